What follows belongs to an exercise in optimizing a design on an open flow for small area, a short achievable clock period and few clock cycles per item; a production flow would make more cautious choices. Only simulation tests tie the RTL to the original design; equivalence was not proved. Order is by start time. A run may have started before the one above it ended, and the first run may already hold edits. Not every run is shown, and edits may drop behaviour that the tests do not exercise. No activity file was given, so power comes from the tool's default toggle rates.

[design/flow/design.v]
package anffl_tex_pkg;
  localparam logic [2:0] ST_LOAD   = 3'd0;
  localparam logic [2:0] ST_AVG    = 3'd1;
  localparam logic [2:0] ST_SEARCH = 3'd2;
  localparam logic [2:0] ST_INDEX  = 3'd3;
  localparam logic [2:0] ST_OUT    = 3'd4;
  localparam int ERR_W = 13;
  localparam int OFS_R    = 0;
  localparam int OFS_B    = 8;
  localparam int OFS_G    = 16;
  localparam int OFS_FLIP = 24;
  localparam int OFS_DIFF = 25;
  localparam int OFS_CW1  = 26;
  localparam int OFS_CW0  = 29;
  localparam int OFS_IDX  = 32;
  function automatic logic [7:0] etc1_mod(
    input logic [2:0] t, input logic mag);
    logic [7:0] m;
    case (t)
      3'd0:    m = mag ? 8'd8   : 8'd2;
      3'd1:    m = mag ? 8'd17  : 8'd5;
      3'd2:    m = mag ? 8'd29  : 8'd9;
      3'd3:    m = mag ? 8'd42  : 8'd13;
      3'd4:    m = mag ? 8'd60  : 8'd18;
      3'd5:    m = mag ? 8'd80  : 8'd24;
      3'd6:    m = mag ? 8'd106 : 8'd33;
      default: m = mag ? 8'd183 : 8'd47;
    endcase
    etc1_mod = m;
  endfunction
  function automatic logic [3:0] q4(input logic [10:0] sum);
    logic [11:0] v;
    v = 12'(sum[10:3]) * 12'd15 + 12'd128;
    q4 = v[11:8];
  endfunction
  function automatic logic [9:0] chan_err(
    input logic [7:0] b, input logic [7:0] px,
    input logic [2:0] t, input logic [1:0] c);
    logic signed [9:0] m, r, d;
    m = $signed({2'b00, etc1_mod(t, c[0])});
    r = c[1] ? $signed({2'b00, b}) - m
             : $signed({2'b00, b}) + m;
    if (r < 10'sd0) r = 10'sd0;
    else if (r > 10'sd255) r = 10'sd255;
    d = r - $signed({2'b00, px});
    chan_err = d[9] ? 10'(-d) : 10'(d);
  endfunction
  function automatic logic [9:0] cand_err(
    input logic [23:0] b, input logic [23:0] px,
    input logic [2:0] t, input logic [1:0] c);
    cand_err = chan_err(b[23:16], px[23:16], t, c)
         + chan_err(b[15:8], px[15:8], t, c)
         + chan_err(b[7:0], px[7:0], t, c);
  endfunction
endpackage
module anffl_tex_etc1_texel_err
(
  input  logic [23:0] base_i,
  input  logic [23:0] texel_i,
  input  logic [2:0]  tbl_i,
  output logic [1:0]  code_o,
  output logic [9:0]  err_o
);
  logic [9:0] e0, e1, e2, e3;
  assign e0 = anffl_tex_pkg::cand_err(base_i, texel_i, tbl_i, 2'd0);
  assign e1 = anffl_tex_pkg::cand_err(base_i, texel_i, tbl_i, 2'd1);
  assign e2 = anffl_tex_pkg::cand_err(base_i, texel_i, tbl_i, 2'd2);
  assign e3 = anffl_tex_pkg::cand_err(base_i, texel_i, tbl_i, 2'd3);
  always_comb begin
    code_o = 2'd0;
    err_o  = e0;
    if (e1 < err_o) begin
      code_o = 2'd1;
      err_o  = e1;
    end
    if (e2 < err_o) begin
      code_o = 2'd2;
      err_o  = e2;
    end
    if (e3 < err_o) begin
      code_o = 2'd3;
      err_o  = e3;
    end
  end
endmodule
module anffl_tex_etc1_encoder
(
  input  logic        clk,
  input  logic        rst_n,
  input  logic        in_valid,
  output logic        in_ready,
  input  logic [23:0] in_texel,
  output logic        out_valid,
  input  logic        out_ready,
  output logic [63:0] out_block,
  output logic        busy
);
  logic [2:0]       state_q, state_d;
  logic [3:0]       cnt_q;
  logic [23:0]      tex_q [16];
  logic [10:0]      sum_q [2][3];
  logic [23:0]      base_q [2];
  logic [2:0]       t_q, k_q;
  logic [anffl_tex_pkg::ERR_W-1:0] acc_q [2];
  logic [anffl_tex_pkg::ERR_W-1:0] acc_d [2];
  logic [anffl_tex_pkg::ERR_W-1:0] best_q [2];
  logic [2:0]       bt_q [2];
  logic             ov_q;
  logic [63:0]      blk_q;
  logic [1:0]       code [2];
  logic [9:0]       err [2];
  logic [3:0]       pos [2];
  logic             acc_in;
  assign in_ready  = (state_q == anffl_tex_pkg::ST_LOAD);
  assign busy      = (state_q != anffl_tex_pkg::ST_LOAD);
  assign out_valid = ov_q;
  assign out_block = blk_q;
  assign acc_in        = in_valid & in_ready;
  for (genvar s = 0; s < 2; s++) begin : g_sb
    localparam logic SB = 1'(s);
    anffl_tex_etc1_texel_err u_err (
      .base_i (base_q[s]),
      .texel_i(tex_q[{k_q[2:1], SB, k_q[0]}]),
      .tbl_i  ((state_q == anffl_tex_pkg::ST_INDEX) ? bt_q[s] : t_q),
      .code_o (code[s]),
      .err_o  (err[s])
    );
    assign pos[s]   = {k_q[2:1], ~SB, ~k_q[0]};
    assign acc_d[s] = acc_q[s] + anffl_tex_pkg::ERR_W'(err[s]);
  end
  always_comb begin
    state_d = state_q;
    unique case (state_q)
      anffl_tex_pkg::ST_LOAD:
        if (acc_in && cnt_q == 4'd15) state_d = anffl_tex_pkg::ST_AVG;
      anffl_tex_pkg::ST_AVG:
        state_d = anffl_tex_pkg::ST_SEARCH;
      anffl_tex_pkg::ST_SEARCH:
        if (t_q == 3'd7 && k_q == 3'd7) state_d = anffl_tex_pkg::ST_INDEX;
      anffl_tex_pkg::ST_INDEX:
        if (k_q == 3'd7) state_d = anffl_tex_pkg::ST_OUT;
      anffl_tex_pkg::ST_OUT:
        if (ov_q && out_ready) state_d = anffl_tex_pkg::ST_LOAD;
      default:
        state_d = anffl_tex_pkg::ST_LOAD;
    endcase
  end
  always_ff @(posedge clk or negedge rst_n) begin
    if (!rst_n) begin
      state_q <= anffl_tex_pkg::ST_LOAD;
      cnt_q   <= '0;
      t_q     <= '0;
      k_q     <= '0;
      ov_q    <= 1'b0;
      blk_q   <= '0;
      for (int i = 0; i < 16; i++) tex_q[i] <= '0;
      for (int s = 0; s < 2; s++) begin
        base_q[s] <= '0;
        acc_q[s]  <= '0;
        best_q[s] <= '1;
        bt_q[s]   <= '0;
        for (int c = 0; c < 3; c++) sum_q[s][c] <= '0;
      end
    end else begin
      state_q <= state_d;
      ov_q    <= (state_q == anffl_tex_pkg::ST_OUT) && !(ov_q && out_ready);
      case (state_q)
        anffl_tex_pkg::ST_LOAD: if (acc_in) begin
          tex_q[cnt_q] <= in_texel;
          cnt_q <= cnt_q + 4'd1;
          for (int c = 0; c < 3; c++)
            sum_q[cnt_q[1]][c] <= sum_q[cnt_q[1]][c]
                                + 11'(in_texel[8*c +: 8]);
        end
        anffl_tex_pkg::ST_AVG: begin
          for (int s = 0; s < 2; s++) begin
            for (int c = 0; c < 3; c++) begin
              base_q[s][8*c +: 8] <= {2{anffl_tex_pkg::q4(sum_q[s][c])}};
              sum_q[s][c] <= '0;
            end
            acc_q[s]  <= '0;
            best_q[s] <= '1;
            bt_q[s]   <= '0;
          end
          t_q <= '0;
          k_q <= '0;
          blk_q[anffl_tex_pkg::OFS_R +: 8] <= {anffl_tex_pkg::q4(sum_q[0][2]), anffl_tex_pkg::q4(sum_q[1][2])};
          blk_q[anffl_tex_pkg::OFS_G +: 8] <= {anffl_tex_pkg::q4(sum_q[0][1]), anffl_tex_pkg::q4(sum_q[1][1])};
          blk_q[anffl_tex_pkg::OFS_B +: 8] <= {anffl_tex_pkg::q4(sum_q[0][0]), anffl_tex_pkg::q4(sum_q[1][0])};
          blk_q[anffl_tex_pkg::OFS_DIFF]   <= 1'b0;
          blk_q[anffl_tex_pkg::OFS_FLIP]   <= 1'b0;
        end
        anffl_tex_pkg::ST_SEARCH: begin
          for (int s = 0; s < 2; s++) begin
            if (k_q == 3'd7) begin
              acc_q[s] <= '0;
              if (acc_d[s] < best_q[s]) begin
                best_q[s] <= acc_d[s];
                bt_q[s]   <= t_q;
              end
            end else begin
              acc_q[s] <= acc_d[s];
            end
          end
          k_q <= k_q + 3'd1;
          if (k_q == 3'd7) t_q <= t_q + 3'd1;
        end
        anffl_tex_pkg::ST_INDEX: begin
          for (int s = 0; s < 2; s++)
            blk_q[anffl_tex_pkg::OFS_IDX + int'({pos[s], 1'b0}) +: 2] <= code[s];
          blk_q[anffl_tex_pkg::OFS_CW0 +: 3] <= bt_q[0];
          blk_q[anffl_tex_pkg::OFS_CW1 +: 3] <= bt_q[1];
          k_q <= k_q + 3'd1;
        end
        default: ;
      endcase
    end
  end
endmodule
[design/flow/run.sh]
#!/bin/bash
# synth_recipe.tcl (not shown) runs the flow's synth.tcl, then flattens the netlist and writes it again
# the make line also repeats each setting of config.mk as NAME=value (left out here)
make -C /OpenROAD-flow-scripts/flow DESIGN_CONFIG=/design/flow/config.mk WORK_HOME=/design/flow/orfs CLKGATE_MAP_FILE= SYNTH_SCRIPT=/design/flow/synth_recipe.tcl finish
[design/flow/config.mk]
export PLATFORM = sky130hd
export DESIGN_NAME = anffl_tex_etc1_encoder
export DESIGN_NICKNAME = anffl_tex_etc1_encoder
export VERILOG_FILES = /design/flow/design.v
export SDC_FILE = /design/flow/constraint.sdc
export NUM_CORES = 4
export LEC_CHECK = 0
export CAP_MARGIN = 20
export CORE_MARGIN = 2
export CORE_UTILIZATION = 40
export SLEW_MARGIN = 20
[design/flow/constraint.sdc]
create_clock -name core_clock -period 17.0 [get_ports {clk}]
set_input_delay 3.4000 -clock core_clock [delete_from_list [all_inputs] [get_ports {clk}]]
set_output_delay 3.4000 -clock core_clock [all_outputs]
set_load 0.01 [all_outputs]
==> summary.md, run 1 <==
| Metric | Value |
|---|---|
| Status | `complete, no violations` |
| CP required | `17,560 ps` |
| Yosys warnings | `20` |
| Clk slew on worst S/H paths | `about 60 ps` |
| Final antenna-violating net count | `0` |
| Slew at the pin closest to its max-slew limit | `1110 ps` |
| Met1 Use GR | `0.329` |
| Top-count cell post-synth | `ha_1` |
| R2r endpoint | `best_q[1][4]` |
| Vias in the first global route | `44,900` |
| Via count | `45,100` |
| CTS tree | `built` |
| Gr busiest metal | `met2` |
| Worst Hold End | `sum_q[2][1]` |
| PortBufs | `between 90 and 100` |
| I/O Pins | `95` |
| Die height | `381 um` |
| Total grt overflow | `0` |
| First-pass DRT Iterations | `6` |
| Worst r2r path cells | `84` |
| Fin crit share | `0.950` |
| Slew headroom | `0.254` |
| Register area share after synthesis | `0.270` |
| Clk latency of the worst-skew pair | `650 ps` |
| Arr. time, crit path | `16,700 ps` |
| CP max stage cell | `fa_1` |
| Avg WL per Cell | `21.6 um` |
| Max FO, Critical Path | `6` |
| Slowest stage delay, CP | `approximately 510 ps` |
| Clock Skew | `about 47 ps` |
| Final WL | `177,000 um` |
| Largest net degree at the start of global routing | `159` |
| Net count, final | `7,216` |
| Die Width | `381 um` |
| Crit start category | `flip-flop` |
| Placed insts | `8,021` |
| Met3 track demand over resource | `0.0299` |
| Max-slew violations | `0` |
| Routability-driven placement congestion ratio | `0.973` |
| HP Start | `sum_q[2][1]` |
| Final min period | `16,140 ps` |
| Total CTS buffers | `71` |
| Area leader, netlist | `dfrtp_1` |
| Final-report hold violation count | `0` |
| Gr usage total | `0.240` |
| CTS sink count | `610` |
| CP endpoint kind | `flip-flop` |
| R2r setup slk | `between 800 and 900 ps` |
| Mapped Area | `56,700 sq um` |
| CTS H-tree lvls | `3` |
| Vias/cell | `between 5 and 6` |
| Synth async-reset ratio | `1.00` |
| Initial core utilization | `0.402` |
| Max_cap viols | `0` |
| Post-synth top flop | `dfrtp_1` |
| Worst hold path stage count | `2` |
| Dpl hpwl | `138,000 um` |
| Drc violations | `0` |
| Clock root cell | `clkbuf_16` |
| Hold_ws | `466 ps` |
| Core area | `141,000 sq um` |
| Synth Instances | `a little over 6,000` |
| Area share of the largest cell type after synthesis | `0.258` |
| Initial DRC count | `3,326` |
| Reg2reg start | `state_q[2]` |
| Non-Filler Instances | `between 8,000 and 9,000` |
| Most common cell on crit path | `a21o_1` |
| Synth-to-layout area growth | `13.3%` |
| Syn Area/Cell | `9.40 sq um` |
| Post-synth EDFFs | `0` |
| Sum of negative setup slack | `0 ps` |
| Hold Path Class | `reg -> reg` |
| Endpoints failing setup | `0` |
| First-pass GRT wire length | `269,000 um` |
| Synth top cells by count | `742 x ha_1, 584 x dfrtp_1, 508 x nor2_1, 476 x nand2_1, 462 x mux2_2` |
| WS Path Type | `reg -> reg` |
| Die ar. | `145,000 sq um` |
| Rows | `roughly 140` |
| Antenna violations before repair | `9` |
| Fin util | `0.455` |
| Met2 Usage GRT | `0.389` |
| Largest cells by area after synthesis | `dfrtp_1 26%, ha_1 16%, mux2_2 9.2%, fa_1 7.2%, xnor2_1 4.6%` |
| Clock Tree Buf Depth | `3` |
| Fraction of layout cells with a size suffix above 1 | `0.171` |
| Post-synth cell types | `84` |
| Seq cells post-synth | `610` |
| Fmax | `62.0 MHz` |
## kinds of logic (layout without fill, tap and decap cells)
logic type / after synthesis / after routing / synth area share
xor gates and xnor gates: 490 / 490 / 0.0758
adders and majority gates: 949 / 949 / 0.236
muxes: 497 / 497 / 0.0980
and+or+nand+nor: 1542 / 1543 / 0.125
buffers and inverters: 576 / 833 / 0.0385
DFF: 610 / 610 / 0.270
AOI/OAI and AO/OA: 1372 / 1372 / 0.157
other: 0 / 1 / 0
## flip-flops by register name, summed over array words and instances, names as in the netlist
name and count:
t_q 3, sum_q 66, blk_q 64, best_q 26, bt_q 6, acc_q 26, ov_q 1, state_q 3
cnt_q 4, tex_q 384, base_q 24, k_q 3
## stage by stage
step,setup WS (ps),cell area (sq um)
2_1_floorplan,71.3,56700
3_5_place_dp,-205,61000
4_1_cts,52.5,63400
5_1_grt,-42.8,64300
6_report,858,64300
3_3_place_gp,102,61000
## cells in the final DEF, fill, tap and decap left out, drive strengths merged, types with 15 or more instances in the layout
cell type / synthesis / final
a211oi: 21 / 21
a21o: 210 / 210
a21oi: 387 / 387
a221oi: 31 / 31
a22o: 61 / 61
a22oi: 120 / 120
a31oi: 27 / 27
and2: 47 / 47
buf: 35 / 241
clkbuf: 169 / 100
clkdlybuf4s50: 0 / 93
clkinv: 2 / 19
dfrtp: 584 / 584
dfstp: 26 / 26
fa: 205 / 205
ha: 742 / 742
inv: 370 / 371
mux2: 463 / 463
mux2i: 34 / 34
nand2: 478 / 478
nand2b: 108 / 108
nand3: 67 / 67
nand4: 23 / 23
nor2: 510 / 510
nor2b: 75 / 75
nor3: 70 / 70
o211ai: 29 / 29
o21a: 23 / 23
o21ai: 269 / 269
o21bai: 99 / 99
o31ai: 15 / 15
or2: 64 / 65
or3: 53 / 53
xnor2: 298 / 298
xor2: 192 / 192
## metal layers
metal,vias to the layer above,part of all wire
li1,21400,-
met1,22300,0.46
met2,1065,0.45
met3,265,0.048
met4,2,0.038
met5,-,0.000062
## final cells by class
cell class | instances | area (sq um)
diodes | 1 | 2.50
clock inverters | 27 | 377
fillers | 13600 | 77000
inverters | 372 | 1400
clock buffers | 99 | 2040
repair buffers | 335 | 2890
well taps | 1890 | 2360
flip-flops and latches | 610 | 15300
multi-input cells | 4851 | 39900
## worst max path at each step
| stage | from | endpoint | slack [ps] | cells after the start |
|---|---|---|---|---|
| final | state_q[2] | best_q[1][4] | 860 | 84 |
| after global routing | state_q[2] | best_q[1][4] | -40 | 88 |
| after CTS | state_q[2] | best_q[0][7] | 50 | 88 |
| after detailed placement | state_q[2] | best_q[1][9] | -200 | 80 |
| after global placement | state_q[2] | best_q[1][3] | 100 | 88 |
| after floorplan | state_q[1] | best_q[1][10] | 70 | 87 |
## critical path, delay by kind of cell (launching register included)
family,cells,cell delay (ps)
compound gates,38,6840
xor+xnor,3,450
fa+ha+maj,10,3000
buf+inv,8,1050
flops,1,360
mux,4,900
simple gates,21,3470
## repair_timing
action,CTS,global route
endpoints found under the setup margin,26,36
cloned,0,3
pin swaps,0,50
setup buffers,0,34
gates resized for setup,10,163
hold buffers,0,0
Testbench counts, summed over its fixed seeds: cycles 34,944, blocks 384.
Power of run 1 is left out: the tool's default activity adds up to more than one toggle a clock period on the data nets, which glitch-free logic cannot reach.
==> inputs of run 2 (changes only) <==
==> design/flow/design.v (replaced) <==
package anffl_tex_pkg;
  localparam int OFS_R    = 0;
  localparam int OFS_B    = 8;
  localparam int OFS_G    = 16;
  localparam int OFS_FLIP = 24;
  localparam int OFS_DIFF = 25;
  localparam int OFS_CW1  = 26;
  localparam int OFS_CW0  = 29;
  localparam int OFS_IDX  = 32;
  localparam int AW = 14;    
  function automatic int mod_small(input int t);
    case (t)
      0: mod_small = 2;   1: mod_small = 5;   2: mod_small = 9;   3: mod_small = 13;
      4: mod_small = 18;  5: mod_small = 24;  6: mod_small = 33;  default: mod_small = 47;
    endcase
  endfunction
  function automatic int mod_large(input int t);
    case (t)
      0: mod_large = 8;   1: mod_large = 17;  2: mod_large = 29;  3: mod_large = 42;
      4: mod_large = 60;  5: mod_large = 80;  6: mod_large = 106; default: mod_large = 183;
    endcase
  endfunction
  function automatic int z_width(input int t);
    case (t)
      0: z_width = 7;   1: z_width = 8;   2: z_width = 9;   3: z_width = 9;
      4: z_width = 10;  5: z_width = 10;  6: z_width = 10;  default: z_width = 11;
    endcase
  endfunction
  function automatic int acc_width(input int t);
    case (t)
      0: acc_width = 10;  1: acc_width = 11;  2: acc_width = 12;  3: acc_width = 12;
      4: acc_width = 13;  5: acc_width = 13;  default: acc_width = 14;
    endcase
  endfunction
  function automatic int nbits(input int v);
    nbits = 1;
    while ((1 << nbits) <= v) nbits++;
  endfunction
  function automatic logic [3:0] q4(input logic [10:0] sum);
    logic [11:0] v;
    v = 12'(sum[10:3]) * 12'd15 + 12'd128;
    q4 = v[11:8];
  endfunction
  function automatic logic [7:0] clamp_loss(input int m, input logic [3:0] x);
    int v;
    v = m - 17 * int'(x);
    clamp_loss = (v > 0) ? 8'(v) : 8'd0;
  endfunction
endpackage
module anffl_tex_etc1_texel_err #(
  parameter int SM = 2,
  parameter int LG = 8,
  parameter int ZW = 11
) (
  input  logic [23:0]   a_i,      
  input  logic [2:0]    pos_i,    
  input  logic [11:0]   q_i,      
  output logic [ZW-1:0] z01_o,    
  output logic          c01_o,    
  output logic [ZW-1:0] z23_o,    
  output logic          c23_o     
);
  localparam int WS = anffl_tex_pkg::nbits(SM);
  localparam int WL = anffl_tex_pkg::nbits(LG);
  logic [WS-1:0] ms [3];
  logic [WL-1:0] ml [3];
  logic [WS-1:0] gsp [3], gsn [3];
  logic [WL-1:0] glp [3], gln [3];
  always_comb
    for (int c = 0; c < 3; c++) begin
      logic [7:0] a;
      logic [3:0] q;
      a = a_i[8*c +: 8];
      q = q_i[4*c +: 4];
      ms[c]  = (a < 8'(SM)) ? a[WS-1:0] : WS'(SM);
      ml[c]  = (a < 8'(LG)) ? a[WL-1:0] : WL'(LG);
      gsp[c] = WS'(anffl_tex_pkg::clamp_loss(SM, 4'd15 - q));
      gsn[c] = WS'(anffl_tex_pkg::clamp_loss(SM, q));
      glp[c] = WL'(anffl_tex_pkg::clamp_loss(LG, 4'd15 - q));
      gln[c] = WL'(anffl_tex_pkg::clamp_loss(LG, q));
    end
  logic [ZW-1:0] z [4];
  always_comb begin
    z[0] = ZW'(3 * (LG - SM))
         + ZW'({pos_i[0] ? ms[0] : WS'(0), 1'b0}) + ZW'(gsp[0])
         + ZW'({pos_i[1] ? ms[1] : WS'(0), 1'b0}) + ZW'(gsp[1])
         + ZW'({pos_i[2] ? ms[2] : WS'(0), 1'b0}) + ZW'(gsp[2]);
    z[1] = ZW'({pos_i[0] ? ml[0] : WL'(0), 1'b0}) + ZW'(glp[0])
         + ZW'({pos_i[1] ? ml[1] : WL'(0), 1'b0}) + ZW'(glp[1])
         + ZW'({pos_i[2] ? ml[2] : WL'(0), 1'b0}) + ZW'(glp[2]);
    z[2] = ZW'(3 * (LG - SM))
         + ZW'({pos_i[0] ? WS'(0) : ms[0], 1'b0}) + ZW'(gsn[0])
         + ZW'({pos_i[1] ? WS'(0) : ms[1], 1'b0}) + ZW'(gsn[1])
         + ZW'({pos_i[2] ? WS'(0) : ms[2], 1'b0}) + ZW'(gsn[2]);
    z[3] = ZW'({pos_i[0] ? WL'(0) : ml[0], 1'b0}) + ZW'(gln[0])
         + ZW'({pos_i[1] ? WL'(0) : ml[1], 1'b0}) + ZW'(gln[1])
         + ZW'({pos_i[2] ? WL'(0) : ml[2], 1'b0}) + ZW'(gln[2]);
  end
  assign c01_o = z[1] > z[0];
  assign z01_o = c01_o ? z[1] : z[0];
  assign c23_o = z[3] > z[2];
  assign z23_o = c23_o ? z[3] : z[2];
endmodule
module anffl_tex_etc1_encoder
(
  input  logic        clk,
  input  logic        rst_n,
  input  logic        in_valid,
  output logic        in_ready,
  input  logic [23:0] in_texel,
  output logic        out_valid,
  input  logic        out_ready,
  output logic [63:0] out_block,
  output logic        busy
);
  localparam int AW = anffl_tex_pkg::AW;
  logic [3:0] ph, widx;
  logic       pend, run_q, done_pend, fill, ov, wr_d;
  logic [2:0] nblk;
  logic       start, ev0, wr, ta, tb;
  assign start     = (ph == 4'd0) && pend && (!done_pend || !ov);
  assign ev0       = (ph == 4'd0) ? start : run_q;
  assign in_ready  = (ph == widx) && (!pend || start);
  assign wr        = in_valid && in_ready;
  assign ta        = (ph == 4'd1) && done_pend && !ov && !fill;
  assign tb        = (ph == 4'd3) && fill;
  assign out_valid = ov;
  assign busy      = (nblk != 3'd0);
  always_ff @(posedge clk or negedge rst_n) begin
    if (!rst_n) begin
      ph        <= '0;
      widx      <= '0;
      pend      <= 1'b0;
      run_q     <= 1'b0;
      done_pend <= 1'b0;
      fill      <= 1'b0;
      ov        <= 1'b0;
      wr_d      <= 1'b0;
      nblk      <= '0;
    end else begin
      ph   <= ph + 4'd1;
      wr_d <= wr;
      if (wr) widx <= widx + 4'd1;
      if (wr && widx == 4'd15) pend <= 1'b1;
      else if (start)          pend <= 1'b0;
      if (ph == 4'd0) run_q <= start;
      if (ph == 4'd15 && run_q) done_pend <= 1'b1;
      else if (tb)              done_pend <= 1'b0;
      if (ta)      fill <= 1'b1;
      else if (tb) fill <= 1'b0;
      if (tb)                   ov <= 1'b1;
      else if (ov && out_ready) ov <= 1'b0;
      nblk <= nblk + 3'((wr && widx == 4'd15) ? 1 : 0)
                   - 3'((ov && out_ready) ? 1 : 0);
    end
  end
  logic [23:0] tr [16];
  always_ff @(posedge clk) begin
    for (int i = 0; i < 15; i++) tr[i] <= tr[i+1];
    tr[15] <= wr ? in_texel : tr[0];
  end
  logic [10:0] sum [2][3];
  logic [3:0]  tj;
  logic        tfirst;
  logic [3:0]  qb [2][3];
  assign tj     = ph - 4'd1;
  assign tfirst = (tj[3:2] == 2'd0) && !tj[0];
  always_ff @(posedge clk) begin
    for (int s = 0; s < 2; s++) begin
      logic upd;
      upd = wr_d && (tj[1] == 1'(s));
      for (int c = 0; c < 3; c++)
        sum[s][c] <= ((upd && tfirst) ? 11'd0 : sum[s][c])
                   + (upd ? 11'(tr[15][8*c +: 8]) : 11'd0);
    end
    if (ph == 4'd15) for (int c = 0; c < 3; c++) qb[0][c] <= anffl_tex_pkg::q4(sum[0][c]);
    if (ph == 4'd1)  for (int c = 0; c < 3; c++) qb[1][c] <= anffl_tex_pkg::q4(sum[1][c]);
  end
  logic [23:0] a1;
  logic [2:0]  pos1;
  logic [11:0] q1;
  logic        v1;
  always_ff @(posedge clk) begin
    for (int c = 0; c < 3; c++) begin
      logic [3:0] qc;
      logic [8:0] d;
      qc = qb[ph[1]][c];
      d  = {1'b0, tr[0][8*c +: 8]} - {1'b0, qc, qc};
      a1[8*c +: 8] <= d[8] ? 8'(-d) : d[7:0];
      pos1[c]      <= !d[8] && (d != 9'd0);
      q1[4*c +: 4] <= qc;
    end
  end
  always_ff @(posedge clk or negedge rst_n)
    if (!rst_n) v1 <= 1'b0; else v1 <= ev0;
  logic v2;
  logic signed [AW-1:0] acc [2][8];
  logic [15:0]          cnew;
  logic [3:0]           j2;
  logic                 jfirst;
  assign j2     = ph - 4'd2;
  assign jfirst = (j2[3:2] == 2'd0) && !j2[0];
  for (genvar t = 0; t < 8; t++) begin : g_tbl
    localparam int ZW = anffl_tex_pkg::z_width(t);
    localparam int TW = anffl_tex_pkg::acc_width(t);
    localparam int LG = anffl_tex_pkg::mod_large(t);
    logic [ZW-1:0] z01, z23, z01_q, z23_q, zb;
    logic          c01, c23, c01_q, c23_q, hi;
    anffl_tex_etc1_texel_err #(
      .SM(anffl_tex_pkg::mod_small(t)),
      .LG(LG),
      .ZW(ZW)
    ) u_err (
      .a_i  (a1),
      .pos_i(pos1),
      .q_i  (q1),
      .z01_o(z01),
      .c01_o(c01),
      .z23_o(z23),
      .c23_o(c23)
    );
    always_ff @(posedge clk) begin
      z01_q <= z01;
      c01_q <= c01;
      z23_q <= z23;
      c23_q <= c23;
    end
    assign hi = z23_q > z01_q;
    assign zb = hi ? z23_q : z01_q;
    assign cnew[2*t +: 2] = hi ? {1'b1, c23_q} : {1'b0, c01_q};
    logic signed [TW-1:0] tacc [2];
    always_ff @(posedge clk)
      for (int s = 0; s < 2; s++) begin
        logic upd;
        upd = v2 && (j2[1] == 1'(s));
        tacc[s] <= ((upd && jfirst) ? TW'(24 * LG) : tacc[s])
                 - (upd ? TW'(zb) : TW'(0));
      end
    assign acc[0][t] = AW'(tacc[0]);
    assign acc[1][t] = AW'(tacc[1]);
  end
  always_ff @(posedge clk or negedge rst_n)
    if (!rst_n) v2 <= 1'b0; else v2 <= v1;
  logic [15:0] cr [16];
  always_ff @(posedge clk) begin
    for (int i = 0; i < 15; i++) cr[i] <= cr[i+1];
    cr[15] <= v2 ? cnew : cr[0];
  end
  logic [7:0] win;
  logic [2:0] bt;
  always_ff @(posedge clk)
    for (int t = 0; t < 8; t++) begin
      logic w;
      w = 1'b1;
      for (int u = 0; u < 8; u++) begin
        if (u < t && !(acc[ph[1]][t] <  acc[ph[1]][u])) w = 1'b0;
        if (u > t && !(acc[ph[1]][t] <= acc[ph[1]][u])) w = 1'b0;
      end
      win[t] <= w;
    end
  always_comb begin
    bt = '0;
    for (int t = 0; t < 8; t++) if (win[t]) bt = bt | 3'(t);
  end
  logic [11:0] qo [2];
  logic [63:0] ob;
  always_ff @(posedge clk) begin
    if (ph == 4'd15 && run_q) begin
      for (int c = 0; c < 3; c++) begin
        qo[0][4*c +: 4] <= qb[0][c];
        qo[1][4*c +: 4] <= qb[1][c];
      end
    end
    if (ta) begin
      ob[anffl_tex_pkg::OFS_R + 4 +: 4] <= qo[0][8 +: 4];
      ob[anffl_tex_pkg::OFS_B + 4 +: 4] <= qo[0][0 +: 4];
      ob[anffl_tex_pkg::OFS_G + 4 +: 4] <= qo[0][4 +: 4];
      ob[anffl_tex_pkg::OFS_CW0 +: 3]   <= bt;
      for (int j = 0; j < 16; j++)
        if (j % 4 < 2) begin
          logic [15:0] cw;
          cw = cr[(j + 1) % 16];
          ob[anffl_tex_pkg::OFS_IDX + 2 * (4 * (j / 4) + 3 - j % 4) +: 2] <= cw[2 * bt +: 2];
        end
    end
    if (tb) begin
      ob[anffl_tex_pkg::OFS_R +: 4] <= qo[1][8 +: 4];
      ob[anffl_tex_pkg::OFS_B +: 4] <= qo[1][0 +: 4];
      ob[anffl_tex_pkg::OFS_G +: 4] <= qo[1][4 +: 4];
      ob[anffl_tex_pkg::OFS_CW1 +: 3] <= bt;
      for (int j = 0; j < 16; j++)
        if (j % 4 >= 2) begin
          logic [15:0] cw;
          cw = cr[(j + 15) % 16];
          ob[anffl_tex_pkg::OFS_IDX + 2 * (4 * (j / 4) + 3 - j % 4) +: 2] <= cw[2 * bt +: 2];
        end
    end
  end
  assign out_block = {ob[63:26], 2'b00, ob[23:0]};
endmodule
==> run 2 against run 1 <==
First-iteration DRC count rose by 99%. Still clean. Clock skew up 20 ps. Highest routed layer unchanged. Die area up 70%. Synthesized area increased by 71%. Largest cell class unchanged. Hold slack got worse by 170 ps. Utilization fell by 0.91 points. Register-to-register slack better by 5800 ps. Sequential share of layout area is 0.49 points higher. Critical endpoint is now g_tbl[6].z01_q[5].
==> summary.md, run 2 <==
| Metric | Value |
|---|---|
| Die Width | `496 um (+30%)` |
| WL met3 | `29,000 um (+240%)` |
| Die height | `496 um (+30%)` |
| Area leader, netlist | `dfxtp_1` |
| Syn Area/Cell | `9.31 sq um (-0.92%)` |
| Vias/cell | `5.57 (+1.1%)` |
| Die ar. | `246,000 sq um (+70%)` |
| WL met1 | `151,000 um (+86%)` |
| Core area | `241,000 sq um (+70%)` |
| Seq cells post-synth | `1,242 (+100%)` |
| Antenna violations before repair | `19 (+10)` |
| Top-count cell post-synth | `ha_1` |
| Most frequent cells in the layout | `1,440 x ha_1, 1,357 x inv_1, 1,098 x dfxtp_1` |
| I/O Pins | `95 (unchanged)` |
| Total of fill cells in the finished design | `23,000 (+70%)` |
| Mapped Area | `97,000 sq um (+71%)` |
| Final WL | `364,000 um (+110%)` |
| CP max stage cell | `clkinv_1` |
| Initial DRC count | `6,632 (+99%)` |
| Max FO, Critical Path | `45 (+39)` |
| Register area share after synthesis | `0.269 (-0.000897)` |
| First-pass DRT Iterations | `6 (unchanged)` |
| Post-synth top flop | `dfxtp_1` |
| Total CTS buffers | `138 (+94%)` |
| Hold Path Class | `reg -> reg` |
| Via count | `77,100 (+71%)` |
| Post-synth cell types | `88 (+4.8%)` |
| Endpoints failing setup | `0 (unchanged)` |
| DR top layer | `met5` |
| Crit start category | `flip-flop` |
| Yosys warnings | `79 (+300%)` |
| Synth top cells by count | `1,441 x ha_1, 1,358 x inv_1, 1,114 x dfxtp_1, 803 x nor2_1, 729 x nand2_1` |
| Met2 wire length | `157,000 um (+96%)` |
| Final-report hold violation count | `0 (unchanged)` |
| Status | `complete, no violations` |
| Clock Skew | `67.2 ps (+19.7 ps)` |
| Final min period | `10,300 ps (-5840 ps)` |
| Fmax | `97.1 MHz (+57%)` |
| Clock Tree Buf Depth | `3 (unchanged)` |
| Slowest stage delay, CP | `870 ps (+360 ps)` |
| CTS H-tree lvls | `4 (+1)` |
| Slew headroom | `0.170 (-0.0836)` |
| Max-slew violations | `0 (unchanged)` |
| Area share of the largest cell type after synthesis | `0.230 (-0.0276)` |
| CP required | `17,660 ps (+100 ps)` |
| Max_cap viols | `0 (unchanged)` |
| Hold_ws | `299 ps (-167 ps)` |
| Clock root cell | `clkbuf_16` |
| Post-cts resize count | `0 (-10)` |
| WS Path Type | `reg -> reg` |
| RSZ-0062 raised after global routing | `no` |
| Drc violations | `0 (unchanged)` |
| Arr. time, crit path | `10,960 ps (-5740 ps)` |
| CTS sink count | `1,242 (+100%)` |
| Most flop-heavy register | `tr` |
| Largest net degree at the start of global routing | `88 (-45%)` |
| Clk latency of the worst-skew pair | `830 ps (+180 ps)` |
| Max reg flops | `384 (unchanged)` |
| Dpl hpwl | `291,000 um (+110%)` |
| R2r setup slk | `6700 ps (+5840 ps)` |
| Routability-driven placement congestion ratio | `1.11 (+14%)` |
| First-pass GRT wire length | `526,000 um (+95%)` |
| Post-CTS Setup Bufs | `0 (unchanged)` |
| Vias in the first global route | `78,500 (+75%)` |
| Sum of negative setup slack | `0 ps (unchanged)` |
| Synth-to-layout area growth | `10.7%` |
| Final antenna-violating net count | `0 (unchanged)` |
| Clk slew on worst S/H paths | `60 ps (about the same)` |
| Synth Instances | `10,400 (+72%)` |
| Synth async-reset ratio | `0.0145 (-0.986)` |
| Total grt overflow | `0 (unchanged)` |
| Post-synth EDFFs | `110 (+110)` |
| Fraction of layout cells with a size suffix above 1 | `0.0728 (-0.0981)` |
| Commonest non-fill, non-tap cell in the layout | `ha_1` |
| Gr usage total | `0.292 (+0.0516)` |
| Fin crit share | `0.606 (-0.344)` |
| CTS tree | `built` |
| Initial core utilization | `0.403 (+0.00103)` |
| Hold-fix buffers, CTS | `0 (unchanged)` |
| Largest cells by area after synthesis | `dfxtp_1 23%, ha_1 19%, fa_1 14%, inv_1 5.3%, xnor2_1 3.7%` |
| Avg WL per Cell | `26.3 um (+22%)` |
| Largest registers | `tr (384), cr (256), g_tbl.tacc (198)` |
| PortBufs | `92 (-2.1%)` |
| CP endpoint kind | `flip-flop` |
| Slew at the pin closest to its max-slew limit | `1240 ps (+137 ps)` |
| Rows | `180 (+30%)` |
| Net count, final | `12,700 (+76%)` |
-- run 2: cell types whose count changed after synthesis, sizes merged, moves of 130 or more --
cell	change
inv	+990
ha	+699
nand2	+251
fa	+463
and2	+130
dfrtp	-566
a21oi	+140
dfxtp	+1114
mux2i	+214
nor2	+293
mux2	-343
-- run 2: cell families after synthesis --
| kind of cell | Yosys count | share of synthesized area |
|---|---|---|
| buffers and inverters | 1665 | 0.0648 |
| xor gates and xnor gates | 546 | 0.0493 |
| muxes | 400 | 0.0470 |
| AOI/OAI and AO/OA | 1642 | 0.107 |
| DFF | 1242 | 0.269 |
| and+or+nand+nor | 2805 | 0.139 |
| adders and majority gates | 2109 | 0.324 |
| other | 2 | 0.0000775 |
-- run 2: per-layer routing --
metal / up-vias / GRT usage
li1: 35100 / -
met1: 37800 / 0.369
met2: 3163 / 0.450
met3: 1021 / 0.0651
met4: 18 / 0.182
met5: - / 0
-- run 2: metrics by stage --
step	utilization	instances	setup slack (ps)	cell area, sq um
after detailed placement	0.425	13600	6740	102000
after floorplan	-	10400	8530	97000
after CTS	0.445	13800	6720	107000
after global placement	0.425	13600	6920	102000
final	0.446	13800	6700	107000
after global routing	0.446	13800	6380	107000
-- run 2: critical path, delay by kind of cell (launching register included) --
| family | cells | cell delay, ps |
|---|---|---|
| xor+xnor | 1 | 250 |
| flops | 1 | 310 |
| simple gates | 4 | 640 |
| fa+ha+maj | 9 | 3860 |
| buf+inv | 7 | 1650 |
| mux | 1 | 390 |
| compound gates | 11 | 3070 |
-- run 2: area by class of cell --
class	count	area [sq um]	share of cell area
Antenna cell	14	35.0	0.000326
Clock buffer	188	3830	0.0357
Clock inverter	65	1140	0.0107
Inverter	1365	5120	0.0477
Multi-Input combinational cell	7510	64800	0.604
Sequential cell	1242	26100	0.243
Tap cell	3185	3990	0.0371
Timing Repair Buffer	273	2290	0.0214
-- run 2: final timing paths --
check                               start                end  depth (start not counted)
worst max-delay path                q1[1]  g_tbl[6].z01_q[5]                         33
worst min-delay path            cr[7][14]          cr[6][14]                          0
worst max register to register      q1[1]  g_tbl[6].z01_q[5]                         33
worst min register to register  cr[7][14]          cr[6][14]                          0
max in group asynchronous           rst_n              ph[1]                          1
min in group asynchronous           rst_n            nblk[2]                          1
Testbench counts for the RTL of run 2, summed over its fixed seeds: cycles 6,432, blocks 384.
Power of run 2 is left out for the same reason.
==> inputs of run 3 (changes only) <==
--- a/design/flow/design.v
+++ b/design/flow/design.v
@@ -55,10 +55,7 @@
   input  logic [23:0]   a_i,      
   input  logic [2:0]    pos_i,    
   input  logic [11:0]   q_i,      
-  output logic [ZW-1:0] z01_o,    
-  output logic          c01_o,    
-  output logic [ZW-1:0] z23_o,    
-  output logic          c23_o     
+  output logic [4*ZW-1:0] z_o      
 );
   localparam int WS = anffl_tex_pkg::nbits(SM);
   localparam int WL = anffl_tex_pkg::nbits(LG);
@@ -96,10 +93,7 @@
          + ZW'({pos_i[1] ? WL'(0) : ml[1], 1'b0}) + ZW'(gln[1])
          + ZW'({pos_i[2] ? WL'(0) : ml[2], 1'b0}) + ZW'(gln[2]);
   end
-  assign c01_o = z[1] > z[0];
-  assign z01_o = c01_o ? z[1] : z[0];
-  assign c23_o = z[3] > z[2];
-  assign z23_o = c23_o ? z[3] : z[2];
+  assign z_o = {z[3], z[2], z[1], z[0]};
 endmodule
 module anffl_tex_etc1_encoder
 (
@@ -114,18 +108,31 @@
   output logic        busy
 );
   localparam int AW = anffl_tex_pkg::AW;
-  logic [3:0] ph, widx;
-  logic       pend, run_q, done_pend, fill, ov, wr_d;
-  logic [2:0] nblk;
+  logic [3:0] ph, widx, ph_n, widx_n;
+  logic       pend, run_q, done_pend, fill, ov, wr_d, rdy_q, busy_q;
+  logic       pend_n, run_n, done_n, fill_n, ov_n, start_n;
+  logic [2:0] nblk, nblk_n;
   logic       start, ev0, wr, ta, tb;
   assign start     = (ph == 4'd0) && pend && (!done_pend || !ov);
   assign ev0       = (ph == 4'd0) ? start : run_q;
-  assign in_ready  = (ph == widx) && (!pend || start);
-  assign wr        = in_valid && in_ready;
-  assign ta        = (ph == 4'd1) && done_pend && !ov && !fill;
-  assign tb        = (ph == 4'd3) && fill;
+  assign wr        = in_valid && rdy_q;
+  assign ta        = (ph == 4'd2) && done_pend && !ov && !fill;
+  assign tb        = (ph == 4'd4) && fill;
+  assign in_ready  = rdy_q;
   assign out_valid = ov;
-  assign busy      = (nblk != 3'd0);
+  assign busy      = busy_q;
+  always_comb begin
+    ph_n    = ph + 4'd1;
+    widx_n  = wr ? widx + 4'd1 : widx;
+    pend_n  = (wr && widx == 4'd15) ? 1'b1 : (start ? 1'b0 : pend);
+    run_n   = (ph == 4'd0) ? start : run_q;
+    done_n  = (ph == 4'd15 && run_q) ? 1'b1 : (tb ? 1'b0 : done_pend);
+    fill_n  = ta ? 1'b1 : (tb ? 1'b0 : fill);
+    ov_n    = tb ? 1'b1 : ((ov && out_ready) ? 1'b0 : ov);
+    nblk_n  = nblk + 3'((wr && widx == 4'd15) ? 1 : 0)
+                   - 3'((ov && out_ready) ? 1 : 0);
+    start_n = (ph_n == 4'd0) && pend_n && (!done_n || !ov_n);
+  end
   always_ff @(posedge clk or negedge rst_n) begin
     if (!rst_n) begin
       ph        <= '0;
@@ -137,21 +144,20 @@
       ov        <= 1'b0;
       wr_d      <= 1'b0;
       nblk      <= '0;
+      rdy_q     <= 1'b0;
+      busy_q    <= 1'b0;
     end else begin
-      ph   <= ph + 4'd1;
-      wr_d <= wr;
-      if (wr) widx <= widx + 4'd1;
-      if (wr && widx == 4'd15) pend <= 1'b1;
-      else if (start)          pend <= 1'b0;
-      if (ph == 4'd0) run_q <= start;
-      if (ph == 4'd15 && run_q) done_pend <= 1'b1;
-      else if (tb)              done_pend <= 1'b0;
-      if (ta)      fill <= 1'b1;
-      else if (tb) fill <= 1'b0;
-      if (tb)                   ov <= 1'b1;
-      else if (ov && out_ready) ov <= 1'b0;
-      nblk <= nblk + 3'((wr && widx == 4'd15) ? 1 : 0)
-                   - 3'((ov && out_ready) ? 1 : 0);
+      ph        <= ph_n;
+      widx      <= widx_n;
+      pend      <= pend_n;
+      run_q     <= run_n;
+      done_pend <= done_n;
+      fill      <= fill_n;
+      ov        <= ov_n;
+      wr_d      <= wr;
+      nblk      <= nblk_n;
+      rdy_q     <= (ph_n == widx_n) && (!pend_n || start_n);
+      busy_q    <= (nblk_n != 3'd0);
     end
   end
   logic [23:0] tr [16];
@@ -193,19 +199,21 @@
   end
   always_ff @(posedge clk or negedge rst_n)
     if (!rst_n) v1 <= 1'b0; else v1 <= ev0;
-  logic v2;
+  logic v2, v3;
   logic signed [AW-1:0] acc [2][8];
   logic [15:0]          cnew;
-  logic [3:0]           j2;
+  logic [3:0]           j3;
   logic                 jfirst;
-  assign j2     = ph - 4'd2;
-  assign jfirst = (j2[3:2] == 2'd0) && !j2[0];
+  assign j3     = ph - 4'd3;
+  assign jfirst = (j3[3:2] == 2'd0) && !j3[0];
   for (genvar t = 0; t < 8; t++) begin : g_tbl
     localparam int ZW = anffl_tex_pkg::z_width(t);
     localparam int TW = anffl_tex_pkg::acc_width(t);
     localparam int LG = anffl_tex_pkg::mod_large(t);
-    logic [ZW-1:0] z01, z23, z01_q, z23_q, zb;
-    logic          c01, c23, c01_q, c23_q, hi;
+    logic [4*ZW-1:0] z;
+    logic [ZW-1:0] z2 [4];
+    logic [ZW-1:0] z3;
+    logic [1:0]    c3;
     anffl_tex_etc1_texel_err #(
       .SM(anffl_tex_pkg::mod_small(t)),
       .LG(LG),
@@ -214,37 +222,43 @@
       .a_i  (a1),
       .pos_i(pos1),
       .q_i  (q1),
-      .z01_o(z01),
-      .c01_o(c01),
-      .z23_o(z23),
-      .c23_o(c23)
+      .z_o  (z)
     );
+    always_ff @(posedge clk) for (int k = 0; k < 4; k++) z2[k] <= z[k*ZW +: ZW];
     always_ff @(posedge clk) begin
-      z01_q <= z01;
-      c01_q <= c01;
-      z23_q <= z23;
-      c23_q <= c23;
-    end
-    assign hi = z23_q > z01_q;
-    assign zb = hi ? z23_q : z01_q;
-    assign cnew[2*t +: 2] = hi ? {1'b1, c23_q} : {1'b0, c01_q};
+      logic [ZW-1:0] z01, z23;
+      logic          c01, c23;
+      c01 = z2[1] > z2[0];
+      z01 = c01 ? z2[1] : z2[0];
+      c23 = z2[3] > z2[2];
+      z23 = c23 ? z2[3] : z2[2];
+      if (z23 > z01) begin z3 <= z23; c3 <= {1'b1, c23}; end
+      else           begin z3 <= z01; c3 <= {1'b0, c01}; end
+    end
+    assign cnew[2*t +: 2] = c3;
     logic signed [TW-1:0] tacc [2];
     always_ff @(posedge clk)
       for (int s = 0; s < 2; s++) begin
         logic upd;
-        upd = v2 && (j2[1] == 1'(s));
+        upd = v3 && (j3[1] == 1'(s));
         tacc[s] <= ((upd && jfirst) ? TW'(24 * LG) : tacc[s])
-                 - (upd ? TW'(zb) : TW'(0));
+                 - (upd ? TW'(z3) : TW'(0));
       end
     assign acc[0][t] = AW'(tacc[0]);
     assign acc[1][t] = AW'(tacc[1]);
   end
   always_ff @(posedge clk or negedge rst_n)
-    if (!rst_n) v2 <= 1'b0; else v2 <= v1;
+    if (!rst_n) begin
+      v2 <= 1'b0;
+      v3 <= 1'b0;
+    end else begin
+      v2 <= v1;
+      v3 <= v2;
+    end
   logic [15:0] cr [16];
   always_ff @(posedge clk) begin
     for (int i = 0; i < 15; i++) cr[i] <= cr[i+1];
-    cr[15] <= v2 ? cnew : cr[0];
+    cr[15] <= v3 ? cnew : cr[0];
   end
   logic [7:0] win;
   logic [2:0] bt;
==> run 3 against run 2 <==
Still clean. Utilization barely moved. Global-route usage fell by 0.85 points. Fmax rose by 37%. Sequential cell count rose by 225.
==> summary.md, run 3 <==
| Metric | Value |
|---|---|
| Status | `complete, no violations` |
| Synth-to-layout area growth | `10.9%` |
| Dpl hpwl | `289,000 um (-0.63%)` |
| Initial DRC count | `6,824 (+2.9%)` |
| Sum of negative setup slack | `0 ps (unchanged)` |
| FF+latch area | `30,600 sq um (+17%)` |
| I/O Pins | `95 (unchanged)` |
| Endpoints failing setup | `0 (unchanged)` |
| Total of fill cells in the finished design | `24,100 (+4.8%)` |
| Vias in the first global route | `80,200 (+2.1%)` |
| Synth async-reset ratio | `0.0143 (-0.000178)` |
| Net count, final | `13,100 (+3.3%)` |
| Fraction of layout cells with a size suffix above 1 | `0.0551 (-0.0177)` |
| Worst r2r path cells | `28 (-15%)` |
| Final min period | `7500 ps (-2800 ps)` |
| Die height | `507 um (+2.1%)` |
| Core area | `251,000 sq um (+4.4%)` |
| First-pass DRT Iterations | `9 (+3)` |
| R2r endpoint | `g_tbl[3].z2[1][8]` |
| Final WL | `368,000 um (+1.1%)` |
| Most frequent cells in the layout | `1,450 x inv_1, 1,432 x ha_1, 1,320 x dfxtp_1` |
| Synth Instances | `10,800 (+4.1%)` |
| Hold-fix buffers, CTS | `0 (unchanged)` |
| Clock Skew | `80.7 ps (+13.5 ps)` |
| Post-CTS Setup Bufs | `0 (unchanged)` |
| Die Width | `507 um (+2.1%)` |
| Worst Hold End | `tr[7][2]` |
| Area share of the largest cell type after synthesis | `0.264 (+0.0344)` |
| Vias/cell | `5.49 (-1.5%)` |
| Max reg flops | `384 (unchanged)` |
| Hold Path Class | `reg -> reg` |
| Routability-driven placement congestion ratio | `1.12 (+0.85%)` |
| DP Area | `107,000 sq um (+4.3%)` |
| RSZ-0062 raised after global routing | `no` |
| WS Path Type | `reg -> reg` |
| Clock root cell | `clkbuf_16` |
| Max FO, Critical Path | `32 (-29%)` |
| Post-synth EDFFs | `110 (unchanged)` |
| CTS sink count | `1,467 (+18%)` |
| Reg2reg start | `q1[1]` |
| Post-synth top flop | `dfxtp_1` |
| CP max stage cell | `o221ai_1` |
| Drc violations | `0 (unchanged)` |
| Design area | `112,000 sq um (+4.5%)` |
| Slew at the pin closest to its max-slew limit | `1370 ps (+125 ps)` |
| Clk slew on worst S/H paths | `60 ps (about the same)` |
| Max_cap viols | `0 (unchanged)` |
| HP Start | `tr[8][2]` |
| Synth top cells by count | `1,452 x inv_1, 1,434 x ha_1, 1,336 x dfxtp_1, 967 x nand2_1, 773 x nor2_1` |
| Largest net degree at the start of global routing | `97 (+10%)` |
| Commonest non-fill, non-tap cell in the layout | `inv_1` |
| Slowest stage delay, CP | `700 ps (-170 ps)` |
| R2r setup slk | `9500 ps (+2800 ps)` |
| Fin crit share | `0.441 (-0.164)` |
| Initial core utilization | `0.402 (about the same)` |
| First-pass GRT wire length | `535,000 um (+1.7%)` |
| Syn Area/Cell | `9.34 sq um (+0.28%)` |
| Max-slew violations | `0 (unchanged)` |
| Most flop-heavy register | `tr` |
| Avg WL per Cell | `25.4 um (-3.2%)` |
| Yosys warnings | `87 (+10%)` |
| Area of the multi-input gates | `64,100 sq um (-1.1%)` |
| Clk latency of the worst-skew pair | `850 ps (+20 ps)` |
| CP required | `17,660 ps (about the same)` |
| Largest cells by area after synthesis | `dfxtp_1 26%, ha_1 18%, fa_1 13%, inv_1 5.4%, nand2_1 3.6%` |
| Total CTS buffers | `156 (+13%)` |
| Via count | `79,400 (+2.9%)` |
| Clock Tree Buf Depth | `3 (unchanged)` |
| Area leader, netlist | `dfxtp_1` |
| Buf+Inv Stages, Crit Path | `8 (+1)` |
| Total grt overflow | `0 (unchanged)` |
| Gr usage total | `0.283 (-0.00855)` |
| Arr. time, crit path | `8160 ps (-2800 ps)` |
| CP endpoint kind | `flip-flop` |
| Crit-path leading delay family | `adder cells` |
| Antenna violations before repair | `37 (+18)` |
| Largest registers | `tr (384), g_tbl.z2 (296), cr (256)` |
| PortBufs | `92 (unchanged)` |
| Die ar. | `257,000 sq um (+4.3%)` |
| CTS H-tree lvls | `4 (unchanged)` |
| Seq cells post-synth | `1,467 (+18%)` |
| Post-cts resize count | `0 (unchanged)` |
| Worst hold path stage count | `0 (unchanged)` |
| Final-report hold violation count | `0 (unchanged)` |
| Rows | `184 (+2.2%)` |
| Crit start category | `flip-flop` |
| Register area share after synthesis | `0.302 (+0.0335)` |
| Slew headroom | `0.0607 (-0.110)` |
| Mapped Area | `101,000 sq um (+4.3%)` |
| Top-count cell post-synth | `inv_1` |
| Post-synth cell types | `93 (+5.7%)` |
| Final antenna-violating net count | `0 (unchanged)` |
| Fmax | `133 MHz (+37%)` |
| CTS tree | `built` |
| Most common cell on crit path | `inv_1` |
| Crit path depth | `28 (-15%)` |
==> run 3: cells by family after synthesis <==
logic type / synth area share
simple gates: 0.138
fa+ha+maj: 0.310
buf+inv: 0.0664
compound gates: 0.103
flops: 0.302
xor+xnor: 0.0448
mux: 0.0361
other cells: 0.0000742
==> run 3: stage by stage <==
stage | std cells | utilization | worst slack, ps | hold WS [ps]
2_1_floorplan | 10800 | - | 10390 | 310
3_3_place_gp | 14100 | 0.424 | 9840 | 310
3_5_place_dp | 14100 | 0.424 | 9770 | 312
4_1_cts | 14400 | 0.446 | 9680 | 289
5_1_grt | 14400 | 0.446 | 9240 | 292
6_report | 14500 | 0.446 | 9500 | 299
==> run 3: cell type report <==
type,instances,share of cell area
clock buffer,206,0.0397
multi-input combinational,7596,0.571
sequential,1467,0.273
clock inverter,80,0.00900
timing repair buffer,268,0.0202
inverter,1464,0.0490
antenna,36,0.000803
tap,3348,0.0373
==> run 3: routing by layer <==
layer,track usage,part of all wire
met4,0.187,0.078
met5,0,0.00017
met3,0.0694,0.083
met2,0.445,0.44
met1,0.344,0.40
==> run 3: worst max-delay path by stage <==
stage                              endpoint  slack, ps  startpoint
after CTS                 g_tbl[3].z2[1][8]       9680       q1[1]
after floorplan           g_tbl[6].z2[1][8]      10390       q1[0]
after global routing      g_tbl[3].z2[1][8]       9240       q1[1]
after global placement    g_tbl[3].z2[1][8]       9840       q1[1]
final                     g_tbl[3].z2[1][8]       9500       q1[1]
after detailed placement  g_tbl[3].z2[1][8]       9770       q1[1]
Testbench counts for the RTL of run 3, summed over its fixed seeds: cycles 6,440, blocks 384.
Power of run 3 is not shown: the default activity estimate is doubtful for this run.
==> inputs of run 4 (changes only) <==
--- a/design/flow/design.v
+++ b/design/flow/design.v
@@ -37,14 +37,37 @@
     while ((1 << nbits) <= v) nbits++;
   endfunction
   function automatic logic [3:0] q4(input logic [10:0] sum);
-    logic [11:0] v;
-    v = 12'(sum[10:3]) * 12'd15 + 12'd128;
-    q4 = v[11:8];
+    q4 = 4'd0;
+    for (int i = 0; i < 256; i++)
+      if (sum[10:3] == 8'(i)) q4 = 4'((i * 15 + 128) >> 8);
+  endfunction
+  function automatic logic gt_u(input logic [15:0] x, input logic [15:0] y);
+    logic g;
+    g = 1'b0;
+    for (int i = 0; i < 16; i++) g = (x[i] & !y[i]) | (!(x[i] ^ y[i]) & g);
+    gt_u = g;
   endfunction
   function automatic logic [7:0] clamp_loss(input int m, input logic [3:0] x);
-    int v;
-    v = m - 17 * int'(x);
-    clamp_loss = (v > 0) ? 8'(v) : 8'd0;
+    clamp_loss = 8'd0;
+    for (int i = 0; i < 16; i++)
+      if (x == 4'(i) && m > 17 * i) clamp_loss = 8'(m - 17 * i);
+  endfunction
+  function automatic logic lt_const(input logic [7:0] a, input int m);
+    logic lt, eq;
+    lt = 1'b0;
+    eq = 1'b1;
+    if (m > 255) lt_const = 1'b1;
+    else begin
+      for (int i = 7; i >= 0; i--) begin
+        if ((m >> i) & 1) begin
+          lt = lt | (eq & !a[i]);
+          eq = eq & a[i];
+        end else begin
+          eq = eq & !a[i];
+        end
+      end
+      lt_const = lt;
+    end
   endfunction
 endpackage
 module anffl_tex_etc1_texel_err #(
@@ -69,8 +92,8 @@
       logic [3:0] q;
       a = a_i[8*c +: 8];
       q = q_i[4*c +: 4];
-      ms[c]  = (a < 8'(SM)) ? a[WS-1:0] : WS'(SM);
-      ml[c]  = (a < 8'(LG)) ? a[WL-1:0] : WL'(LG);
+      ms[c]  = anffl_tex_pkg::lt_const(a, SM) ? a[WS-1:0] : WS'(SM);
+      ml[c]  = anffl_tex_pkg::lt_const(a, LG) ? a[WL-1:0] : WL'(LG);
       gsp[c] = WS'(anffl_tex_pkg::clamp_loss(SM, 4'd15 - q));
       gsn[c] = WS'(anffl_tex_pkg::clamp_loss(SM, q));
       glp[c] = WL'(anffl_tex_pkg::clamp_loss(LG, 4'd15 - q));
@@ -228,11 +251,11 @@
     always_ff @(posedge clk) begin
       logic [ZW-1:0] z01, z23;
       logic          c01, c23;
-      c01 = z2[1] > z2[0];
+      c01 = anffl_tex_pkg::gt_u(16'(z2[1]), 16'(z2[0]));
       z01 = c01 ? z2[1] : z2[0];
-      c23 = z2[3] > z2[2];
+      c23 = anffl_tex_pkg::gt_u(16'(z2[3]), 16'(z2[2]));
       z23 = c23 ? z2[3] : z2[2];
-      if (z23 > z01) begin z3 <= z23; c3 <= {1'b1, c23}; end
+      if (anffl_tex_pkg::gt_u(16'(z23), 16'(z01))) begin z3 <= z23; c3 <= {1'b1, c23}; end
       else           begin z3 <= z01; c3 <= {1'b0, c01}; end
     end
     assign cnew[2*t +: 2] = c3;
@@ -267,8 +290,11 @@
       logic w;
       w = 1'b1;
       for (int u = 0; u < 8; u++) begin
-        if (u < t && !(acc[ph[1]][t] <  acc[ph[1]][u])) w = 1'b0;
-        if (u > t && !(acc[ph[1]][t] <= acc[ph[1]][u])) w = 1'b0;
+        logic [15:0] xt, xu;
+        xt = 16'({!acc[ph[1]][t][AW-1], acc[ph[1]][t][AW-2:0]});
+        xu = 16'({!acc[ph[1]][u][AW-1], acc[ph[1]][u][AW-2:0]});
+        if (u < t && !anffl_tex_pkg::gt_u(xu, xt)) w = 1'b0;
+        if (u > t &&  anffl_tex_pkg::gt_u(xt, xu)) w = 1'b0;
       end
       win[t] <= w;
     end
==> run 4 against run 3 <==
Fmax is 25% higher. Cell count is 12% lower. Register-to-register slack better by 1500 ps. Via count is 16% lower. First-iteration DRC count is 27% lower. Clock skew is 3.5 ps higher. Synthesized cell count is 12% lower. Highest routed layer unchanged. Critical path depth is 10 lower. Synthesized area is 12% lower. Largest cell class unchanged. Sequential share of layout area is 3.1 points higher. Die area is 12% lower. Critical endpoint is now g_tbl[4].z2[3][9]. Count of clock-buffer cells in the layout is 3 higher.
==> summary.md, run 4 <==
| Metric | Value |
|---|---|
| Fin crit share | `0.352 (-0.0896)` |
| Worst r2r path cells | `18 (-36%)` |
| CTS H-tree lvls | `4 (unchanged)` |
| Die height | `477 um (-6.0%)` |
| Endpoints failing setup | `0 (unchanged)` |
| R2r endpoint | `g_tbl[4].z2[3][9]` |
| Gr usage total | `0.229 (-0.0541)` |
| Via count | `66,600 (-16%)` |
| Yosys warnings | `87 (unchanged)` |
| Largest registers | `tr (384), g_tbl.z2 (280), cr (256)` |
| Sum of negative setup slack | `0 ps (unchanged)` |
| Synth top cells by count | `1,319 x dfxtp_1, 1,203 x inv_1, 1,183 x ha_1, 896 x nand2_1, 619 x nor2_1` |
| Vias/cell | `5.26 (-4.1%)` |
| Clk latency of the worst-skew pair | `850 ps (about the same)` |
| Post-synth top flop | `dfxtp_1` |
| Clock Tree Buf Depth | `3 (unchanged)` |
| Worst hold path stage count | `0 (unchanged)` |
| Area share of the largest cell type after synthesis | `0.296 (+0.0312)` |
| Hold Path Class | `reg -> reg` |
| Synth Instances | `9,502 (-12%)` |
| Post-synth cell types | `102 (+9.7%)` |
| Total grt overflow | `0 (unchanged)` |
| Avg WL per Cell | `20.9 um (-18%)` |
| Fraction of layout cells with a size suffix above 1 | `0.0576 (+0.00250)` |
| Area leader, netlist | `dfxtp_1` |
| HP Start | `tr[11][7]` |
| Syn Area/Cell | `9.40 sq um (+0.66%)` |
| CP required | `17,720 ps (+60 ps)` |
| CTS tree | `built` |
| Post-cts resize count | `0 (unchanged)` |
| CP endpoint kind | `flip-flop` |
| Status | `complete, no violations` |
| Post-synth EDFFs | `110 (unchanged)` |
| Mapped Area | `89,300 sq um (-12%)` |
| DR top layer | `met5` |
| Fmax | `167 MHz (+25%)` |
| Register area share after synthesis | `0.338 (+0.0363)` |
| Post-CTS Setup Bufs | `0 (unchanged)` |
| First-pass GRT wire length | `402,000 um (-25%)` |
| Largest net degree at the start of global routing | `120 (+24%)` |
| Clock Skew | `84.2 ps (+3.49 ps)` |
| PwrDens | `199 nW/um^2` |
| Final min period | `5980 ps (-1520 ps)` |
| Die ar. | `227,000 sq um (-12%)` |
| Commonest non-fill, non-tap cell in the layout | `dfxtp_1` |
| Most frequent cells in the layout | `1,314 x dfxtp_1, 1,201 x inv_1, 1,183 x ha_1` |
| Vias in the first global route | `66,900 (-17%)` |
| Largest cells by area after synthesis | `dfxtp_1 30%, ha_1 17%, fa_1 11%, inv_1 5.1%, nand2_1 3.8%` |
| Drc violations | `0 (unchanged)` |
| Worst Hold End | `tr[10][7]` |
| Reg2reg start | `pos1[0]` |
| Seq cells post-synth | `1,450 (-1.2%)` |
| Die Width | `477 um (-6.0%)` |
| Initial DRC count | `4,985 (-27%)` |
| Peak supply drop | `0.302 mV` |
| Max_cap viols | `0 (unchanged)` |
| I/O Pins | `95 (unchanged)` |
| Initial core utilization | `0.402 (about the same)` |
| Hold-fix buffers, CTS | `0 (unchanged)` |
| Final antenna-violating net count | `0 (unchanged)` |
| Synth-to-layout area growth | `11.4%` |
| Most flop-heavy register | `tr` |
| Met2 wire length | `118,000 um (-27%)` |
| Routability-driven placement congestion ratio | `0.979 (-13%)` |
| WL met3 | `19,600 um (-36%)` |
| Max reg flops | `384 (unchanged)` |
| Core area | `222,000 sq um (-12%)` |
| Clk slew on worst S/H paths | `60 ps (about the same)` |
| Leak Pwr | `46.2 nW` |
| Hold_ws | `290 ps (-9.58 ps)` |
| Antenna violations before repair | `10 (-73%)` |
| Crit start category | `flip-flop` |
| R2r setup slk | `11,020 ps (+1520 ps)` |
| Synth async-reset ratio | `0.0145 (+0.000168)` |
| Arr. time, crit path | `6690 ps (-1470 ps)` |
| Slew headroom | `0.201 (+0.140)` |
| WS Path Type | `reg -> reg` |
| First-pass DRT Iterations | `8 (-1)` |
| Net count, final | `11,200 (-14%)` |
| Final WL | `265,000 um (-28%)` |
| Power Total | `0.0198 W` |
| Max-slew violations | `0 (unchanged)` |
| WL met1 | `115,000 um (-21%)` |
| Total CTS buffers | `160 (+2.6%)` |
| Final-report hold violation count | `0 (unchanged)` |
| RSZ-0062 raised after global routing | `no` |
| Max FO, Critical Path | `56 (+75%)` |
| Top-count cell post-synth | `dfxtp_1` |
| PortBufs | `92 (unchanged)` |
| Clock root cell | `clkbuf_16` |
| Rows | `173 (-6.0%)` |
| Dpl hpwl | `204,000 um (-30%)` |
| CTS sink count | `1,450 (-1.2%)` |
| Slew at the pin closest to its max-slew limit | `1170 ps (-205 ps)` |
[run 4: cell count changes after synthesis, sizes merged, moves of 71 or more]
cell,delta
mux2i,-95
ha,-251
nand2,-71
a21o,-78
fa,-174
inv,-257
xnor2,-143
nor2,-156
[run 4: worst max-delay path: stages, from the launching register on]
cell and delay [ps]:
dfxtp_4 770, buf_4 620, nand2b_1 530, nor2_1 110
ha_1 240, fa_1 400, xnor2_1 160, fa_1 540
inv_1 60, fa_1 500, fa_1 520, ha_1 310
a21o_1 180, a21oi_1 220, o21bai_1 100, a21oi_1 230
nor2b_1 70, o21ai_0 160, nand2b_1 90
[run 4: layout make-up]
| cell class | instances | area (sq um) |
|---|---|---|
| inverters | 1206 | 4530 |
| flip-flops and latches | 1450 | 30200 |
| diodes | 6 | 15.0 |
| clock buffers | 209 | 4500 |
| well taps | 2975 | 3720 |
| clock inverters | 91 | 1330 |
| multi-input cells | 6505 | 53300 |
| repair buffers | 220 | 1890 |
| fillers | 21200 | 123000 |
[run 4: power breakdown]
group	internal [W]	switching [W]	total, W
Combinational	0.00499	0.00701	0.0120
Clock	0.00217	0.00154	0.00371
Sequential	0.00389	0.000167	0.00406
Total	0.0111	0.00872	0.0198
[run 4: how the worst max path moves through the flow]
| stage | from | end | slack [ps] | cells after the start |
|---|---|---|---|---|
| 2_1_floorplan | in_valid | busy_q | 11940 | 9 |
| 3_3_place_gp | pos1[0] | g_tbl[4].z2[3][9] | 11190 | 18 |
| 6_report | pos1[0] | g_tbl[4].z2[3][9] | 11020 | 18 |
| 3_5_place_dp | in_valid | busy_q | 11150 | 11 |
| 5_1_grt | ph[1] | g_tbl[6].tacc[1][11] | 10630 | 18 |
| 4_1_cts | ph[1] | g_tbl[4].tacc[1][11] | 11100 | 18 |
[run 4: kinds of logic (layout without fill, tap and decap cells)]
kind of cell             count (synthesis)  count (layout)  share of synthesized area
AO/OA/AOI/OAI                         1583            1583                      0.113
XOR/XNOR                               352             352                     0.0345
adder cells (fa/ha/maj)               1677            1677                      0.276
buffers and inverters                 1550            1726                     0.0661
flip-flops                            1450            1450                      0.338
multiplexers                           271             271                     0.0311
other                                    2              11                  0.0000841
AND/OR/NAND/NOR                       2617            2617                      0.140
[run 4: metrics by stage]
step,setup slack [ps],instance area (sq um),instances,util
floorplan,11940,89300,9505,-
global placement,11190,93700,12400,0.422
detailed placement,11150,93700,12400,0.422
CTS,11100,99500,12700,0.448
global route,10630,99500,12700,0.448
finish,11020,99500,12700,0.448
[run 4: per-layer routing]
layer  up-vias  track usage
met5         -            0
met4         4       0.0921
met3       602       0.0490
met2      2293        0.366
met1     32000        0.300
li1      31800            -
Testbench counts for the RTL of run 4, summed over its fixed seeds: cycles 6,440, blocks 384.
==> inputs of run 5 (changes only) <==
--- a/design/flow/design.v
+++ b/design/flow/design.v
@@ -52,6 +52,16 @@
     for (int i = 0; i < 16; i++)
       if (x == 4'(i) && m > 17 * i) clamp_loss = 8'(m - 17 * i);
   endfunction
+  function automatic logic [7:0] clamp_loss3(input int m, input logic [1:0] n0,
+                                             input logic [1:0] n1, input logic [1:0] n2);
+    clamp_loss3 = 8'd0;
+    for (int i0 = 0; i0 < 4; i0++)
+      for (int i1 = 0; i1 < 4; i1++)
+        for (int i2 = 0; i2 < 4; i2++)
+          if (i0 + i1 + i2 <= 3 && n0 == 2'(i0) && n1 == 2'(i1) && n2 == 2'(i2))
+            clamp_loss3 = 8'(i0 * m + i1 * ((m > 17) ? m - 17 : 0)
+                             + i2 * ((m > 34) ? m - 34 : 0));
+  endfunction
   function automatic logic lt_const(input logic [7:0] a, input int m);
     logic lt, eq;
     lt = 1'b0;
@@ -78,15 +88,20 @@
   input  logic [23:0]   a_i,      
   input  logic [2:0]    pos_i,    
   input  logic [11:0]   q_i,      
+  input  logic [11:0]   n_i,      
   output logic [4*ZW-1:0] z_o      
 );
   localparam int WS = anffl_tex_pkg::nbits(SM);
   localparam int WL = anffl_tex_pkg::nbits(LG);
   logic [WS-1:0] ms [3];
   logic [WL-1:0] ml [3];
-  logic [WS-1:0] gsp [3], gsn [3];
   logic [WL-1:0] glp [3], gln [3];
-  always_comb
+  logic [1:0] np [3], nn [3];
+  always_comb begin
+    for (int j = 0; j < 3; j++) begin
+      np[j] = n_i[2*j +: 2];
+      nn[j] = n_i[6+2*j +: 2];
+    end
     for (int c = 0; c < 3; c++) begin
       logic [7:0] a;
       logic [3:0] q;
@@ -94,27 +109,40 @@
       q = q_i[4*c +: 4];
       ms[c]  = anffl_tex_pkg::lt_const(a, SM) ? a[WS-1:0] : WS'(SM);
       ml[c]  = anffl_tex_pkg::lt_const(a, LG) ? a[WL-1:0] : WL'(LG);
-      gsp[c] = WS'(anffl_tex_pkg::clamp_loss(SM, 4'd15 - q));
-      gsn[c] = WS'(anffl_tex_pkg::clamp_loss(SM, q));
       glp[c] = WL'(anffl_tex_pkg::clamp_loss(LG, 4'd15 - q));
       gln[c] = WL'(anffl_tex_pkg::clamp_loss(LG, q));
     end
+  end
+  logic [ZW-1:0] ksp, ksn, klp, kln;
+  always_comb begin
+    ksp = ZW'(anffl_tex_pkg::clamp_loss3(SM, np[0], np[1], np[2]));
+    ksn = ZW'(anffl_tex_pkg::clamp_loss3(SM, nn[0], nn[1], nn[2]));
+    if (LG <= 51) begin
+      klp = ZW'(anffl_tex_pkg::clamp_loss3(LG, np[0], np[1], np[2]));
+      kln = ZW'(anffl_tex_pkg::clamp_loss3(LG, nn[0], nn[1], nn[2]));
+    end else begin
+      klp = ZW'(glp[0]) + ZW'(glp[1]) + ZW'(glp[2]);
+      kln = ZW'(gln[0]) + ZW'(gln[1]) + ZW'(gln[2]);
+    end
+  end
   logic [ZW-1:0] z [4];
   always_comb begin
-    z[0] = ZW'(3 * (LG - SM))
-         + ZW'({pos_i[0] ? ms[0] : WS'(0), 1'b0}) + ZW'(gsp[0])
-         + ZW'({pos_i[1] ? ms[1] : WS'(0), 1'b0}) + ZW'(gsp[1])
-         + ZW'({pos_i[2] ? ms[2] : WS'(0), 1'b0}) + ZW'(gsp[2]);
-    z[1] = ZW'({pos_i[0] ? ml[0] : WL'(0), 1'b0}) + ZW'(glp[0])
-         + ZW'({pos_i[1] ? ml[1] : WL'(0), 1'b0}) + ZW'(glp[1])
-         + ZW'({pos_i[2] ? ml[2] : WL'(0), 1'b0}) + ZW'(glp[2]);
-    z[2] = ZW'(3 * (LG - SM))
-         + ZW'({pos_i[0] ? WS'(0) : ms[0], 1'b0}) + ZW'(gsn[0])
-         + ZW'({pos_i[1] ? WS'(0) : ms[1], 1'b0}) + ZW'(gsn[1])
-         + ZW'({pos_i[2] ? WS'(0) : ms[2], 1'b0}) + ZW'(gsn[2]);
-    z[3] = ZW'({pos_i[0] ? WL'(0) : ml[0], 1'b0}) + ZW'(gln[0])
-         + ZW'({pos_i[1] ? WL'(0) : ml[1], 1'b0}) + ZW'(gln[1])
-         + ZW'({pos_i[2] ? WL'(0) : ml[2], 1'b0}) + ZW'(gln[2]);
+    z[0] = ZW'(3 * (LG - SM)) + ksp
+         + ZW'({pos_i[0] ? ms[0] : WS'(0), 1'b0})
+         + ZW'({pos_i[1] ? ms[1] : WS'(0), 1'b0})
+         + ZW'({pos_i[2] ? ms[2] : WS'(0), 1'b0});
+    z[1] = klp
+         + ZW'({pos_i[0] ? ml[0] : WL'(0), 1'b0})
+         + ZW'({pos_i[1] ? ml[1] : WL'(0), 1'b0})
+         + ZW'({pos_i[2] ? ml[2] : WL'(0), 1'b0});
+    z[2] = ZW'(3 * (LG - SM)) + ksn
+         + ZW'({pos_i[0] ? WS'(0) : ms[0], 1'b0})
+         + ZW'({pos_i[1] ? WS'(0) : ms[1], 1'b0})
+         + ZW'({pos_i[2] ? WS'(0) : ms[2], 1'b0});
+    z[3] = kln
+         + ZW'({pos_i[0] ? WL'(0) : ml[0], 1'b0})
+         + ZW'({pos_i[1] ? WL'(0) : ml[1], 1'b0})
+         + ZW'({pos_i[2] ? WL'(0) : ml[2], 1'b0});
   end
   assign z_o = {z[3], z[2], z[1], z[0]};
 endmodule
@@ -152,10 +180,36 @@
     done_n  = (ph == 4'd15 && run_q) ? 1'b1 : (tb ? 1'b0 : done_pend);
     fill_n  = ta ? 1'b1 : (tb ? 1'b0 : fill);
     ov_n    = tb ? 1'b1 : ((ov && out_ready) ? 1'b0 : ov);
-    nblk_n  = nblk + 3'((wr && widx == 4'd15) ? 1 : 0)
-                   - 3'((ov && out_ready) ? 1 : 0);
+    case ({wr && widx == 4'd15, ov && out_ready})
+      2'b10:   nblk_n = nblk + 3'd1;
+      2'b01:   nblk_n = nblk - 3'd1;
+      default: nblk_n = nblk;
+    endcase
     start_n = (ph_n == 4'd0) && pend_n && (!done_n || !ov_n);
   end
+  logic inc_ok, dec_ok, busy_n, rdy_n;
+  logic [3:0] rdy_w;    
+  assign inc_ok = rdy_q && (widx == 4'd15);
+  assign dec_ok = ov;
+  always_comb begin
+    for (int k = 0; k < 4; k++) begin
+      logic       w, o, pn, dn, on, sn;
+      logic [3:0] wn;
+      w  = k[1] && rdy_q;
+      o  = k[0];
+      wn = w ? widx + 4'd1 : widx;
+      pn = (w && widx == 4'd15) ? 1'b1 : (start ? 1'b0 : pend);
+      on = tb ? 1'b1 : ((ov && o) ? 1'b0 : ov);
+      sn = (ph_n == 4'd0) && pn && (!done_n || !on);
+      rdy_w[k] = (ph_n == wn) && (!pn || sn);
+    end
+    rdy_n = rdy_w[{in_valid, out_ready}];
+    case ({in_valid && inc_ok, out_ready && dec_ok})
+      2'b10:   busy_n = 1'b1;
+      2'b01:   busy_n = (nblk > 3'd1);
+      default: busy_n = (nblk != 3'd0);
+    endcase
+  end
   always_ff @(posedge clk or negedge rst_n) begin
     if (!rst_n) begin
       ph        <= '0;
@@ -179,8 +233,8 @@
       ov        <= ov_n;
       wr_d      <= wr;
       nblk      <= nblk_n;
-      rdy_q     <= (ph_n == widx_n) && (!pend_n || start_n);
-      busy_q    <= (nblk_n != 3'd0);
+      rdy_q     <= rdy_n;
+      busy_q    <= busy_n;
     end
   end
   logic [23:0] tr [16];
@@ -189,15 +243,18 @@
     tr[15] <= wr ? in_texel : tr[0];
   end
   logic [10:0] sum [2][3];
-  logic [3:0]  tj;
-  logic        tfirst;
+  logic [1:0]  wsb;       
+  logic        tfirst;    
   logic [3:0]  qb [2][3];
-  assign tj     = ph - 4'd1;
-  assign tfirst = (tj[3:2] == 2'd0) && !tj[0];
+  always_ff @(posedge clk or negedge rst_n)
+    if (!rst_n) wsb <= '0;
+    else        wsb <= {wr && widx[1], wr && !widx[1]};
+  always_ff @(posedge clk)
+    tfirst <= (widx[3:2] == 2'd0) && !widx[0];
   always_ff @(posedge clk) begin
     for (int s = 0; s < 2; s++) begin
       logic upd;
-      upd = wr_d && (tj[1] == 1'(s));
+      upd = wsb[s];
       for (int c = 0; c < 3; c++)
         sum[s][c] <= ((upd && tfirst) ? 11'd0 : sum[s][c])
                    + (upd ? 11'(tr[15][8*c +: 8]) : 11'd0);
@@ -207,9 +264,20 @@
   end
   logic [23:0] a1;
   logic [2:0]  pos1;
-  logic [11:0] q1;
+  logic [11:0] q1, n1;
   logic        v1;
   always_ff @(posedge clk) begin
+    for (int j = 0; j < 3; j++) begin
+      logic [1:0] np, nn;
+      np = '0;
+      nn = '0;
+      for (int c = 0; c < 3; c++) begin
+        np = np + 2'(qb[ph[1]][c] == 4'(15 - j));
+        nn = nn + 2'(qb[ph[1]][c] == 4'(j));
+      end
+      n1[2*j +: 2]     <= np;
+      n1[6 + 2*j +: 2] <= nn;
+    end
     for (int c = 0; c < 3; c++) begin
       logic [3:0] qc;
       logic [8:0] d;
@@ -225,10 +293,15 @@
   logic v2, v3;
   logic signed [AW-1:0] acc [2][8];
   logic [15:0]          cnew;
-  logic [3:0]           j3;
-  logic                 jfirst;
-  assign j3     = ph - 4'd3;
-  assign jfirst = (j3[3:2] == 2'd0) && !j3[0];
+  logic                 sb1, sb2, sb3, fs1, fs2, fs3;
+  always_ff @(posedge clk) begin
+    sb1 <= ph[1];
+    fs1 <= (ph[3:2] == 2'd0) && !ph[0];
+    sb2 <= sb1;
+    fs2 <= fs1;
+    sb3 <= sb2;
+    fs3 <= fs2;
+  end
   for (genvar t = 0; t < 8; t++) begin : g_tbl
     localparam int ZW = anffl_tex_pkg::z_width(t);
     localparam int TW = anffl_tex_pkg::acc_width(t);
@@ -245,6 +318,7 @@
       .a_i  (a1),
       .pos_i(pos1),
       .q_i  (q1),
+      .n_i  (n1),
       .z_o  (z)
     );
     always_ff @(posedge clk) for (int k = 0; k < 4; k++) z2[k] <= z[k*ZW +: ZW];
@@ -263,8 +337,8 @@
     always_ff @(posedge clk)
       for (int s = 0; s < 2; s++) begin
         logic upd;
-        upd = v3 && (j3[1] == 1'(s));
-        tacc[s] <= ((upd && jfirst) ? TW'(24 * LG) : tacc[s])
+        upd = v3 && (sb3 == 1'(s));
+        tacc[s] <= ((upd && fs3) ? TW'(24 * LG) : tacc[s])
                  - (upd ? TW'(z3) : TW'(0));
       end
     assign acc[0][t] = AW'(tacc[0]);
==> run 5 against run 4 <==
Still clean on timing, DRC and antenna. Critical endpoint is now win[1]. Die area fell by 1.9%. Combinational power fell by 18%. Fmax rose by 5.9%. Clock power fell by 3%. Via count fell by 2.1%. Sequential cell count rose by 18. First-iteration DRC count fell by 10%.
==> summary.md, run 5 <==
| Metric | Value |
|---|---|
| I/O Pins | `95 (unchanged)` |
| Post-synth cell types | `97 (-4.9%)` |
| Synthesized-area fraction occupied by and/or/nand/nor cells | `0.138 (-0.00175)` |
| Main combinational cell family by area after synthesis | `adder cells` |
| Final-report hold violation count | `0 (unchanged)` |
| Peak supply drop | `0.193 mV (-36%)` |
| Post-cts resize count | `0 (unchanged)` |
| Worst Hold End | `tr[13][7]` |
| Final min period | `5650 ps (-332 ps)` |
| Synth top cells by count | `1,336 x dfxtp_1, 1,178 x inv_1, 1,098 x ha_1, 906 x nand2_1, 544 x nor2_1` |
| Largest cells by area after synthesis | `dfxtp_1 31%, ha_1 16%, fa_1 10%, inv_1 5.0%, nand2_1 3.9%` |
| Post-synth EDFFs | `110 (unchanged)` |
| Synth-to-layout area growth | `11.1%` |
| Net count, final | `11,000 (-2.4%)` |
| Mux cell area share after synthesis | `0.0331 (+0.00196)` |
| Dpl hpwl | `198,000 um (-2.7%)` |
| Adder-cell share of the synthesized area | `0.258 (-0.0186)` |
| Fraction of layout cells with a size suffix above 1 | `0.0603 (+0.00266)` |
| CTS sink count | `1,468 (+1.2%)` |
| Gr usage total | `0.227 (-0.00162)` |
| PortBufs | `92 (unchanged)` |
| Register area share after synthesis | `0.349 (+0.0107)` |
| Total grt overflow | `0 (unchanged)` |
| Total CTS buffers | `158 (-1.3%)` |
| Max reg flops | `384 (unchanged)` |
| WS Path Type | `reg -> reg` |
| CP endpoint kind | `flip-flop` |
| PwrDens | `179 nW/um^2 (-9.7%)` |
| Post-synth top flop | `dfxtp_1` |
| Mapped Area | `87,600 sq um (-1.9%)` |
| Final antenna-violating net count | `0 (unchanged)` |
| FF+latch area | `30,600 sq um (+1.2%)` |
| Die ar. | `223,000 sq um (-1.9%)` |
| Vias in the first global route | `65,100 (-2.8%)` |
| Clk slew on worst S/H paths | `70 ps (about the same)` |
| Via count | `65,200 (-2.1%)` |
| First-pass GRT wire length | `391,000 um (-2.7%)` |
| Slew at the pin closest to its max-slew limit | `1200 ps (+31.2 ps)` |
| Seq cells post-synth | `1,468 (+1.2%)` |
| Status | `complete, no violations` |
| Slew headroom | `0.201 (about the same)` |
| Endpoints failing setup | `0 (unchanged)` |
| Crit path cell chain | `buf_4, buf_4, mux2i_1, inv_1, ha_1, or3_1, o21ai_0, a21oi_1, a221o_1, a311oi_1, nand2_1, or4_1, nor3_2` |
| Area of the multi-input gates | `51,400 sq um (-3.6%)` |
| XOR/XNOR share of the synthesized area | `0.0316 (-0.00293)` |
| Clock Skew | `76.5 ps (-7.73 ps)` |
| Drc violations | `0 (unchanged)` |
| Routability-driven placement congestion ratio | `0.992 (+1.3%)` |
| Clock root cell | `clkbuf_16` |
| Final WL | `255,000 um (-3.6%)` |
| CP required | `17,760 ps (+40 ps)` |
| R2r setup slk | `11,350 ps (+330 ps)` |
| Worst hold path stage count | `0 (unchanged)` |
| Core area | `217,000 sq um (-2.1%)` |
| Initial core utilization | `0.403 (+0.000922)` |
| RSZ-0062 raised after global routing | `no` |
| CP max stage cell | `dfrtp_4` |
| Post-CTS Setup Bufs | `0 (unchanged)` |
| HP Start | `tr[14][7]` |
| Vias/cell | `5.26 (about the same)` |
| Worst r2r path cells | `13 (-5)` |
| Initial DRC count | `4,478 (-10%)` |
| Hold Path Class | `reg -> reg` |
| R2r endpoint | `win[1]` |
| Sum of negative setup slack | `0 ps (unchanged)` |
| Arr. time, crit path | `6400 ps (-290 ps)` |
| Largest net degree at the start of global routing | `76 (-37%)` |
| Antenna violations before repair | `10 (unchanged)` |
| Die Width | `472 um (-0.94%)` |
| CTS tree | `built` |
| Fin crit share | `0.332 (-0.0195)` |
| Clock Tree Buf Depth | `3 (unchanged)` |
| Buf+Inv Stages, Crit Path | `3 (+1)` |
| Leak Pwr | `45.0 nW (-2.6%)` |
| Most frequent cells in the layout | `1,332 x dfxtp_1, 1,176 x inv_1, 1,098 x ha_1` |
| Synth Instances | `9,377 (-1.3%)` |
| Top-count cell post-synth | `dfxtp_1` |
| Yosys warnings | `87 (unchanged)` |
| Fmax | `177 MHz (+5.9%)` |
| Hold-fix buffers, CTS | `0 (unchanged)` |
| Reg2reg start | `ph[1]` |
| Largest registers | `tr (384), g_tbl.z2 (278), cr (256)` |
| Total of fill cells in the finished design | `20,700 (-2.5%)` |
| Max_cap viols | `0 (unchanged)` |
| Clk latency of the worst-skew pair | `840 ps (about the same)` |
| Die height | `472 um (-0.94%)` |
| Max FO, Critical Path | `52 (-7.1%)` |
| Synth async-reset ratio | `0.0150 (+0.000504)` |
| Compound-Gate Fraction of Synth Area | `0.125 (+0.0110)` |
| Most common cell on crit path | `buf_4` |
| Slowest stage delay, CP | `1020 ps (+250 ps)` |
| Avg WL per Cell | `20.6 um (-1.5%)` |
| CTS H-tree lvls | `4 (unchanged)` |
| Commonest non-fill, non-tap cell in the layout | `dfxtp_1` |
| Rows | `171 (-1.2%)` |
| Area leader, netlist | `dfxtp_1` |
| Max-slew violations | `0 (unchanged)` |
| Crit-path leading delay family | `buffers and inverters` |
| Crit start category | `flip-flop` |
| Most flop-heavy register | `tr` |
| Syn Area/Cell | `9.35 sq um (-0.59%)` |
| First-pass DRT Iterations | `8 (unchanged)` |
| Area share of the largest cell type after synthesis | `0.305 (+0.00959)` |
| Fin util | `0.448 (about the same)` |
==> run 5: changes by cell type after synthesis, moves of 21 or more <==
cell / previous run / this run
or2_2: 26 / 64
inv_1: 1203 / 1178
and3_1: 68 / 30
a21oi_1: 476 / 497
ha_1: 1183 / 1098
nor2_1: 619 / 544
a211oi_1: 64 / 33
xnor2_1: 271 / 246
nor2b_1: 124 / 163
fa_1: 494 / 441
o21bai_1: 80 / 102
nand2b_1: 164 / 114
==> run 5: cell families after synthesis <==
kind of cell	after synthesis
other	1
muxes	281
AOI/OAI and AO/OA	1710
and+or+nand+nor	2538
DFF	1468
xor gates and xnor gates	316
buffers and inverters	1521
adders and majority gates	1542
==> run 5: area by class of cell <==
type,count,area share
diodes,3,0.0000771
multi-input cells,6389,0.528
inverters,1183,0.0457
clock buffers,214,0.0460
repair buffers,207,0.0183
clock inverters,75,0.0111
flip-flops and latches,1468,0.315
well taps,2854,0.0367
==> run 5: power by group <==
part | internal (W) | total, W | switching (W)
clock | 0.00211 | 0.00361 | 0.00150
sequential | 0.00382 | 0.00401 | 0.000194
combinational | 0.00393 | 0.00983 | 0.00590
total | 0.00986 | 0.0175 | 0.00760
==> run 5: how the worst max path moves through the flow <==
stage | start | to | slack, ps | cells past startpoint
floorplan | in_valid | busy_q | 12140 | 8
global placement | in_valid | busy_q | 11200 | 9
detailed placement | in_valid | busy_q | 11310 | 9
CTS | ph[1] | win[1] | 11410 | 13
global route | ph[1] | win[2] | 11060 | 13
finish | ph[1] | win[1] | 11350 | 13
==> run 5: metrics by stage <==
step                setup slack (ps)  power, W  cells  hold slack (ps)  area [sq um]
floorplan                      12140    0.0107   9378              310         87600
global placement               11200    0.0137  12100              310         91700
CTS                            11410    0.0175  12400              303         97300
detailed placement             11310    0.0138  12100              312         91700
finish                         11350    0.0175  12400              309         97300
global route                   11060    0.0189  12400              311         97300
==> run 5: metal layers <==
| metal | up-vias | share of wire | track usage | wire (um) |
|---|---|---|---|---|
| met1 | 31200 | 0.44 | 0.297 | 112000 |
| li1 | 31500 | - | - | - |
| met2 | 1962 | 0.45 | 0.369 | 116000 |
| met3 | 532 | 0.058 | 0.0369 | 14800 |
| met5 | - | 0.00026 | 0 | 67 |
| met4 | 10 | 0.048 | 0.101 | 12200 |
Testbench counts for the RTL of run 5, summed over its fixed seeds: cycles 6,440, blocks 384.
==> inputs of run 6 (changes only) <==
--- a/design/flow/design.v
+++ b/design/flow/design.v
@@ -167,8 +167,8 @@
   assign start     = (ph == 4'd0) && pend && (!done_pend || !ov);
   assign ev0       = (ph == 4'd0) ? start : run_q;
   assign wr        = in_valid && rdy_q;
-  assign ta        = (ph == 4'd2) && done_pend && !ov && !fill;
-  assign tb        = (ph == 4'd4) && fill;
+  assign ta        = (ph == 4'd3) && done_pend && !ov && !fill;
+  assign tb        = (ph == 4'd5) && fill;
   assign in_ready  = rdy_q;
   assign out_valid = ov;
   assign busy      = busy_q;
@@ -357,25 +357,29 @@
     for (int i = 0; i < 15; i++) cr[i] <= cr[i+1];
     cr[15] <= v3 ? cnew : cr[0];
   end
-  logic [7:0] win;
-  logic [2:0] bt;
-  always_ff @(posedge clk)
-    for (int t = 0; t < 8; t++) begin
-      logic w;
-      w = 1'b1;
-      for (int u = 0; u < 8; u++) begin
-        logic [15:0] xt, xu;
-        xt = 16'({!acc[ph[1]][t][AW-1], acc[ph[1]][t][AW-2:0]});
-        xu = 16'({!acc[ph[1]][u][AW-1], acc[ph[1]][u][AW-2:0]});
-        if (u < t && !anffl_tex_pkg::gt_u(xu, xt)) w = 1'b0;
-        if (u > t &&  anffl_tex_pkg::gt_u(xt, xu)) w = 1'b0;
+  logic [15:0] xs [8];       
+  logic [15:0] v1t [4], v2t [2];
+  logic        i1t [4];
+  logic [1:0]  i2t [2];
+  logic [2:0]  bt;
+  always_comb
+    for (int t = 0; t < 8; t++)
+      xs[t] = 16'({!acc[ph[1]][t][AW-1], acc[ph[1]][t][AW-2:0]});
+  always_ff @(posedge clk) begin
+    for (int p = 0; p < 4; p++) begin
+      i1t[p] <= anffl_tex_pkg::gt_u(xs[2*p], xs[2*p+1]);
+      v1t[p] <= anffl_tex_pkg::gt_u(xs[2*p], xs[2*p+1]) ? xs[2*p+1] : xs[2*p];
+    end
+    for (int p = 0; p < 2; p++)
+      if (anffl_tex_pkg::gt_u(v1t[2*p], v1t[2*p+1])) begin
+        v2t[p] <= v1t[2*p+1];
+        i2t[p] <= {1'b1, i1t[2*p+1]};
+      end else begin
+        v2t[p] <= v1t[2*p];
+        i2t[p] <= {1'b0, i1t[2*p]};
       end
-      win[t] <= w;
-    end
-  always_comb begin
-    bt = '0;
-    for (int t = 0; t < 8; t++) if (win[t]) bt = bt | 3'(t);
   end
+  assign bt = anffl_tex_pkg::gt_u(v2t[0], v2t[1]) ? {1'b1, i2t[1]} : {1'b0, i2t[0]};
   logic [11:0] qo [2];
   logic [63:0] ob;
   always_ff @(posedge clk) begin
@@ -393,7 +397,7 @@
       for (int j = 0; j < 16; j++)
         if (j % 4 < 2) begin
           logic [15:0] cw;
-          cw = cr[(j + 1) % 16];
+          cw = cr[j];
           ob[anffl_tex_pkg::OFS_IDX + 2 * (4 * (j / 4) + 3 - j % 4) +: 2] <= cw[2 * bt +: 2];
         end
     end
@@ -405,7 +409,7 @@
       for (int j = 0; j < 16; j++)
         if (j % 4 >= 2) begin
           logic [15:0] cw;
-          cw = cr[(j + 15) % 16];
+          cw = cr[(j + 14) % 16];
           ob[anffl_tex_pkg::OFS_IDX + 2 * (4 * (j / 4) + 3 - j % 4) +: 2] <= cw[2 * bt +: 2];
         end
     end
==> run 6 against run 5 <==
Still clean. Via count decreased by 7.2%. Fmax increased by 4.8%. Sequential cell count is 81 higher. Worst setup slack improved by 260 ps. Routed wire length shrank 8.1%. Clock skew rose by 3.3 ps.
==> summary.md, run 6 <==
| Metric | Value |
|---|---|
| Clk latency of the worst-skew pair | `840 ps (about the same)` |
| Final-report hold violation count | `0 (unchanged)` |
| Vias in the first global route | `60,000 (-7.8%)` |
| Worst r2r path cells | `18 (+5)` |
| DP Area | `88,500 sq um (-3.6%)` |
| Avg WL per Cell | `20.0 um (-3.0%)` |
| HP Start | `cr[2][3]` |
| Seq cells post-synth | `1,549 (+5.5%)` |
| Max reg flops | `384 (unchanged)` |
| Clock Skew | `79.7 ps (+3.25 ps)` |
| Via count | `60,600 (-7.2%)` |
| Hold-fix buffers, CTS | `0 (unchanged)` |
| Buf+Inv Stages, Crit Path | `5 (+2)` |
| CP required | `17,670 ps (-90 ps)` |
| CTS H-tree lvls | `4 (unchanged)` |
| Die height | `464 um (-1.7%)` |
| Sum of negative setup slack | `0 ps (unchanged)` |
| I/O Pins | `95 (unchanged)` |
| Synth async-reset ratio | `0.0142 (-0.000784)` |
| Antenna violations before repair | `19 (+9)` |
| PortBufs | `92 (unchanged)` |
| RSZ-0062 raised after global routing | `no` |
| Fraction of layout cells with a size suffix above 1 | `0.0650 (+0.00473)` |
| Total grt overflow | `0 (unchanged)` |
| Area leader, netlist | `dfxtp_1` |
| Clock root cell | `clkbuf_16` |
| Slowest stage delay, CP | `690 ps (-330 ps)` |
| Synth Instances | `8,809 (-6.1%)` |
| Peak supply drop | `0.216 mV (+12%)` |
| Final antenna-violating net count | `0 (unchanged)` |
| Commonest non-fill, non-tap cell in the layout | `dfxtp_1` |
| Post-synth EDFFs | `110 (unchanged)` |
| Status | `complete, no violations` |
| Die Width | `464 um (-1.7%)` |
| PwrDens | `182 nW/um^2 (+1.4%)` |
| Gr usage total | `0.215 (-0.0122)` |
| Max-slew violations | `0 (unchanged)` |
| Core area | `210,000 sq um (-3.4%)` |
| Largest net degree at the start of global routing | `76 (unchanged)` |
| Fin crit share | `0.317 (-0.0151)` |
| Post-CTS Setup Bufs | `0 (unchanged)` |
| Synth-to-layout area growth | `11.3%` |
| Arr. time, crit path | `6060 ps (-340 ps)` |
| Post-synth top flop | `dfxtp_1` |
| Crit-path leading delay family | `compound AO/OA/AOI/OAI gates` |
| Largest registers | `tr (384), g_tbl.z2 (278), cr (256)` |
| R2r endpoint | `g_tbl[4].z2[2][8]` |
| Register area share after synthesis | `0.380 (+0.0313)` |
| Max_cap viols | `0 (unchanged)` |
| Crit path depth | `18 (+5)` |
| Worst Hold End | `cr[1][3]` |
| Most common cell on crit path | `inv_1` |
| Final min period | `5390 ps (-257 ps)` |
| Initial DRC count | `4,615 (+3.1%)` |
| Design area | `94,200 sq um (-3.2%)` |
| Largest cells by area after synthesis | `dfxtp_1 33%, ha_1 12%, fa_1 10%, inv_1 5.2%, edfxtp_1 3.9%` |
| First-pass GRT wire length | `358,000 um (-8.4%)` |
| Post-synth cell types | `99 (+2.1%)` |
| Yosys warnings | `92 (+5.7%)` |
| Slew headroom | `0.213 (+0.0124)` |
| Drc violations | `0 (unchanged)` |
| Most flop-heavy register | `tr` |
| Fmax | `186 MHz (+4.8%)` |
| Syn Area/Cell | `9.61 sq um (+2.9%)` |
| Final WL | `234,000 um (-8.1%)` |
| Mapped Area | `84,700 sq um (-3.4%)` |
| Rows | `168 (-1.8%)` |
| Hold Path Class | `reg -> reg` |
| Worst hold path stage count | `0 (unchanged)` |
| CTS sink count | `1,549 (+5.5%)` |
| Post-cts resize count | `0 (unchanged)` |
| Dpl hpwl | `179,000 um (-9.7%)` |
| Total CTS buffers | `158 (unchanged)` |
| Crit path cell chain | `or3_1, buf_4, a21oi_1, o21ai_0, nor2_1, nor2_1, fa_1, inv_1, fa_1, inv_1, ha_1, inv_1, fa_1, inv_1, a21oi_1, o21bai_1, a21oi_1, o22ai_1` |
| Endpoints failing setup | `0 (unchanged)` |
| Net count, final | `10,100 (-7.9%)` |
| Slew at the pin closest to its max-slew limit | `1170 ps (-28.5 ps)` |
| Most frequent cells in the layout | `1,413 x dfxtp_1, 1,182 x inv_1, 836 x ha_1` |
| R2r setup slk | `11,610 ps (+260 ps)` |
| Reg2reg start | `a1[5]` |
| Vias/cell | `5.15 (-2.1%)` |
| Area share of the largest cell type after synthesis | `0.335 (+0.0298)` |
| CTS tree | `built` |
| CP endpoint kind | `flip-flop` |
| Leak Pwr | `42.9 nW (-4.6%)` |
| Crit start category | `flip-flop` |
| Die ar. | `215,000 sq um (-3.3%)` |
| Synth top cells by count | `1,417 x dfxtp_1, 1,183 x inv_1, 836 x ha_1, 742 x nand2_1, 519 x nor2_1` |
| Routability-driven placement congestion ratio | `0.968 (-2.5%)` |
| WS Path Type | `reg -> reg` |
| Clk slew on worst S/H paths | `60 ps (about the same)` |
| Clock Tree Buf Depth | `3 (unchanged)` |
| CP max stage cell | `a21oi_1` |
| First-pass DRT Iterations | `8 (unchanged)` |
| Max FO, Critical Path | `18 (-65%)` |
| Initial core utilization | `0.403 (about the same)` |
| Top-count cell post-synth | `dfxtp_1` |
-- run 6: power breakdown --
part / internal, W / switching [W] / total (W)
Clock: 0.00218 / 0.00153 / 0.00371
Sequential: 0.00400 / 0.000218 / 0.00422
Combinational: 0.00359 / 0.00562 / 0.00921
-- run 6: cells by family after synthesis --
group | share of synthesized area
buf+inv | 0.0690
simple gates | 0.123
compound gates | 0.117
xor+xnor | 0.0328
flops | 0.380
fa+ha+maj | 0.228
mux | 0.0493
other cells | 0.0000443
-- run 6: worst max path at each step --
| stage | start | end | slack (ps) |
|---|---|---|---|
| final | a1[5] | g_tbl[4].z2[2][8] | 11610 |
| after global routing | a1[7] | g_tbl[4].z2[0][8] | 11360 |
| after CTS | rdy_q | in_ready | 11590 |
| after detailed placement | in_valid | busy_q | 11340 |
| after global placement | in_valid | busy_q | 11270 |
| after floorplan | in_valid | nblk[2] | 12270 |
-- run 6: routing by layer --
| metal | global-route usage | wire length (um) |
|---|---|---|
| met2 | 0.338 | 104000 |
| met1 | 0.293 | 106000 |
| met4 | 0.0866 | 9920 |
| met5 | 0 | 38 |
| met3 | 0.0370 | 14400 |
-- run 6: area by class of cell --
type,count,area [sq um]
well taps,2805,3510
repair buffers,182,1600
inverters,1191,4470
flip-flops and latches,1549,32200
multi-input cells,5718,46700
diodes,12,30.0
fillers,19800,116000
clock inverters,80,1170
clock buffers,214,4550
-- run 6: stage by stage --
step	cells	total power [W]	utilization	setup WS (ps)	hold WS (ps)
after floorplan	8810	0.0103	-	12270	310
after global placement	11400	0.0132	0.421	11270	310
after detailed placement	11400	0.0134	0.421	11340	312
after CTS	11700	0.0172	0.449	11590	310
after global routing	11700	0.0184	0.449	11360	318
final	11800	0.0171	0.449	11610	313
Testbench counts for the RTL of run 6, summed over its fixed seeds: cycles 6,448, blocks 384.
==> inputs of run 7 (changes only) <==
--- a/design/flow/design.v
+++ b/design/flow/design.v
@@ -163,7 +163,8 @@
   logic       pend, run_q, done_pend, fill, ov, wr_d, rdy_q, busy_q;
   logic       pend_n, run_n, done_n, fill_n, ov_n, start_n;
   logic [2:0] nblk, nblk_n;
-  logic       start, ev0, wr, ta, tb;
+  logic       start, ev0, wr, ta, tb, idle;
+  logic       v1, v2, v3;
   assign start     = (ph == 4'd0) && pend && (!done_pend || !ov);
   assign ev0       = (ph == 4'd0) ? start : run_q;
   assign wr        = in_valid && rdy_q;
@@ -171,9 +172,11 @@
   assign tb        = (ph == 4'd5) && fill;
   assign in_ready  = rdy_q;
   assign out_valid = ov;
+  assign idle      = (widx == 4'd0) && !pend && !run_q && !done_pend && !fill
+                     && !v1 && !v2 && !v3;
   assign busy      = busy_q;
   always_comb begin
-    ph_n    = ph + 4'd1;
+    ph_n    = (ph == 4'd0 && idle && !wr) ? 4'd0 : ph + 4'd1;
     widx_n  = wr ? widx + 4'd1 : widx;
     pend_n  = (wr && widx == 4'd15) ? 1'b1 : (start ? 1'b0 : pend);
     run_n   = (ph == 4'd0) ? start : run_q;
@@ -194,14 +197,15 @@
   always_comb begin
     for (int k = 0; k < 4; k++) begin
       logic       w, o, pn, dn, on, sn;
-      logic [3:0] wn;
+      logic [3:0] wn, phk;
       w  = k[1] && rdy_q;
       o  = k[0];
       wn = w ? widx + 4'd1 : widx;
+      phk = (ph == 4'd0 && idle && !w) ? 4'd0 : ph + 4'd1;
       pn = (w && widx == 4'd15) ? 1'b1 : (start ? 1'b0 : pend);
       on = tb ? 1'b1 : ((ov && o) ? 1'b0 : ov);
-      sn = (ph_n == 4'd0) && pn && (!done_n || !on);
-      rdy_w[k] = (ph_n == wn) && (!pn || sn);
+      sn = (phk == 4'd0) && pn && (!done_n || !on);
+      rdy_w[k] = (phk == wn) && (!pn || sn);
     end
     rdy_n = rdy_w[{in_valid, out_ready}];
     case ({in_valid && inc_ok, out_ready && dec_ok})
@@ -265,7 +269,6 @@
   logic [23:0] a1;
   logic [2:0]  pos1;
   logic [11:0] q1, n1;
-  logic        v1;
   always_ff @(posedge clk) begin
     for (int j = 0; j < 3; j++) begin
       logic [1:0] np, nn;
@@ -290,7 +293,6 @@
   end
   always_ff @(posedge clk or negedge rst_n)
     if (!rst_n) v1 <= 1'b0; else v1 <= ev0;
-  logic v2, v3;
   logic signed [AW-1:0] acc [2][8];
   logic [15:0]          cnew;
   logic                 sb1, sb2, sb3, fs1, fs2, fs3;
==> run 7 against run 6 <==
Still clean. First-iteration DRC count is 4.2% lower. Register-to-register slack lost 320 ps. Synthesized area increased by 0.70%. Clock skew is 48 ps lower. Cell count up 1.3%. Via count increased by 1.5%. Utilization decreased by 0.28 points. Die area up 0.69%. Critical path type unchanged.
==> summary.md, run 7 <==
| Metric | Value |
|---|---|
| Vias/cell | `5.16 (+0.14%)` |
| Most common cell on crit path | `inv_1` |
| XOR/XNOR share of the synthesized area | `0.0323 (-0.000535)` |
| Final min period | `5710 ps (+322 ps)` |
| Dpl hpwl | `183,000 um (+2.3%)` |
| Worst r2r path cells | `18 (unchanged)` |
| Max_cap viols | `0 (unchanged)` |
| Slack of the critical path | `11,290 ps (-322 ps)` |
| Top-count cell post-synth | `dfxtp_1` |
| Total grt overflow | `0 (unchanged)` |
| Largest cells by area after synthesis | `dfxtp_1 33%, ha_1 12%, fa_1 10%, inv_1 5.2%, edfxtp_1 3.9%` |
| Main combinational cell family by area after synthesis | `adder cells` |
| Register area share after synthesis | `0.378 (-0.00264)` |
| R2r setup slk | `11,290 ps (-320 ps)` |
| Fin util | `0.446 (-0.00282)` |
| Gr usage total | `0.218 (+0.00261)` |
| CTS tree | `built` |
| Fraction of layout cells with a size suffix above 1 | `0.0619 (-0.00318)` |
| Post-synth top flop | `dfxtp_1` |
| Post-CTS Setup Bufs | `0 (unchanged)` |
| Routability-driven placement congestion ratio | `1.03 (+6.6%)` |
| RSZ-0062 raised after global routing | `no` |
| Clk slew on worst S/H paths | `60 ps (about the same)` |
| R2r endpoint | `g_tbl[4].z2[0][8]` |
| Final WL | `238,000 um (+1.7%)` |
| Hold-fix buffers, CTS | `0 (unchanged)` |
| Drc violations | `0 (unchanged)` |
| Core area | `212,000 sq um (+1.0%)` |
| Post-synth EDFFs | `110 (unchanged)` |
| Rows | `169 (+0.60%)` |
| Area leader, netlist | `dfxtp_1` |
| Commonest non-fill, non-tap cell in the layout | `dfxtp_1` |
| Arr. time, crit path | `6420 ps (+360 ps)` |
| Endpoints failing setup | `0 (unchanged)` |
| CTS H-tree lvls | `4 (unchanged)` |
| Adder-cell share of the synthesized area | `0.227 (-0.00134)` |
| Synth async-reset ratio | `0.0142 (unchanged)` |
| Max FO, Critical Path | `16 (-2)` |
| Post-synth cell types | `99 (unchanged)` |
| Hold Path Class | `reg -> reg` |
| Largest registers | `tr (384), g_tbl.z2 (278), cr (256)` |
| Final-report hold violation count | `0 (unchanged)` |
| Crit start category | `flip-flop` |
| Synth-to-layout area growth | `10.9%` |
| Via count | `61,400 (+1.5%)` |
| Mux cell area share after synthesis | `0.0495 (+0.000157)` |
| Fin crit share | `0.336 (+0.0189)` |
| Worst hold path stage count | `0 (unchanged)` |
| Synth Instances | `8,962 (+1.7%)` |
| Fmax | `175 MHz (-5.6%)` |
| Sum of negative setup slack | `0 ps (unchanged)` |
| First-pass GRT wire length | `363,000 um (+1.4%)` |
| Status | `complete, no violations` |
| Clock Skew | `31.8 ps (-47.9 ps)` |
| Reg2reg start | `a1[13]` |
| CTS sink count | `1,549 (unchanged)` |
| Slew headroom | `0.205 (-0.00826)` |
| Synthesized-area fraction occupied by and/or/nand/nor cells | `0.128 (+0.00474)` |
| Synth top cells by count | `1,417 x dfxtp_1, 1,188 x inv_1, 836 x ha_1, 755 x nand2_1, 594 x nor2_1` |
| Initial DRC count | `4,420 (-4.2%)` |
| Most frequent cells in the layout | `1,414 x dfxtp_1, 1,187 x inv_1, 836 x ha_1` |
| Compound-Gate Fraction of Synth Area | `0.117 (-0.000520)` |
| Clock root cell | `clkbuf_16` |
| Max reg flops | `384 (unchanged)` |
| Post-cts resize count | `0 (unchanged)` |
| Syn Area/Cell | `9.52 sq um (-1.0%)` |
| Net count, final | `10,200 (+1.4%)` |
| Max-slew violations | `0 (unchanged)` |
| CP required | `17,710 ps (+40 ps)` |
| Die Width | `466 um (+0.34%)` |
| Slowest stage delay, CP | `800 ps (+110 ps)` |
| Mapped Area | `85,300 sq um (+0.70%)` |
| Total CTS buffers | `161 (+1.9%)` |
| I/O Pins | `95 (unchanged)` |
| Die ar. | `217,000 sq um (+0.69%)` |
| Seq cells post-synth | `1,549 (unchanged)` |
| Area share of the largest cell type after synthesis | `0.333 (-0.00232)` |
| Avg WL per Cell | `20.0 um (+0.35%)` |
| Crit path cell chain | `or3_1, nor2_1, o21ai_0, o21ai_0, ha_1, inv_1, fa_1, inv_1, fa_1, inv_1, ha_1, inv_1, fa_1, inv_1, a21oi_1, o21bai_1, a21oi_1, o22ai_1` |
| Clock Tree Buf Depth | `3 (unchanged)` |
| Antenna violations before repair | `17 (-2)` |
| Most flop-heavy register | `tr` |
| Yosys warnings | `92 (unchanged)` |
| HP Start | `tr[14][21]` |
| Dpl ws | `11,470 ps (+137 ps)` |
| Total of fill cells in the finished design | `20,200 (+1.8%)` |
| Non-Filler Instances | `11,900 (+1.3%)` |
| Worst Hold End | `tr[13][21]` |
| Vias in the first global route | `61,100 (+1.8%)` |
| PortBufs | `92 (unchanged)` |
| WS Path Type | `reg -> reg` |
| First-pass DRT Iterations | `8 (unchanged)` |
| Setup crit start | `a1[13]` |
| Slew at the pin closest to its max-slew limit | `1190 ps (+22.3 ps)` |
| Final antenna-violating net count | `0 (unchanged)` |
| Largest net degree at the start of global routing | `66 (-13%)` |
| Placed insts | `11,600 (+1.3%)` |
| CP endpoint kind | `flip-flop` |
| Clk latency of the worst-skew pair | `820 ps (-20 ps)` |
| Initial core utilization | `0.402 (-0.00120)` |
| CP max stage cell | `dfxtp_1` |
| Die height | `466 um (+0.34%)` |
run 7: cell count changes in the layout (fill, tap and decap cells not counted), sizes merged, moves of 12 or more:
cell and delta:
and2 -12, nand2 +13, nand3 +38, nor2 +75, nor2b +18, o21ai +22
o21bai -29
run 7: cells by family (layout without fill, tap and decap cells):
logic type,count (synthesis),after routing
flops,1549,1549
buf+inv,1563,1670
simple gates,2301,2301
fa+ha+maj,1281,1281
mux,387,387
compound gates,1566,1566
other cells,1,16
xor+xnor,314,314
run 7: worst max-delay path by stage:
stage	to	slack, ps
after CTS	in_ready	11390
after floorplan	tr[15][10]	12500
after global placement	g_tbl[7].z2[1][10]	11560
after detailed placement	g_tbl[4].z2[0][8]	11470
after global routing	g_tbl[4].z2[0][8]	11120
final	g_tbl[4].z2[0][8]	11290
run 7: per-layer routing:
metal	up-vias	wire length, um	part of all wire	track usage
met3	448	15000	0.063	0.0376
met2	1792	106000	0.44	0.342
met1	29600	107000	0.45	0.295
li1	29600	-	-	-
met4	8	10500	0.044	0.0914
met5	-	57	0.00024	0
run 7: metrics by stage:
step	instance area, sq um	hold slack (ps)
2_1_floorplan	85300	310
3_3_place_gp	89000	309
3_5_place_dp	89000	312
4_1_cts	94500	294
5_1_grt	94600	309
6_report	94600	298
run 7: layout make-up:
| type | instances | area [sq um] | share of cell area |
|---|---|---|---|
| multi-input cells | 5851 | 47200 | 0.499 |
| clock buffers | 223 | 4720 | 0.0499 |
| repair buffers | 179 | 1570 | 0.0166 |
| diodes | 14 | 35.0 | 0.000370 |
| flip-flops and latches | 1549 | 32200 | 0.341 |
| inverters | 1197 | 4500 | 0.0475 |
| well taps | 2821 | 3530 | 0.0373 |
| clock inverters | 71 | 761 | 0.00804 |
run 7: worst max-delay path: cells and delay by family, from the launching register on:
kind / cells / cell delay [ps]
AND/OR/NAND/NOR: 2 / 1200
buffers and inverters: 5 / 290
AO/OA/AOI/OAI: 6 / 1480
flip-flops: 1 / 800
adder cells (fa/ha/maj): 5 / 1840
Testbench counts for the RTL of run 7, summed over its fixed seeds: cycles 6,328, blocks 384.
Power of run 7 is not shown: default switching activity piles up to over one toggle a cycle in this logic, so the estimate is an artifact.
==> inputs of run 8 (changes only) <==
--- a/design/flow/design.v
+++ b/design/flow/design.v
@@ -85,16 +85,16 @@
   parameter int LG = 8,
   parameter int ZW = 11
 ) (
-  input  logic [23:0]   a_i,      
-  input  logic [2:0]    pos_i,    
+  input  logic [23:0]   ap_i,     
+  input  logic [23:0]   an_i,     
   input  logic [11:0]   q_i,      
   input  logic [11:0]   n_i,      
   output logic [4*ZW-1:0] z_o      
 );
   localparam int WS = anffl_tex_pkg::nbits(SM);
   localparam int WL = anffl_tex_pkg::nbits(LG);
-  logic [WS-1:0] ms [3];
-  logic [WL-1:0] ml [3];
+  logic [WS-1:0] msp [3], msn [3];
+  logic [WL-1:0] mlp [3], mln [3];
   logic [WL-1:0] glp [3], gln [3];
   logic [1:0] np [3], nn [3];
   always_comb begin
@@ -103,12 +103,15 @@
       nn[j] = n_i[6+2*j +: 2];
     end
     for (int c = 0; c < 3; c++) begin
-      logic [7:0] a;
+      logic [7:0] ap, an;
       logic [3:0] q;
-      a = a_i[8*c +: 8];
-      q = q_i[4*c +: 4];
-      ms[c]  = anffl_tex_pkg::lt_const(a, SM) ? a[WS-1:0] : WS'(SM);
-      ml[c]  = anffl_tex_pkg::lt_const(a, LG) ? a[WL-1:0] : WL'(LG);
+      ap = ap_i[8*c +: 8];
+      an = an_i[8*c +: 8];
+      q  = q_i[4*c +: 4];
+      msp[c] = anffl_tex_pkg::lt_const(ap, SM) ? ap[WS-1:0] : WS'(SM);
+      msn[c] = anffl_tex_pkg::lt_const(an, SM) ? an[WS-1:0] : WS'(SM);
+      mlp[c] = anffl_tex_pkg::lt_const(ap, LG) ? ap[WL-1:0] : WL'(LG);
+      mln[c] = anffl_tex_pkg::lt_const(an, LG) ? an[WL-1:0] : WL'(LG);
       glp[c] = WL'(anffl_tex_pkg::clamp_loss(LG, 4'd15 - q));
       gln[c] = WL'(anffl_tex_pkg::clamp_loss(LG, q));
     end
@@ -128,21 +131,13 @@
   logic [ZW-1:0] z [4];
   always_comb begin
     z[0] = ZW'(3 * (LG - SM)) + ksp
-         + ZW'({pos_i[0] ? ms[0] : WS'(0), 1'b0})
-         + ZW'({pos_i[1] ? ms[1] : WS'(0), 1'b0})
-         + ZW'({pos_i[2] ? ms[2] : WS'(0), 1'b0});
+         + ZW'({msp[0], 1'b0}) + ZW'({msp[1], 1'b0}) + ZW'({msp[2], 1'b0});
     z[1] = klp
-         + ZW'({pos_i[0] ? ml[0] : WL'(0), 1'b0})
-         + ZW'({pos_i[1] ? ml[1] : WL'(0), 1'b0})
-         + ZW'({pos_i[2] ? ml[2] : WL'(0), 1'b0});
+         + ZW'({mlp[0], 1'b0}) + ZW'({mlp[1], 1'b0}) + ZW'({mlp[2], 1'b0});
     z[2] = ZW'(3 * (LG - SM)) + ksn
-         + ZW'({pos_i[0] ? WS'(0) : ms[0], 1'b0})
-         + ZW'({pos_i[1] ? WS'(0) : ms[1], 1'b0})
-         + ZW'({pos_i[2] ? WS'(0) : ms[2], 1'b0});
+         + ZW'({msn[0], 1'b0}) + ZW'({msn[1], 1'b0}) + ZW'({msn[2], 1'b0});
     z[3] = kln
-         + ZW'({pos_i[0] ? WL'(0) : ml[0], 1'b0})
-         + ZW'({pos_i[1] ? WL'(0) : ml[1], 1'b0})
-         + ZW'({pos_i[2] ? WL'(0) : ml[2], 1'b0});
+         + ZW'({mln[0], 1'b0}) + ZW'({mln[1], 1'b0}) + ZW'({mln[2], 1'b0});
   end
   assign z_o = {z[3], z[2], z[1], z[0]};
 endmodule
@@ -266,8 +261,7 @@
     if (ph == 4'd15) for (int c = 0; c < 3; c++) qb[0][c] <= anffl_tex_pkg::q4(sum[0][c]);
     if (ph == 4'd1)  for (int c = 0; c < 3; c++) qb[1][c] <= anffl_tex_pkg::q4(sum[1][c]);
   end
-  logic [23:0] a1;
-  logic [2:0]  pos1;
+  logic [23:0] ap1, an1;
   logic [11:0] q1, n1;
   always_ff @(posedge clk) begin
     for (int j = 0; j < 3; j++) begin
@@ -286,8 +280,8 @@
       logic [8:0] d;
       qc = qb[ph[1]][c];
       d  = {1'b0, tr[0][8*c +: 8]} - {1'b0, qc, qc};
-      a1[8*c +: 8] <= d[8] ? 8'(-d) : d[7:0];
-      pos1[c]      <= !d[8] && (d != 9'd0);
+      ap1[8*c +: 8] <= d[8] ? 8'd0 : d[7:0];
+      an1[8*c +: 8] <= d[8] ? 8'(-d) : 8'd0;
       q1[4*c +: 4] <= qc;
     end
   end
@@ -295,14 +289,13 @@
     if (!rst_n) v1 <= 1'b0; else v1 <= ev0;
   logic signed [AW-1:0] acc [2][8];
   logic [15:0]          cnew;
-  logic                 sb1, sb2, sb3, fs1, fs2, fs3;
+  logic       sb1, sb2;
+  logic [1:0] upd, ini;
   always_ff @(posedge clk) begin
     sb1 <= ph[1];
-    fs1 <= (ph[3:2] == 2'd0) && !ph[0];
     sb2 <= sb1;
-    fs2 <= fs1;
-    sb3 <= sb2;
-    fs3 <= fs2;
+    upd <= {v2 && sb2, v2 && !sb2};
+    ini <= {ph == 4'd3 && run_q, ph == 4'd1 && run_q};
   end
   for (genvar t = 0; t < 8; t++) begin : g_tbl
     localparam int ZW = anffl_tex_pkg::z_width(t);
@@ -317,8 +310,8 @@
       .LG(LG),
       .ZW(ZW)
     ) u_err (
-      .a_i  (a1),
-      .pos_i(pos1),
+      .ap_i (ap1),
+      .an_i (an1),
       .q_i  (q1),
       .n_i  (n1),
       .z_o  (z)
@@ -337,12 +330,8 @@
     assign cnew[2*t +: 2] = c3;
     logic signed [TW-1:0] tacc [2];
     always_ff @(posedge clk)
-      for (int s = 0; s < 2; s++) begin
-        logic upd;
-        upd = v3 && (sb3 == 1'(s));
-        tacc[s] <= ((upd && fs3) ? TW'(24 * LG) : tacc[s])
-                 - (upd ? TW'(z3) : TW'(0));
-      end
+      for (int s = 0; s < 2; s++)
+        tacc[s] <= ini[s] ? TW'(24 * LG) : tacc[s] - (upd[s] ? TW'(z3) : TW'(0));
     assign acc[0][t] = AW'(tacc[0]);
     assign acc[1][t] = AW'(tacc[1]);
   end
==> run 8 against run 7 <==
Still clean. Routed wire length down 6.5%. Worst setup slack better by 340 ps. Critical path depth decreased by 17. Count of clock-buffer cells in the layout decreased by 11. Clock skew grew 15 ps. Design area decreased by 1.7%. Cell count is 2.9% lower. First-iteration DRC count shrank 10%. Synthesized cell count fell by 3.8%. Highest routed layer is now met4.
==> summary.md, run 8 <==
| Metric | Value |
|---|---|
| Sum of negative setup slack | `0 ps (unchanged)` |
| Area leader, netlist | `dfxtp_1` |
| WS Path Type | `reg -> out` |
| Final antenna-violating net count | `0 (unchanged)` |
| Largest registers | `tr (384), g_tbl.z2 (278), cr (256)` |
| Top-count cell post-synth | `dfxtp_1` |
| Clock root cell | `clkbuf_16` |
| PortBufs | `92 (unchanged)` |
| Hold-fix buffers, CTS | `0 (unchanged)` |
| Initial DRC count | `3,968 (-10%)` |
| Final min period | `5370 ps (-337 ps)` |
| Post-CTS Setup Bufs | `0 (unchanged)` |
| Synth-to-layout area growth | `10.8%` |
| Fin util | `0.445 (-0.00122)` |
| Most frequent cells in the layout | `1,432 x dfxtp_1, 1,094 x inv_1, 836 x ha_1` |
| Largest net degree at the start of global routing | `74 (+12%)` |
| Max reg flops | `384 (unchanged)` |
| RSZ-0062 raised after global routing | `no` |
| Mapped Area | `84,000 sq um (-1.5%)` |
| Slew at the pin closest to its max-slew limit | `1190 ps (-3.97 ps)` |
| Commonest non-fill, non-tap cell in the layout | `dfxtp_1` |
| First-pass GRT wire length | `342,000 um (-5.8%)` |
| Via count | `59,000 (-4.0%)` |
| Yosys warnings | `108 (+17%)` |
| Crit-path leading delay family | `buffers and inverters` |
| Die Width | `462 um (-0.76%)` |
| CTS tree | `built` |
| Seq cells post-synth | `1,568 (+1.2%)` |
| Fin crit share | `0.316 (-0.0198)` |
| Clk slew on worst S/H paths | `60 ps (about the same)` |
| Endpoints failing setup | `0 (unchanged)` |
| Die ar. | `214,000 sq um (-1.5%)` |
| Net count, final | `9,925 (-3.1%)` |
| I/O Pins | `95 (unchanged)` |
| Core area | `209,000 sq um (-1.4%)` |
| Buf+Inv Stages, Crit Path | `1 (-4)` |
| Rows | `168 (-0.59%)` |
| Avg WL per Cell | `19.3 um (-3.7%)` |
| CTS sink count | `1,568 (+1.2%)` |
| Crit path cell chain | `clkdlybuf4s50_1` |
| Total grt overflow | `0 (unchanged)` |
| Post-synth EDFFs | `110 (unchanged)` |
| Max FO, Critical Path | `12 (-4)` |
| Syn Area/Cell | `9.74 sq um (+2.4%)` |
| Routability-driven placement congestion ratio | `0.924 (-10%)` |
| Final WL | `223,000 um (-6.5%)` |
| Max-slew violations | `0 (unchanged)` |
| Non-Filler Instances | `11,600 (-2.9%)` |
| Slowest stage delay, CP | `610 ps (-190 ps)` |
| Largest cells by area after synthesis | `dfxtp_1 34%, ha_1 12%, fa_1 11%, inv_1 4.9%, edfxtp_1 3.9%` |
| Clock Tree Buf Depth | `3 (unchanged)` |
| First-pass DRT Iterations | `6 (-2)` |
| Clk latency of the worst-skew pair | `830 ps (about the same)` |
| Placed insts | `11,300 (-2.9%)` |
| Post-cts resize count | `0 (unchanged)` |
| Clock Skew | `46.5 ps (+14.6 ps)` |
| Total CTS buffers | `159 (-1.2%)` |
| Initial core utilization | `0.402 (-0.000564)` |
| Post-synth top flop | `dfxtp_1` |
| Antenna violations before repair | `8 (-9)` |
| CTS H-tree lvls | `4 (unchanged)` |
| Vias in the first global route | `59,500 (-2.6%)` |
| Fmax | `186 MHz (+6.3%)` |
| Post-synth cell types | `92 (-7.1%)` |
| Most flop-heavy register | `tr` |
| Area share of the largest cell type after synthesis | `0.342 (+0.00967)` |
| Die height | `462 um (-0.76%)` |
| Synth Instances | `8,619 (-3.8%)` |
| Crit start category | `flip-flop` |
| CP required | `13,600 ps (-4110 ps)` |
| CP max stage cell | `clkdlybuf4s50_1` |
| Slew headroom | `0.208 (+0.00320)` |
| Hold Path Class | `reg -> reg` |
| Arr. time, crit path | `1970 ps (-4450 ps)` |
| Gr usage total | `0.208 (-0.00960)` |
| Register area share after synthesis | `0.388 (+0.0104)` |
| Synth top cells by count | `1,436 x dfxtp_1, 1,096 x inv_1, 836 x ha_1, 664 x nand2_1, 614 x nor2_1` |
| Final-report hold violation count | `0 (unchanged)` |
| CP endpoint kind | `output pin` |
| Max_cap viols | `0 (unchanged)` |
| Vias/cell | `5.10 (-1.1%)` |
| Fraction of layout cells with a size suffix above 1 | `0.0645 (+0.00262)` |
| Drc violations | `0 (unchanged)` |
| Synth async-reset ratio | `0.0140 (-0.000172)` |
| Status | `complete, no violations` |
| Dpl hpwl | `173,000 um (-5.4%)` |
run 8: logic make-up (layout without fill, tap and decap cells):
group | after synthesis | after routing | share of synthesized area
mux | 364 | 364 | 0.0501
buf+inv | 1433 | 1561 | 0.0649
xor+xnor | 337 | 337 | 0.0351
flops | 1568 | 1568 | 0.388
simple gates | 2252 | 2252 | 0.127
fa+ha+maj | 1277 | 1277 | 0.230
other cells | 1 | 3 | 0.0000447
compound gates | 1387 | 1387 | 0.104
run 8: area by class of cell:
class	instances	area [sq um]
Fill cell	19900	116000
Multi-Input combinational cell	5619	46000
Sequential cell	1568	32600
Clock buffer	212	4430
Inverter	1108	4160
Tap cell	2805	3510
Timing Repair Buffer	164	1460
Clock inverter	77	895
Antenna cell	1	2.50
run 8: metal layers:
metal	track usage	up-vias	wire length, um
met2	0.345	1512	104000
met4	0.0935	0	10900
met1	0.269	28500	97200
li1	-	28500	-
met3	0.0296	410	11200
met5	0	-	0
run 8: worst paths after layout:
check	from	endpoint	slack (ps)	cells after the start
max	rdy_q	in_ready	11630	1
min	tr[3][2]	tr[2][2]	300	0
max reg2reg	ap1[15]	g_tbl[3].z2[0][6]	11720	20
min reg2reg	tr[3][2]	tr[2][2]	300	0
max in group asynchronous	rst_n	ph[1]	14030	1
min in group asynchronous	rst_n	fill	2560	1
run 8: worst reg2reg max path, cell delays in order (launching register included):
cell and delay, ps:
dfxtp_1 410, nor2_1 330, inv_2 160, nor2_2 660
inv_1 370, or2_2 470, inv_1 170, nand3_1 100
ha_1 300, inv_1 50, fa_1 520, inv_1 50
fa_1 430, inv_1 70, ha_1 160, inv_1 50
fa_1 390, inv_1 70, a21oi_1 60, o21bai_1 210
xor2_1 160
run 8: stage by stage:
stage | hold WS, ps | cell area (sq um) | worst slack [ps]
5_1_grt | 308 | 93000 | 11400
4_1_cts | 309 | 93000 | 11560
2_1_floorplan | 310 | 84000 | 11940
3_5_place_dp | 312 | 87700 | 11040
3_3_place_gp | 310 | 87700 | 10960
6_report | 304 | 93000 | 11630
Testbench counts for the RTL of run 8, summed over its fixed seeds: cycles 6,328, blocks 384.
Power of run 8 is left out for the same reason.
==> inputs of run 9 (changes only) <==
--- a/design/flow/config.mk
+++ b/design/flow/config.mk
@@ -8,4 +8,5 @@
 export CAP_MARGIN = 20
 export CORE_MARGIN = 2
 export CORE_UTILIZATION = 40
+export CTS_BUF_LIST = sky130_fd_sc_hd__clkbuf_4 sky130_fd_sc_hd__clkbuf_8
 export SLEW_MARGIN = 20
==> run 9 against run 8 <==
Still clean. Sequential cell count did not move. Worst setup slack got worse by 180 ps. Count of clock-buffer cells in the layout up 143. Register-to-register slack gained 20 ps. Critical endpoint unchanged. Highest routed layer unchanged.
==> summary.md, run 9 <==
| Metric | Value |
|---|---|
| Initial core utilization | `0.402 (unchanged)` |
| Die Width | `462 um (unchanged)` |
| Post-synth cell types | `92 (unchanged)` |
| R2r endpoint | `g_tbl[3].z2[0][8]` |
| Placed insts | `11,300 (unchanged)` |
| Crit start category | `flip-flop` |
| Final-report hold violation count | `0 (unchanged)` |
| Area leader, netlist | `dfxtp_1` |
| Via count | `59,400 (+0.72%)` |
| Largest net degree at the start of global routing | `74 (unchanged)` |
| Net count, final | `10,000 (+0.81%)` |
| Dpl hpwl | `173,000 um (unchanged)` |
| Post-cts resize count | `0 (unchanged)` |
| WS Path Type | `reg -> out` |
| Post-synth top flop | `dfxtp_1` |
| First-pass DRT Iterations | `7 (+1)` |
| Non-Filler Instances | `11,700 (+1.3%)` |
| I/O Pins | `95 (unchanged)` |
| CP max stage cell | `clkdlybuf4s50_1` |
| Post-synth EDFFs | `110 (unchanged)` |
| Die height | `462 um (unchanged)` |
| Most flop-heavy register | `tr` |
| CTS H-tree lvls | `4 (unchanged)` |
| CTS tree | `built` |
| Slowest stage delay, CP | `610 ps (about the same)` |
| Most frequent cells in the layout | `1,432 x dfxtp_1, 1,094 x inv_1, 836 x ha_1` |
| RSZ-0062 raised after global routing | `no` |
| Worst r2r path cells | `20 (unchanged)` |
| Largest registers | `tr (384), g_tbl.z2 (278), cr (256)` |
| Slew at the pin closest to its max-slew limit | `1180 ps (-7.56 ps)` |
| Register area share after synthesis | `0.388 (unchanged)` |
| Worst Hold End | `tr[3][14]` |
| Fmax | `180 MHz (-3.2%)` |
| Arr. time, crit path | `2150 ps (+180 ps)` |
| Final antenna-violating net count | `0 (unchanged)` |
| Crit path cell chain | `clkdlybuf4s50_1` |
| Rows | `168 (unchanged)` |
| Initial DRC count | `3,919 (-1.2%)` |
| Max FO, Critical Path | `12 (unchanged)` |
| Status | `complete, no violations` |
| Slew headroom | `0.213 (+0.00504)` |
| Total grt overflow | `0 (unchanged)` |
| First-pass GRT wire length | `344,000 um (+0.46%)` |
| Commonest non-fill, non-tap cell in the layout | `dfxtp_1` |
| Total of fill cells in the finished design | `20,000 (+0.48%)` |
| Drc violations | `0 (unchanged)` |
| Top-count cell post-synth | `dfxtp_1` |
| Total CTS buffers | `239 (+50%)` |
| Final WL | `224,000 um (+0.31%)` |
| Synth Instances | `8,619 (unchanged)` |
| Syn Area/Cell | `9.74 sq um (unchanged)` |
| FF+latch area | `32,600 sq um (unchanged)` |
| Post-CTS Setup Bufs | `0 (unchanged)` |
| Die ar. | `214,000 sq um (unchanged)` |
| Final min period | `5550 ps (+179 ps)` |
| CP required | `13,600 ps (about the same)` |
| Reg2reg start | `ap1[15]` |
| Clock Skew | `50.7 ps (+4.28 ps)` |
| Max_cap viols | `0 (unchanged)` |
| Antenna violations before repair | `12 (+4)` |
| Fin crit share | `0.327 (+0.0105)` |
| Hold-fix buffers, CTS | `0 (unchanged)` |
| Avg WL per Cell | `19.1 um (-0.97%)` |
| Vias in the first global route | `60,100 (+1.0%)` |
| Crit-path leading delay family | `buffers and inverters` |
| Clk latency of the worst-skew pair | `1010 ps (+180 ps)` |
| Sum of negative setup slack | `0 ps (unchanged)` |
| Area of the multi-input gates | `46,000 sq um (unchanged)` |
| Hold_ws | `298 ps (-5.63 ps)` |
| Mapped Area | `84,000 sq um (unchanged)` |
| Core area | `209,000 sq um (unchanged)` |
| Yosys warnings | `108 (unchanged)` |
| Max-slew violations | `0 (unchanged)` |
| Max reg flops | `384 (unchanged)` |
| Synth-to-layout area growth | `10.8% (about the same)` |
| Clock root cell | `clkbuf_8` |
| PortBufs | `92 (unchanged)` |
| Worst hold path stage count | `0 (unchanged)` |
| Synth top cells by count | `1,436 x dfxtp_1, 1,096 x inv_1, 836 x ha_1, 664 x nand2_1, 614 x nor2_1` |
| Fraction of layout cells with a size suffix above 1 | `0.0830 (+0.0185)` |
| Buf+Inv Stages, Crit Path | `1 (unchanged)` |
| Endpoints failing setup | `0 (unchanged)` |
| Clk slew on worst S/H paths | `70 ps (about the same)` |
| HP Start | `tr[4][14]` |
| Routability-driven placement congestion ratio | `0.924 (unchanged)` |
| Gr usage total | `0.209 (+0.000865)` |
| Seq cells post-synth | `1,568 (unchanged)` |
| Synth async-reset ratio | `0.0140 (unchanged)` |
| R2r setup slk | `11,740 ps (+20 ps)` |
| Largest cells by area after synthesis | `dfxtp_1 34%, ha_1 12%, fa_1 11%, inv_1 4.9%, edfxtp_1 3.9%` |
| CP endpoint kind | `output pin` |
| Area share of the largest cell type after synthesis | `0.342 (unchanged)` |
| Hold Path Class | `reg -> reg` |
| CTS sink count | `1,568 (unchanged)` |
| Clock Tree Buf Depth | `3 (unchanged)` |
| Vias/cell | `5.07 (-0.57%)` |
==> run 9: cell counts after synthesis <==
Identical to the previous run, type by type.
==> run 9: cell type report <==
cell class | count | area share
multi-input cells | 5619 | 0.494
inverters | 1108 | 0.0447
clock buffers | 355 | 0.0481
diodes | 4 | 0.000108
well taps | 2805 | 0.0377
clock inverters | 81 | 0.00977
repair buffers | 164 | 0.0156
flip-flops and latches | 1568 | 0.350
==> run 9: metal layers <==
| metal | global-route usage | up-vias | routed length (um) |
|---|---|---|---|
| met5 | 0 | - | 0 |
| met2 | 0.346 | 1623 | 104000 |
| met3 | 0.0340 | 444 | 12100 |
| met4 | 0.0925 | 0 | 10400 |
| met1 | 0.268 | 28600 | 97000 |
| li1 | - | 28700 | - |
==> run 9: logic make-up after synthesis <==
kind of cell               after synthesis  share of synthesized area
buffers and inverters                 1433                     0.0649
xor gates and xnor gates               337                     0.0351
other                                    1                  0.0000447
AOI/OAI and AO/OA                     1387                      0.104
muxes                                  364                     0.0501
DFF                                   1568                      0.388
adders and majority gates             1277                      0.230
and+or+nand+nor                       2252                      0.127
==> run 9: worst max-delay path by stage <==
stage / startpoint / endpoint / slack, ps / depth (start not counted)
3_3_place_gp: in_valid / busy_q / 10960 / 8
2_1_floorplan: in_valid / busy_q / 11940 / 9
3_5_place_dp: in_valid / busy_q / 11040 / 8
6_report: rdy_q / in_ready / 11450 / 1
4_1_cts: rdy_q / in_ready / 11360 / 1
5_1_grt: rdy_q / in_ready / 11270 / 1
==> run 9: stage by stage <==
step           setup slack [ps]   util  cell area [sq um]
2_1_floorplan             11940      -              84000
3_3_place_gp              10960  0.419              87700
3_5_place_dp              11040  0.419              87700
4_1_cts                   11360  0.445              93100
5_1_grt                   11270  0.445              93100
6_report                  11450  0.445              93100
Power of run 9 is left out for the same reason.
==> inputs of run 10 (changes only) <==
--- a/design/flow/config.mk
+++ b/design/flow/config.mk
@@ -7,6 +7,6 @@
 export LEC_CHECK = 0
 export CAP_MARGIN = 20
 export CORE_MARGIN = 2
-export CORE_UTILIZATION = 40
-export CTS_BUF_LIST = sky130_fd_sc_hd__clkbuf_4 sky130_fd_sc_hd__clkbuf_8
+export CORE_UTILIZATION = 60
+export PLACE_DENSITY = 0.7
 export SLEW_MARGIN = 20
==> run 10 against run 9 <==
Worst setup slack better by 170 ps. Register-to-register slack worse by 120 ps. Cell count is 9.1% lower. Routed wire length is 5.4% lower. Count of clock-buffer cells in the layout is 150 lower. Highest routed layer is now met5. Critical path type is now reg -> reg. Synthesized cell count stayed put. Largest cell class unchanged. Design area is 0.98% lower. Non-clock buffer count is 10 higher.
==> summary.md, run 10 <==
| Metric | Value |
|---|---|
| Status | `complete, no violations` |
| Via count | `59,400 (+0.086%)` |
| Most frequent cells in the layout | `1,432 x dfxtp_1, 1,094 x inv_1, 836 x ha_1` |
| Design area | `92,200 sq um (-0.98%)` |
| Max_cap viols | `0 (unchanged)` |
| Arr. time, crit path | `6110 ps (+3960 ps)` |
| I/O Pins | `95 (unchanged)` |
| Sum of negative setup slack | `0 ps (unchanged)` |
| Area leader, netlist | `dfxtp_1` |
| Die ar. | `143,000 sq um (-33%)` |
| Yosys warnings | `108 (unchanged)` |
| Synth async-reset ratio | `0.0140 (unchanged)` |
| Largest cells by area after synthesis | `dfxtp_1 34%, ha_1 12%, fa_1 11%, inv_1 4.9%, edfxtp_1 3.9%` |
| Slew at the pin closest to its max-slew limit | `1220 ps (+37.2 ps)` |
| Met2 Usage GRT | `0.480 (+0.134)` |
| Crit-path leading delay family | `adder cells` |
| Vias/cell | `5.59 (+10%)` |
| Hold_ws | `281 ps (-17.3 ps)` |
| Dpl hpwl | `161,000 um (-7.0%)` |
| Net count, final | `9,935 (-0.70%)` |
| Antenna violations before repair | `5 (-7)` |
| Rows | `137 (-18%)` |
| Final-report hold violation count | `0 (unchanged)` |
| CTS sink count | `1,568 (unchanged)` |
| Synth Instances | `8,619 (unchanged)` |
| DP Area | `86,600 sq um (-1.2%)` |
| Fmax | `186 MHz (+3.1%)` |
| CP max stage cell | `nor2_2` |
| Antenna cell count | `0 (-4)` |
| Drc violations | `0 (unchanged)` |
| Synth-to-layout area growth | `9.75%` |
| CTS tree | `built` |
| Register area share after synthesis | `0.388 (unchanged)` |
| Hold Path Class | `reg -> reg` |
| First-pass DRT Iterations | `6 (-1)` |
| CTS H-tree lvls | `4 (unchanged)` |
| Die height | `378 um (-18%)` |
| Post-synth EDFFs | `110 (unchanged)` |
| Routability-driven placement congestion ratio | `0.978 (+5.8%)` |
| Clk latency of the worst-skew pair | `840 ps (-170 ps)` |
| First-pass GRT wire length | `329,000 um (-4.4%)` |
| Max FO, Critical Path | `16 (+4)` |
| RSZ-0062 raised after global routing | `no` |
| Clock root cell | `clkbuf_16` |
| Commonest non-fill, non-tap cell in the layout | `dfxtp_1` |
| Crit start category | `flip-flop` |
| CP required | `17,730 ps (+4130 ps)` |
| Clk slew on worst S/H paths | `60 ps (about the same)` |
| Max reg flops | `384 (unchanged)` |
| Most common cell on crit path | `inv_1` |
| Post-CTS Setup Bufs | `0 (unchanged)` |
| Clock Tree Buf Depth | `3 (unchanged)` |
| Seq cells post-synth | `1,568 (unchanged)` |
| Gr usage total | `0.298 (+0.0892)` |
| PortBufs | `92 (unchanged)` |
| Slowest stage delay, CP | `740 ps (+130 ps)` |
| Post-synth top flop | `dfxtp_1` |
| Syn Area/Cell | `9.74 sq um (unchanged)` |
| Post-cts resize count | `0 (unchanged)` |
| Met3 track demand over resource | `0.0620 (+0.0279)` |
| Endpoints failing setup | `0 (unchanged)` |
| Slack of the critical path | `11,620 ps (+169 ps)` |
| Largest registers | `tr (384), g_tbl.z2 (278), cr (256)` |
| Crit path cell chain | `nor2_1, inv_2, nor2_2, inv_1, or2_2, inv_1, nand3_1, ha_1, inv_1, fa_1, inv_1, fa_1, inv_1, ha_1, inv_1, fa_1, inv_1, a21oi_1, o21bai_1, xor2_1` |
| Fraction of layout cells with a size suffix above 1 | `0.0653 (-0.0177)` |
| Core area | `139,000 sq um (-33%)` |
| Total grt overflow | `0 (unchanged)` |
| Dpl ws | `11,020 ps (-21.2 ps)` |
| Final min period | `5380 ps (-169 ps)` |
| Largest net degree at the start of global routing | `69 (-6.8%)` |
| Gr busiest metal | `met2` |
| Top-count cell post-synth | `dfxtp_1` |
| Final WL | `212,000 um (-5.4%)` |
| Mapped Area | `84,000 sq um (unchanged)` |
| Vias in the first global route | `59,900 (-0.29%)` |
| Slew headroom | `0.188 (-0.0248)` |
| Area share of the largest cell type after synthesis | `0.342 (unchanged)` |
| Hold-fix buffers, CTS | `0 (unchanged)` |
| WS Path Type | `reg -> reg` |
| Most flop-heavy register | `tr` |
| Final antenna-violating net count | `0 (unchanged)` |
| Synth top cells by count | `1,436 x dfxtp_1, 1,096 x inv_1, 836 x ha_1, 664 x nand2_1, 614 x nor2_1` |
| Met1 Use GR | `0.365 (+0.0970)` |
| Initial DRC count | `4,188 (+6.9%)` |
| Total CTS buffers | `159 (-33%)` |
| Post-synth cell types | `92 (unchanged)` |
| Avg WL per Cell | `19.9 um (+4.1%)` |
| Fin crit share | `0.317 (-0.00996)` |
| Buf+Inv Stages, Crit Path | `8 (+7)` |
| Max-slew violations | `0 (unchanged)` |
| Clock Skew | `66.4 ps (+15.6 ps)` |
| Initial core utilization | `0.603 (+0.202)` |
| CP endpoint kind | `flip-flop` |
| Die Width | `378 um (-18%)` |
-- run 10: cell counts after synthesis --
No cell type changed its count.
-- run 10: cells by family (layout without fill, tap and decap cells) --
| kind of cell | Yosys count | count (layout) | share of synthesized area |
|---|---|---|---|
| and+or+nand+nor | 2252 | 2252 | 0.127 |
| DFF | 1568 | 1568 | 0.388 |
| AOI/OAI and AO/OA | 1387 | 1387 | 0.104 |
| buffers and inverters | 1433 | 1573 | 0.0649 |
| adders and majority gates | 1277 | 1277 | 0.230 |
| muxes | 364 | 364 | 0.0501 |
| other | 1 | 2 | 0.0000447 |
| xor gates and xnor gates | 337 | 337 | 0.0351 |
-- run 10: per-layer routing --
| layer | part of all wire | up-vias | wire length (um) |
|---|---|---|---|
| met4 | 0.072 | 2 | 15300 |
| met5 | 0.000052 | - | 11 |
| met3 | 0.068 | 577 | 14300 |
| met1 | 0.40 | 28500 | 85600 |
| li1 | - | 28500 | - |
| met2 | 0.46 | 1854 | 96300 |
-- run 10: stage by stage --
stage	util	std cells
finish	0.662	10600
global placement	0.622	10300
floorplan	-	8620
CTS	0.662	10600
detailed placement	0.622	10300
global route	0.662	10600
-- run 10: worst reg2reg max path, stage by stage (launching register included) --
cell and delay (ps):
dfxtp_1 410, nor2_1 310, inv_2 170, nor2_2 750
inv_1 400, or2_2 480, inv_1 160, nand3_1 100
ha_1 300, inv_1 50, fa_1 530, inv_1 50
fa_1 440, inv_1 70, ha_1 160, inv_1 50
fa_1 400, inv_1 80, a21oi_1 70, o21bai_1 210
xor2_1 160
-- run 10: layout make-up --
class	count	area (sq um)
Sequential cell	1568	32600
Multi-Input combinational cell	5619	45900
Clock inverter	86	1200
Inverter	1108	4160
Timing Repair Buffer	174	1530
Fill cell	11000	47000
Tap cell	1876	2350
Clock buffer	205	4380
-- run 10: final timing paths --
| path | startpoint | to | cells after the start | slack, ps |
|---|---|---|---|---|
| min reg2reg | tr[7][13] | tr[6][13] | 0 | 280 |
| max reg2reg | ap1[15] | g_tbl[3].z2[0][6] | 20 | 11620 |
| max in group asynchronous | rst_n | ph[1] | 1 | 14090 |
| min | tr[7][13] | tr[6][13] | 0 | 280 |
| max | ap1[15] | g_tbl[3].z2[0][6] | 20 | 11620 |
| min in group asynchronous | rst_n | v3 | 1 | 2520 |
Power of run 10 is left out for the same reason.
==> inputs of run 11 (changes only) <==
--- a/design/flow/config.mk
+++ b/design/flow/config.mk
@@ -7,6 +7,7 @@
 export LEC_CHECK = 0
 export CAP_MARGIN = 20
 export CORE_MARGIN = 2
-export CORE_UTILIZATION = 60
-export PLACE_DENSITY = 0.7
+export CORE_UTILIZATION = 40
+export CTS_CLUSTER_DIAMETER = 120
+export CTS_CLUSTER_SIZE = 20
 export SLEW_MARGIN = 20
==> run 11 against run 10 <==
Still clean on timing, DRC and antenna. Hold slack better by 15 ps. Count of clock-buffer cells in the layout is 90 lower. Worst setup slack better by 38 ps. Sequential cell count stayed put. Cell count is 7.1% higher. Synthesized area stayed put. Global-route usage is 9.2 points lower. Highest routed layer is now met4.
==> summary.md, run 11 <==
| Metric | Value |
|---|---|
| Synthesized-area fraction occupied by and/or/nand/nor cells | `0.127 (unchanged)` |
| Status | `complete, no violations` |
| Adder-cell share of the synthesized area | `0.230 (unchanged)` |
| Worst Hold End | `tr[4][6]` |
| Avg WL per Cell | `19.4 um (-2.4%)` |
| Endpoints failing setup | `0 (unchanged)` |
| Die height | `462 um (+22%)` |
| Most frequent cells in the layout | `1,432 x dfxtp_1, 1,094 x inv_1, 836 x ha_1` |
| First-pass DRT Iterations | `6 (unchanged)` |
| Area of the multi-input gates | `46,000 sq um (about the same)` |
| Area leader, netlist | `dfxtp_1` |
| Largest net degree at the start of global routing | `74 (+7.2%)` |
| CTS H-tree lvls | `3 (-1)` |
| Hold_ws | `295 ps (+14.6 ps)` |
| Most flop-heavy register | `tr` |
| FF+latch area | `32,600 sq um (unchanged)` |
| Mux cell area share after synthesis | `0.0501 (unchanged)` |
| Hold-fix buffers, CTS | `0 (unchanged)` |
| Antenna violations before repair | `9 (+4)` |
| Via count | `58,400 (-1.8%)` |
| XOR/XNOR share of the synthesized area | `0.0351 (unchanged)` |
| Synth async-reset ratio | `0.0140 (unchanged)` |
| CTS tree | `built` |
| Arr. time, crit path | `1940 ps (-4170 ps)` |
| RSZ-0062 raised after global routing | `no` |
| Total CTS buffers | `90 (-43%)` |
| Compound-Gate Fraction of Synth Area | `0.104 (unchanged)` |
| Post-CTS Setup Bufs | `0 (unchanged)` |
| Final min period | `5340 ps (-38.3 ps)` |
| Clk latency of the worst-skew pair | `760 ps (-80 ps)` |
| R2r setup slk | `11,720 ps (+100 ps)` |
| Crit start category | `flip-flop` |
| Net count, final | `9,856 (-0.80%)` |
| Core area | `209,000 sq um (+50%)` |
| Fraction of layout cells with a size suffix above 1 | `0.0477 (-0.0176)` |
| Post-cts resize count | `0 (unchanged)` |
| Seq cells post-synth | `1,568 (unchanged)` |
| Area share of the largest cell type after synthesis | `0.342 (unchanged)` |
| Clock root cell | `clkbuf_16` |
| R2r endpoint | `g_tbl[3].z2[0][6]` |
| WS Path Type | `reg -> out` |
| Synth top cells by count | `1,436 x dfxtp_1, 1,096 x inv_1, 836 x ha_1, 664 x nand2_1, 614 x nor2_1` |
| Met2 wire length | `103,000 um (+6.7%)` |
| Total of fill cells in the finished design | `20,200 (+83%)` |
| Max-slew violations | `0 (unchanged)` |
| Main combinational cell family by area after synthesis | `adder cells` |
| Total grt overflow | `0 (unchanged)` |
| I/O Pins | `95 (unchanged)` |
| Gr usage total | `0.206 (-0.0921)` |
| WL met1 | `96,700 um (+13%)` |
| Top-count cell post-synth | `dfxtp_1` |
| Clock Tree Buf Depth | `3 (unchanged)` |
| Die ar. | `214,000 sq um (+49%)` |
| Post-synth top flop | `dfxtp_1` |
| CTS sink count | `1,568 (unchanged)` |
| Fin crit share | `0.314 (-0.00225)` |
| CP required | `13,600 ps (-4130 ps)` |
| Vias/cell | `5.12 (-8.3%)` |
| Post-synth cell types | `92 (unchanged)` |
| WL met3 | `10,500 um (-26%)` |
| Non-Filler Instances | `11,400 (+7.1%)` |
| Final WL | `221,000 um (+4.5%)` |
| Initial core utilization | `0.402 (-0.202)` |
| Commonest non-fill, non-tap cell in the layout | `dfxtp_1` |
| CP max stage cell | `clkdlybuf4s50_1` |
| Register area share after synthesis | `0.388 (unchanged)` |
| Crit-path leading delay family | `buffers and inverters` |
| Max FO, Critical Path | `12 (-4)` |
| Buf+Inv Stages, Crit Path | `1 (-7)` |
| Hold Path Class | `reg -> reg` |
| Dpl hpwl | `173,000 um (+7.5%)` |
| Sum of negative setup slack | `0 ps (unchanged)` |
| Die Width | `462 um (+22%)` |
| Max_cap viols | `0 (unchanged)` |
| First-pass GRT wire length | `339,000 um (+3.2%)` |
| Largest registers | `tr (384), g_tbl.z2 (278), cr (256)` |
| Reg2reg start | `ap1[15]` |
| Mapped Area | `84,000 sq um (unchanged)` |
| Initial DRC count | `3,922 (-6.4%)` |
| PortBufs | `92 (unchanged)` |
| Slew at the pin closest to its max-slew limit | `1220 ps (+1.11 ps)` |
| Final antenna-violating net count | `0 (unchanged)` |
| Rows | `168 (+23%)` |
| CP endpoint kind | `output pin` |
| Yosys warnings | `108 (unchanged)` |
| Worst r2r path cells | `20 (unchanged)` |
| Drc violations | `0 (unchanged)` |
| Worst hold path stage count | `0 (unchanged)` |
| Vias in the first global route | `58,700 (-2.1%)` |
| Synth Instances | `8,619 (unchanged)` |
| Clk slew on worst S/H paths | `90 ps (+30 ps)` |
| Routability-driven placement congestion ratio | `0.924 (-5.5%)` |
| Clock Skew | `51.8 ps (-14.5 ps)` |
| Crit path cell chain | `clkdlybuf4s50_1` |
| Slew headroom | `0.188 (-0.000738)` |
| Slowest stage delay, CP | `610 ps (-130 ps)` |
| Placed insts | `11,300 (+8.9%)` |
| Syn Area/Cell | `9.74 sq um (unchanged)` |
| HP Start | `tr[5][6]` |
| Final-report hold violation count | `0 (unchanged)` |
| Max reg flops | `384 (unchanged)` |
| DR top layer | `met4` |
| Fmax | `187 MHz (+0.72%)` |
| Largest cells by area after synthesis | `dfxtp_1 34%, ha_1 12%, fa_1 11%, inv_1 4.9%, edfxtp_1 3.9%` |
| Synth-to-layout area growth | `7.46%` |
| Post-synth EDFFs | `110 (unchanged)` |
run 11: kinds of logic after synthesis:
| group | count (synthesis) |
|---|---|
| and+or+nand+nor | 2252 |
| xor gates and xnor gates | 337 |
| adders and majority gates | 1277 |
| DFF | 1568 |
| other | 1 |
| buffers and inverters | 1433 |
| muxes | 364 |
| AOI/OAI and AO/OA | 1387 |
run 11: through the flow:
| step | cell area, sq um | utilization | setup slack (ps) |
|---|---|---|---|
| global route | 90200 | 0.431 | 11370 |
| floorplan | 84000 | - | 11940 |
| detailed placement | 87700 | 0.419 | 11040 |
| finish | 90200 | 0.431 | 11660 |
| CTS | 90200 | 0.431 | 11590 |
| global placement | 87700 | 0.419 | 10960 |
run 11: final cells by class:
cell class              instances  area share
clock buffers                 115      0.0267
clock inverters                 9     0.00151
repair buffers                164      0.0161
inverters                    1108      0.0461
diodes                          1   0.0000277
multi-input cells            5619       0.509
well taps                    2805      0.0389
flip-flops and latches       1568       0.361
run 11: how the worst max path moves through the flow:
stage | from | end | slack, ps | depth (start not counted)
after floorplan | in_valid | busy_q | 11940 | 9
after global placement | in_valid | busy_q | 10960 | 8
after detailed placement | in_valid | busy_q | 11040 | 8
after CTS | rdy_q | in_ready | 11590 | 1
after global routing | ap1[15] | g_tbl[3].z2[0][6] | 11370 | 20
final | rdy_q | in_ready | 11660 | 1
run 11: metal layers:
| layer | GRT usage | up-vias |
|---|---|---|
| met5 | 0 | - |
| met4 | 0.0938 | 0 |
| met3 | 0.0235 | 362 |
| met2 | 0.342 | 1469 |
| met1 | 0.269 | 28300 |
| li1 | - | 28300 |
Power of run 11 is left out for the same reason.
==> inputs of run 12 (changes only) <==
--- a/design/flow/design.v
+++ b/design/flow/design.v
@@ -156,17 +156,19 @@
   localparam int AW = anffl_tex_pkg::AW;
   logic [3:0] ph, widx, ph_n, widx_n;
   logic       pend, run_q, done_pend, fill, ov, wr_d, rdy_q, busy_q;
+  logic       ov_o, slot_q, pok_q, rdy_i;
   logic       pend_n, run_n, done_n, fill_n, ov_n, start_n;
   logic [2:0] nblk, nblk_n;
   logic       start, ev0, wr, ta, tb, idle;
   logic       v1, v2, v3;
   assign start     = (ph == 4'd0) && pend && (!done_pend || !ov);
   assign ev0       = (ph == 4'd0) ? start : run_q;
-  assign wr        = in_valid && rdy_q;
+  assign rdy_i     = slot_q && pok_q;
+  assign wr        = in_valid && rdy_i;
   assign ta        = (ph == 4'd3) && done_pend && !ov && !fill;
   assign tb        = (ph == 4'd5) && fill;
   assign in_ready  = rdy_q;
-  assign out_valid = ov;
+  assign out_valid = ov_o;
   assign idle      = (widx == 4'd0) && !pend && !run_q && !done_pend && !fill
                      && !v1 && !v2 && !v3;
   assign busy      = busy_q;
@@ -187,22 +189,28 @@
   end
   logic inc_ok, dec_ok, busy_n, rdy_n;
   logic [3:0] rdy_w;    
-  assign inc_ok = rdy_q && (widx == 4'd15);
+  logic [3:0] slot_w, pok_w;
+  logic       slot_n, pok_n;
+  assign inc_ok = rdy_i && (widx == 4'd15);
   assign dec_ok = ov;
   always_comb begin
     for (int k = 0; k < 4; k++) begin
       logic       w, o, pn, dn, on, sn;
       logic [3:0] wn, phk;
-      w  = k[1] && rdy_q;
+      w  = k[1] && rdy_i;
       o  = k[0];
       wn = w ? widx + 4'd1 : widx;
       phk = (ph == 4'd0 && idle && !w) ? 4'd0 : ph + 4'd1;
       pn = (w && widx == 4'd15) ? 1'b1 : (start ? 1'b0 : pend);
       on = tb ? 1'b1 : ((ov && o) ? 1'b0 : ov);
       sn = (phk == 4'd0) && pn && (!done_n || !on);
-      rdy_w[k] = (phk == wn) && (!pn || sn);
+      slot_w[k] = (phk == wn);
+      pok_w[k]  = !pn || sn;
+      rdy_w[k]  = slot_w[k] && pok_w[k];
     end
-    rdy_n = rdy_w[{in_valid, out_ready}];
+    rdy_n  = rdy_w[{in_valid, out_ready}];
+    slot_n = slot_w[{in_valid, out_ready}];
+    pok_n  = pok_w[{in_valid, out_ready}];
     case ({in_valid && inc_ok, out_ready && dec_ok})
       2'b10:   busy_n = 1'b1;
       2'b01:   busy_n = (nblk > 3'd1);
@@ -222,6 +230,9 @@
       nblk      <= '0;
       rdy_q     <= 1'b0;
       busy_q    <= 1'b0;
+      slot_q    <= 1'b0;
+      pok_q     <= 1'b0;
+      ov_o      <= 1'b0;
     end else begin
       ph        <= ph_n;
       widx      <= widx_n;
@@ -234,6 +245,9 @@
       nblk      <= nblk_n;
       rdy_q     <= rdy_n;
       busy_q    <= busy_n;
+      slot_q    <= slot_n;
+      pok_q     <= pok_n;
+      ov_o      <= tb || (ov_o && !out_ready);
     end
   end
   logic [23:0] tr [16];
--- a/design/flow/config.mk
+++ b/design/flow/config.mk
@@ -8,6 +8,6 @@
 export CAP_MARGIN = 20
 export CORE_MARGIN = 2
 export CORE_UTILIZATION = 40
-export CTS_CLUSTER_DIAMETER = 120
-export CTS_CLUSTER_SIZE = 20
+export CTS_CLUSTER_DIAMETER = 100
+export CTS_CLUSTER_SIZE = 25
 export SLEW_MARGIN = 20
==> run 12 against run 11 <==
Critical endpoint is now busy_q. Count of clock-buffer cells in the layout fell by 18. Design area barely moved. Register-to-register slack got worse by 20 ps. Non-clock buffer count rose by 12. Via count rose by 0.89%. Sequential cell count rose by 3. Largest cell class unchanged. Synthesized cell count rose by 0.94%. Synthesized area rose by 0.24%. Worst setup slack improved by 26 ps. Clock skew rose by 1.4 ps. Critical path depth rose by 7. Cell count rose by 0.60%.
==> summary.md, run 12 <==
| Metric | Value |
|---|---|
| Status | `complete, no violations` |
| Area share of the largest cell type after synthesis | `0.342 (-0.000829)` |
| Rows | `168 (unchanged)` |
| Fin crit share | `0.313 (-0.00151)` |
| Crit start category | `primary input` |
| Commonest non-fill, non-tap cell in the layout | `dfxtp_1` |
| Routability-driven placement congestion ratio | `0.945 (+2.3%)` |
| Hold Path Class | `reg -> reg` |
| R2r setup slk | `11,700 ps (-20 ps)` |
| Avg WL per Cell | `19.3 um (-0.77%)` |
| Final antenna-violating net count | `0 (unchanged)` |
| Post-synth cell types | `96 (+4.3%)` |
| Synth Instances | `8,700 (+0.94%)` |
| Setup crit start | `in_valid` |
| WS Path Type | `in -> reg` |
| Antenna violations before repair | `12 (+3)` |
| Drc violations | `0 (unchanged)` |
| Clk latency of the worst-skew pair | `770 ps (about the same)` |
| Largest registers | `tr (384), g_tbl.z2 (278), cr (256)` |
| Post-CTS Setup Bufs | `0 (unchanged)` |
| Total grt overflow | `0 (unchanged)` |
| CTS H-tree lvls | `3 (unchanged)` |
| Core area | `209,000 sq um (+0.10%)` |
| Vias in the first global route | `58,900 (+0.33%)` |
| First-pass DRT Iterations | `6 (unchanged)` |
| Yosys warnings | `108 (unchanged)` |
| Clock Tree Buf Depth | `3 (unchanged)` |
| Final WL | `221,000 um (-0.18%)` |
| Fmax | `188 MHz (+0.48%)` |
| Seq cells post-synth | `1,571 (+0.19%)` |
| Vias/cell | `5.14 (+0.29%)` |
| Clk slew on worst S/H paths | `90 ps (about the same)` |
| Via count | `58,900 (+0.89%)` |
| Sum of negative setup slack | `0 ps (unchanged)` |
| CP endpoint kind | `flip-flop` |
| Synth-to-layout area growth | `7.25%` |
| I/O Pins | `95 (unchanged)` |
| Post-synth EDFFs | `110 (unchanged)` |
| RSZ-0062 raised after global routing | `no` |
| Die ar. | `214,000 sq um (+0.24%)` |
| CTS sink count | `1,571 (+0.19%)` |
| Post-cts resize count | `0 (unchanged)` |
| Largest cells by area after synthesis | `dfxtp_1 34%, ha_1 12%, fa_1 10%, inv_1 4.7%, edfxtp_1 3.9%` |
| Crit path to | `busy_q` |
| Worst r2r path cells | `19 (-5.0%)` |
| Arr. time, crit path | `5930 ps (+3990 ps)` |
| Slew headroom | `0.252 (+0.0649)` |
| Die Width | `463 um (+0.12%)` |
| Most frequent cells in the layout | `1,431 x dfxtp_1, 1,064 x inv_1, 836 x ha_1` |
| Reg2reg start | `ap1[23]` |
| Register area share after synthesis | `0.388 (about the same)` |
| Max FO, Critical Path | `27 (+15)` |
| Endpoints failing setup | `0 (unchanged)` |
| Most flop-heavy register | `tr` |
| Dpl hpwl | `172,000 um (-0.80%)` |
| Max_cap viols | `0 (unchanged)` |
| Top-count cell post-synth | `dfxtp_1` |
| Max reg flops | `384 (unchanged)` |
| Area leader, netlist | `dfxtp_1` |
| Synth async-reset ratio | `0.0159 (+0.00188)` |
| Initial core utilization | `0.402 (+0.000571)` |
| HP Start | `tr[8][21]` |
| Largest net degree at the start of global routing | `59 (-20%)` |
| Syn Area/Cell | `9.68 sq um (-0.69%)` |
| Final min period | `5320 ps (-25.7 ps)` |
| Post-synth top flop | `dfxtp_1` |
| Net count, final | `9,920 (+0.65%)` |
| PortBufs | `92 (unchanged)` |
| Clock Skew | `53.2 ps (+1.37 ps)` |
| Hold-fix buffers, CTS | `0 (unchanged)` |
| Slew at the pin closest to its max-slew limit | `1090 ps (-124 ps)` |
| CTS tree | `built` |
| Fin util | `0.431 (about the same)` |
| Synth top cells by count | `1,436 x dfxtp_1, 1,065 x inv_1, 836 x ha_1, 701 x nand2_1, 604 x nor2_1` |
| R2r endpoint | `g_tbl[2].z2[0][7]` |
| Gr usage total | `0.204 (-0.00219)` |
| Die height | `463 um (+0.12%)` |
| Fraction of layout cells with a size suffix above 1 | `0.0443 (-0.00338)` |
| First-pass GRT wire length | `342,000 um (+0.77%)` |
| Final-report hold violation count | `0 (unchanged)` |
| Initial DRC count | `4,113 (+4.9%)` |
| Mapped Area | `84,200 sq um (+0.24%)` |
| CP required | `17,610 ps (+4010 ps)` |
| Max-slew violations | `0 (unchanged)` |
| Clock root cell | `clkbuf_16` |
| Total CTS buffers | `77 (-14%)` |
[run 12: per-layer routing]
metal | routed length, um | track usage | vias to the layer above
met4 | 10200 | 0.0816 | 8
li1 | - | - | 28500
met1 | 99400 | 0.272 | 28500
met3 | 11200 | 0.0315 | 385
met5 | 53 | 0 | -
met2 | 99800 | 0.330 | 1443
[run 12: layout make-up]
cell class,count,area [sq um]
Sequential cell,1571,32700
Multi-Input combinational cell,5696,46200
Tap cell,2805,3510
Inverter,1093,4100
Clock buffer,97,2010
Clock inverter,18,250
Fill cell,20200,119000
Timing Repair Buffer,176,1560
Antenna cell,1,2.50
[run 12: how the worst min path moves through the flow]
stage | endpoint | slack, ps | depth (start not counted)
detailed placement | cr[13][1] | 310 | 0
finish | tr[7][21] | 320 | 0
floorplan | cr[10][0] | 310 | 0
global route | tr[7][21] | 320 | 0
CTS | tr[7][21] | 310 | 0
global placement | tr[3][0] | 310 | 0
[run 12: metrics by stage]
stage | setup WS, ps | cells | hold WS, ps | cell area, sq um
2_1_floorplan | 12270 | 8701 | 310 | 84200
3_3_place_gp | 10840 | 11300 | 310 | 88000
3_5_place_dp | 10910 | 11300 | 312 | 88000
4_1_cts | 11690 | 11500 | 314 | 90300
5_1_grt | 11450 | 11500 | 316 | 90300
6_report | 11680 | 11500 | 316 | 90300
[run 12: logic make-up (layout without fill, tap and decap cells)]
| family | Yosys count | in the layout | share of synthesized area |
|---|---|---|---|
| buffers and inverters | 1434 | 1384 | 0.0645 |
| and+or+nand+nor | 2303 | 2303 | 0.130 |
| AOI/OAI and AO/OA | 1455 | 1455 | 0.111 |
| muxes | 319 | 319 | 0.0417 |
| adders and majority gates | 1278 | 1278 | 0.229 |
| DFF | 1571 | 1571 | 0.388 |
| xor gates and xnor gates | 339 | 339 | 0.0353 |
| other | 1 | 3 | 0.0000445 |
[run 12: worst max-delay path, cell delays in order]
cell	delay (ps)
clkdlybuf4s50_1	550
nand3_2	640
or2_2	600
inv_1	80
ha_1	240
nor3_1	180
a21oi_1	60
o32a_1	170
Testbench counts for the RTL of run 12, summed over its fixed seeds: cycles 6,328, blocks 384.
Power of run 12 is left out for the same reason.
==> inputs of run 13 (changes only) <==
==> design/flow/design.v: back to that of run 8 <==
==> run 13 against run 12 <==
Still clean. Fmax grew 0.15%. Clock skew down 4.1 ps. Worst setup slack improved by 7.8 ps. Sequential share of layout area about the same. Routed wire length shrank 0.25%. Count of clock-buffer cells in the layout grew 4. Synthesized cell count is 0.93% lower. Critical endpoint is now in_ready. Highest routed layer is now met4.
==> summary.md, run 13 <==
| Metric | Value |
|---|---|
| Status | `complete, no violations` |
| Post-synth top flop | `dfxtp_1` |
| Net count, final | `9,843 (-0.78%)` |
| Synth-to-layout area growth | `7.25% (about the same)` |
| Crit path cell chain | `clkdlybuf4s50_1` |
| Met3 track demand over resource | `0.0236 (-0.00794)` |
| Total CTS buffers | `77 (unchanged)` |
| CP endpoint kind | `output pin` |
| Avg WL per Cell | `19.3 um (+0.40%)` |
| Fmax | `188 MHz (+0.15%)` |
| Crit-path leading delay family | `buffers and inverters` |
| Register area share after synthesis | `0.388 (about the same)` |
| Non-Filler Instances | `11,400 (-0.65%)` |
| Post-cts resize count | `0 (unchanged)` |
| Max-slew violations | `0 (unchanged)` |
| Yosys warnings | `108 (unchanged)` |
| First-pass GRT wire length | `338,000 um (-1.2%)` |
| Most flop-heavy register | `tr` |
| Die height | `462 um (-0.12%)` |
| Vias/cell | `5.12 (-0.44%)` |
| Fraction of layout cells with a size suffix above 1 | `0.0472 (+0.00295)` |
| Vias in the first global route | `58,300 (-0.98%)` |
| Slowest stage delay, CP | `610 ps (-30 ps)` |
| Slew at the pin closest to its max-slew limit | `1250 ps (+155 ps)` |
| Post-synth cell types | `92 (-4.2%)` |
| Hold Path Class | `reg -> reg` |
| CTS sink count | `1,568 (-0.19%)` |
| Top-count cell post-synth | `dfxtp_1` |
| Synth Instances | `8,619 (-0.93%)` |
| Final min period | `5310 ps (-7.80 ps)` |
| Slew headroom | `0.167 (-0.0853)` |
| Gr usage total | `0.205 (+0.00120)` |
| Final WL | `220,000 um (-0.25%)` |
| Synth top cells by count | `1,436 x dfxtp_1, 1,096 x inv_1, 836 x ha_1, 664 x nand2_1, 614 x nor2_1` |
| WS Path Type | `reg -> out` |
| CTS tree | `built` |
| Clock Tree Buf Depth | `3 (unchanged)` |
| Met2 Usage GRT | `0.342 (+0.0118)` |
| Initial DRC count | `3,828 (-6.9%)` |
| Arr. time, crit path | `1910 ps (-4020 ps)` |
| Routability-driven placement congestion ratio | `0.924 (-2.2%)` |
| Largest net degree at the start of global routing | `74 (+25%)` |
| Syn Area/Cell | `9.74 sq um (+0.70%)` |
| Hold-fix buffers, CTS | `0 (unchanged)` |
| Area share of the largest cell type after synthesis | `0.342 (+0.000829)` |
| PortBufs | `92 (unchanged)` |
| Initial core utilization | `0.402 (-0.000571)` |
| Placed insts | `11,300 (-0.68%)` |
| Met1 Use GR | `0.268 (-0.00394)` |
| Total of fill cells in the finished design | `20,200 (+0.17%)` |
| Clk latency of the worst-skew pair | `760 ps (about the same)` |
| Die ar. | `214,000 sq um (-0.24%)` |
| CP required | `13,600 ps (-4010 ps)` |
| Core area | `209,000 sq um (-0.10%)` |
| Post-CTS Setup Bufs | `0 (unchanged)` |
| Sum of negative setup slack | `0 ps (unchanged)` |
| Seq cells post-synth | `1,568 (-0.19%)` |
| Antenna violations before repair | `10 (-2)` |
| Final antenna-violating net count | `0 (unchanged)` |
| Area leader, netlist | `dfxtp_1` |
| Dpl hpwl | `173,000 um (+0.81%)` |
| Rows | `168 (unchanged)` |
| Max reg flops | `384 (unchanged)` |
| Die Width | `462 um (-0.12%)` |
| Commonest non-fill, non-tap cell in the layout | `dfxtp_1` |
| Synth async-reset ratio | `0.0140 (-0.00188)` |
| Fin crit share | `0.312 (-0.000459)` |
| Clock Skew | `49.1 ps (-4.09 ps)` |
| Gr busiest metal | `met2` |
| Via count | `58,200 (-1.1%)` |
| Largest registers | `tr (384), g_tbl.z2 (278), cr (256)` |
| Max FO, Critical Path | `12 (-56%)` |
| Max_cap viols | `0 (unchanged)` |
| Crit start category | `flip-flop` |
| CTS H-tree lvls | `3 (unchanged)` |
| Drc violations | `0 (unchanged)` |
| CP max stage cell | `clkdlybuf4s50_1` |
| Largest cells by area after synthesis | `dfxtp_1 34%, ha_1 12%, fa_1 11%, inv_1 4.9%, edfxtp_1 3.9%` |
| Endpoints failing setup | `0 (unchanged)` |
| I/O Pins | `95 (unchanged)` |
| RSZ-0062 raised after global routing | `no` |
| First-pass DRT Iterations | `6 (unchanged)` |
| Fin util | `0.431 (-0.000650)` |
| Final-report hold violation count | `0 (unchanged)` |
| Total grt overflow | `0 (unchanged)` |
| Clock root cell | `clkbuf_16` |
| Buf+Inv Stages, Crit Path | `1 (-1)` |
| Most frequent cells in the layout | `1,432 x dfxtp_1, 1,094 x inv_1, 836 x ha_1` |
| Mapped Area | `84,000 sq um (-0.24%)` |
| Post-synth EDFFs | `110 (unchanged)` |
| Clk slew on worst S/H paths | `100 ps (about the same)` |
## run 13: area by class of cell
| class | instances | area, sq um | share of cell area |
|---|---|---|---|
| repair buffers | 164 | 1460 | 0.0162 |
| inverters | 1108 | 4160 | 0.0462 |
| well taps | 2805 | 3510 | 0.0390 |
| flip-flops and latches | 1568 | 32600 | 0.362 |
| clock inverters | 17 | 268 | 0.00297 |
| multi-input cells | 5619 | 46000 | 0.510 |
| clock buffers | 101 | 2100 | 0.0233 |
| diodes | 1 | 2.50 | 0.0000278 |
## run 13: per-stage QoR
step                instance area [sq um]  hold slack [ps]  worst slack, ps
finish                              90100              315            11690
global route                        90100              317            11400
CTS                                 90100              316            11630
detailed placement                  87700              312            11040
global placement                    87700              310            10960
floorplan                           84000              310            11940
## run 13: layer usage
| metal | up-vias | part of all wire |
|---|---|---|
| li1 | 28200 | - |
| met4 | 0 | 0.048 |
| met5 | - | 0 |
| met2 | 1426 | 0.47 |
| met1 | 28200 | 0.44 |
| met3 | 350 | 0.047 |
## run 13: cells by family after synthesis
| group | Yosys count | synth area share |
|---|---|---|
| xor gates and xnor gates | 337 | 0.0351 |
| muxes | 364 | 0.0501 |
| adders and majority gates | 1277 | 0.230 |
| AOI/OAI and AO/OA | 1387 | 0.104 |
| DFF | 1568 | 0.388 |
| other | 1 | 0.0000447 |
| buffers and inverters | 1433 | 0.0649 |
| and+or+nand+nor | 2252 | 0.127 |
## run 13: worst paths after layout
check / startpoint / to / slack, ps / cells past startpoint
setup / recovery: rdy_q / in_ready / 11690 / 1
hold / removal: tr[3][2] / tr[2][2] / 320 / 0
setup reg to reg: ap1[15] / g_tbl[3].z2[0][6] / 11730 / 20
hold reg to reg: tr[3][2] / tr[2][2] / 320 / 0
max in group asynchronous: rst_n / ph[1] / 13960 / 1
min in group asynchronous: rst_n / nblk[0] / 2630 / 1
Testbench counts for the RTL of run 13, summed over its fixed seeds: cycles 6,328, blocks 384.
Power of run 13 is left out for the same reason.
==> inputs of run 14 (changes only) <==
--- a/design/flow/config.mk
+++ b/design/flow/config.mk
@@ -8,6 +8,6 @@
 export CAP_MARGIN = 20
 export CORE_MARGIN = 2
 export CORE_UTILIZATION = 40
-export CTS_CLUSTER_DIAMETER = 100
-export CTS_CLUSTER_SIZE = 25
+export CTS_CLUSTER_DIAMETER = 90
+export CTS_CLUSTER_SIZE = 30
 export SLEW_MARGIN = 20
==> run 14 against run 13 <==
Worst setup slack worse by 13 ps. Global-route usage about the same. First-iteration DRC count about the same. Critical path depth unchanged. Die area unchanged. Cell count about the same. Sequential cell count unchanged. Design area about the same. Sequential share of layout area about the same. Critical endpoint unchanged. Largest cell class unchanged.
==> summary.md, run 14 <==
| Metric | Value |
|---|---|
| Die height | `462 um (unchanged)` |
| Initial DRC count | `3,829 (+0.026%)` |
| CP max stage cell | `clkdlybuf4s50_1` |
| Crit-path leading delay family | `buffers and inverters` |
| Seq cells post-synth | `1,568 (unchanged)` |
| First-pass DRT Iterations | `5 (-1)` |
| Gr usage total | `0.205 (about the same)` |
| Arr. time, crit path | `1920 ps (about the same)` |
| R2r setup slk | `11,710 ps (-20 ps)` |
| WS Path Type | `reg -> out` |
| Die Width | `462 um (unchanged)` |
| Clk latency of the worst-skew pair | `730 ps (-30 ps)` |
| Clock root cell | `clkbuf_16` |
| Fin crit share | `0.313 (+0.000771)` |
| Synth-to-layout area growth | `7.30% (about the same)` |
| Area leader, netlist | `dfxtp_1` |
| Synth top cells by count | `1,436 x dfxtp_1, 1,096 x inv_1, 836 x ha_1, 664 x nand2_1, 614 x nor2_1` |
| Sum of negative setup slack | `0 ps (unchanged)` |
| Clock Tree Buf Depth | `3 (unchanged)` |
| CP required | `13,600 ps (about the same)` |
| I/O Pins | `95 (unchanged)` |
| CP endpoint kind | `output pin` |
| Crit start category | `flip-flop` |
| Mapped Area | `84,000 sq um (unchanged)` |
| CTS H-tree lvls | `3 (unchanged)` |
| Most frequent cells in the layout | `1,432 x dfxtp_1, 1,094 x inv_1, 836 x ha_1` |
| Dpl hpwl | `173,000 um (unchanged)` |
| Synth async-reset ratio | `0.0140 (unchanged)` |
| Vias in the first global route | `58,300 (+0.11%)` |
| CTS sink count | `1,568 (unchanged)` |
| Syn Area/Cell | `9.74 sq um (unchanged)` |
| RSZ-0062 raised after global routing | `no` |
| Max reg flops | `384 (unchanged)` |
| Final WL | `220,000 um (about the same)` |
| Hold Path Class | `reg -> reg` |
| Register area share after synthesis | `0.388 (unchanged)` |
| Vias/cell | `5.12 (about the same)` |
| Hold-fix buffers, CTS | `0 (unchanged)` |
| Top-count cell post-synth | `dfxtp_1` |
| Slowest stage delay, CP | `610 ps (about the same)` |
| Die ar. | `214,000 sq um (unchanged)` |
| Max-slew violations | `0 (unchanged)` |
| Yosys warnings | `108 (unchanged)` |
| Commonest non-fill, non-tap cell in the layout | `dfxtp_1` |
| Largest net degree at the start of global routing | `74 (unchanged)` |
| Synth Instances | `8,619 (unchanged)` |
| Antenna violations before repair | `9 (-1)` |
| Core area | `209,000 sq um (unchanged)` |
| Final-report hold violation count | `0 (unchanged)` |
| Post-synth cell types | `92 (unchanged)` |
| Net count, final | `9,838 (-0.051%)` |
| Initial core utilization | `0.402 (unchanged)` |
| Crit path cell chain | `clkdlybuf4s50_1` |
| Clock Skew | `41.0 ps (-8.13 ps)` |
| CTS tree | `built` |
| Fmax | `188 MHz (-0.25%)` |
| Post-cts resize count | `0 (unchanged)` |
| Total grt overflow | `0 (unchanged)` |
| Total CTS buffers | `72 (-6.5%)` |
| Final antenna-violating net count | `0 (unchanged)` |
| Avg WL per Cell | `19.3 um (about the same)` |
| Rows | `168 (unchanged)` |
| Endpoints failing setup | `0 (unchanged)` |
| Buf+Inv Stages, Crit Path | `1 (unchanged)` |
| Final min period | `5320 ps (+13.1 ps)` |
| Post-CTS Setup Bufs | `0 (unchanged)` |
| Slew at the pin closest to its max-slew limit | `1230 ps (-18.8 ps)` |
| First-pass GRT wire length | `338,000 um (about the same)` |
| Max FO, Critical Path | `12 (unchanged)` |
| Most flop-heavy register | `tr` |
| PortBufs | `92 (unchanged)` |
| Post-synth top flop | `dfxtp_1` |
| Clk slew on worst S/H paths | `100 ps (about the same)` |
| Largest cells by area after synthesis | `dfxtp_1 34%, ha_1 12%, fa_1 11%, inv_1 4.9%, edfxtp_1 3.9%` |
| Status | `complete, no violations` |
| Routability-driven placement congestion ratio | `0.924 (unchanged)` |
| Drc violations | `0 (unchanged)` |
| Max_cap viols | `0 (unchanged)` |
| Via count | `58,300 (+0.14%)` |
| Post-synth EDFFs | `110 (unchanged)` |
| Fraction of layout cells with a size suffix above 1 | `0.0485 (+0.00125)` |
| Slew headroom | `0.180 (+0.0126)` |
| Area share of the largest cell type after synthesis | `0.342 (unchanged)` |
| Largest registers | `tr (384), g_tbl.z2 (278), cr (256)` |
run 14: cell counts after synthesis:
Identical to the previous run, type by type.
run 14: worst paths after layout:
kind                                 from           endpoint  depth (start not counted)
max in group asynchronous           rst_n              ph[1]                          1
worst max-delay path                rdy_q           in_ready                          1
worst max register to register    ap1[15]  g_tbl[3].z2[0][6]                         20
worst min-delay path            tr[4][17]          tr[3][17]                          0
worst min register to register  tr[4][17]          tr[3][17]                          0
min in group asynchronous           rst_n                 v3                          1
run 14: cells by family (layout without fill, tap and decap cells):
| family | Yosys count | in the layout | synth area share |
|---|---|---|---|
| AO/OA/AOI/OAI | 1387 | 1387 | 0.104 |
| buffers and inverters | 1433 | 1395 | 0.0649 |
| adder cells (fa/ha/maj) | 1277 | 1277 | 0.230 |
| flip-flops | 1568 | 1568 | 0.388 |
| multiplexers | 364 | 364 | 0.0501 |
| other | 1 | 4 | 0.0000447 |
| XOR/XNOR | 337 | 337 | 0.0351 |
| AND/OR/NAND/NOR | 2252 | 2252 | 0.127 |
run 14: final cells by class:
cell class / count / area (sq um)
Multi-Input combinational cell: 5619 / 46000
Fill cell: 20200 / 119000
Tap cell: 2805 / 3510
Timing Repair Buffer: 164 / 1460
Sequential cell: 1568 / 32600
Clock buffer: 89 / 1940
Inverter: 1108 / 4160
Antenna cell: 2 / 5.00
Clock inverter: 34 / 475
run 14: metal layers:
layer | vias up | share of wire | wire length (um) | track usage
met5 | - | 0 | 0 | 0
met4 | 0 | 0.047 | 10400 | 0.0858
met3 | 337 | 0.048 | 10600 | 0.0261
met2 | 1461 | 0.47 | 103000 | 0.342
met1 | 28300 | 0.44 | 96400 | 0.267
li1 | 28300 | - | - | -
run 14: through the flow:
stage          area [sq um]  std cells  setup WS, ps  utilization  hold slack (ps)
2_1_floorplan         84000       8620         11940            -              310
3_3_place_gp          87700      11300         10960        0.419              310
3_5_place_dp          87700      11300         11040        0.419              312
5_1_grt               90100      11400         11380        0.431              299
6_report              90100      11400         11680        0.431              294
4_1_cts               90100      11400         11630        0.431              291
Power of run 14 is left out for the same reason.
==> inputs of run 15 (changes only) <==
--- a/design/flow/config.mk
+++ b/design/flow/config.mk
@@ -5,9 +5,10 @@
 export SDC_FILE = /design/flow/constraint.sdc
 export NUM_CORES = 4
 export LEC_CHECK = 0
+export ABC_AREA = 1
 export CAP_MARGIN = 20
 export CORE_MARGIN = 2
 export CORE_UTILIZATION = 40
-export CTS_CLUSTER_DIAMETER = 90
-export CTS_CLUSTER_SIZE = 30
+export CTS_CLUSTER_DIAMETER = 100
+export CTS_CLUSTER_SIZE = 25
 export SLEW_MARGIN = 20
==> run 15 against run 14 <==
Design area fell by 0.82%. Clock skew rose by 12 ps. First-iteration DRC count rose by 8.6%. Still clean. Critical endpoint is now g_tbl[2].z2[0][7]. Largest cell class unchanged. Register-to-register slack got worse by 400 ps. Cell count rose by 9.1%. Global-route usage rose by 2.2 points. Worst setup slack got worse by 360 ps. Synthesized area fell by 1.3%. Hold slack got worse by 4.7 ps. Sequential cell count did not move. Sequential share of layout area rose by 0.30 points.
==> summary.md, run 15 <==
| Metric | Value |
|---|---|
| Dpl hpwl | `196,000 um (+13%)` |
| Synth top cells by count | `1,818 x inv_1, 1,598 x nand2_1, 1,436 x dfxtp_1, 959 x nor2_1, 836 x ha_1` |
| Total CTS buffers | `80 (+11%)` |
| Final-report hold violation count | `0 (unchanged)` |
| Final WL | `242,000 um (+9.8%)` |
| Placed insts | `12,300 (+9.2%)` |
| Hold-fix buffers, CTS | `0 (unchanged)` |
| Worst Hold End | `tr[0][15]` |
| Slew headroom | `0.288 (+0.108)` |
| Synth Instances | `9,653 (+12%)` |
| Worst hold path stage count | `0 (unchanged)` |
| Slowest stage delay, CP | `670 ps (+60 ps)` |
| CTS sink count | `1,568 (unchanged)` |
| I/O Pins | `95 (unchanged)` |
| CP endpoint kind | `flip-flop` |
| Total grt overflow | `0 (unchanged)` |
| Routability-driven placement congestion ratio | `0.968 (+4.7%)` |
| Max_cap viols | `0 (unchanged)` |
| Area share of the largest cell type after synthesis | `0.347 (+0.00463)` |
| First-pass GRT wire length | `366,000 um (+8.3%)` |
| Final antenna-violating net count | `0 (unchanged)` |
| Vias in the first global route | `61,500 (+5.5%)` |
| Via count | `62,000 (+6.2%)` |
| Endpoints failing setup | `0 (unchanged)` |
| Vias/cell | `4.99 (-2.7%)` |
| CP max stage cell | `nor2_1` |
| Initial core utilization | `0.401 (about the same)` |
| Non-Filler Instances | `12,400 (+9.1%)` |
| Post-synth top flop | `dfxtp_1` |
| Rows | `167 (-0.60%)` |
| Commonest non-fill, non-tap cell in the layout | `inv_1` |
| Clock Tree Buf Depth | `3 (unchanged)` |
| R2r endpoint | `g_tbl[2].z2[0][7]` |
| Largest net degree at the start of global routing | `101 (+36%)` |
| Sum of negative setup slack | `0 ps (unchanged)` |
| CTS tree | `built` |
| Most frequent cells in the layout | `1,816 x inv_1, 1,597 x nand2_1, 1,432 x dfxtp_1` |
| Die height | `459 um (-0.66%)` |
| Clock Skew | `53.0 ps (+12.0 ps)` |
| Avg WL per Cell | `19.4 um (+0.60%)` |
| Fin crit share | `0.334 (+0.0213)` |
| Antenna violations before repair | `18 (+9)` |
| Reg2reg start | `ap1[15]` |
| Status | `complete, no violations` |
| Most flop-heavy register | `tr` |
| CP required | `17,660 ps (+4060 ps)` |
| Max FO, Critical Path | `11 (-1)` |
| Post-cts resize count | `0 (unchanged)` |
| Initial DRC count | `4,158 (+8.6%)` |
| Crit path cell chain | `nor2_1, inv_1, nor2_1, inv_1, nor2_1, inv_1, nor2_1, inv_1, nor2_1, inv_1, ha_1, inv_1, fa_1, fa_1, ha_1, inv_1, fa_1, o221ai_1` |
| Dpl ws | `11,420 ps (+372 ps)` |
| PortBufs | `92 (unchanged)` |
| Clk slew on worst S/H paths | `100 ps (about the same)` |
| Worst r2r path cells | `18 (-10%)` |
| First-pass DRT Iterations | `6 (+1)` |
| Yosys warnings | `108 (unchanged)` |
| R2r setup slk | `11,310 ps (-400 ps)` |
| HP Start | `tr[1][15]` |
| Synth async-reset ratio | `0.0140 (unchanged)` |
| Register area share after synthesis | `0.393 (+0.00525)` |
| Largest cells by area after synthesis | `dfxtp_1 35%, ha_1 13%, fa_1 11%, inv_1 8.2%, nand2_1 7.2%` |
| Post-CTS Setup Bufs | `0 (unchanged)` |
| Top-count cell post-synth | `inv_1` |
| Net count, final | `11,000 (+12%)` |
| Max-slew violations | `0 (unchanged)` |
| Seq cells post-synth | `1,568 (unchanged)` |
| Slew at the pin closest to its max-slew limit | `1060 ps (-172 ps)` |
| CTS H-tree lvls | `3 (unchanged)` |
| Gr usage total | `0.227 (+0.0223)` |
| Post-synth EDFFs | `110 (unchanged)` |
| Most common cell on crit path | `inv_1` |
| Post-synth cell types | `63 (-32%)` |
| Largest registers | `tr (384), g_tbl.z2 (278), cr (256)` |
| Clock root cell | `clkbuf_16` |
| RSZ-0062 raised after global routing | `no` |
| Die ar. | `211,000 sq um (-1.3%)` |
| Max reg flops | `384 (unchanged)` |
| Synth-to-layout area growth | `7.86%` |
| Drc violations | `0 (unchanged)` |
| Slack of the critical path | `11,310 ps (-362 ps)` |
| Die Width | `459 um (-0.66%)` |
| Clk latency of the worst-skew pair | `770 ps (+40 ps)` |
| Area leader, netlist | `dfxtp_1` |
| Hold Path Class | `reg -> reg` |
| Arr. time, crit path | `6350 ps (+4430 ps)` |
| WS Path Type | `reg -> reg` |
| Crit start category | `flip-flop` |
| Syn Area/Cell | `8.58 sq um (-12%)` |
| Hold_ws | `289 ps (-4.66 ps)` |
| Core area | `206,000 sq um (-1.3%)` |
| Fraction of layout cells with a size suffix above 1 | `0.0290 (-0.0195)` |
| Mapped Area | `82,900 sq um (-1.3%)` |
| Final min period | `5690 ps (+362 ps)` |
| Fmax | `176 MHz (-6.4%)` |
## run 15: cell types whose count changed after synthesis, moves of 70 or more
cell / delta
mux2i_1: -195
clkbuf_1: -88
a21o_1: -108
o21ai_0: +259
nor2b_1: -133
inv_1: +722
nand2_1: +934
nor2_1: +345
nand2b_1: -137
xnor2_1: -158
and2_1: -175
mux2_2: -70
## run 15: critical path, delay by kind of cell, from the launching register on
kind                     cells  cell delay, ps
AND/OR/NAND/NOR              5            2190
adder cells (fa/ha/maj)      5            1830
buffers and inverters        7            1030
flip-flops                   1             340
AO/OA/AOI/OAI                1             210
## run 15: final cells by class
cell class                      count  area [sq um]
Fill cell                       20300        117000
Inverter                         1835          6890
Tap cell                         2704          3380
Multi-Input combinational cell   6034         42600
Timing Repair Buffer              162          1470
Antenna cell                        5          12.5
Clock inverter                     25           348
Clock buffer                       96          2100
Sequential cell                  1568         32600
## run 15: how the worst max path moves through the flow
stage | from | to | slack [ps] | cells after the start
after floorplan | ph[1] | rdy_q | 11110 | 14
after global placement | v2t[1][1] | ob[34] | 11490 | 25
after global routing | ap1[15] | g_tbl[2].z2[0][7] | 10950 | 18
final | ap1[15] | g_tbl[2].z2[0][7] | 11310 | 18
after detailed placement | ap1[15] | g_tbl[2].z2[0][7] | 11420 | 18
after CTS | ap1[15] | g_tbl[2].z2[0][7] | 11410 | 18
## run 15: cells by family after synthesis
family,share of synthesized area
xor+xnor,0.0254
other cells,0.0000453
fa+ha+maj,0.233
mux,0.00782
flops,0.393
compound gates,0.103
simple gates,0.144
buf+inv,0.0936
## run 15: layer usage
metal,vias to the layer above,part of all wire,global-route usage
met4,2,0.051,0.0997
met2,1577,0.46,0.379
met1,29500,0.44,0.293
met3,428,0.051,0.0308
met5,-,0.000041,0
li1,30400,-,-
## run 15: stage by stage
| stage | instance area, sq um | utilization |
|---|---|---|
| global placement | 86900 | 0.421 |
| floorplan | 82900 | - |
| CTS | 89300 | 0.433 |
| global route | 89400 | 0.433 |
| detailed placement | 86900 | 0.421 |
| finish | 89400 | 0.433 |
Power of run 15 is left out for the same reason.
==> inputs of run 16 (changes only) <==
--- a/design/flow/design.v
+++ b/design/flow/design.v
@@ -155,55 +155,67 @@
 );
   localparam int AW = anffl_tex_pkg::AW;
   logic [3:0] ph, widx, ph_n, widx_n;
-  logic       pend, run_q, done_pend, fill, ov, wr_d, rdy_q, busy_q;
+  logic       pend, run_q, done_pend, fill, ov, rdy_q, busy_q;
+  logic       ov_o, slot_q, pok_q, rdy_i;
+  logic       last_q;    
+  logic       inc;       
   logic       pend_n, run_n, done_n, fill_n, ov_n, start_n;
   logic [2:0] nblk, nblk_n;
   logic       start, ev0, wr, ta, tb, idle;
   logic       v1, v2, v3;
   assign start     = (ph == 4'd0) && pend && (!done_pend || !ov);
   assign ev0       = (ph == 4'd0) ? start : run_q;
-  assign wr        = in_valid && rdy_q;
+  assign rdy_i     = slot_q && pok_q;
+  assign inc       = in_valid && last_q;
+  assign wr        = in_valid && rdy_i;
   assign ta        = (ph == 4'd3) && done_pend && !ov && !fill;
   assign tb        = (ph == 4'd5) && fill;
   assign in_ready  = rdy_q;
-  assign out_valid = ov;
+  assign out_valid = ov_o;
   assign idle      = (widx == 4'd0) && !pend && !run_q && !done_pend && !fill
                      && !v1 && !v2 && !v3;
   assign busy      = busy_q;
   always_comb begin
     ph_n    = (ph == 4'd0 && idle && !wr) ? 4'd0 : ph + 4'd1;
     widx_n  = wr ? widx + 4'd1 : widx;
-    pend_n  = (wr && widx == 4'd15) ? 1'b1 : (start ? 1'b0 : pend);
+    pend_n  = inc ? 1'b1 : (start ? 1'b0 : pend);
     run_n   = (ph == 4'd0) ? start : run_q;
     done_n  = (ph == 4'd15 && run_q) ? 1'b1 : (tb ? 1'b0 : done_pend);
     fill_n  = ta ? 1'b1 : (tb ? 1'b0 : fill);
     ov_n    = tb ? 1'b1 : ((ov && out_ready) ? 1'b0 : ov);
-    case ({wr && widx == 4'd15, ov && out_ready})
+    case ({inc, ov && out_ready})
       2'b10:   nblk_n = nblk + 3'd1;
       2'b01:   nblk_n = nblk - 3'd1;
       default: nblk_n = nblk;
     endcase
     start_n = (ph_n == 4'd0) && pend_n && (!done_n || !ov_n);
   end
-  logic inc_ok, dec_ok, busy_n, rdy_n;
+  logic dec_ok, busy_n, rdy_n;
   logic [3:0] rdy_w;    
-  assign inc_ok = rdy_q && (widx == 4'd15);
+  logic [3:0] slot_w, pok_w, last_w;
+  logic       slot_n, pok_n, last_n;
   assign dec_ok = ov;
   always_comb begin
     for (int k = 0; k < 4; k++) begin
       logic       w, o, pn, dn, on, sn;
       logic [3:0] wn, phk;
-      w  = k[1] && rdy_q;
+      w  = k[1] && rdy_i;
       o  = k[0];
       wn = w ? widx + 4'd1 : widx;
       phk = (ph == 4'd0 && idle && !w) ? 4'd0 : ph + 4'd1;
       pn = (w && widx == 4'd15) ? 1'b1 : (start ? 1'b0 : pend);
       on = tb ? 1'b1 : ((ov && o) ? 1'b0 : ov);
       sn = (phk == 4'd0) && pn && (!done_n || !on);
-      rdy_w[k] = (phk == wn) && (!pn || sn);
+      slot_w[k] = (phk == wn);
+      pok_w[k]  = !pn || sn;
+      rdy_w[k]  = slot_w[k] && pok_w[k];
+      last_w[k] = rdy_w[k] && (wn == 4'd15);
     end
-    rdy_n = rdy_w[{in_valid, out_ready}];
-    case ({in_valid && inc_ok, out_ready && dec_ok})
+    last_n = last_w[{in_valid, out_ready}];
+    rdy_n  = rdy_w[{in_valid, out_ready}];
+    slot_n = slot_w[{in_valid, out_ready}];
+    pok_n  = pok_w[{in_valid, out_ready}];
+    case ({inc, out_ready && dec_ok})
       2'b10:   busy_n = 1'b1;
       2'b01:   busy_n = (nblk > 3'd1);
       default: busy_n = (nblk != 3'd0);
@@ -218,10 +230,13 @@
       done_pend <= 1'b0;
       fill      <= 1'b0;
       ov        <= 1'b0;
-      wr_d      <= 1'b0;
       nblk      <= '0;
       rdy_q     <= 1'b0;
       busy_q    <= 1'b0;
+      slot_q    <= 1'b0;
+      pok_q     <= 1'b0;
+      ov_o      <= 1'b0;
+      last_q    <= 1'b0;
     end else begin
       ph        <= ph_n;
       widx      <= widx_n;
@@ -230,10 +245,13 @@
       done_pend <= done_n;
       fill      <= fill_n;
       ov        <= ov_n;
-      wr_d      <= wr;
       nblk      <= nblk_n;
       rdy_q     <= rdy_n;
       busy_q    <= busy_n;
+      slot_q    <= slot_n;
+      pok_q     <= pok_n;
+      ov_o      <= tb || (ov_o && !out_ready);
+      last_q    <= last_n;
     end
   end
   logic [23:0] tr [16];
--- a/design/flow/config.mk
+++ b/design/flow/config.mk
@@ -5,7 +5,6 @@
 export SDC_FILE = /design/flow/constraint.sdc
 export NUM_CORES = 4
 export LEC_CHECK = 0
-export ABC_AREA = 1
 export CAP_MARGIN = 20
 export CORE_MARGIN = 2
 export CORE_UTILIZATION = 40
==> run 16 against run 15 <==
Clock skew is 11 ps lower. Cell count decreased by 6.7%. Synthesized area is 1.8% higher. First-iteration DRC count increased by 3.8%. Register-to-register slack improved by 360 ps. Utilization is 0.075 points lower. Via count fell by 3.7%. Die area is 1.8% higher. Sequential share of layout area decreased by 0.37 points. Routed wire length down 6.6%. Non-clock buffer count grew 23. Largest cell class unchanged.
==> summary.md, run 16 <==
| Metric | Value |
|---|---|
| Status | `complete, no violations` |
| Clock Skew | `41.9 ps (-11.1 ps)` |
| CTS sink count | `1,572 (+0.26%)` |
| Non-Filler Instances | `11,600 (-6.7%)` |
| Die ar. | `215,000 sq um (+1.8%)` |
| Total CTS buffers | `78 (-2.5%)` |
| RSZ-0062 raised after global routing | `no` |
| Commonest non-fill, non-tap cell in the layout | `dfxtp_1` |
| Initial DRC count | `4,318 (+3.8%)` |
| Hold Path Class | `reg -> reg` |
| Post-CTS Setup Bufs | `0 (unchanged)` |
| Vias in the first global route | `59,700 (-3.0%)` |
| Endpoints failing setup | `0 (unchanged)` |
| Hold-fix buffers, CTS | `0 (unchanged)` |
| CP required | `17,660 ps (about the same)` |
| CP endpoint kind | `flip-flop` |
| Antenna violations before repair | `18 (unchanged)` |
| Die height | `463 um (+0.90%)` |
| Arr. time, crit path | `5990 ps (-360 ps)` |
| Rows | `168 (+0.60%)` |
| Synth async-reset ratio | `0.0165 (+0.00251)` |
| Sum of negative setup slack | `0 ps (unchanged)` |
| I/O Pins | `95 (unchanged)` |
| Die Width | `463 um (+0.90%)` |
| Drc violations | `0 (unchanged)` |
| Post-synth top flop | `dfxtp_1` |
| Max FO, Critical Path | `13 (+2)` |
| Final WL | `226,000 um (-6.6%)` |
| Area leader, netlist | `dfxtp_1` |
| Post-synth EDFFs | `110 (unchanged)` |
| Avg WL per Cell | `19.5 um (+0.20%)` |
| Slew headroom | `0.239 (-0.0490)` |
| R2r endpoint | `g_tbl[1].z2[0][5]` |
| Synth Instances | `8,819 (-8.6%)` |
| Reg2reg start | `ap1[23]` |
| Area share of the largest cell type after synthesis | `0.341 (-0.00620)` |
| Core area | `210,000 sq um (+1.5%)` |
| Clk latency of the worst-skew pair | `760 ps (about the same)` |
| Setup crit start | `ap1[23]` |
| Clock Tree Buf Depth | `3 (unchanged)` |
| First-pass DRT Iterations | `5 (-1)` |
| Via count | `59,700 (-3.7%)` |
| Synth-to-layout area growth | `7.35%` |
| Most frequent cells in the layout | `1,432 x dfxtp_1, 1,137 x inv_1, 835 x ha_1` |
| Routability-driven placement congestion ratio | `0.925 (-4.5%)` |
| Clock root cell | `clkbuf_16` |
| Crit path to | `g_tbl[1].z2[0][5]` |
| Largest net degree at the start of global routing | `74 (-27%)` |
| Max reg flops | `384 (unchanged)` |
| CTS H-tree lvls | `3 (unchanged)` |
| Total grt overflow | `0 (unchanged)` |
| Post-cts resize count | `0 (unchanged)` |
| Initial core utilization | `0.403 (+0.00120)` |
| Final min period | `5330 ps (-358 ps)` |
| Final-report hold violation count | `0 (unchanged)` |
| CTS tree | `built` |
| Clk slew on worst S/H paths | `90 ps (about the same)` |
| Slew at the pin closest to its max-slew limit | `1130 ps (+72.7 ps)` |
| Total of fill cells in the finished design | `20,300 (+0.21%)` |
| Fin crit share | `0.313 (-0.0210)` |
| Largest cells by area after synthesis | `dfxtp_1 34%, ha_1 12%, fa_1 10%, inv_1 5.1%, edfxtp_1 3.9%` |
| Yosys warnings | `108 (unchanged)` |
| Syn Area/Cell | `9.57 sq um (+11%)` |
| Most flop-heavy register | `tr` |
| Final antenna-violating net count | `0 (unchanged)` |
| Mapped Area | `84,400 sq um (+1.8%)` |
| Gr usage total | `0.208 (-0.0197)` |
| WS Path Type | `reg -> reg` |
| Top-count cell post-synth | `dfxtp_1` |
| Vias/cell | `5.15 (+3.2%)` |
| Synth top cells by count | `1,436 x dfxtp_1, 1,138 x inv_1, 835 x ha_1, 750 x nand2_1, 599 x nor2_1` |
| Post-synth cell types | `102 (+62%)` |
| Largest registers | `tr (384), g_tbl.z2 (278), cr (256)` |
| Fmax | `188 MHz (+6.7%)` |
| Fin util | `0.432 (-0.000753)` |
| PortBufs | `92 (unchanged)` |
| Net count, final | `10,000 (-8.5%)` |
| Placed insts | `11,500 (-6.8%)` |
| Register area share after synthesis | `0.388 (-0.00585)` |
| Dpl hpwl | `176,000 um (-10%)` |
| Crit start category | `flip-flop` |
| R2r setup slk | `11,670 ps (+360 ps)` |
| First-pass GRT wire length | `348,000 um (-4.8%)` |
| Fraction of layout cells with a size suffix above 1 | `0.0393 (+0.0103)` |
| Max-slew violations | `0 (unchanged)` |
| Worst r2r path cells | `15 (-3)` |
| Seq cells post-synth | `1,572 (+0.26%)` |
| Max_cap viols | `0 (unchanged)` |
-- run 16: changes by cell type in the layout (fill, tap and decap cells not counted), sizes merged, moves of 89 or more --
cell    change
nand2     -850
inv       -681
nor2      -353
mux2i     +240
o21ai     -235
and2      +151
xnor2     +147
nor2b     +142
nand2b    +116
a21o       +89
-- run 16: worst min-delay path by stage --
stage / depth (start not counted) / startpoint / endpoint
finish: 0 / cr[6][1] / cr[5][1]
global route: 0 / cr[7][7] / cr[6][7]
CTS: 0 / cr[15][6] / cr[14][6]
detailed placement: 0 / cr[15][2] / cr[14][2]
global placement: 0 / tr[10][18] / tr[9][18]
floorplan: 0 / cr[11][0] / cr[10][0]
-- run 16: metal layers --
layer,wire (um),vias up,global-route usage
met5,14,-,0
met2,106000,1429,0.347
met4,8730,2,0.0724
met1,101000,28900,0.276
met3,10500,309,0.0259
li1,-,29000,-
-- run 16: through the flow --
step / hold WS (ps) / area, sq um / setup WS [ps]
final: 306 / 90600 / 11670
after global routing: 316 / 90500 / 11400
after CTS: 314 / 90500 / 11770
after detailed placement: 312 / 88200 / 11620
after global placement: 310 / 88200 / 11660
after floorplan: 310 / 84400 / 12420
-- run 16: cell type report --
class / instances / area (sq um) / area share
clock buffers: 94 / 2020 / 0.0223
repair buffers: 185 / 1620 / 0.0179
inverters: 1151 / 4320 / 0.0477
multi-input cells: 5755 / 46100 / 0.509
well taps: 2805 / 3510 / 0.0388
flip-flops and latches: 1572 / 32700 / 0.361
clock inverters: 22 / 302 / 0.00333
diodes: 8 / 20.0 / 0.000221
-- run 16: kinds of logic after synthesis --
group,after synthesis,share of synthesized area
simple gates,2365,0.133
flops,1572,0.388
buf+inv,1493,0.0671
compound gates,1487,0.113
fa+ha+maj,1276,0.228
mux,317,0.0385
xor+xnor,308,0.0320
other cells,1,0.0000445
-- run 16: worst max-delay path, cell delays in order, from the launching register on --
cell,delay (ps)
dfxtp_1,440
or2_1,420
nor2_1,810
inv_2,300
nor2_4,290
inv_1,200
nor2_2,320
nand2_1,120
or2_2,300
ha_1,280
inv_1,50
fa_1,500
fa_1,440
ha_1,230
fa_1,390
xnor2_1,130
Testbench counts for the RTL of run 16, summed over its fixed seeds: cycles 6,328, blocks 384.
Power of run 16 is left out for the same reason.
==> inputs of run 17 (changes only) <==
--- a/design/flow/design.v
+++ b/design/flow/design.v
@@ -62,6 +62,17 @@
             clamp_loss3 = 8'(i0 * m + i1 * ((m > 17) ? m - 17 : 0)
                              + i2 * ((m > 34) ? m - 34 : 0));
   endfunction
+  function automatic logic [15:0] clamp_loss3c(input int m, input logic [1:0] n0,
+                                               input logic [1:0] n1, input logic [1:0] n2,
+                                               input int k);
+    clamp_loss3c = 16'(k);
+    for (int i0 = 0; i0 < 4; i0++)
+      for (int i1 = 0; i1 < 4; i1++)
+        for (int i2 = 0; i2 < 4; i2++)
+          if (i0 + i1 + i2 <= 3 && n0 == 2'(i0) && n1 == 2'(i1) && n2 == 2'(i2))
+            clamp_loss3c = 16'(k + i0 * m + i1 * ((m > 17) ? m - 17 : 0)
+                               + i2 * ((m > 34) ? m - 34 : 0));
+  endfunction
   function automatic logic lt_const(input logic [7:0] a, input int m);
     logic lt, eq;
     lt = 1'b0;
@@ -118,8 +129,8 @@
   end
   logic [ZW-1:0] ksp, ksn, klp, kln;
   always_comb begin
-    ksp = ZW'(anffl_tex_pkg::clamp_loss3(SM, np[0], np[1], np[2]));
-    ksn = ZW'(anffl_tex_pkg::clamp_loss3(SM, nn[0], nn[1], nn[2]));
+    ksp = ZW'(anffl_tex_pkg::clamp_loss3c(SM, np[0], np[1], np[2], 3 * (LG - SM)));
+    ksn = ZW'(anffl_tex_pkg::clamp_loss3c(SM, nn[0], nn[1], nn[2], 3 * (LG - SM)));
     if (LG <= 51) begin
       klp = ZW'(anffl_tex_pkg::clamp_loss3(LG, np[0], np[1], np[2]));
       kln = ZW'(anffl_tex_pkg::clamp_loss3(LG, nn[0], nn[1], nn[2]));
@@ -130,11 +141,11 @@
   end
   logic [ZW-1:0] z [4];
   always_comb begin
-    z[0] = ZW'(3 * (LG - SM)) + ksp
+    z[0] = ksp
          + ZW'({msp[0], 1'b0}) + ZW'({msp[1], 1'b0}) + ZW'({msp[2], 1'b0});
     z[1] = klp
          + ZW'({mlp[0], 1'b0}) + ZW'({mlp[1], 1'b0}) + ZW'({mlp[2], 1'b0});
-    z[2] = ZW'(3 * (LG - SM)) + ksn
+    z[2] = ksn
          + ZW'({msn[0], 1'b0}) + ZW'({msn[1], 1'b0}) + ZW'({msn[2], 1'b0});
     z[3] = kln
          + ZW'({mln[0], 1'b0}) + ZW'({mln[1], 1'b0}) + ZW'({mln[2], 1'b0});
==> run 17 against run 16 <==
Worst setup slack worse by 520 ps. Design area fell by 1.3%. Cell count shrank 2.4%. Clock skew increased by 10 ps. Utilization hardly changed.
==> summary.md, run 17 <==
| Metric | Value |
|---|---|
| Most flop-heavy register | `tr` |
| CP required | `17,680 ps (+20 ps)` |
| First-pass DRT Iterations | `6 (+1)` |
| Final antenna-violating net count | `0 (unchanged)` |
| Logic pwr share | `0.407` |
| CTS tree | `built` |
| Total grt overflow | `0 (unchanged)` |
| Final-report hold violation count | `0 (unchanged)` |
| Synth async-reset ratio | `0.0166 (+0.0000740)` |
| Area share of the largest cell type after synthesis | `0.343 (+0.00263)` |
| Area leader, netlist | `dfxtp_1` |
| Switching share of power | `0.396` |
| Hold Path Class | `reg -> reg` |
| Synth top cells by count | `1,429 x dfxtp_1, 1,092 x inv_1, 751 x ha_1, 690 x nand2_1, 629 x nor2_1` |
| Top-count cell post-synth | `dfxtp_1` |
| Core area | `207,000 sq um (-1.2%)` |
| Sum of negative setup slack | `0 ps (unchanged)` |
| RSZ-0062 raised after global routing | `no` |
| Rows | `167 (-0.60%)` |
| Pint | `0.00683 W` |
| Drc violations | `0 (unchanged)` |
| CP endpoint kind | `flip-flop` |
| Mapped Area | `83,300 sq um (-1.2%)` |
| Psw | `0.00448 W` |
| Clk latency of the worst-skew pair | `760 ps (about the same)` |
| Post-CTS Setup Bufs | `0 (unchanged)` |
| Commonest non-fill, non-tap cell in the layout | `dfxtp_1` |
| WS Path Type | `reg -> reg` |
| Vias/cell | `5.13 (-0.28%)` |
| Syn Area/Cell | `9.74 sq um (+1.8%)` |
| Initial DRC count | `3,887 (-10%)` |
| Final min period | `5850 ps (+525 ps)` |
| Net count, final | `9,711 (-3.3%)` |
| Clock Skew | `52.1 ps (+10.2 ps)` |
| Largest net degree at the start of global routing | `59 (-20%)` |
| Yosys warnings | `108 (unchanged)` |
| First-pass GRT wire length | `347,000 um (-0.36%)` |
| Flop pwr share | `0.403` |
| Most frequent cells in the layout | `1,425 x dfxtp_1, 1,091 x inv_1, 751 x ha_1` |
| Largest registers | `tr (384), g_tbl.z2 (271), cr (256)` |
| Max FO, Critical Path | `14 (+1)` |
| Fin crit share | `0.344 (+0.0309)` |
| Antenna violations before repair | `16 (-2)` |
| Die ar. | `212,000 sq um (-1.2%)` |
| Initial core utilization | `0.402 (about the same)` |
| PortBufs | `92 (unchanged)` |
| Synth Instances | `8,553 (-3.0%)` |
| Fmax | `171 MHz (-9.0%)` |
| Dpl hpwl | `178,000 um (+1.1%)` |
| Largest cells by area after synthesis | `dfxtp_1 34%, ha_1 11%, fa_1 11%, inv_1 4.9%, edfxtp_1 4.0%` |
| Clock root cell | `clkbuf_16` |
| Fin util | `0.432 (about the same)` |
| Die height | `460 um (-0.62%)` |
| Seq cells post-synth | `1,565 (-0.45%)` |
| Routability-driven placement congestion ratio | `0.953 (+3.0%)` |
| Slew at the pin closest to its max-slew limit | `1080 ps (-50.9 ps)` |
| Peak supply drop | `0.110 mV` |
| Gr usage total | `0.212 (+0.00462)` |
| Register area share after synthesis | `0.391 (+0.00322)` |
| Total of fill cells in the finished design | `19,900 (-1.9%)` |
| R2r setup slk | `11,150 ps (-520 ps)` |
| Avg WL per Cell | `19.9 um (+2.4%)` |
| Max-slew violations | `0 (unchanged)` |
| Status | `complete, no violations` |
| Post-cts resize count | `0 (unchanged)` |
| Post-synth EDFFs | `110 (unchanged)` |
| Die Width | `460 um (-0.62%)` |
| Leak Pwr | `41.0 nW` |
| Clk slew on worst S/H paths | `100 ps (about the same)` |
| Arr. time, crit path | `6530 ps (+540 ps)` |
| Max_cap viols | `0 (unchanged)` |
| Max reg flops | `384 (unchanged)` |
| Post-synth top flop | `dfxtp_1` |
| Total CTS buffers | `77 (-1.3%)` |
| Endpoints failing setup | `0 (unchanged)` |
| Post-synth cell types | `87 (-15%)` |
| CTS H-tree lvls | `3 (unchanged)` |
| Slew headroom | `0.277 (+0.0375)` |
| PwrDens | `127 nW/um^2` |
| Clock Tree Buf Depth | `3 (unchanged)` |
| I/O Pins | `95 (unchanged)` |
| Crit start category | `flip-flop` |
| Synth-to-layout area growth | `7.33% (about the same)` |
| Vias in the first global route | `58,100 (-2.6%)` |
| Clock Power Share | `0.190` |
| Via count | `58,000 (-2.7%)` |
| Fraction of layout cells with a size suffix above 1 | `0.0478 (+0.00848)` |
| Final WL | `226,000 um (about the same)` |
| Hold-fix buffers, CTS | `0 (unchanged)` |
| CTS sink count | `1,565 (-0.45%)` |
## run 17: cell types whose count changed in the layout (fill, tap and decap cells not counted), sizes merged, moves of 33 or more
cell    delta
nor3      -64
nand2     -60
inv       -53
mux2      +60
ha        -84
mux4      +33
a211oi    -33
## run 17: metrics by stage
stage | worst slack (ps) | cell area, sq um | hold WS [ps] | total power [W] | std cells
floorplan | 12540 | 83300 | 310 | 0.00764 | 8554
global placement | 11410 | 87100 | 310 | 0.00909 | 11200
detailed placement | 11230 | 87100 | 312 | 0.00922 | 11200
CTS | 11200 | 89400 | 305 | 0.0114 | 11300
global route | 10740 | 89400 | 317 | 0.0121 | 11300
finish | 11150 | 89400 | 309 | 0.0113 | 11300
## run 17: per-layer routing
layer,GRT usage,up-vias,routed length (um)
met1,0.283,28200,100000
met5,0,-,74
met3,0.0278,380,11000
met4,0.0894,10,10900
li1,-,28000,-
met2,0.346,1471,103000
## run 17: worst paths after layout
check,from,to,cells after the start
worst max-delay path,an1[23],g_tbl[1].z2[2][6],17
worst min-delay path,tr[11][17],tr[10][17],0
worst max register to register,an1[23],g_tbl[1].z2[2][6],17
worst min register to register,tr[11][17],tr[10][17],0
max in group asynchronous,rst_n,ph[1],2
min in group asynchronous,rst_n,nblk[2],2
## run 17: layout make-up
class / instances / area (sq um) / share of cell area
inverter: 1092 / 4100 / 0.0458
clock inverter: 20 / 315 / 0.00353
multi-input combinational: 5576 / 45400 / 0.508
timing repair buffer: 167 / 1480 / 0.0166
tap: 2788 / 3490 / 0.0390
sequential: 1565 / 32600 / 0.364
antenna: 4 / 10.0 / 0.000112
clock buffer: 99 / 2020 / 0.0226
## run 17: power groups by stage
stage / registers (W) / logic [W] / clock network (W)
after global placement: 0.00464 / 0.00445 / 0
after detailed placement: 0.00465 / 0.00457 / 0
after CTS: 0.00456 / 0.00460 / 0.00223
after global routing: 0.00460 / 0.00510 / 0.00235
final: 0.00456 / 0.00461 / 0.00215
after floorplan: 0.00440 / 0.00324 / 0
## run 17: cell families after synthesis
group	after synthesis	share of synthesized area
fa+ha+maj	1208	0.222
compound gates	1340	0.101
other cells	1	0.0000450
flops	1565	0.391
mux	409	0.0558
xor+xnor	342	0.0360
simple gates	2275	0.130
buf+inv	1413	0.0644
## run 17: critical path: stages, from the launching register on
cell and delay, ps:
dfxtp_1 420, nor2_2 300, inv_1 170, nor2_1 800, inv_1 340, nor2_2 390, inv_1 200, nor2_1 660
inv_1 190, nor2_1 260, nand2_1 130, fa_1 560, inv_1 50, fa_1 500, ha_1 170, inv_1 60
fa_1 390, o31ai_1 200
Testbench counts for the RTL of run 17, summed over its fixed seeds: cycles 6,328, blocks 384.
==> inputs of run 18 (changes only) <==
--- a/design/flow/design.v
+++ b/design/flow/design.v
@@ -36,6 +36,18 @@
     nbits = 1;
     while ((1 << nbits) <= v) nbits++;
   endfunction
+  function automatic int mod_sorted(input int i);
+    case (i)
+      0: mod_sorted = 2;    1: mod_sorted = 5;    2: mod_sorted = 8;    3: mod_sorted = 9;
+      4: mod_sorted = 13;   5: mod_sorted = 17;   6: mod_sorted = 18;   7: mod_sorted = 24;
+      8: mod_sorted = 29;   9: mod_sorted = 33;  10: mod_sorted = 42;  11: mod_sorted = 47;
+      12: mod_sorted = 60; 13: mod_sorted = 80;  14: mod_sorted = 106; default: mod_sorted = 183;
+    endcase
+  endfunction
+  function automatic int mod_place(input int m);
+    mod_place = 0;
+    for (int i = 0; i < 16; i++) if (mod_sorted(i) == m) mod_place = i;
+  endfunction
   function automatic logic [3:0] q4(input logic [10:0] sum);
     q4 = 4'd0;
     for (int i = 0; i < 256; i++)
@@ -98,6 +110,9 @@
 ) (
   input  logic [23:0]   ap_i,     
   input  logic [23:0]   an_i,     
+  input  logic [2:0]    pos_i,    
+  input  logic [2:0]    neg_i,    
+  input  logic [47:0]   lt_i,     
   input  logic [11:0]   q_i,      
   input  logic [11:0]   n_i,      
   output logic [4*ZW-1:0] z_o      
@@ -116,13 +131,16 @@
     for (int c = 0; c < 3; c++) begin
       logic [7:0] ap, an;
       logic [3:0] q;
+      logic       lts, ltl;
       ap = ap_i[8*c +: 8];
       an = an_i[8*c +: 8];
       q  = q_i[4*c +: 4];
-      msp[c] = anffl_tex_pkg::lt_const(ap, SM) ? ap[WS-1:0] : WS'(SM);
-      msn[c] = anffl_tex_pkg::lt_const(an, SM) ? an[WS-1:0] : WS'(SM);
-      mlp[c] = anffl_tex_pkg::lt_const(ap, LG) ? ap[WL-1:0] : WL'(LG);
-      mln[c] = anffl_tex_pkg::lt_const(an, LG) ? an[WL-1:0] : WL'(LG);
+      lts    = lt_i[16*c + anffl_tex_pkg::mod_place(SM)];
+      ltl    = lt_i[16*c + anffl_tex_pkg::mod_place(LG)];
+      msp[c] = lts ? ap[WS-1:0] : (pos_i[c] ? WS'(SM) : WS'(0));
+      msn[c] = lts ? an[WS-1:0] : (neg_i[c] ? WS'(SM) : WS'(0));
+      mlp[c] = ltl ? ap[WL-1:0] : (pos_i[c] ? WL'(LG) : WL'(0));
+      mln[c] = ltl ? an[WL-1:0] : (neg_i[c] ? WL'(LG) : WL'(0));
       glp[c] = WL'(anffl_tex_pkg::clamp_loss(LG, 4'd15 - q));
       gln[c] = WL'(anffl_tex_pkg::clamp_loss(LG, q));
     end
@@ -291,6 +309,8 @@
     if (ph == 4'd1)  for (int c = 0; c < 3; c++) qb[1][c] <= anffl_tex_pkg::q4(sum[1][c]);
   end
   logic [23:0] ap1, an1;
+  logic [2:0]  pos1, neg1;
+  logic [47:0] lt1;      
   logic [11:0] q1, n1;
   always_ff @(posedge clk) begin
     for (int j = 0; j < 3; j++) begin
@@ -311,6 +331,11 @@
       d  = {1'b0, tr[0][8*c +: 8]} - {1'b0, qc, qc};
       ap1[8*c +: 8] <= d[8] ? 8'd0 : d[7:0];
       an1[8*c +: 8] <= d[8] ? 8'(-d) : 8'd0;
+      pos1[c]       <= !d[8] && (d != 9'd0);
+      neg1[c]       <= d[8];
+      for (int i = 0; i < 16; i++)
+        lt1[16*c + i] <= anffl_tex_pkg::gt_u(16'({!d[8], d[7:0]}), 16'(256 - anffl_tex_pkg::mod_sorted(i)))
+                      && anffl_tex_pkg::gt_u(16'(256 + anffl_tex_pkg::mod_sorted(i)), 16'({!d[8], d[7:0]}));
       q1[4*c +: 4] <= qc;
     end
   end
@@ -341,6 +366,9 @@
     ) u_err (
       .ap_i (ap1),
       .an_i (an1),
+      .pos_i(pos1),
+      .neg_i(neg1),
+      .lt_i (lt1),
       .q_i  (q1),
       .n_i  (n1),
       .z_o  (z)
==> run 18 against run 17 <==
Still clean. Register-to-register slack improved by 660 ps. Utilization fell by 0.12 points. Count of clock-buffer cells in the layout rose by 5. Die area rose by 6.0%. Cell count rose by 7.0%. Sequential share of layout area fell by 0.79 points. Synthesized area rose by 6.0%. Synthesized cell count rose by 8.9%. Clock skew rose by 9.1 ps. Routed wire length rose by 13%. Global-route usage rose by 1.2 points. Via count rose by 12%. Critical endpoint is now lt1[33].
==> summary.md, run 18 <==
| Metric | Value |
|---|---|
| Clock root cell | `clkbuf_16` |
| Worst r2r path cells | `12 (-5)` |
| Syn Area/Cell | `9.48 sq um (-2.7%)` |
| Largest registers | `tr (384), g_tbl.z2 (272), cr (256)` |
| Worst hold path stage count | `0 (unchanged)` |
| Final min period | `5190 ps (-665 ps)` |
| Rows | `172 (+3.0%)` |
| CP required | `17,660 ps (-20 ps)` |
| R2r setup slk | `11,810 ps (+660 ps)` |
| Vias/cell | `5.36 (+4.5%)` |
| Dpl hpwl | `195,000 um (+9.3%)` |
| Reg2reg start | `ph[1]` |
| Final antenna-violating net count | `0 (unchanged)` |
| Largest cells by area after synthesis | `dfxtp_1 34%, ha_1 11%, fa_1 10%, inv_1 4.6%, edfxtp_1 3.7%` |
| Clk slew on worst S/H paths | `100 ps (about the same)` |
| Arr. time, crit path | `5850 ps (-680 ps)` |
| DP Area | `92,000 sq um (+5.7%)` |
| Status | `complete, no violations` |
| Synth-to-layout area growth | `7.04%` |
| First-pass GRT wire length | `384,000 um (+11%)` |
| FF+latch area | `33,700 sq um (+3.4%)` |
| Post-synth cell types | `105 (+21%)` |
| Initial core utilization | `0.402 (about the same)` |
| I/O Pins | `95 (unchanged)` |
| Crit start category | `flip-flop` |
| Max FO, Critical Path | `34 (+20)` |
| Vias in the first global route | `63,200 (+8.8%)` |
| Top-count cell post-synth | `dfxtp_1` |
| Post-synth top flop | `dfxtp_1` |
| Mapped Area | `88,300 sq um (+6.0%)` |
| First-pass DRT Iterations | `9 (+3)` |
| HP Start | `cr[2][9]` |
| RSZ-0062 raised after global routing | `no` |
| CP endpoint kind | `flip-flop` |
| Initial DRC count | `5,346 (+38%)` |
| Hold Path Class | `reg -> reg` |
| Slew headroom | `0.204 (-0.0722)` |
| Endpoints failing setup | `0 (unchanged)` |
| Routability-driven placement congestion ratio | `0.947 (-0.61%)` |
| Max-slew violations | `0 (unchanged)` |
| Post-CTS Setup Bufs | `0 (unchanged)` |
| Max_cap viols | `0 (unchanged)` |
| Via count | `64,900 (+12%)` |
| Die ar. | `225,000 sq um (+6.0%)` |
| Fraction of layout cells with a size suffix above 1 | `0.0451 (-0.00267)` |
| Antenna violations before repair | `17 (+1)` |
| Yosys warnings | `108 (unchanged)` |
| Synth Instances | `9,314 (+8.9%)` |
| CTS H-tree lvls | `3 (unchanged)` |
| Register area share after synthesis | `0.381 (-0.00967)` |
| Sum of negative setup slack | `0 ps (unchanged)` |
| Post-cts resize count | `0 (unchanged)` |
| Final WL | `255,000 um (+13%)` |
| Most flop-heavy register | `tr` |
| Die Width | `474 um (+2.9%)` |
| Seq cells post-synth | `1,620 (+3.5%)` |
| Synth async-reset ratio | `0.0160 (-0.000564)` |
| Clk latency of the worst-skew pair | `810 ps (+50 ps)` |
| CTS sink count | `1,620 (+3.5%)` |
| Die height | `474 um (+2.9%)` |
| PortBufs | `92 (unchanged)` |
| WS Path Type | `reg -> reg` |
| Clock Tree Buf Depth | `3 (unchanged)` |
| Largest net degree at the start of global routing | `84 (+42%)` |
| Drc violations | `0 (unchanged)` |
| Synth top cells by count | `1,484 x dfxtp_1, 1,075 x inv_1, 870 x nand2_1, 763 x ha_1, 588 x a21oi_1` |
| Net count, final | `10,400 (+7.3%)` |
| Fmax | `193 MHz (+13%)` |
| Hold-fix buffers, CTS | `0 (unchanged)` |
| Clock Skew | `61.2 ps (+9.14 ps)` |
| Final-report hold violation count | `0 (unchanged)` |
| Most frequent cells in the layout | `1,471 x dfxtp_1, 1,074 x inv_1, 870 x nand2_1` |
| Area of the multi-input gates | `49,100 sq um (+8.1%)` |
| Max reg flops | `384 (unchanged)` |
| Fin crit share | `0.305 (-0.0391)` |
| Area leader, netlist | `dfxtp_1` |
| Total CTS buffers | `81 (+5.2%)` |
| Worst Hold End | `cr[1][9]` |
| Area share of the largest cell type after synthesis | `0.336 (-0.00698)` |
| Slew at the pin closest to its max-slew limit | `1190 ps (+113 ps)` |
| CTS tree | `built` |
| Avg WL per Cell | `21.1 um (+5.8%)` |
| Total of fill cells in the finished design | `21,100 (+5.9%)` |
| Post-synth EDFFs | `110 (unchanged)` |
| Design area | `94,500 sq um (+5.7%)` |
| Gr usage total | `0.224 (+0.0116)` |
| Total grt overflow | `0 (unchanged)` |
| Core area | `220,000 sq um (+6.0%)` |
| R2r endpoint | `lt1[33]` |
| Commonest non-fill, non-tap cell in the layout | `dfxtp_1` |
[run 18: cell families (layout without fill, tap and decap cells)]
family | after synthesis | after routing | share of synthesized area
mux | 410 | 410 | 0.0479
compound gates | 1752 | 1752 | 0.128
other cells | 1 | 9 | 0.0000425
simple gates | 2537 | 2537 | 0.139
buf+inv | 1484 | 1391 | 0.0636
fa+ha+maj | 1217 | 1217 | 0.211
xor+xnor | 293 | 293 | 0.0296
flops | 1620 | 1620 | 0.381
[run 18: worst max-delay path by stage]
stage             start       to  depth (start not counted)
2_1_floorplan     ph[2]   ob[12]                          4
3_3_place_gp   in_valid  widx[3]                          4
3_5_place_dp      ph[1]  lt1[33]                         12
4_1_cts           ph[1]  lt1[33]                         12
5_1_grt           ph[1]  lt1[33]                         12
6_report          ph[1]  lt1[33]                         12
[run 18: area by class of cell]
| class | count | area share |
|---|---|---|
| antenna | 7 | 0.000185 |
| clock buffer | 104 | 0.0226 |
| clock inverter | 23 | 0.00367 |
| inverter | 1086 | 0.0432 |
| multi-input combinational | 6211 | 0.519 |
| sequential | 1620 | 0.356 |
| tap | 2871 | 0.0380 |
| timing repair buffer | 178 | 0.0167 |
[run 18: per-stage QoR]
step                      setup slack, ps  std cells  hold WS [ps]  utilization
after detailed placement            11820      12000           312        0.419
after CTS                           11770      12100           307        0.430
after global routing                11310      12100           315        0.431
after floorplan                     12440       9315           310            -
after global placement              11880      12000           310        0.419
final                               11810      12100           309        0.431
[run 18: worst max-delay path, stage by stage (launching register included)]
cell,delay (ps)
dfrtp_4,950
mux2i_1,440
inv_1,160
ha_1,240
fa_1,390
nand2b_1,150
a21boi_0,210
o21ai_1,110
a21o_1,190
a21oi_1,640
clkinv_1,650
or4_1,730
o32ai_1,190
[run 18: layer usage]
layer	vias up	track usage	part of all wire	wire length, um
li1	31100	-	-	-
met1	31400	0.306	0.45	115000
met2	1976	0.355	0.44	113000
met3	464	0.0330	0.059	15100
met4	4	0.0898	0.047	12000
met5	-	0	0.000090	23
Testbench counts for the RTL of run 18, summed over its fixed seeds: cycles 6,328, blocks 384.
Power of run 18 is not shown: the default activity estimate is doubtful for this run.
==> inputs of run 19 (changes only) <==
--- a/design/flow/design.v
+++ b/design/flow/design.v
@@ -36,18 +36,6 @@
     nbits = 1;
     while ((1 << nbits) <= v) nbits++;
   endfunction
-  function automatic int mod_sorted(input int i);
-    case (i)
-      0: mod_sorted = 2;    1: mod_sorted = 5;    2: mod_sorted = 8;    3: mod_sorted = 9;
-      4: mod_sorted = 13;   5: mod_sorted = 17;   6: mod_sorted = 18;   7: mod_sorted = 24;
-      8: mod_sorted = 29;   9: mod_sorted = 33;  10: mod_sorted = 42;  11: mod_sorted = 47;
-      12: mod_sorted = 60; 13: mod_sorted = 80;  14: mod_sorted = 106; default: mod_sorted = 183;
-    endcase
-  endfunction
-  function automatic int mod_place(input int m);
-    mod_place = 0;
-    for (int i = 0; i < 16; i++) if (mod_sorted(i) == m) mod_place = i;
-  endfunction
   function automatic logic [3:0] q4(input logic [10:0] sum);
     q4 = 4'd0;
     for (int i = 0; i < 256; i++)
@@ -110,9 +98,6 @@
 ) (
   input  logic [23:0]   ap_i,     
   input  logic [23:0]   an_i,     
-  input  logic [2:0]    pos_i,    
-  input  logic [2:0]    neg_i,    
-  input  logic [47:0]   lt_i,     
   input  logic [11:0]   q_i,      
   input  logic [11:0]   n_i,      
   output logic [4*ZW-1:0] z_o      
@@ -131,16 +116,13 @@
     for (int c = 0; c < 3; c++) begin
       logic [7:0] ap, an;
       logic [3:0] q;
-      logic       lts, ltl;
       ap = ap_i[8*c +: 8];
       an = an_i[8*c +: 8];
       q  = q_i[4*c +: 4];
-      lts    = lt_i[16*c + anffl_tex_pkg::mod_place(SM)];
-      ltl    = lt_i[16*c + anffl_tex_pkg::mod_place(LG)];
-      msp[c] = lts ? ap[WS-1:0] : (pos_i[c] ? WS'(SM) : WS'(0));
-      msn[c] = lts ? an[WS-1:0] : (neg_i[c] ? WS'(SM) : WS'(0));
-      mlp[c] = ltl ? ap[WL-1:0] : (pos_i[c] ? WL'(LG) : WL'(0));
-      mln[c] = ltl ? an[WL-1:0] : (neg_i[c] ? WL'(LG) : WL'(0));
+      msp[c] = anffl_tex_pkg::lt_const(ap, SM) ? ap[WS-1:0] : WS'(SM);
+      msn[c] = anffl_tex_pkg::lt_const(an, SM) ? an[WS-1:0] : WS'(SM);
+      mlp[c] = anffl_tex_pkg::lt_const(ap, LG) ? ap[WL-1:0] : WL'(LG);
+      mln[c] = anffl_tex_pkg::lt_const(an, LG) ? an[WL-1:0] : WL'(LG);
       glp[c] = WL'(anffl_tex_pkg::clamp_loss(LG, 4'd15 - q));
       gln[c] = WL'(anffl_tex_pkg::clamp_loss(LG, q));
     end
@@ -184,67 +166,55 @@
 );
   localparam int AW = anffl_tex_pkg::AW;
   logic [3:0] ph, widx, ph_n, widx_n;
-  logic       pend, run_q, done_pend, fill, ov, rdy_q, busy_q;
-  logic       ov_o, slot_q, pok_q, rdy_i;
-  logic       last_q;    
-  logic       inc;       
+  logic       pend, run_q, done_pend, fill, ov, wr_d, rdy_q, busy_q;
   logic       pend_n, run_n, done_n, fill_n, ov_n, start_n;
   logic [2:0] nblk, nblk_n;
   logic       start, ev0, wr, ta, tb, idle;
   logic       v1, v2, v3;
   assign start     = (ph == 4'd0) && pend && (!done_pend || !ov);
   assign ev0       = (ph == 4'd0) ? start : run_q;
-  assign rdy_i     = slot_q && pok_q;
-  assign inc       = in_valid && last_q;
-  assign wr        = in_valid && rdy_i;
+  assign wr        = in_valid && rdy_q;
   assign ta        = (ph == 4'd3) && done_pend && !ov && !fill;
   assign tb        = (ph == 4'd5) && fill;
   assign in_ready  = rdy_q;
-  assign out_valid = ov_o;
+  assign out_valid = ov;
   assign idle      = (widx == 4'd0) && !pend && !run_q && !done_pend && !fill
                      && !v1 && !v2 && !v3;
   assign busy      = busy_q;
   always_comb begin
     ph_n    = (ph == 4'd0 && idle && !wr) ? 4'd0 : ph + 4'd1;
     widx_n  = wr ? widx + 4'd1 : widx;
-    pend_n  = inc ? 1'b1 : (start ? 1'b0 : pend);
+    pend_n  = (wr && widx == 4'd15) ? 1'b1 : (start ? 1'b0 : pend);
     run_n   = (ph == 4'd0) ? start : run_q;
     done_n  = (ph == 4'd15 && run_q) ? 1'b1 : (tb ? 1'b0 : done_pend);
     fill_n  = ta ? 1'b1 : (tb ? 1'b0 : fill);
     ov_n    = tb ? 1'b1 : ((ov && out_ready) ? 1'b0 : ov);
-    case ({inc, ov && out_ready})
+    case ({wr && widx == 4'd15, ov && out_ready})
       2'b10:   nblk_n = nblk + 3'd1;
       2'b01:   nblk_n = nblk - 3'd1;
       default: nblk_n = nblk;
     endcase
     start_n = (ph_n == 4'd0) && pend_n && (!done_n || !ov_n);
   end
-  logic dec_ok, busy_n, rdy_n;
+  logic inc_ok, dec_ok, busy_n, rdy_n;
   logic [3:0] rdy_w;    
-  logic [3:0] slot_w, pok_w, last_w;
-  logic       slot_n, pok_n, last_n;
+  assign inc_ok = rdy_q && (widx == 4'd15);
   assign dec_ok = ov;
   always_comb begin
     for (int k = 0; k < 4; k++) begin
       logic       w, o, pn, dn, on, sn;
       logic [3:0] wn, phk;
-      w  = k[1] && rdy_i;
+      w  = k[1] && rdy_q;
       o  = k[0];
       wn = w ? widx + 4'd1 : widx;
       phk = (ph == 4'd0 && idle && !w) ? 4'd0 : ph + 4'd1;
       pn = (w && widx == 4'd15) ? 1'b1 : (start ? 1'b0 : pend);
       on = tb ? 1'b1 : ((ov && o) ? 1'b0 : ov);
       sn = (phk == 4'd0) && pn && (!done_n || !on);
-      slot_w[k] = (phk == wn);
-      pok_w[k]  = !pn || sn;
-      rdy_w[k]  = slot_w[k] && pok_w[k];
-      last_w[k] = rdy_w[k] && (wn == 4'd15);
+      rdy_w[k] = (phk == wn) && (!pn || sn);
     end
-    last_n = last_w[{in_valid, out_ready}];
-    rdy_n  = rdy_w[{in_valid, out_ready}];
-    slot_n = slot_w[{in_valid, out_ready}];
-    pok_n  = pok_w[{in_valid, out_ready}];
-    case ({inc, out_ready && dec_ok})
+    rdy_n = rdy_w[{in_valid, out_ready}];
+    case ({in_valid && inc_ok, out_ready && dec_ok})
       2'b10:   busy_n = 1'b1;
       2'b01:   busy_n = (nblk > 3'd1);
       default: busy_n = (nblk != 3'd0);
@@ -259,13 +229,10 @@
       done_pend <= 1'b0;
       fill      <= 1'b0;
       ov        <= 1'b0;
+      wr_d      <= 1'b0;
       nblk      <= '0;
       rdy_q     <= 1'b0;
       busy_q    <= 1'b0;
-      slot_q    <= 1'b0;
-      pok_q     <= 1'b0;
-      ov_o      <= 1'b0;
-      last_q    <= 1'b0;
     end else begin
       ph        <= ph_n;
       widx      <= widx_n;
@@ -274,13 +241,10 @@
       done_pend <= done_n;
       fill      <= fill_n;
       ov        <= ov_n;
+      wr_d      <= wr;
       nblk      <= nblk_n;
       rdy_q     <= rdy_n;
       busy_q    <= busy_n;
-      slot_q    <= slot_n;
-      pok_q     <= pok_n;
-      ov_o      <= tb || (ov_o && !out_ready);
-      last_q    <= last_n;
     end
   end
   logic [23:0] tr [16];
@@ -309,8 +273,6 @@
     if (ph == 4'd1)  for (int c = 0; c < 3; c++) qb[1][c] <= anffl_tex_pkg::q4(sum[1][c]);
   end
   logic [23:0] ap1, an1;
-  logic [2:0]  pos1, neg1;
-  logic [47:0] lt1;      
   logic [11:0] q1, n1;
   always_ff @(posedge clk) begin
     for (int j = 0; j < 3; j++) begin
@@ -331,11 +293,6 @@
       d  = {1'b0, tr[0][8*c +: 8]} - {1'b0, qc, qc};
       ap1[8*c +: 8] <= d[8] ? 8'd0 : d[7:0];
       an1[8*c +: 8] <= d[8] ? 8'(-d) : 8'd0;
-      pos1[c]       <= !d[8] && (d != 9'd0);
-      neg1[c]       <= d[8];
-      for (int i = 0; i < 16; i++)
-        lt1[16*c + i] <= anffl_tex_pkg::gt_u(16'({!d[8], d[7:0]}), 16'(256 - anffl_tex_pkg::mod_sorted(i)))
-                      && anffl_tex_pkg::gt_u(16'(256 + anffl_tex_pkg::mod_sorted(i)), 16'({!d[8], d[7:0]}));
       q1[4*c +: 4] <= qc;
     end
   end
@@ -366,9 +323,6 @@
     ) u_err (
       .ap_i (ap1),
       .an_i (an1),
-      .pos_i(pos1),
-      .neg_i(neg1),
-      .lt_i (lt1),
       .q_i  (q1),
       .n_i  (n1),
       .z_o  (z)
==> run 19 against run 18 <==
Design area down 4.6%. Critical endpoint is now g_tbl[4].z2[0][6]. Fmax shrank 4.4%. Worst setup slack worse by 240 ps. Hold slack got worse by 32 ps. Routed wire length decreased by 12%. Register-to-register slack got worse by 240 ps. Count of clock-buffer cells in the layout shrank 2. Synthesized cell count is 6.0% lower. Sequential share of layout area is 0.39 points higher. Die area fell by 4.7%. Non-clock buffer count fell by 4.
==> summary.md, run 19 <==
| Metric | Value |
|---|---|
| Status | `complete, no violations` |
| Net count, final | `9,882 (-5.2%)` |
| Total grt overflow | `0 (unchanged)` |
| First-pass GRT wire length | `346,000 um (-9.9%)` |
| Max_cap viols | `0 (unchanged)` |
| R2r endpoint | `g_tbl[4].z2[0][6]` |
| Arr. time, crit path | `6040 ps (+190 ps)` |
| Largest cells by area after synthesis | `dfxtp_1 34%, ha_1 11%, fa_1 11%, inv_1 5.0%, edfxtp_1 3.9%` |
| Area leader, netlist | `dfxtp_1` |
| Hold Path Class | `reg -> reg` |
| Vias/cell | `5.19 (-3.2%)` |
| Final antenna-violating net count | `0 (unchanged)` |
| Clk slew on worst S/H paths | `100 ps (about the same)` |
| Hold-fix buffers, CTS | `0 (unchanged)` |
| Clk latency of the worst-skew pair | `740 ps (-70 ps)` |
| Seq cells post-synth | `1,561 (-3.6%)` |
| RSZ-0062 raised after global routing | `no` |
| Crit start category | `flip-flop` |
| Antenna violations before repair | `15 (-2)` |
| Die ar. | `214,000 sq um (-4.7%)` |
| Top-count cell post-synth | `dfxtp_1` |
| Worst r2r path cells | `19 (+7)` |
| I/O Pins | `95 (unchanged)` |
| Max-slew violations | `0 (unchanged)` |
| Dpl hpwl | `174,000 um (-11%)` |
| Largest registers | `tr (384), g_tbl.z2 (271), cr (256)` |
| Core area | `209,000 sq um (-4.6%)` |
| Post-cts resize count | `0 (unchanged)` |
| Max FO, Critical Path | `12 (-65%)` |
| Synth-to-layout area growth | `7.13% (about the same)` |
| Vias in the first global route | `59,300 (-6.1%)` |
| Avg WL per Cell | `19.5 um (-7.5%)` |
| HP Start | `tr[3][22]` |
| Slew at the pin closest to its max-slew limit | `1130 ps (-65.7 ps)` |
| Die Width | `463 um (-2.4%)` |
| Synth Instances | `8,758 (-6.0%)` |
| Post-synth EDFFs | `110 (unchanged)` |
| First-pass DRT Iterations | `5 (-4)` |
| Rows | `168 (-2.3%)` |
| Routability-driven placement congestion ratio | `0.948 (+0.15%)` |
| Fraction of layout cells with a size suffix above 1 | `0.0456 (+0.000460)` |
| Clock Tree Buf Depth | `3 (unchanged)` |
| Final min period | `5430 ps (+240 ps)` |
| CP required | `17,610 ps (-50 ps)` |
| Final WL | `224,000 um (-12%)` |
| Most frequent cells in the layout | `1,425 x dfxtp_1, 1,124 x inv_1, 752 x ha_1` |
| Reg2reg start | `ap1[15]` |
| Mapped Area | `84,100 sq um (-4.7%)` |
| Yosys warnings | `108 (unchanged)` |
| Post-synth cell types | `96 (-8.6%)` |
| Fin crit share | `0.319 (+0.0141)` |
| Post-synth top flop | `dfxtp_1` |
| Initial core utilization | `0.402 (-0.000403)` |
| Die height | `463 um (-2.4%)` |
| PortBufs | `92 (unchanged)` |
| CTS sink count | `1,561 (-3.6%)` |
| CP endpoint kind | `flip-flop` |
| Max reg flops | `384 (unchanged)` |
| Total CTS buffers | `77 (-4.9%)` |
| Gr usage total | `0.207 (-0.0173)` |
| Initial DRC count | `4,100 (-23%)` |
| Fmax | `184 MHz (-4.4%)` |
| Register area share after synthesis | `0.386 (+0.00460)` |
| Synth top cells by count | `1,429 x dfxtp_1, 1,127 x inv_1, 752 x ha_1, 703 x nand2_1, 514 x nor2_1` |
| CTS tree | `built` |
| Endpoints failing setup | `0 (unchanged)` |
| Syn Area/Cell | `9.61 sq um (+1.3%)` |
| Worst Hold End | `tr[2][22]` |
| Worst hold path stage count | `0 (unchanged)` |
| R2r setup slk | `11,570 ps (-240 ps)` |
| Final-report hold violation count | `0 (unchanged)` |
| Largest net degree at the start of global routing | `56 (-33%)` |
| Sum of negative setup slack | `0 ps (unchanged)` |
| CTS H-tree lvls | `3 (unchanged)` |
| Drc violations | `0 (unchanged)` |
| Via count | `59,700 (-8.0%)` |
| Clock Skew | `55.0 ps (-6.22 ps)` |
| Slew headroom | `0.244 (+0.0398)` |
| WS Path Type | `reg -> reg` |
| Commonest non-fill, non-tap cell in the layout | `dfxtp_1` |
| Most flop-heavy register | `tr` |
| Clock root cell | `clkbuf_16` |
| Area share of the largest cell type after synthesis | `0.340 (+0.00358)` |
| Synth async-reset ratio | `0.0141 (-0.00196)` |
| Post-CTS Setup Bufs | `0 (unchanged)` |
[run 19: changes by cell type in the layout (fill, tap and decap cells not counted), moves of 35 or more]
cell,change
a211oi_1,-39
a21oi_1,-115
dfxtp_1,-46
inv_1,+50
mux2i_1,-58
nand2_1,-168
nand2b_1,+48
nor2b_1,-95
nor3_1,-35
or3_1,+51
[run 19: routing by layer]
| layer | vias up | part of all wire | global-route usage | routed length (um) |
|---|---|---|---|---|
| li1 | 28900 | - | - | - |
| met1 | 28900 | 0.44 | 0.274 | 99900 |
| met2 | 1443 | 0.46 | 0.334 | 102000 |
| met3 | 328 | 0.053 | 0.0316 | 11800 |
| met4 | 10 | 0.046 | 0.0891 | 10300 |
| met5 | - | 0.00029 | 0 | 65 |
[run 19: critical path, stage by stage, from the launching register on]
cell      delay, ps
dfxtp_1         470
nor2_2          360
inv_2           160
nor2_2          430
inv_1           230
nor2_1          710
inv_1           250
o21ai_0         140
nand2b_1        100
fa_1            510
inv_1            50
fa_1            460
inv_1            60
ha_1            160
inv_1            50
fa_1            420
inv_1            80
a21oi_1          60
o21bai_1        200
xor2_1          400
[run 19: worst max-delay path by stage]
stage	start	to	depth (start not counted)
after floorplan	in_valid	busy_q	9
after detailed placement	in_valid	busy_q	8
after CTS	ap1[15]	g_tbl[4].z2[0][6]	19
after global placement	in_valid	busy_q	8
after global routing	ap1[15]	g_tbl[4].z2[0][6]	19
final	ap1[15]	g_tbl[4].z2[0][6]	19
[run 19: kinds of logic after synthesis]
logic type | Yosys count | share of synthesized area
compound gates | 1566 | 0.119
xor+xnor | 246 | 0.0258
fa+ha+maj | 1206 | 0.220
buf+inv | 1497 | 0.0677
flops | 1561 | 0.386
mux | 383 | 0.0496
other cells | 1 | 0.0000446
simple gates | 2298 | 0.132
[run 19: stage by stage]
stage | std cells | util | setup WS [ps] | cell area [sq um] | hold WS (ps)
6_report | 11500 | 0.431 | 11570 | 90100 | 277
5_1_grt | 11500 | 0.431 | 11240 | 90100 | 298
4_1_cts | 11500 | 0.430 | 11640 | 90100 | 288
3_5_place_dp | 11400 | 0.419 | 11050 | 87800 | 312
3_3_place_gp | 11400 | 0.419 | 10960 | 87800 | 310
2_1_floorplan | 8759 | - | 11900 | 84100 | 310
[run 19: cell type report]
class                      instances  area [sq um]
fill                           20200        119000
multi-input combinational       5701         46100
sequential                      1561         32500
inverter                        1134          4260
tap                             2805          3510
clock buffer                     102          2070
timing repair buffer             174          1530
clock inverter                    18           229
antenna                            5          12.5
Testbench counts for the RTL of run 19, summed over its fixed seeds: cycles 6,328, blocks 384.
Power of run 19 is left out: the tool's default activity adds up to more than one toggle a clock period on the data nets, which glitch-free logic cannot reach.
==> inputs of run 20 (changes only) <==
--- a/design/flow/design.v
+++ b/design/flow/design.v
@@ -62,17 +62,6 @@
             clamp_loss3 = 8'(i0 * m + i1 * ((m > 17) ? m - 17 : 0)
                              + i2 * ((m > 34) ? m - 34 : 0));
   endfunction
-  function automatic logic [15:0] clamp_loss3c(input int m, input logic [1:0] n0,
-                                               input logic [1:0] n1, input logic [1:0] n2,
-                                               input int k);
-    clamp_loss3c = 16'(k);
-    for (int i0 = 0; i0 < 4; i0++)
-      for (int i1 = 0; i1 < 4; i1++)
-        for (int i2 = 0; i2 < 4; i2++)
-          if (i0 + i1 + i2 <= 3 && n0 == 2'(i0) && n1 == 2'(i1) && n2 == 2'(i2))
-            clamp_loss3c = 16'(k + i0 * m + i1 * ((m > 17) ? m - 17 : 0)
-                               + i2 * ((m > 34) ? m - 34 : 0));
-  endfunction
   function automatic logic lt_const(input logic [7:0] a, input int m);
     logic lt, eq;
     lt = 1'b0;
@@ -129,8 +118,8 @@
   end
   logic [ZW-1:0] ksp, ksn, klp, kln;
   always_comb begin
-    ksp = ZW'(anffl_tex_pkg::clamp_loss3c(SM, np[0], np[1], np[2], 3 * (LG - SM)));
-    ksn = ZW'(anffl_tex_pkg::clamp_loss3c(SM, nn[0], nn[1], nn[2], 3 * (LG - SM)));
+    ksp = ZW'(anffl_tex_pkg::clamp_loss3(SM, np[0], np[1], np[2]));
+    ksn = ZW'(anffl_tex_pkg::clamp_loss3(SM, nn[0], nn[1], nn[2]));
     if (LG <= 51) begin
       klp = ZW'(anffl_tex_pkg::clamp_loss3(LG, np[0], np[1], np[2]));
       kln = ZW'(anffl_tex_pkg::clamp_loss3(LG, nn[0], nn[1], nn[2]));
@@ -141,11 +130,11 @@
   end
   logic [ZW-1:0] z [4];
   always_comb begin
-    z[0] = ksp
+    z[0] = ZW'(3 * (LG - SM)) + ksp
          + ZW'({msp[0], 1'b0}) + ZW'({msp[1], 1'b0}) + ZW'({msp[2], 1'b0});
     z[1] = klp
          + ZW'({mlp[0], 1'b0}) + ZW'({mlp[1], 1'b0}) + ZW'({mlp[2], 1'b0});
-    z[2] = ksn
+    z[2] = ZW'(3 * (LG - SM)) + ksn
          + ZW'({msn[0], 1'b0}) + ZW'({msn[1], 1'b0}) + ZW'({msn[2], 1'b0});
     z[3] = kln
          + ZW'({mln[0], 1'b0}) + ZW'({mln[1], 1'b0}) + ZW'({mln[2], 1'b0});
--- a/design/flow/config.mk
+++ b/design/flow/config.mk
@@ -10,4 +10,5 @@
 export CORE_UTILIZATION = 40
 export CTS_CLUSTER_DIAMETER = 100
 export CTS_CLUSTER_SIZE = 25
+export GPL_ROUTABILITY_DRIVEN = 0
 export SLEW_MARGIN = 20
==> run 20 against run 19 <==
Sequential share of layout area increased by 0.22 points. First-iteration DRC count increased by 2.2%. Critical path depth increased by 1. Still clean on timing, DRC and antenna. Worst setup slack improved by 59 ps. Count of clock-buffer cells in the layout decreased by 6. Sequential cell count increased by 7. Critical path type unchanged. Die area decreased by 0.20%. Design area decreased by 0.19%.
==> summary.md, run 20 <==
| Metric | Value |
|---|---|
| RSZ-0062 raised after global routing | `no` |
| Clk slew on worst S/H paths | `100 ps (about the same)` |
| Main combinational cell family by area after synthesis | `adder cells` |
| Max reg flops | `384 (unchanged)` |
| I/O Pins | `95 (unchanged)` |
| Avg WL per Cell | `19.2 um (-1.7%)` |
| Area of the multi-input gates | `46,000 sq um (-0.23%)` |
| WS Path Type | `reg -> reg` |
| Final antenna-violating net count | `0 (unchanged)` |
| Clock Skew | `38.8 ps (-16.2 ps)` |
| Endpoints failing setup | `0 (unchanged)` |
| Largest net degree at the start of global routing | `74 (+32%)` |
| Area share of the largest cell type after synthesis | `0.342 (+0.00235)` |
| Drc violations | `0 (unchanged)` |
| Sum of negative setup slack | `0 ps (unchanged)` |
| Register area share after synthesis | `0.388 (+0.00244)` |
| Max-slew violations | `0 (unchanged)` |
| Die Width | `462 um (about the same)` |
| Rows | `168 (unchanged)` |
| Top-count cell post-synth | `dfxtp_1` |
| Vias/cell | `5.15 (-0.69%)` |
| Largest registers | `tr (384), g_tbl.z2 (278), cr (256)` |
| Seq cells post-synth | `1,568 (+0.45%)` |
| XOR/XNOR share of the synthesized area | `0.0351 (+0.00938)` |
| Post-synth cell types | `92 (-4.2%)` |
| Adder-cell share of the synthesized area | `0.230 (+0.00998)` |
| CTS tree | `built` |
| Total grt overflow | `0 (unchanged)` |
| Synth async-reset ratio | `0.0140 (-0.0000629)` |
| Yosys warnings | `108 (unchanged)` |
| Synth top cells by count | `1,436 x dfxtp_1, 1,096 x inv_1, 836 x ha_1, 664 x nand2_1, 614 x nor2_1` |
| Die height | `462 um (about the same)` |
| Final min period | `5370 ps (-58.6 ps)` |
| Final-report hold violation count | `0 (unchanged)` |
| CP required | `17,670 ps (+60 ps)` |
| Mux cell area share after synthesis | `0.0501 (+0.000532)` |
| Met2 Usage GRT | `0.329 (-0.00451)` |
| Die ar. | `214,000 sq um (-0.20%)` |
| Total CTS buffers | `77 (unchanged)` |
| Mapped Area | `84,000 sq um (-0.20%)` |
| Final WL | `218,000 um (-2.8%)` |
| Clk latency of the worst-skew pair | `750 ps (about the same)` |
| Initial DRC count | `4,189 (+2.2%)` |
| Crit start category | `flip-flop` |
| Via count | `58,600 (-1.7%)` |
| Synth Instances | `8,619 (-1.6%)` |
| Slew headroom | `0.236 (-0.00843)` |
| CP endpoint kind | `flip-flop` |
| Fmax | `186 MHz (+1.1%)` |
| Synthesized-area fraction occupied by and/or/nand/nor cells | `0.127 (-0.00490)` |
| Slew at the pin closest to its max-slew limit | `1140 ps (+18.7 ps)` |
| PortBufs | `92 (unchanged)` |
| Syn Area/Cell | `9.74 sq um (+1.4%)` |
| Hold Path Class | `reg -> reg` |
| Commonest non-fill, non-tap cell in the layout | `dfxtp_1` |
| Most frequent cells in the layout | `1,432 x dfxtp_1, 1,094 x inv_1, 836 x ha_1` |
| Antenna violations before repair | `15 (unchanged)` |
| Synth-to-layout area growth | `7.14% (about the same)` |
| Status | `complete, no violations` |
| Largest cells by area after synthesis | `dfxtp_1 34%, ha_1 12%, fa_1 11%, inv_1 4.9%, edfxtp_1 3.9%` |
| Dpl hpwl | `170,000 um (-2.5%)` |
| CTS H-tree lvls | `3 (unchanged)` |
| Initial core utilization | `0.402 (-0.000404)` |
| Post-CTS Setup Bufs | `0 (unchanged)` |
| Max FO, Critical Path | `16 (+4)` |
| FF+latch area | `32,600 sq um (+0.42%)` |
| Gr usage total | `0.203 (-0.00339)` |
| CTS sink count | `1,568 (+0.45%)` |
| Hold-fix buffers, CTS | `0 (unchanged)` |
| First-pass DRT Iterations | `6 (+1)` |
| Clock Tree Buf Depth | `3 (unchanged)` |
| Total of fill cells in the finished design | `20,100 (-0.50%)` |
| Net count, final | `9,842 (-0.40%)` |
| Compound-Gate Fraction of Synth Area | `0.104 (-0.0146)` |
| Most flop-heavy register | `tr` |
| Fraction of layout cells with a size suffix above 1 | `0.0468 (+0.00122)` |
| Max_cap viols | `0 (unchanged)` |
| Met3 track demand over resource | `0.0283 (-0.00336)` |
| First-pass GRT wire length | `336,000 um (-3.0%)` |
| Fin crit share | `0.316 (-0.00345)` |
| Post-cts resize count | `0 (unchanged)` |
| Vias in the first global route | `58,700 (-1.2%)` |
| Gr busiest metal | `met2` |
| Core area | `209,000 sq um (-0.10%)` |
| Arr. time, crit path | `6040 ps (about the same)` |
| Met1 Use GR | `0.266 (-0.00744)` |
| Clock root cell | `clkbuf_16` |
| Post-synth EDFFs | `110 (unchanged)` |
| Post-synth top flop | `dfxtp_1` |
| Area leader, netlist | `dfxtp_1` |
[run 20: kinds of logic (layout without fill, tap and decap cells)]
| kind of cell | count (synthesis) | in the layout |
|---|---|---|
| xor+xnor | 337 | 337 |
| fa+ha+maj | 1277 | 1277 |
| simple gates | 2252 | 2252 |
| compound gates | 1387 | 1387 |
| flops | 1568 | 1568 |
| mux | 364 | 364 |
| other cells | 1 | 4 |
| buf+inv | 1433 | 1384 |
[run 20: layout make-up]
| class | instances | share of cell area |
|---|---|---|
| diodes | 2 | 0.0000556 |
| clock buffers | 96 | 0.0226 |
| clock inverters | 17 | 0.00288 |
| inverters | 1108 | 0.0462 |
| multi-input cells | 5619 | 0.511 |
| flip-flops and latches | 1568 | 0.362 |
| well taps | 2805 | 0.0390 |
| repair buffers | 163 | 0.0161 |
[run 20: worst paths after layout]
kind                                     endpoint  slack [ps]       from  depth (start not counted)
worst max-delay path            g_tbl[3].z2[0][6]       11630    ap1[15]                         20
worst min-delay path                    cr[14][4]         310  cr[15][4]                          0
worst max register to register  g_tbl[3].z2[0][6]       11630    ap1[15]                         20
worst min register to register          cr[14][4]         310  cr[15][4]                          0
max in group asynchronous                   ph[1]       13940      rst_n                          1
min in group asynchronous                 nblk[2]        2640      rst_n                          1
[run 20: critical path, cell delays in order, from the launching register on]
cell and delay [ps]:
dfxtp_1 430, nor2_1 330, inv_2 180, nor2_2 690, inv_1 390, or2_2 470
inv_1 170, nand3_1 100, ha_1 290, inv_1 50, fa_1 520, inv_1 50
fa_1 450, inv_1 70, ha_1 170, inv_1 60, fa_1 390, inv_1 70
a21oi_1 60, o21bai_1 210, xor2_1 160
[run 20: stage by stage]
step                      instances  utilization  hold slack (ps)  area (sq um)  setup WS (ps)
final                         11400        0.430              309         90000          11630
after global placement        11300        0.419              309         87700          10970
after global routing          11400        0.430              314         90000          11290
after floorplan                8620            -              310         84000          11940
after CTS                     11400        0.430              315         90000          11620
after detailed placement      11300        0.419              312         87700          11040
[run 20: routing by layer]
layer / up-vias / routed length [um]
met3: 426 / 11800
met2: 1642 / 99000
met4: 8 / 12100
met5: - / 61
li1: 28200 / -
met1: 28300 / 95300
Testbench counts for the RTL of run 20, summed over its fixed seeds: cycles 6,328, blocks 384.
Power of run 20 is left out for the same reason.
==> inputs of run 21 (changes only) <==
--- a/design/flow/config.mk
+++ b/design/flow/config.mk
@@ -10,5 +10,5 @@
 export CORE_UTILIZATION = 40
 export CTS_CLUSTER_DIAMETER = 100
 export CTS_CLUSTER_SIZE = 25
-export GPL_ROUTABILITY_DRIVEN = 0
+export PLACE_DENSITY = 0.75
 export SLEW_MARGIN = 20
==> run 21 against run 20 <==
Die area is the same. Routed wire length is 0.96% lower. Cell count down 0.13%. Clock skew decreased by 1.6 ps.
==> summary.md, run 21 <==
| Metric | Value |
|---|---|
| Slew headroom | `0.168 (-0.0674)` |
| Arr. time, crit path | `6130 ps (+90 ps)` |
| Die Width | `462 um (unchanged)` |
| CP required | `17,660 ps (about the same)` |
| CTS tree | `built` |
| Synth top cells by count | `1,436 x dfxtp_1, 1,096 x inv_1, 836 x ha_1, 664 x nand2_1, 614 x nor2_1` |
| Initial DRC count | `4,277 (+2.1%)` |
| First-pass DRT Iterations | `8 (+2)` |
| Main combinational cell family by area after synthesis | `adder cells` |
| Final-report hold violation count | `0 (unchanged)` |
| CTS H-tree lvls | `3 (unchanged)` |
| Clk latency of the worst-skew pair | `730 ps (-20 ps)` |
| Antenna violations before repair | `8 (-7)` |
| Crit start category | `flip-flop` |
| Total grt overflow | `0 (unchanged)` |
| Die ar. | `214,000 sq um (unchanged)` |
| Non-Filler Instances | `11,400 (-0.13%)` |
| Area leader, netlist | `dfxtp_1` |
| Gr usage total | `0.201 (-0.00260)` |
| Via count | `59,200 (+0.91%)` |
| Mapped Area | `84,000 sq um (unchanged)` |
| Worst hold path stage count | `0 (unchanged)` |
| Fraction of layout cells with a size suffix above 1 | `0.0451 (-0.00168)` |
| Final WL | `216,000 um (-0.96%)` |
| Max_cap viols | `0 (unchanged)` |
| Clock root cell | `clkbuf_16` |
| Worst r2r path cells | `20 (unchanged)` |
| Total CTS buffers | `74 (-3.9%)` |
| Synth-to-layout area growth | `6.98%` |
| Max reg flops | `384 (unchanged)` |
| First-pass GRT wire length | `335,000 um (-0.35%)` |
| FF+latch area | `32,600 sq um (unchanged)` |
| Clock Skew | `37.3 ps (-1.56 ps)` |
| Avg WL per Cell | `19.0 um (-0.83%)` |
| I/O Pins | `95 (unchanged)` |
| XOR/XNOR share of the synthesized area | `0.0351 (unchanged)` |
| Final min period | `5470 ps (+101 ps)` |
| Compound-Gate Fraction of Synth Area | `0.104 (unchanged)` |
| Drc violations | `0 (unchanged)` |
| Dpl hpwl | `171,000 um (+0.41%)` |
| Vias in the first global route | `59,100 (+0.85%)` |
| Register area share after synthesis | `0.388 (unchanged)` |
| CTS sink count | `1,568 (unchanged)` |
| CP endpoint kind | `flip-flop` |
| Hold Path Class | `reg -> reg` |
| Synth Instances | `8,619 (unchanged)` |
| Core area | `209,000 sq um (unchanged)` |
| Clock Tree Buf Depth | `3 (unchanged)` |
| Status | `complete, no violations` |
| Placed insts | `11,300 (-0.053%)` |
| Most flop-heavy register | `tr` |
| Slew at the pin closest to its max-slew limit | `1240 ps (+91.6 ps)` |
| Post-synth cell types | `92 (unchanged)` |
| PortBufs | `92 (unchanged)` |
| Fmax | `183 MHz (-1.8%)` |
| Sum of negative setup slack | `0 ps (unchanged)` |
| Dpl ws | `11,430 ps (+391 ps)` |
| Syn Area/Cell | `9.74 sq um (unchanged)` |
| Endpoints failing setup | `0 (unchanged)` |
| Adder-cell share of the synthesized area | `0.230 (unchanged)` |
| Yosys warnings | `108 (unchanged)` |
| Area of the multi-input gates | `46,000 sq um (about the same)` |
| Post-synth EDFFs | `110 (unchanged)` |
| Total of fill cells in the finished design | `19,700 (-1.9%)` |
| Hold-fix buffers, CTS | `0 (unchanged)` |
| Largest cells by area after synthesis | `dfxtp_1 34%, ha_1 12%, fa_1 11%, inv_1 4.9%, edfxtp_1 3.9%` |
| Routability-driven placement congestion ratio | `roughly 0.95` |
| Synthesized-area fraction occupied by and/or/nand/nor cells | `0.127 (unchanged)` |
| RSZ-0062 raised after global routing | `no` |
| Final antenna-violating net count | `0 (unchanged)` |
| Commonest non-fill, non-tap cell in the layout | `dfxtp_1` |
| Post-synth top flop | `dfxtp_1` |
| Initial core utilization | `0.402 (unchanged)` |
| Seq cells post-synth | `1,568 (unchanged)` |
| Synth async-reset ratio | `0.0140 (unchanged)` |
| Fin util | `0.430 (-0.000658)` |
| Largest registers | `tr (384), g_tbl.z2 (278), cr (256)` |
| Slack of the critical path | `11,530 ps (-101 ps)` |
| Clk slew on worst S/H paths | `100 ps (about the same)` |
| Most frequent cells in the layout | `1,432 x dfxtp_1, 1,095 x inv_1, 836 x ha_1` |
| Max FO, Critical Path | `13 (-3)` |
| WS Path Type | `reg -> reg` |
| Die height | `462 um (unchanged)` |
| Post-cts resize count | `0 (unchanged)` |
| Mux cell area share after synthesis | `0.0501 (unchanged)` |
| Top-count cell post-synth | `dfxtp_1` |
| Vias/cell | `5.21 (+1.0%)` |
| Largest net degree at the start of global routing | `74 (unchanged)` |
| Fin crit share | `0.322 (+0.00591)` |
| Post-CTS Setup Bufs | `0 (unchanged)` |
| Net count, final | `9,834 (-0.081%)` |
| Rows | `168 (unchanged)` |
| Max-slew violations | `0 (unchanged)` |
| Area share of the largest cell type after synthesis | `0.342 (unchanged)` |
run 21: cell count changes in the layout (fill, tap and decap cells not counted), moves of 2 or more:
cell | previous run | this run
buf_4 | 71 | 65
clkbuf_16 | 78 | 76
clkinv_8 | 2 | 5
inv_16 | 4 | 1
inv_6 | 4 | 0
run 21: kinds of logic after synthesis:
kind of cell,after synthesis
and+or+nand+nor,2252
DFF,1568
buffers and inverters,1433
AOI/OAI and AO/OA,1387
adders and majority gates,1277
muxes,364
xor gates and xnor gates,337
other,1
run 21: routing by layer:
metal | up-vias | routed length (um) | GRT usage
li1 | 28200 | - | -
met1 | 28600 | 95000 | 0.269
met2 | 1917 | 97800 | 0.324
met3 | 426 | 14600 | 0.0321
met4 | 2 | 8730 | 0.0764
met5 | - | 10 | 0
run 21: path summary, 6_finish.rpt:
kind / from / end / slack [ps]
hold / removal: tr[2][2] / tr[1][2] / 310
setup reg to reg: an1[23] / g_tbl[3].z2[2][8] / 11530
hold reg to reg: tr[2][2] / tr[1][2] / 310
min in group asynchronous: rst_n / ov / 2630
max in group asynchronous: rst_n / ph[1] / 13990
setup / recovery: an1[23] / g_tbl[3].z2[2][8] / 11530
run 21: area by class of cell:
class	count	share of cell area
clock buffer	93	0.0220
antenna	1	0.0000279
clock inverter	11	0.00234
multi-input combinational	5619	0.512
timing repair buffer	158	0.0157
tap	2805	0.0391
sequential	1568	0.363
inverter	1108	0.0463
run 21: through the flow:
stage / hold WS [ps] / cell area (sq um)
finish: 308 / 89800
global route: 328 / 89800
CTS: 321 / 89800
detailed placement: 312 / 87600
global placement: 310 / 87600
floorplan: 310 / 84000
run 21: worst max-delay path: stages, from the launching register on:
cell and delay [ps]:
dfxtp_1 440, nor2_2 290, inv_1 200, nor2_1 720, inv_1 280, or2_2 470, clkinv_1 220, nand3_1 110
ha_1 310, inv_1 60, fa_1 530, inv_1 50, fa_1 470, inv_1 70, ha_1 170, inv_1 60
fa_1 400, inv_1 70, a21oi_1 60, o21bai_1 220, a22o_1 180
Power of run 21 is left out for the same reason.

==> static timing again, ports no longer ideal <==
No port has a modelled driver above. Below, the same layouts with a new extraction and two added sets of constraints. Step 1 (the two cells are an assumption about what drives the block):
set clk [get_ports {clk}]
set_driving_cell -lib_cell sky130_fd_sc_hd__clkbuf_16 $clk
set_driving_cell -lib_cell sky130_fd_sc_hd__buf_2 [delete_from_list [all_inputs] $clk]
Step 2 adds t to the input delays and takes it off the output delays; t is the mean of the earliest and latest rising clock arrival at the registers after step 1. Input paths then give back, and output paths get back, about the clock's delay inside the block. Slacks: ideal / step 1 / step 2; pairs: ideal / step 1.
| run | t, ns | slack for setup (ns) | worst setup path after step 2 | slew at the worst register clock pin (ns) | pins driven straight from the clock port |
|---|---|---|---|---|---|
| run 1 | 0.697 | 0.858 / 0.858 / 0.858 | register to register | 0.06 / 0.06 | 1 |
| run 2 | 0.897 | 6.703 / 6.703 / 6.703 | register to register | 0.07 / 0.07 | 1 |
| run 3 | 0.911 | 9.499 / 9.499 / 9.499 | register to register | 0.08 / 0.08 | 1 |
| run 4 | 0.898 | 11.022 / 11.022 / 11.022 | register to register | 0.07 / 0.07 | 1 |
| run 5 | 0.893 | 11.354 / 11.354 / 11.321 | input to register | 0.07 / 0.07 | 1 |
| run 6 | 0.891 | 11.612 / 11.567 / 11.344 | input to register | 0.07 / 0.07 | 1 |
| run 7 | 0.899 | 11.290 / 11.290 / 11.290 | register to register | 0.08 / 0.08 | 1 |
| run 8 | 0.887 | 11.627 / 11.542 / 11.087 | input to register | 0.08 / 0.08 | 1 |
| run 9 | 1.060 | 11.448 / 11.374 / 11.061 | input to register | 0.08 / 0.08 | 1 |
| run 10 | 0.892 | 11.617 / 11.537 / 11.014 | input to register | 0.07 / 0.07 | 1 |
| run 11 | 0.821 | 11.656 / 11.571 / 11.122 | input to register | 0.09 / 0.09 | 1 |
| run 12 | 0.821 | 11.681 / 11.704 / 10.903 | input to register | 0.11 / 0.11 | 1 |
| run 13 | 0.819 | 11.689 / 11.606 / 11.072 | input to register | 0.11 / 0.11 | 1 |
| run 14 | 0.802 | 11.676 / 11.590 / 11.112 | input to register | 0.12 / 0.12 | 1 |
| run 15 | 0.830 | 11.314 / 11.314 / 11.314 | register to register | 0.11 / 0.11 | 1 |
| run 16 | 0.821 | 11.672 / 11.672 / 11.672 | register to register | 0.11 / 0.11 | 1 |
| run 17 | 0.820 | 11.147 / 11.147 / 11.147 | register to register | 0.11 / 0.11 | 1 |
| run 18 | 0.859 | 11.812 / 11.787 / 11.812 | register to register | 0.11 / 0.11 | 1 |
| run 19 | 0.806 | 11.571 / 11.571 / 11.115 | input to register | 0.11 / 0.11 | 1 |
| run 20 | 0.820 | 11.630 / 11.585 / 11.083 | input to register | 0.11 / 0.11 | 1 |
| run 21 | 0.798 | 11.530 / 11.530 / 11.427 | input to register | 0.11 / 0.11 | 1 |
After both steps setup and hold are still met in every run listed. For run 12, which loses most, drivers alone change the setup slack by +0.023 ns; drivers and shift together by -0.778 ns.
